Source: an optimization exercise on an open RTL-to-GDS flow (aim: small area). Production flows keep margins and buffers that such runs may drop. RTL that was checked went through simulation tests only; none was proved equivalent to the original. Order is by start time. A run may have started before the one above it ended, and the first run may already hold edits. Not every run is shown, and edits may drop behaviour that the tests do not exercise. The RTL of runs 9 and 13 was laid out without a check of its function. No activity file was given, so power comes from the tool's default toggle rates.

==> flow/design.v <==
package rv_isa_pkg;
    typedef logic [5-1:0] reg_idx_t;  
    typedef enum logic [6:0] {
        OPC_LOAD   = 7'b0000011,
        OPC_STORE  = 7'b0100011,
        OPC_OP     = 7'b0110011,
        OPC_OP_IMM = 7'b0010011
    } opcode_e;
    localparam logic [2:0] F3_ADD_SUB = 3'b000;
    localparam logic [2:0] F3_SLL     = 3'b001;
    localparam logic [2:0] F3_SLT     = 3'b010;
    localparam logic [2:0] F3_SLTU    = 3'b011;
    localparam logic [2:0] F3_XOR     = 3'b100;
    localparam logic [2:0] F3_SRL_SRA = 3'b101;
    localparam logic [2:0] F3_OR      = 3'b110;
    localparam logic [2:0] F3_AND     = 3'b111;
    localparam logic [2:0] F3_LB  = 3'b000;
    localparam logic [2:0] F3_LH  = 3'b001;
    localparam logic [2:0] F3_LW  = 3'b010;
    localparam logic [2:0] F3_LBU = 3'b100;
    localparam logic [2:0] F3_LHU = 3'b101;
    localparam logic [2:0] F3_SB = 3'b000;
    localparam logic [2:0] F3_SH = 3'b001;
    localparam logic [2:0] F3_SW = 3'b010;
    localparam int FUNCT7_ALT_BIT = 30;  
    typedef enum logic [3:0] {
        ALU_ADD,
        ALU_SUB,
        ALU_SLL,
        ALU_SLT,
        ALU_SLTU,
        ALU_XOR,
        ALU_SRL,
        ALU_SRA,
        ALU_OR,
        ALU_AND
    } alu_op_e;
endpackage
package rv_pipe_pkg;
    typedef enum logic [1:0] {
        MEM_NONE,
        MEM_LOAD,
        MEM_STORE
    } mem_op_e;
    typedef struct packed {
        logic                  valid;
        logic [3:0]            alu_op;     
        mem_op_e               mem_op;
        logic [2:0]            funct3;     
        logic [5-1:0] rd;
        logic                  reg_write;
        logic [32-1:0]   opa;
        logic [32-1:0]   opb;        
        logic [32-1:0]   store_val;
    } id_ex_t;
    typedef struct packed {
        logic                  valid;
        mem_op_e               mem_op;
        logic [2:0]            funct3;
        logic [5-1:0] rd;
        logic                  reg_write;
        logic [32-1:0]   result;      
        logic [32-1:0]   store_data;  
        logic [3:0]            byte_en;
    } ex_mem_t;
    typedef struct packed {
        logic                  valid;
        logic [5-1:0] rd;
        logic                  reg_write;
        logic [32-1:0]   value;
    } mem_wb_t;
endpackage
`timescale 1ns/1ns
module rv_fetch (
    input  logic        clk,
    input  logic        rst_n,
    input  logic        stall,
    input  logic [31:0] imem_insn,
    output logic [31:0] imem_addr,
    output logic [31:0] insn,
    output logic        insn_valid
);
    logic [32-1:0] pc;
    assign imem_addr = pc;  
    always_ff @(posedge clk) begin
        if (!rst_n) begin
            pc         <= '0;
            insn       <= 32'h0000_0013;
            insn_valid <= 1'b0;
        end else if (!stall) begin
            pc         <= pc + 32'd4;
            insn       <= imem_insn;
            insn_valid <= 1'b1;
        end
    end
endmodule
`timescale 1ns/1ns
module rv_regfile (
    input  logic        clk,
    input  logic        rst_n,
    input  logic [4:0]  rs1_addr,
    input  logic [4:0]  rs2_addr,
    input  logic [4:0]  wb_rd,
    input  logic        wb_en,
    input  logic [31:0] wb_data,
    output logic [31:0] rs1_data,
    output logic [31:0] rs2_data
);
    logic [32-1:0] regs [32];
    logic                wr_live;
    assign wr_live = wb_en && (wb_rd != '0);  
    always_ff @(posedge clk) begin
        if (!rst_n) begin
            for (int i = 0; i < 32; i++) begin
                regs[i] <= '0;
            end
        end else if (wr_live) begin
            regs[wb_rd] <= wb_data;
        end
    end
    assign rs1_data = (wr_live && wb_rd == rs1_addr) ? wb_data : regs[rs1_addr];
    assign rs2_data = (wr_live && wb_rd == rs2_addr) ? wb_data : regs[rs2_addr];
endmodule
`timescale 1ns/1ns
module rv_decode (
    input  logic                clk,
    input  logic                rst_n,
    input  logic [31:0]         insn,
    input  logic                insn_valid,
    input  logic [31:0]         rs1_data,
    input  logic [31:0]         rs2_data,
    input  logic [4:0]          ex_mem_rd,
    input  logic                ex_mem_writes,
    output logic [4:0]          rs1_addr,
    output logic [4:0]          rs2_addr,
    output logic                stall,
    output rv_pipe_pkg::id_ex_t id_ex
);
    logic [6:0]          opcode;
    logic [2:0]          funct3;
    logic [4:0]          rd;
    logic [32-1:0] imm_i;
    logic [32-1:0] imm_s;
    logic [32-1:0] shamt_ext;
    logic                use_rs1;
    logic                use_rs2;
    logic                hit1;
    logic                hit2;
    logic                load_ok;
    logic                store_ok;
    rv_pipe_pkg::id_ex_t id_next;
    function automatic logic [3:0] alu_sel(input logic [2:0] f3, input logic alt);
        logic [3:0] op;
        op = rv_isa_pkg::ALU_ADD;
        case (f3)
            rv_isa_pkg::F3_ADD_SUB: op = alt ? rv_isa_pkg::ALU_SUB : rv_isa_pkg::ALU_ADD;
            rv_isa_pkg::F3_SLL:     op = rv_isa_pkg::ALU_SLL;
            rv_isa_pkg::F3_SLT:     op = rv_isa_pkg::ALU_SLT;
            rv_isa_pkg::F3_SLTU:    op = rv_isa_pkg::ALU_SLTU;
            rv_isa_pkg::F3_XOR:     op = rv_isa_pkg::ALU_XOR;
            rv_isa_pkg::F3_SRL_SRA: op = alt ? rv_isa_pkg::ALU_SRA : rv_isa_pkg::ALU_SRL;
            rv_isa_pkg::F3_OR:      op = rv_isa_pkg::ALU_OR;
            rv_isa_pkg::F3_AND:     op = rv_isa_pkg::ALU_AND;
            default:                op = rv_isa_pkg::ALU_ADD;
        endcase
        alu_sel = op;
    endfunction
    assign opcode    = insn[6:0];
    assign funct3    = insn[14:12];
    assign rd        = insn[11:7];
    assign rs1_addr  = insn[19:15];
    assign rs2_addr  = insn[24:20];
    assign imm_i     = {{(32-12){insn[31]}}, insn[31:20]};
    assign imm_s     = {{(32-12){insn[31]}}, insn[31:25], insn[11:7]};
    assign shamt_ext = {{(32-5){1'b0}}, insn[24:20]};
    assign load_ok  = funct3 == rv_isa_pkg::F3_LB || funct3 == rv_isa_pkg::F3_LH ||
                      funct3 == rv_isa_pkg::F3_LW || funct3 == rv_isa_pkg::F3_LBU ||
                      funct3 == rv_isa_pkg::F3_LHU;
    assign store_ok = funct3 == rv_isa_pkg::F3_SB || funct3 == rv_isa_pkg::F3_SH ||
                      funct3 == rv_isa_pkg::F3_SW;
    assign use_rs1 = opcode == rv_isa_pkg::OPC_OP || opcode == rv_isa_pkg::OPC_OP_IMM ||
                     opcode == rv_isa_pkg::OPC_LOAD || opcode == rv_isa_pkg::OPC_STORE;
    assign use_rs2 = opcode == rv_isa_pkg::OPC_OP || opcode == rv_isa_pkg::OPC_STORE;
    assign hit1 = (rs1_addr != '0) &&
                  ((id_ex.valid && id_ex.reg_write && id_ex.rd == rs1_addr) ||
                   (ex_mem_writes && ex_mem_rd == rs1_addr));
    assign hit2 = (rs2_addr != '0) &&
                  ((id_ex.valid && id_ex.reg_write && id_ex.rd == rs2_addr) ||
                   (ex_mem_writes && ex_mem_rd == rs2_addr));
    assign stall = insn_valid && ((use_rs1 && hit1) || (use_rs2 && hit2));
    always_comb begin
        id_next           = '0;
        id_next.valid     = insn_valid && !stall;  
        id_next.funct3    = funct3;
        id_next.rd        = rd;
        id_next.opa       = rs1_data;
        id_next.opb       = rs2_data;
        id_next.store_val = rs2_data;
        id_next.alu_op    = rv_isa_pkg::ALU_ADD;
        id_next.mem_op    = rv_pipe_pkg::MEM_NONE;
        id_next.reg_write = 1'b0;
        case (opcode)
            rv_isa_pkg::OPC_OP: begin
                id_next.reg_write = 1'b1;
                id_next.alu_op    = alu_sel(funct3, insn[rv_isa_pkg::FUNCT7_ALT_BIT]);
            end
            rv_isa_pkg::OPC_OP_IMM: begin
                id_next.reg_write = 1'b1;
                id_next.alu_op    = alu_sel(funct3, funct3 == rv_isa_pkg::F3_SRL_SRA &&
                                            insn[rv_isa_pkg::FUNCT7_ALT_BIT]);
                if (funct3 == rv_isa_pkg::F3_SLL || funct3 == rv_isa_pkg::F3_SRL_SRA) begin
                    id_next.opb = shamt_ext;
                end else begin
                    id_next.opb = imm_i;
                end
            end
            rv_isa_pkg::OPC_LOAD: begin
                id_next.reg_write = load_ok;
                id_next.mem_op    = load_ok ? rv_pipe_pkg::MEM_LOAD : rv_pipe_pkg::MEM_NONE;
                id_next.opb       = imm_i;
            end
            rv_isa_pkg::OPC_STORE: begin
                id_next.mem_op = store_ok ? rv_pipe_pkg::MEM_STORE : rv_pipe_pkg::MEM_NONE;
                id_next.opb    = imm_s;
            end
            default: ;  
        endcase
    end
    always_ff @(posedge clk) begin
        if (!rst_n) begin
            id_ex <= '0;
        end else begin
            id_ex <= id_next;
        end
    end
endmodule
`timescale 1ns/1ns
module rv_execute (
    input  logic                 clk,
    input  logic                 rst_n,
    input  rv_pipe_pkg::id_ex_t  id_ex,
    output rv_pipe_pkg::ex_mem_t ex_mem,
    output logic [4:0]           ex_mem_rd,
    output logic                 ex_mem_writes
);
    logic [32-1:0]  alu_out;
    logic [4:0]           shamt;
    logic [1:0]           lane;
    logic [3:0]           base_en;
    logic                 lt_s;
    logic                 lt_u;
    rv_pipe_pkg::ex_mem_t ex_next;
    assign shamt = id_ex.opb[4:0];
    assign lt_s  = $signed(id_ex.opa) < $signed(id_ex.opb);
    assign lt_u  = id_ex.opa < id_ex.opb;
    always_comb begin
        case (id_ex.alu_op)
            rv_isa_pkg::ALU_ADD:  alu_out = id_ex.opa + id_ex.opb;  
            rv_isa_pkg::ALU_SUB:  alu_out = id_ex.opa - id_ex.opb;
            rv_isa_pkg::ALU_SLL:  alu_out = id_ex.opa << shamt;
            rv_isa_pkg::ALU_SLT:  alu_out = {{(32-1){1'b0}}, lt_s};
            rv_isa_pkg::ALU_SLTU: alu_out = {{(32-1){1'b0}}, lt_u};
            rv_isa_pkg::ALU_XOR:  alu_out = id_ex.opa ^ id_ex.opb;
            rv_isa_pkg::ALU_SRL:  alu_out = id_ex.opa >> shamt;
            rv_isa_pkg::ALU_SRA:  alu_out = $unsigned($signed(id_ex.opa) >>> shamt);
            rv_isa_pkg::ALU_OR:   alu_out = id_ex.opa | id_ex.opb;
            rv_isa_pkg::ALU_AND:  alu_out = id_ex.opa & id_ex.opb;
            default:              alu_out = id_ex.opa + id_ex.opb;
        endcase
    end
    assign lane = alu_out[1:0];  
    always_comb begin
        case (id_ex.funct3)
            rv_isa_pkg::F3_SB: base_en = 4'b0001;
            rv_isa_pkg::F3_SH: base_en = 4'b0011;
            rv_isa_pkg::F3_SW: base_en = 4'b1111;
            default:           base_en = 4'b0000;
        endcase
    end
    always_comb begin
        ex_next.valid      = id_ex.valid;
        ex_next.mem_op     = id_ex.mem_op;
        ex_next.funct3     = id_ex.funct3;
        ex_next.rd         = id_ex.rd;
        ex_next.reg_write  = id_ex.reg_write;
        ex_next.result     = alu_out;
        ex_next.store_data = id_ex.store_val << {lane, 3'b000};  
        if (id_ex.mem_op == rv_pipe_pkg::MEM_STORE) begin
            ex_next.byte_en = base_en << lane;
        end else begin
            ex_next.byte_en = 4'b0000;
        end
    end
    always_ff @(posedge clk) begin
        if (!rst_n) begin
            ex_mem <= '0;
        end else begin
            ex_mem <= ex_next;
        end
    end
    assign ex_mem_rd     = ex_mem.rd;
    assign ex_mem_writes = ex_mem.valid && ex_mem.reg_write;
endmodule
`timescale 1ns/1ns
module rv_mem_wb (
    input  logic                 clk,
    input  logic                 rst_n,
    input  rv_pipe_pkg::ex_mem_t ex_mem,
    input  logic [31:0]          dmem_rdata,
    output logic [31:0]          dmem_addr,
    output logic [31:0]          dmem_wdata,
    output logic                 dmem_wen,
    output logic [3:0]           byte_en,
    output logic                 wb_en,
    output logic [4:0]           wb_rd,
    output logic [31:0]          wb_data
);
    logic [32-1:0]  rd_shift;
    logic [32-1:0]  load_val;
    rv_pipe_pkg::mem_wb_t mem_wb;
    assign dmem_addr  = ex_mem.result;
    assign dmem_wdata = ex_mem.store_data;
    assign dmem_wen   = ex_mem.valid && (ex_mem.mem_op == rv_pipe_pkg::MEM_STORE);
    assign byte_en    = dmem_wen ? ex_mem.byte_en : 4'b0000;
    assign rd_shift = dmem_rdata >> {ex_mem.result[1:0], 3'b000};  
    always_comb begin
        case (ex_mem.funct3)
            rv_isa_pkg::F3_LB:  load_val = {{(32-8){rd_shift[7]}}, rd_shift[7:0]};
            rv_isa_pkg::F3_LH:  load_val = {{(32-16){rd_shift[15]}}, rd_shift[15:0]};
            rv_isa_pkg::F3_LW:  load_val = dmem_rdata;
            rv_isa_pkg::F3_LBU: load_val = {{(32-8){1'b0}}, rd_shift[7:0]};
            rv_isa_pkg::F3_LHU: load_val = {{(32-16){1'b0}}, rd_shift[15:0]};
            default:            load_val = dmem_rdata;
        endcase
    end
    always_ff @(posedge clk) begin
        if (!rst_n) begin
            mem_wb.valid <= 1'b0;
        end else begin
            mem_wb.valid     <= ex_mem.valid;
            mem_wb.rd        <= ex_mem.rd;
            mem_wb.reg_write <= ex_mem.reg_write;
            if (ex_mem.mem_op == rv_pipe_pkg::MEM_LOAD) begin
                mem_wb.value <= load_val;
            end else begin
                mem_wb.value <= ex_mem.result;
            end
        end
    end
    assign wb_en   = mem_wb.valid && mem_wb.reg_write;  
    assign wb_rd   = mem_wb.rd;
    assign wb_data = mem_wb.value;
endmodule
`timescale 1ns/1ns
module rv_core (
    input  logic        clk,
    input  logic        rst_n,
    output logic [31:0] imem_addr,
    input  logic [31:0] imem_insn,
    output logic [31:0] dmem_addr,
    output logic [31:0] dmem_wdata,
    input  logic [31:0] dmem_rdata,
    output logic        dmem_wen,
    output logic [3:0]  byte_en
);
    logic [31:0]          insn;
    logic                 insn_valid;
    logic                 stall;
    logic [4:0]           rs1_addr;
    logic [4:0]           rs2_addr;
    logic [31:0]          rs1_data;
    logic [31:0]          rs2_data;
    logic [4:0]           ex_mem_rd;
    logic                 ex_mem_writes;
    logic                 wb_en;
    logic [4:0]           wb_rd;
    logic [31:0]          wb_data;
    rv_pipe_pkg::id_ex_t  id_ex;
    rv_pipe_pkg::ex_mem_t ex_mem;
    rv_fetch u_fetch (
        .clk(clk), .rst_n(rst_n), .stall(stall),
        .imem_insn(imem_insn), .imem_addr(imem_addr),
        .insn(insn), .insn_valid(insn_valid)
    );
    rv_regfile u_regfile (
        .clk(clk), .rst_n(rst_n),
        .rs1_addr(rs1_addr), .rs2_addr(rs2_addr),
        .wb_rd(wb_rd), .wb_en(wb_en), .wb_data(wb_data),
        .rs1_data(rs1_data), .rs2_data(rs2_data)
    );
    rv_decode u_decode (
        .clk(clk), .rst_n(rst_n), .insn(insn), .insn_valid(insn_valid),
        .rs1_data(rs1_data), .rs2_data(rs2_data),
        .ex_mem_rd(ex_mem_rd), .ex_mem_writes(ex_mem_writes),
        .rs1_addr(rs1_addr), .rs2_addr(rs2_addr),
        .stall(stall), .id_ex(id_ex)
    );
    rv_execute u_execute (
        .clk(clk), .rst_n(rst_n), .id_ex(id_ex), .ex_mem(ex_mem),
        .ex_mem_rd(ex_mem_rd), .ex_mem_writes(ex_mem_writes)
    );
    rv_mem_wb u_mem_wb (
        .clk(clk), .rst_n(rst_n), .ex_mem(ex_mem), .dmem_rdata(dmem_rdata),
        .dmem_addr(dmem_addr), .dmem_wdata(dmem_wdata),
        .dmem_wen(dmem_wen), .byte_en(byte_en),
        .wb_en(wb_en), .wb_rd(wb_rd), .wb_data(wb_data)
    );
endmodule
==> flow/run.sh <==
#!/bin/bash
# synth_recipe.tcl (not shown) runs the flow's synth.tcl, then flattens the netlist and writes it again
# the make line also repeats each setting of config.mk as NAME=value (left out here)
make -C /OpenROAD-flow-scripts/flow DESIGN_CONFIG=/design/flow/config.mk WORK_HOME=/design/flow/orfs CLKGATE_MAP_FILE= SYNTH_SCRIPT=/design/flow/synth_recipe.tcl finish
==> flow/config.mk <==
export PLATFORM = sky130hd
export DESIGN_NAME = rv_core
export DESIGN_NICKNAME = rv_core
export VERILOG_FILES = /design/flow/design.v
export SDC_FILE = /design/flow/constraint.sdc
export NUM_CORES = 4
export LEC_CHECK = 0
export CAP_MARGIN = 20
export CORE_MARGIN = 2
export CORE_UTILIZATION = 40
export PLACE_DENSITY = 0.6
export SLEW_MARGIN = 20
==> flow/constraint.sdc <==
create_clock -name core_clock -period 6.5 [get_ports {clk}]
set_input_delay 1.3000 -clock core_clock [delete_from_list [all_inputs] [get_ports {clk}]]
set_output_delay 1.3000 -clock core_clock [all_outputs]
set_load 0.01 [all_outputs]
==> results by group, run 1 <==
Floorplan
  – Die W: between 400 and 500 um
  – Top Ports: about 170
  – FP Rows: about 160
  – Die area: 0.1896 mm^2
  – Chip Height: about 440 um
  – Initial core utilization: 0.4018
  – Core area: 0.1852 mm^2

Power
  – Clock network power share: 0.381
  – Leak: ~0.03 uW
  – Gate power share: 0.172
  – Seq pwr share: 0.447
  – Power per cell area: 267.0 mW/mm^2
  – Switch Pwr: between 6000 and 7000 uW
  – Max VDD drop: approximately 0.25 mV
  – Cell-internal power: 15810 uW
  – Switch share: 0.2934

STA
  – Final Setup Violations: 0
  – Setup Skew: 0.04206 ns
  – Fin crit share: 0.7160
  – Final Slew Violations: 0
  – Setup TNS: 0 ns
  – Final Hold Vio Count: 0
  – Worst-margin pin slew: approximately 1.2 ns
  – RSZ-0062 raised after global routing: false
  – Fmax achieved: ~210 MHz
  – Max_slew headroom: 0.2109
  – Tmin final: between 4 and 5 ns

Logic synthesis
  – Post-synth design cell area: ~0.074 mm^2
  – Ys Warns: 5
  – Share of the synthesized area in the top cell type: 0.4284
  – Async S/R FF share, synth: 0
  – Top cells by area, synth: edfxtp_1 (43%), mux4_2 (21%), and2_1 (8.7%)
  – Post-Synthesis Cells: around 5600
  – Post-synth EDFFs: ~1100
  – Distinct cells, synth: about 110
  – Top-count cell post-synth: edfxtp_1
  – Synth top cells by count: edfxtp_1 (1062), and2_1 (1035), mux4_2 (689)
  – Post-synthesis register bit count: between 1000 and 1500
  – Cell taking the most area after synthesis: edfxtp_1
  – Synth Area per Inst: roughly 13 um^2
  – Register area share after synthesis: 0.4986
  – Synth Flop Type: edfxtp_1

Route
  – Residual DRC: 0
  – DRT Wirelength: between 200000 and 300000 um
  – Vias per std cell: between 6 and 7
  – Initial DRC count: slightly below 8000
  – Number of antenna-violating nets in the routed design: 0
  – Total number of vias: slightly above 50000
  – 1st-pass router iterations: 7
  – Drt wl/cell: between 30 and 40 um

GRT
  – Total gr overflow: 0
  – Met2 Usage GRT: 0.4684
  – Total GRT Usage: 0.2938
  – Largest net degree at the start of global routing: 101
  – Initial antenna violation count: 32
  – Vias in the first global route: between 50000 and 60000
  – Met1 Usage GRT: 0.3708
  – First-pass GRT wire length: 393400 um
  – Top Usage Layer GRT: met2
  – M3 GR Usage: 0.06506

Layout
  – Final Non-Filler Cells: 8148
  – Fin area: 0.08382 mm^2
  – Layout Nets: around 5700
  – Ratio of cells with drive above 1 in the final layout: 0.2183
  – P&R area growth vs syn: 12.61%

Min path
  – HP Class: reg2reg

Job
  – Max-cap viol count: 0

Clocking
  – CTS tree: built
  – Root buf cell: clkbuf_16
  – CTS H-tree depth: 4
  – CTS hold repair buffers: 0
  – CTS Buf Count: 152
  – CTS sink count: between 1000 and 1500
  – Clock tree buffer depth: 3
  – Worst-path clk slew: around 0.06 ns
  – Post-CTS Setup Inserts: 0
  – Worst skew pair latency: approximately 0.84 ns
  – CTS resizes: 0

Critical path
  – Worst Path Required: just over 7 ns
  – Critical path peak fanout: 56
  – CP Capture Type: flip-flop
  – Worst path arrival time: approximately 5.4 ns
  – CP Class: reg2reg
  – CP Launch Type: flip-flop

Outcome
  – Status: complete, no violations

Place
  – Gp weighted congestion: around 0.98
  – Dpl cell area: approximately 0.079 mm^2
  – DP HPWL: between 150000 and 200000 um
  – Cell count after placement: between 7000 and 8000
  – PortBufs: 164
-- cells by family after synthesis --
family,count (synthesis),synth area share
DFF,1323,0.4986
muxes,870,0.2332
and+or+nand+nor,1799,0.1341
buffers and inverters,714,0.04209
xor gates and xnor gates,77,0.009060
other,1,0.00005038
adders and majority gates,100,0.01701
AOI/OAI and AO/OA,729,0.06591
-- metrics by stage --
step                  util  power, uW  hold WS (ns)  setup slack, ns
floorplan                -      12370        0.4254            1.764
global placement    0.4250      13870        0.4512            1.579
detailed placement  0.4262      13920        0.4493            1.558
CTS                 0.4522      22360        0.4635            1.941
global route        0.4524      22950        0.4852            1.545
finish              0.4525      22380        0.4626            1.846
-- layout make-up --
cell class              instances  area (um^2)
diodes                          7        17.52
clock buffers                 200         4056
clock inverters                76        753.2
fillers                     16499       101400
inverters                     105        404.1
multi-input cells            3609        34970
flip-flops and latches       1323        37160
well taps                    2480         3103
repair buffers                348         3356
-- routing by layer --
layer,share of wire,wire length (um)
met1,0.37,104700
met2,0.47,132000
met3,0.096,27160
met4,0.066,18680
met5,0.00029,83
-- sequential cells by signal (all words and copies together) (netlist names), named ones only --
register / count
u_fetch.insn_valid: 1
u_mem_wb.mem_wb: 39
u_decode.id_ex: 112
u_fetch.pc: 30
u_execute.ex_mem: 80
u_fetch.insn: 32
u_regfile.regs: 1024
-- worst paths after layout --
| check | startpoint | end | slack [ns] | depth (start not counted) |
|---|---|---|---|---|
| max | u_decode.id_ex[32] | u_execute.ex_mem[66] | 1.85 | 13 |
| max reg2reg | u_decode.id_ex[32] | u_execute.ex_mem[66] | 1.85 | 13 |
| min | u_fetch.insn_valid | u_decode.id_ex[111] | 0.46 | 2 |
| min reg2reg | u_fetch.insn_valid | u_decode.id_ex[111] | 0.46 | 2 |
-- power groups by stage --
stage | logic, uW | registers (uW) | clock network, uW
after floorplan | 2480 | 9890 | 0
after global placement | 3680 | 10200 | 0
after detailed placement | 3740 | 10200 | 0
after CTS | 3750 | 10000 | 8600
after global routing | 4010 | 10000 | 8910
final | 3850 | 10000 | 8520
-- cells in the final DEF (no fill, tap or decap), drive strengths merged, types with 25 or more instances in the layout --
cell type	Yosys	routed
o21ai	169	169
clkbuf	401	200
xnor2	45	45
xor2	32	32
clkinv	2	56
mux4	689	689
a221oi	25	25
clkdlybuf4s50	0	163
mux2i	162	162
ha	98	98
dfxtp	261	261
nor3	42	42
a211oi	89	89
nand2	190	190
and2	1035	1035
buf	208	185
nor2	342	342
a21oi	178	178
nand3	46	46
inv	103	114
a22o	27	27
conb	1	34
edfxtp	1062	1062
-- critical path: stages, from the launching register on --
cell and delay [ns]:
dfxtp_4 0.70, buf_4 0.77, ha_1 0.39, inv_1 0.08, fa_1 0.43, nor2b_1 0.18, o2111ai_1 0.26, a21oi_1 0.26
nor3_1 0.15, o21ai_0 0.54, a221o_1 0.27, a21oi_1 0.08, xor2_1 0.17, a221oi_2 0.21
==> inputs of run 2 (changes only) <==
==> flow/design.v (replaced) <==
`timescale 1ns/1ns
module rv_regfile (
    input  logic       clk,
    input  logic       we_all,    
    input  logic       wen,
    input  logic [4:0] rd,
    input  logic [3:0] wd,
    input  logic [4:0] rs1,
    input  logic [4:0] rs2,
    output logic [3:0] ra,
    output logic [3:0] rb
);
    logic [31:0] r [1:31];
    always_ff @(posedge clk) begin
        for (int i = 1; i < 32; i++) begin
            r[i] <= {(we_all || (wen && rd == 5'(i))) ? wd : r[i][3:0], r[i][31:4]};
        end
    end
    logic [3:0] dig [32];
    always_comb begin
        dig[0] = 4'd0;
        for (int i = 1; i < 32; i++) dig[i] = r[i][3:0];
    end
    assign ra = dig[rs1];
    assign rb = dig[rs2];
endmodule
`timescale 1ns/1ns
module rv_core (
    input  logic        clk,
    input  logic        rst_n,
    output logic [31:0] imem_addr,
    input  logic [31:0] imem_insn,
    output logic [31:0] dmem_addr,
    output logic [31:0] dmem_wdata,
    input  logic [31:0] dmem_rdata,
    output logic        dmem_wen,
    output logic [3:0]  byte_en
);
    logic [2:0]  ph;       
    logic        p2;       
    logic        clr;      
    logic [29:0] pc;
    logic [31:0] insn;
    logic [6:0]  opcode;
    logic [2:0]  f3;
    logic        alt;
    assign insn   = imem_insn;
    assign opcode = insn[6:0];
    assign f3     = insn[14:12];
    assign alt    = insn[30];
    logic is_op, is_opi, is_ld, is_st, alu_cls, is_sh, is_slt, ld_ok, st_ok;
    logic two, last, writes, ph0, ph7;
    assign is_op   = opcode == 7'b0110011;
    assign is_opi  = opcode == 7'b0010011;
    assign is_ld   = opcode == 7'b0000011;
    assign is_st   = opcode == 7'b0100011;
    assign alu_cls = is_op || is_opi;
    assign is_sh   = alu_cls && f3[1:0] == 2'b01;
    assign is_slt  = alu_cls && f3[2:1] == 2'b01;
    assign ld_ok   = is_ld && f3 != 3'd3 && f3 != 3'd6 && f3 != 3'd7;
    assign st_ok   = is_st && (f3 == 3'd0 || f3 == 3'd1 || f3 == 3'd2);
    assign two     = is_sh || is_slt || ld_ok || st_ok;
    assign last    = p2 || !two;
    assign writes  = alu_cls || ld_ok;
    assign ph0     = ph == 3'd0;
    assign ph7     = ph == 3'd7;
    always_ff @(posedge clk) begin
        if (!rst_n) begin
            ph  <= 3'd0;
            p2  <= 1'b0;
            clr <= 1'b1;
            pc  <= 30'd0;
        end else begin
            ph <= ph + 3'd1;
            if (ph7) begin
                clr <= 1'b0;
                if (!clr) begin
                    p2 <= two && !p2;
                    if (last) pc <= pc + 30'd1;
                end
            end
        end
    end
    assign imem_addr = {pc, 2'b00};
    logic [3:0] ra, rb, wd;
    logic       wen;
    assign wen = !clr && writes && last;
    rv_regfile u_rf (
        .clk(clk), .we_all(clr), .wen(wen), .rd(insn[11:7]), .wd(wd),
        .rs1(insn[19:15]), .rs2(insn[24:20]), .ra(ra), .rb(rb)
    );
    logic [3:0] imm_i, imm_s, b, bb, sum, alu_dig;
    logic       sub, cin, cout, cq, lt;
    always_comb begin
        case (ph)
            3'd0:    imm_i = insn[23:20];
            3'd1:    imm_i = insn[27:24];
            3'd2:    imm_i = insn[31:28];
            default: imm_i = {4{insn[31]}};
        endcase
        case (ph)
            3'd0:    imm_s = insn[10:7];
            3'd1:    imm_s = {insn[27:25], insn[11]};
            3'd2:    imm_s = insn[31:28];
            default: imm_s = {4{insn[31]}};
        endcase
    end
    assign b   = is_op ? rb : (is_st ? imm_s : imm_i);
    assign sub = (is_op && f3 == 3'd0 && alt) || is_slt;
    assign bb  = b ^ {4{sub}};
    assign cin = ph0 ? sub : cq;
    assign {cout, sum} = {1'b0, ra} + {1'b0, bb} + {4'd0, cin};
    assign lt  = (f3[0] ? 1'b1 : (ra[3] ^ ~b[3])) ^ cout;
    always_ff @(posedge clk) begin
        cq <= (ph7 && is_slt) ? lt : cout;
    end
    always_comb begin
        case (f3)
            3'd4:    alu_dig = ra ^ b;
            3'd6:    alu_dig = ra | b;
            3'd7:    alu_dig = ra & b;
            default: alu_dig = sum;
        endcase
    end
    logic [31:0] A, W;
    always_ff @(posedge clk) begin
        if (!p2) A <= {sum, A[31:4]};
        W <= {is_st ? rb : ra, W[31:4]};
    end
    assign dmem_addr  = A;
    assign dmem_wdata = W;
    logic [4:0] shq, s;
    logic [2:0] q, k;
    logic [3:0] qp;
    logic [1:0] rr;
    logic       sll, sra, cv, pv;
    logic [3:0] cur, prevq, curm, prevm, fill, sh_dig;
    logic [7:0] fun;
    logic       fsign;
    always_ff @(posedge clk) begin
        if (!p2 && ph0) shq[3:0] <= rb;
        if (!p2 && ph == 3'd1) shq[4] <= rb[0];
    end
    assign s   = is_op ? shq : insn[24:20];
    assign sll = !f3[2];
    assign sra = alt;
    assign q   = s[4:2];
    assign qp  = {1'b0, q} + {3'd0, s[1:0] != 2'd0};
    assign k   = sll ? 3'd0 - q : qp[2:0];
    assign rr  = sll ? s[1:0] : 2'd0 - s[1:0];
    always_comb begin
        case (k)
            3'd0:    cur = ra;
            3'd1:    cur = W[7:4];
            3'd2:    cur = W[11:8];
            3'd3:    cur = W[15:12];
            3'd4:    cur = W[19:16];
            3'd5:    cur = W[23:20];
            3'd6:    cur = W[27:24];
            default: cur = W[31:28];
        endcase
    end
    always_ff @(posedge clk) prevq <= cur;
    assign cv   = sll ? (ph >= q) : ({1'b0, ph} + qp <= 4'd7);
    assign pv   = sll ? (ph > q)  : ({1'b0, ph} + qp <= 4'd8);
    assign fill = {4{!sll && sra && fsign}};
    assign curm  = cv ? cur : fill;
    assign prevm = pv ? prevq : fill;
    assign fun   = {curm, prevm} << rr;
    assign sh_dig = fun[7:4];
    logic [1:0] m2;
    logic [3:0] idx, raw, ld_dig;
    logic       lw, inr;
    assign m2  = A[1:0];
    assign lw  = f3[1];
    assign idx = {1'b0, ph} + (lw ? 4'd0 : {1'b0, m2, 1'b0});
    always_comb begin
        case (idx)
            4'd0:    raw = dmem_rdata[3:0];
            4'd1:    raw = dmem_rdata[7:4];
            4'd2:    raw = dmem_rdata[11:8];
            4'd3:    raw = dmem_rdata[15:12];
            4'd4:    raw = dmem_rdata[19:16];
            4'd5:    raw = dmem_rdata[23:20];
            4'd6:    raw = dmem_rdata[27:24];
            4'd7:    raw = dmem_rdata[31:28];
            default: raw = 4'd0;
        endcase
    end
    assign inr    = lw || (f3[0] ? ph <= 3'd3 : ph <= 3'd1);
    assign ld_dig = inr ? raw : {4{!f3[2] && fsign}};
    always_ff @(posedge clk) begin
        if (!p2 && ph7) fsign <= ra[3];
        else if (p2 && is_ld && ph == {1'b0, f3[0], 1'b1}) fsign <= raw[3];
    end
    always_comb begin
        if (clr)          wd = 4'd0;
        else if (!p2)     wd = alu_dig;
        else if (is_ld)   wd = ld_dig;
        else if (is_sh)   wd = sh_dig;
        else              wd = {3'd0, ph0 && cq};
    end
    assign dmem_wen = p2 && st_ok && ph == {2'd0 - m2, 1'b0};
    always_comb begin
        case (m2)
            2'd0:    byte_en = {f3[1], f3[1], f3[1] || f3[0], 1'b1};
            2'd1:    byte_en = {f3[1], f3[1] || f3[0], 1'b1, 1'b0};
            2'd2:    byte_en = {f3[1] || f3[0], 1'b1, 2'b00};
            default: byte_en = 4'b1000;
        endcase
    end
endmodule
==> results by group, run 2 <==
Logic synthesis
  – Ys Warns: 4
  – Share of the synthesized area in the top cell type: 0.7046
  – Synth Area per Inst: approximately 13 um^2
  – Top-count cell post-synth: dfxtp_1
  – Post-synth design cell area: roughly 0.030 mm^2
  – Cell taking the most area after synthesis: dfxtp_1
  – Post-synthesis simple-gate area fraction: 0.09160
  – Post-Synthesis Cells: 2337
  – Distinct cells, synth: 87
  – Synth Flop Type: dfxtp_1
  – Async S/R FF share, synth: 0
  – Post-synth EDFFs: 38
  – Adder-Cell Fraction of Synth Area: 0.01674
  – Top cells by area, synth: dfxtp_1 (70%), edfxtp_1 (3.8%), nand3_1 (2.9%)
  – Post-synthesis register bit count: about 1100
  – Synth top cells by count: dfxtp_1 (1063), nand3_1 (175), o21ai_1 (101)
  – Register area share after synthesis: 0.7424
  – Compound-gate portion of the synthesized area: 0.08414
  – XOR/XNOR share of the synthesized area: 0.01044
  – Post-synthesis mux area share: 0.03343
  – Largest family of logic cells by synthesized area: simple AND/OR/NAND/NOR gates

Clocking
  – CTS hold repair buffers: 0
  – Worst skew pair latency: about 0.67 ns
  – Clock tree buffer depth: 3
  – CTS Buf Count: between 100 and 150
  – CTS resizes: 0
  – CTS H-tree depth: 3
  – Post-CTS Setup Inserts: 0
  – CTS tree: built
  – Worst-path clk slew: 0.06 ns
  – CTS sink count: roughly 1100
  – Root buf cell: clkbuf_16

Critical path
  – Worst path cell trace: clkdlybuf4s50_1, or3_1, nor2_1, nor2_1, a21o_1, inv_1, ha_1, inv_1, ha_1, ha_1, ha_1, a21o_1, a21o_1, and2_1, a211oi_1, o41a_1, o311ai_0, a31oi_1, a221oi_4, buf_12, o21ai_0
  – Critical path peak fanout: 31
  – Register-to-register setup slack: about 1.7 ns
  – Critical path's top delay family: compound AO/OA/AOI/OAI gates
  – CP Capture Type: flip-flop
  – CP Buf/Inv Count: 4
  – CP Launch Type: input pin
  – Worst path arrival time: 6.37 ns
  – Slowest-stage cell, CP: a211oi_1
  – Most frequent CP cell: ha_1
  – CP Class: in2reg
  – Worst path max stage delay: around 0.57 ns
  – Worst Path Required: a little over 7 ns

Route
  – Residual DRC: 0
  – Vias per std cell: ~5
  – Total number of vias: around 18000
  – Drt wl/cell: between 20 and 25 um
  – 1st-pass router iterations: 6
  – DRT Wirelength: 80580 um
  – Initial DRC count: about 1200
  – Number of antenna-violating nets in the routed design: 0

STA
  – Setup Skew: approximately 0.032 ns
  – Setup TNS: 0 ns
  – Final Slew Violations: 0
  – Fin crit share: 0.8937
  – Max_slew headroom: 0.2156
  – RSZ-0062 raised after global routing: false
  – Final Hold Vio Count: 0
  – Final Setup Violations: 0
  – Hold WS: approximately 0.30 ns
  – Tmin final: 5.809 ns
  – Worst-margin pin slew: about 1.2 ns
  – Fmax achieved: 172.2 MHz

Floorplan
  – Die W: around 280 um
  – Chip Height: around 280 um
  – FP Rows: 100
  – Die area: around 0.078 mm^2
  – Initial core utilization: 0.4050
  – Core area: approximately 0.075 mm^2
  – Top Ports: 167

Layout
  – Most common cell after layout, fill and taps aside: dfxtp_1
  – Reg area: 0.02242 mm^2
  – Multi-input gate area: approximately 0.007 mm^2
  – Top flop regs: u_rf.r: 992 flops, A: 32 flops, W: 32 flops
  – Max reg flops: around 1000
  – Fill cells: between 6000 and 7000
  – Layout Nets: 2668
  – Layout Utilization: 0.4925
  – Ratio of cells with drive above 1 in the final layout: 0.1174
  – Fin area: ~0.037 mm^2
  – Most frequent cells in the layout: dfxtp_1 (1063), nand3_1 (175), clkdlybuf4s50_1 (163)
  – P&R area growth vs syn: 21.61%
  – Reg with most FFs: u_rf.r

Place
  – PortBufs: 164
  – Dpl cell area: 0.03321 mm^2
  – DP HPWL: ~57000 um
  – Gp weighted congestion: between 0.9 and 1

Power
  – Max VDD drop: roughly 0.23 mV
  – Power per cell area: roughly 380 mW/mm^2
  – Leak: between 0.01 and 0.015 uW

Job
  – Max-cap viol count: 0

GRT
  – Largest net degree at the start of global routing: 78
  – Initial antenna violation count: 2
  – Total GRT Usage: 0.2065
  – Vias in the first global route: between 15000 and 20000
  – First-pass GRT wire length: between 100000 and 150000 um
  – Total gr overflow: 0

Outcome
  – Status: complete, no violations

Min path
  – HP Class: reg2reg
run 2: changes by cell type after synthesis, moves of 68 or more:
| cell | before | now |
|---|---|---|
| edfxtp_1 | 1062 | 38 |
| and2_1 | 1035 | 35 |
| dfxtp_1 | 261 | 1063 |
| mux4_2 | 689 | 9 |
| clkbuf_1 | 400 | 65 |
| nor2_1 | 340 | 67 |
| nand3_1 | 46 | 175 |
| a21oi_1 | 177 | 53 |
| mux2i_1 | 162 | 42 |
| o21ai_1 | 2 | 101 |
| nand2_1 | 188 | 90 |
| o21ai_0 | 164 | 76 |
| a211oi_1 | 89 | 6 |
| buf_4 | 70 | 2 |
run 2: final timing paths:
path                                    start              to  cells after the start
worst min register to register  u_rf.r[21][9]   u_rf.r[21][5]                      0
worst max-delay path             imem_insn[3]  u_rf.r[24][30]                     21
worst min-delay path            u_rf.r[21][9]   u_rf.r[21][5]                      0
worst max register to register   u_rf.r[7][0]  u_rf.r[24][30]                     19
run 2: cell type report:
type / count / share of cell area
repair buffers: 230 / 0.06146
well taps: 969 / 0.03301
multi-input cells: 1088 / 0.1949
clock buffers: 143 / 0.08085
clock inverters: 45 / 0.01479
diodes: 2 / 0.0001363
flip-flops and latches: 1101 / 0.6105
inverters: 42 / 0.004327
run 2: worst reg2reg max path: cells and delay by family (launching register included):
family | cells | cell delay, ns
AOI/OAI and AO/OA | 11 | 2.28
adders and majority gates | 2 | 0.92
DFF | 1 | 0.46
muxes | 1 | 0.22
and+or+nand+nor | 2 | 0.13
buffers and inverters | 1 | 0.25
xor gates and xnor gates | 2 | 0.39
run 2: through the flow:
stage / setup WS, ns / total power (uW) / instances
after floorplan: 0.8220 / 7601 / 2338
after global placement: 0.05374 / 8095 / 3430
after detailed placement: 0.005213 / 8108 / 3430
after CTS: 0.6962 / 14100 / 3618
after global routing: 0.3669 / 14460 / 3619
final: 0.6912 / 13950 / 3620
run 2: power by group:
part | internal (uW) | switching, uW | total (uW)
Combinational | 461 | 485 | 946
Sequential | 6940 | 81.1 | 7020
Clock | 3470 | 2510 | 5980
Total | 10900 | 3080 | 13900
run 2: cells by family after synthesis:
| family | Yosys count |
|---|---|
| buffers and inverters | 149 |
| AO/OA/AOI/OAI | 394 |
| adder cells (fa/ha/maj) | 38 |
| AND/OR/NAND/NOR | 533 |
| other | 1 |
| XOR/XNOR | 36 |
| flip-flops | 1101 |
| multiplexers | 85 |
run 2: layer usage:
layer	GRT usage	up-vias	part of all wire
met2	0.3355	605	0.46
li1	-	8582	-
met1	0.2736	8846	0.45
met3	0.03799	136	0.057
met4	0.08037	0	0.033
met5	0	-	0
==> inputs of run 3 (changes only) <==
==> flow/flow/run.sh (new file) <==
#!/bin/bash
# Standard ORFS layout with three changes that only affect buffering:
#  - port buffers use the smallest buffer cell instead of clkdlybuf4s50_1
#  - CTS uses small clock buffers and inserts no dummy loads
# Every tool's output goes to the ORFS logs under orfs/logs; make's own
# output goes to flow_make.log in the work folder.
set -euo pipefail
cat >> config.mk <<'CFG'
export BUFFER_PORTS_ARGS = -buffer_cell sky130_fd_sc_hd__buf_1
export CTS_ARGS = -sink_clustering_enable -repair_clock_nets -dont_use_dummy_load -buf_list sky130_fd_sc_hd__clkbuf_4
CFG
bash standard.sh > flow_make.log 2>&1
==> flow/standard.sh (new file) <==
#!/bin/bash
# synth_recipe.tcl (not shown) runs the flow's synth.tcl, then flattens the netlist and writes it again
# the make line also repeats each setting of config.mk as NAME=value (left out here)
make -C /OpenROAD-flow-scripts/flow DESIGN_CONFIG=/design/flow/config.mk WORK_HOME=/design/flow/orfs CLKGATE_MAP_FILE= SYNTH_SCRIPT=/design/flow/synth_recipe.tcl "${@:-finish}"
--- a/flow/config.mk
+++ b/flow/config.mk
@@ -6,4 +6,5 @@
 export NUM_CORES = 4
 export LEC_CHECK = 0
+export ABC_AREA = 1
 export CAP_MARGIN = 20
 export CORE_MARGIN = 2
@@ -11,2 +12,4 @@
 export PLACE_DENSITY = 0.6
 export SLEW_MARGIN = 20
+export BUFFER_PORTS_ARGS = -buffer_cell sky130_fd_sc_hd__buf_1
+export CTS_ARGS = -sink_clustering_enable -repair_clock_nets -dont_use_dummy_load -buf_list sky130_fd_sc_hd__clkbuf_4
removed: flow/run.sh
==> results by group, run 3 <==
Critical path
  – Critical path peak fanout: 17
  – CP Launch Type: input pin
  – Critical Path Source: imem_insn[2]
  – Most frequent CP cell: nand2_1
  – Register-to-register setup slack: about 2.3 ns
  – Worst reg2reg endpoint: u_rf.r[15][31]
  – Worst Path Required: 7.49 ns
  – Slowest-stage cell, CP: nand2_2
  – Worst R2R Path Depth: 18
  – Worst path max stage delay: 0.50 ns
  – Reg-to-Reg Start: ph[0]
  – CP Buf/Inv Count: 5
  – CP Class: in2reg
  – Worst path arrival time: about 6 ns
  – Critical path's top delay family: simple AND/OR/NAND/NOR gates
  – CP Capture Type: flip-flop

Route
  – Vias per std cell: approximately 4.8
  – Number of antenna-violating nets in the routed design: 0
  – Residual DRC: 0
  – Total number of vias: 20525
  – DRT Wirelength: 79060 um
  – Initial DRC count: 1584
  – 1st-pass router iterations: 5
  – Drt wl/cell: roughly 18 um

STA
  – RSZ-0062 raised after global routing: false
  – Setup Skew: around 0.096 ns
  – Setup TNS: 0 ns
  – Final Slew Violations: 0
  – Final Hold Vio Count: 0
  – Final Setup Violations: 0
  – Max_slew headroom: 0.1559
  – Fmax achieved: between 200 and 250 MHz
  – Tmin final: between 4 and 5 ns
  – Worst-margin pin slew: ~1.2 ns
  – Fin crit share: 0.7675

GRT
  – Largest net degree at the start of global routing: 42
  – First-pass GRT wire length: 117800 um
  – Total GRT Usage: 0.2033
  – Vias in the first global route: ~20000
  – Total gr overflow: 0
  – Initial antenna violation count: 4

Place
  – DP HPWL: 56370 um
  – Gp weighted congestion: roughly 1
  – PortBufs: between 150 and 200

Clocking
  – CTS tree: built
  – CTS H-tree depth: 5
  – Worst-path clk slew: roughly 0.05 ns
  – CTS sink count: around 1100
  – CTS resizes: 0
  – CTS Buf Count: about 290
  – Worst skew pair latency: 1.10 ns
  – Clock tree buffer depth: 4
  – Root buf cell: clkbuf_4
  – CTS hold repair buffers: 0
  – Post-CTS Setup Inserts: 0

Power
  – Total power: about 12000 uW
  – Gate power share: 0.037
  – Seq pwr share: 0.598
  – Clock network power share: 0.365
  – Switch share: 0.2228
  – Switch Pwr: ~2600 uW
  – Power per cell area: between 300 and 400 mW/mm^2
  – Max VDD drop: roughly 0.16 mV
  – Cell-internal power: 9012 uW
  – Leak: 0.01482 uW

Floorplan
  – Initial core utilization: 0.4037
  – Core area: between 0.07 and 0.08 mm^2
  – Die W: between 200 and 300 um
  – Die area: between 0.07 and 0.08 mm^2
  – Top Ports: around 170
  – FP Rows: around 100
  – Chip Height: around 280 um

Layout
  – Most common cell after layout, fill and taps aside: dfxtp_1
  – Top flop regs: u_rf.r: 992 flops, A: 32 flops, W: 32 flops
  – Ratio of cells with drive above 1 in the final layout: 0.1061
  – Max reg flops: 992
  – P&R area growth vs syn: 13.02%
  – Reg with most FFs: u_rf.r
  – Reg area: 0.02242 mm^2
  – Fill cells: between 7000 and 8000
  – Layout Nets: 3368
  – Most frequent cells in the layout: dfxtp_1 (1063), nand2_1 (688), clkbuf_4 (286)
  – Multi-input gate area: roughly 0.007 mm^2

Min path
  – HP Class: reg2reg
  – WHS Path Cells: 0
  – Hold Path Sink: u_rf.r[11][14]
  – Worst hold start: u_rf.r[11][18]

Logic synthesis
  – Post-synthesis register bit count: between 1000 and 1500
  – Post-synth design cell area: about 0.031 mm^2
  – Top cells by area, synth: dfxtp_1 (69%), nand2_1 (8.4%), nand3_1 (4.2%)
  – Distinct cells, synth: 55
  – Share of the synthesized area in the top cell type: 0.6941
  – Post-Synthesis Cells: 2853
  – Ys Warns: 4
  – Register area share after synthesis: 0.7314
  – Async S/R FF share, synth: 0
  – Synth top cells by count: dfxtp_1 (1063), nand2_1 (688), nand3_1 (257)
  – Top-count cell post-synth: dfxtp_1
  – Synth Area per Inst: between 10 and 15 um^2
  – Post-synth EDFFs: 38
  – Cell taking the most area after synthesis: dfxtp_1
  – Synth Flop Type: dfxtp_1

Outcome
  – Status: complete, no violations

Job
  – Max-cap viol count: 0
run 3: cell count changes after synthesis, moves of 45 or more:
| cell | previous run | this run |
|---|---|---|
| nand2_1 | 90 | 688 |
| clkbuf_1 | 65 | 20 |
| nor2_1 | 67 | 185 |
| nand3_1 | 175 | 257 |
| inv_1 | 37 | 198 |
| o21ai_1 | 101 | 5 |
run 3: worst max-delay path by stage:
stage | endpoint | slack (ns) | cells after the start
after global placement | u_rf.r[20][31] | 0.56 | 27
final | u_rf.r[20][31] | 1.51 | 27
after floorplan | u_rf.r[14][30] | 1.84 | 22
after CTS | u_rf.r[20][31] | 1.64 | 27
after detailed placement | u_rf.r[20][31] | 0.50 | 27
after global routing | u_rf.r[20][31] | 1.06 | 27
run 3: final cells by class:
type | count | share of cell area
inverters | 204 | 0.02214
clock buffers | 286 | 0.06197
well taps | 1030 | 0.03720
flip-flops and latches | 1101 | 0.6471
diodes | 9 | 0.0006500
repair buffers | 184 | 0.02394
multi-input cells | 1487 | 0.2070
run 3: metal layers:
metal	track usage	wire, um	up-vias
met5	0	22	-
met3	0.06052	5192	154
met2	0.2890	33430	700
li1	-	-	10006
met1	0.2837	38110	9661
met4	0.09187	2307	4
run 3: cells by family (layout without fill, tap and decap cells):
logic type / after synthesis / in the layout / synth area share
compound gates: 173 / 173 / 0.03632
xor+xnor: 23 / 23 / 0.006571
fa+ha+maj: 38 / 38 / 0.01649
buf+inv: 266 / 674 / 0.03632
flops: 1101 / 1101 / 0.7314
mux: 2 / 2 / 0.0006530
other cells: 1 / 11 / 0.0001223
simple gates: 1249 / 1249 / 0.1721
run 3: worst register-to-register path: stages (launching register included):
cell	delay (ns)
dfxtp_1	0.64
inv_1	0.24
ha_1	0.24
nand2_1	0.31
nand4_1	0.33
nand4_1	0.19
inv_1	0.05
o21ai_0	0.34
xor2_1	0.20
ha_1	0.29
nand3_1	0.10
nand3_1	0.09
xnor2_1	0.14
inv_1	0.17
nand2_1	0.13
a21oi_4	0.19
buf_12	0.26
nand3_1	0.14
nand2_1	0.11
run 3: through the flow:
step,worst slack [ns],util,area (um^2),cells,hold WS (ns)
global route,1.056,0.4561,34640,4298,0.2533
floorplan,1.839,-,30660,2854,0.3096
CTS,1.644,0.4559,34620,4292,0.2555
detailed placement,0.5012,0.4276,32480,4006,0.3121
global placement,0.5592,0.4276,32480,4006,0.3096
finish,1.511,0.4562,34650,4301,0.2584
run 3: power by group through the flow:
| stage | combinational, uW | clock [uW] | sequential (uW) |
|---|---|---|---|
| 4_1_cts | 423 | 4440 | 6930 |
| 6_report | 428 | 4240 | 6930 |
| 5_1_grt | 470 | 4790 | 6930 |
| 2_1_floorplan | 244 | 0 | 7080 |
| 3_3_place_gp | 421 | 0 | 7070 |
| 3_5_place_dp | 421 | 0 | 7070 |
==> inputs of run 4 (changes only) <==
==> flow/run.sh (new file) <==
#!/bin/bash
# synth_recipe.tcl (not shown) runs the flow's synth.tcl, then flattens the netlist and writes it again
# the make line also repeats each setting of config.mk as NAME=value (left out here)
make -C /OpenROAD-flow-scripts/flow DESIGN_CONFIG=/design/flow/config.mk WORK_HOME=/design/flow/orfs CLKGATE_MAP_FILE= SYNTH_SCRIPT=/design/flow/synth_recipe.tcl finish
--- a/flow/config.mk
+++ b/flow/config.mk
@@ -12,4 +12,2 @@
 export PLACE_DENSITY = 0.6
 export SLEW_MARGIN = 20
-export BUFFER_PORTS_ARGS = -buffer_cell sky130_fd_sc_hd__buf_1
-export CTS_ARGS = -sink_clustering_enable -repair_clock_nets -dont_use_dummy_load -buf_list sky130_fd_sc_hd__clkbuf_4
removed: flow/flow/run.sh
removed: flow/standard.sh
==> results by group, run 4 <==
Layout
  – Reg with most FFs: u_rf.r
  – Most frequent cells in the layout: dfxtp_1 (1063), nand2_1 (688), nand3_1 (257)
  – Ratio of cells with drive above 1 in the final layout: 0.07438
  – Final Non-Filler Cells: about 4200
  – Top flop regs: u_rf.r: 992 flops, A: 32 flops, W: 32 flops
  – Layout Utilization: 0.4882
  – Layout Nets: around 3200
  – P&R area growth vs syn: 20.95%
  – Most common cell after layout, fill and taps aside: dfxtp_1
  – Max reg flops: ~1000

Floorplan
  – FP Rows: approximately 100
  – Die W: 280.8 um
  – Top Ports: approximately 170
  – Chip Height: between 200 and 300 um
  – Core area: 0.07595 mm^2
  – Initial core utilization: 0.4037
  – Die area: between 0.07 and 0.08 mm^2

Clocking
  – Worst skew pair latency: 0.67 ns
  – Root buf cell: clkbuf_16
  – CTS resizes: 0
  – Worst-path clk slew: ~0.060 ns
  – CTS H-tree depth: 3
  – CTS Buf Count: between 100 and 150
  – CTS hold repair buffers: 0
  – CTS tree: built
  – CTS sink count: between 1000 and 1500
  – Post-CTS Setup Inserts: 0
  – Clock tree buffer depth: 3

Logic synthesis
  – Top cells by area, synth: dfxtp_1 (69%), nand2_1 (8.4%), nand3_1 (4.2%)
  – Synth Flop Type: dfxtp_1
  – Post-synthesis mux area share: 0.0006530
  – Distinct cells, synth: 55
  – Register area share after synthesis: 0.7314
  – XOR/XNOR share of the synthesized area: 0.006571
  – Post-Synthesis Cells: 2853
  – Post-synthesis register bit count: about 1100
  – Async S/R FF share, synth: 0
  – Synth Area per Inst: roughly 11 um^2
  – Cell taking the most area after synthesis: dfxtp_1
  – Compound-gate portion of the synthesized area: 0.03632
  – Post-synthesis simple-gate area fraction: 0.1721
  – Synth top cells by count: dfxtp_1 (1063), nand2_1 (688), nand3_1 (257)
  – Largest family of logic cells by synthesized area: simple AND/OR/NAND/NOR gates
  – Ys Warns: 4
  – Post-synth EDFFs: 38
  – Share of the synthesized area in the top cell type: 0.6941
  – Post-synth design cell area: between 0.03 and 0.04 mm^2
  – Top-count cell post-synth: dfxtp_1
  – Adder-Cell Fraction of Synth Area: 0.01649

GRT
  – Largest net degree at the start of global routing: 43
  – Met2 Usage GRT: 0.2970
  – Top Usage Layer GRT: met2
  – Vias in the first global route: around 19000
  – First-pass GRT wire length: 117200 um
  – Total GRT Usage: 0.1999
  – Met1 Usage GRT: 0.2953
  – Initial antenna violation count: 1
  – Total gr overflow: 0
  – M3 GR Usage: 0.03167

Critical path
  – Worst Path Required: about 7.1 ns
  – CP Launch Type: input pin
  – CP Capture Type: flip-flop
  – Worst reg2reg endpoint: u_rf.r[15][31]
  – Worst path arrival time: approximately 6.6 ns
  – Most frequent CP cell: nand2_1
  – Critical Path Source: imem_insn[6]
  – Register-to-register setup slack: 2.08 ns
  – Worst path max stage delay: 0.56 ns
  – Worst R2R Path Depth: 23
  – Slowest-stage cell, CP: clkdlybuf4s50_1
  – CP Class: in2reg
  – Reg-to-Reg Start: shq[0]
  – Critical path peak fanout: 31

STA
  – Final Slew Violations: 0
  – Final Hold Vio Count: 0
  – Setup Skew: just over 0.03 ns
  – Setup TNS: 0 ns
  – Max_slew headroom: 0.2887
  – Fmax achieved: ~170 MHz
  – Fin crit share: 0.9197
  – Tmin final: between 5 and 6 ns
  – Post-route setup slack: 0.5222 ns
  – Worst-margin pin slew: 1.040 ns
  – RSZ-0062 raised after global routing: false
  – Final Setup Violations: 0

Power
  – Total power: 13530 uW
  – Leak: approximately 0.016 uW
  – Power per cell area: between 300 and 400 mW/mm^2
  – Max VDD drop: about 0.22 mV

Outcome
  – Status: complete, no violations

Min path
  – WHS Path Cells: 0
  – Hold Path Sink: u_rf.r[31][3]
  – HP Class: reg2reg
  – Worst hold start: u_rf.r[31][7]

Place
  – Placement Setup Slack: 0.07202 ns
  – Cell count after placement: 4015
  – DP HPWL: 57020 um
  – Gp weighted congestion: between 0.9 and 1
  – PortBufs: 164

Route
  – Residual DRC: 0
  – 1st-pass router iterations: 6
  – Initial DRC count: 1842
  – DRT Wirelength: 79080 um
  – Number of antenna-violating nets in the routed design: 0
  – Drt wl/cell: 18.81 um
  – Vias per std cell: between 4 and 5
  – Total number of vias: 19986

Job
  – Max-cap viol count: 0
==> run 4: cell families after synthesis <==
family / after synthesis
XOR/XNOR: 23
other: 1
multiplexers: 2
adder cells (fa/ha/maj): 38
flip-flops: 1101
AO/OA/AOI/OAI: 173
buffers and inverters: 266
AND/OR/NAND/NOR: 1249
==> run 4: how the worst max path moves through the flow <==
stage | to | slack, ns | cells after the start
after floorplan | u_rf.r[14][30] | 1.84 | 22
after global placement | u_rf.r[30][28] | 0.04 | 27
after detailed placement | u_rf.r[15][31] | 0.07 | 25
after CTS | u_rf.r[15][31] | 0.74 | 25
after global routing | u_rf.r[2][31] | 0.11 | 26
final | u_rf.r[15][31] | 0.52 | 25
==> run 4: critical path, delay by kind of cell <==
family | cells | cell delay (ns)
simple gates | 15 | 2.16
compound gates | 3 | 1.14
fa+ha+maj | 3 | 0.69
buf+inv | 4 | 1.23
==> run 4: where the power goes <==
group	internal, uW	total [uW]	switching [uW]
registers	6870	6930	52.1
clock network	3600	6070	2470
logic	222	528	306
total	10700	13500	2820
==> run 4: final cells by class <==
class,instances,area (um^2)
Timing Repair Buffer,193,1909
Multi-Input combinational cell,1487,7171
Clock inverter,44,588.1
Tap cell,1030,1289
Sequential cell,1101,22420
Clock buffer,144,2932
Inverter,204,767.0
Fill cell,6898,38870
Antenna cell,1,2.502
==> run 4: stage by stage <==
step,instance area [um^2],hold WS [ns]
6_report,37080,0.3068
5_1_grt,37080,0.3056
3_3_place_gp,33560,0.3095
2_1_floorplan,30660,0.3096
3_5_place_dp,33560,0.3121
4_1_cts,37080,0.2986
==> run 4: metal layers <==
metal | wire [um] | vias up | part of all wire
met5 | 13 | - | 0.00016
met4 | 2278 | 2 | 0.029
met3 | 4549 | 141 | 0.058
met2 | 33450 | 678 | 0.42
met1 | 38780 | 9503 | 0.49
li1 | - | 9662 | -
==> inputs of run 5 (changes only) <==
==> flow/flow/run.sh (new file) <==
#!/bin/bash
# Standard ORFS layout (standard.sh) with changes that only affect buffering:
#  - port buffers use the smallest buffer cell instead of clkdlybuf4s50_1
#  - CTS clusters more sinks per clock buffer and inserts no dummy loads
# Every tool's output goes to the ORFS logs under orfs/logs; make's own
# output goes to flow_make.log in the work folder.
set -euo pipefail
cat >> config.mk <<'CFG'
export BUFFER_PORTS_ARGS = -buffer_cell sky130_fd_sc_hd__buf_1
export CTS_ARGS = -sink_clustering_enable -repair_clock_nets -dont_use_dummy_load -buf_list sky130_fd_sc_hd__clkbuf_8 -sink_clustering_size 20 -sink_clustering_max_diameter 60
CFG
bash standard.sh > flow_make.log 2>&1
==> flow/standard.sh (new file) <==
#!/bin/bash
# synth_recipe.tcl (not shown) runs the flow's synth.tcl, then flattens the netlist and writes it again
# the make line also repeats each setting of config.mk as NAME=value (left out here)
make -C /OpenROAD-flow-scripts/flow DESIGN_CONFIG=/design/flow/config.mk WORK_HOME=/design/flow/orfs CLKGATE_MAP_FILE= SYNTH_SCRIPT=/design/flow/synth_recipe.tcl "${@:-finish}"
--- a/flow/config.mk
+++ b/flow/config.mk
@@ -6,5 +6,4 @@
 export NUM_CORES = 4
 export LEC_CHECK = 0
-export ABC_AREA = 1
 export CAP_MARGIN = 20
 export CORE_MARGIN = 2
@@ -12,2 +11,4 @@
 export PLACE_DENSITY = 0.6
 export SLEW_MARGIN = 20
+export BUFFER_PORTS_ARGS = -buffer_cell sky130_fd_sc_hd__buf_1
+export CTS_ARGS = -sink_clustering_enable -repair_clock_nets -dont_use_dummy_load -buf_list sky130_fd_sc_hd__clkbuf_8 -sink_clustering_size 20 -sink_clustering_max_diameter 60
removed: flow/run.sh
==> results by group, run 5 <==
Outcome
  – Status: complete, no violations

Place
  – PortBufs: 164
  – DP HPWL: between 50000 and 60000 um
  – Cell count after placement: around 3400
  – Dpl cell area: around 0.032 mm^2
  – Gp weighted congestion: approximately 0.95

STA
  – Fmax achieved: about 170 MHz
  – Max_slew headroom: 0.2526
  – Final Hold Vio Count: 0
  – Worst-margin pin slew: roughly 1.1 ns
  – Final Setup Violations: 0
  – RSZ-0062 raised after global routing: false
  – Setup TNS: 0 ns
  – Tmin final: around 5.7 ns
  – Final Slew Violations: 0
  – Fin crit share: 0.8800
  – Setup Skew: ~0.086 ns

Route
  – Total number of vias: 17888
  – 1st-pass router iterations: 5
  – Drt wl/cell: about 23 um
  – DRT Wirelength: around 80000 um
  – Initial DRC count: roughly 1300
  – Number of antenna-violating nets in the routed design: 0
  – Vias per std cell: between 5 and 6
  – Residual DRC: 0

Floorplan
  – Top Ports: around 170
  – Initial core utilization: 0.4050
  – Core area: between 0.07 and 0.08 mm^2
  – Die W: ~280 um
  – Chip Height: 278.8 um
  – Die area: 0.07772 mm^2
  – FP Rows: 100

Clocking
  – CTS Buf Count: 71
  – Worst-path clk slew: approximately 0.10 ns
  – Worst skew pair latency: about 0.7 ns
  – Post-CTS Setup Inserts: 0
  – Root buf cell: clkbuf_8
  – CTS resizes: 0
  – CTS tree: built
  – Clock tree buffer depth: 3
  – CTS sink count: 1101
  – CTS H-tree depth: 3
  – CTS hold repair buffers: 0

Layout
  – P&R area growth vs syn: 9.529%
  – Most frequent cells in the layout: dfxtp_1 (1063), nand3_1 (175), buf_1 (160)
  – Fill cells: between 6000 and 7000
  – Fin area: roughly 0.033 mm^2
  – Final Non-Filler Cells: 3497
  – Reg with most FFs: u_rf.r
  – Max reg flops: roughly 990
  – Ratio of cells with drive above 1 in the final layout: 0.08155
  – Layout Utilization: 0.4436
  – Layout Nets: between 2000 and 3000
  – Most common cell after layout, fill and taps aside: dfxtp_1
  – Top flop regs: u_rf.r: 992 flops, A: 32 flops, W: 32 flops

Logic synthesis
  – Post-synth design cell area: about 0.03 mm^2
  – Distinct cells, synth: between 80 and 90
  – Share of the synthesized area in the top cell type: 0.7046
  – Post-synthesis register bit count: 1101
  – Synth Area per Inst: about 13 um^2
  – Top-count cell post-synth: dfxtp_1
  – Top cells by area, synth: dfxtp_1 (70%), edfxtp_1 (3.8%), nand3_1 (2.9%)
  – Synth Flop Type: dfxtp_1
  – Ys Warns: 4
  – Synth top cells by count: dfxtp_1 (1063), nand3_1 (175), o21ai_1 (101)
  – Cell taking the most area after synthesis: dfxtp_1
  – Post-Synthesis Cells: 2337
  – Register area share after synthesis: 0.7424
  – Post-synth EDFFs: 38
  – Async S/R FF share, synth: 0

Critical path
  – CP Class: in2reg
  – CP Capture Type: flip-flop
  – Critical path peak fanout: 31
  – Worst path arrival time: approximately 6.3 ns
  – CP Launch Type: input pin
  – Worst Path Required: 7.10 ns

GRT
  – Total GRT Usage: 0.2043
  – Initial antenna violation count: 6
  – Largest net degree at the start of global routing: 66
  – Total gr overflow: 0
  – Vias in the first global route: roughly 17000
  – First-pass GRT wire length: around 120000 um

Power
  – Switch Pwr: 2432 uW
  – Power per cell area: about 320 mW/mm^2
  – Max VDD drop: between 0.1 and 0.15 mV
  – Clock network power share: 0.268
  – Gate power share: 0.072
  – Switch share: 0.2288
  – Seq pwr share: 0.660
  – Cell-internal power: 8194 uW
  – Leak: between 0.01 and 0.015 uW

Min path
  – HP Class: reg2reg

Job
  – Max-cap viol count: 0
-- run 5: cell types whose count changed after synthesis, moves of 40 or more --
cell      change
nor2_1      -118
nand2_1     -598
clkbuf_1     +45
nand3_1      -82
inv_1       -161
o21ai_1      +96
mux2i_1      +40
-- run 5: final cells by class --
class | count | area [um^2] | share of cell area
timing repair buffer | 224 | 1146 | 0.03465
antenna | 2 | 5.005 | 0.0001513
sequential | 1101 | 22420 | 0.6778
inverter | 42 | 158.9 | 0.004804
tap | 969 | 1212 | 0.03665
clock buffer | 71 | 977.2 | 0.02954
multi-input combinational | 1088 | 7157 | 0.2164
-- run 5: power groups by stage --
| stage | combinational [uW] | clock [uW] | sequential (uW) |
|---|---|---|---|
| after floorplan | 401 | 0 | 7200 |
| after global placement | 744 | 0 | 7160 |
| after detailed placement | 753 | 0 | 7170 |
| after CTS | 756 | 2990 | 7010 |
| after global routing | 819 | 3230 | 7030 |
| final | 760 | 2850 | 7010 |
-- run 5: metal layers --
metal  wire, um  global-route usage  part of all wire
met5         46                   0           0.00057
met3       4920             0.04108             0.061
met1      35990              0.2702              0.45
met4       2929             0.08051             0.036
met2      36430              0.3294              0.45
-- run 5: worst max-delay path: stages --
cell      delay, ns
buf_1          0.70
and3b_1        0.33
a221oi_1       0.30
nor3_1         0.14
nor4_1         0.70
and2_1         0.31
inv_1          0.11
fa_1           0.48
fa_1           0.43
xor2_1         0.22
a21oi_1        0.07
a21oi_1        0.26
o21ai_0        0.12
a31oi_1        0.26
a221oi_4       0.11
buf_12         0.22
o21ai_0        0.23
-- run 5: path summary, 6_finish.rpt --
check / start / end / slack, ns / depth (start not counted)
max: imem_insn[16] / u_rf.r[16][30] / 0.78 / 17
min: u_rf.r[4][20] / u_rf.r[4][16] / 0.25 / 0
max reg2reg: u_rf.r[7][0] / u_rf.r[16][30] / 1.45 / 19
min reg2reg: u_rf.r[4][20] / u_rf.r[4][16] / 0.25 / 0
-- run 5: metrics by stage --
step / setup WS (ns) / power (uW) / hold slack (ns)
after floorplan: 0.8220 / 7601 / 0.3096
after global routing: 0.5533 / 11080 / 0.2477
after global placement: 0.3017 / 7905 / 0.3095
after detailed placement: 0.2137 / 7921 / 0.3121
final: 0.7797 / 10630 / 0.2511
after CTS: 0.9484 / 10760 / 0.2508
-- run 5: kinds of logic after synthesis --
| kind of cell | count (synthesis) | synth area share |
|---|---|---|
| muxes | 85 | 0.03343 |
| and+or+nand+nor | 533 | 0.09160 |
| buffers and inverters | 149 | 0.02109 |
| adders and majority gates | 38 | 0.01674 |
| other | 1 | 0.0001242 |
| xor gates and xnor gates | 36 | 0.01044 |
| AOI/OAI and AO/OA | 394 | 0.08414 |
| DFF | 1101 | 0.7424 |
==> inputs of run 6 (changes only) <==
--- a/flow/config.mk
+++ b/flow/config.mk
@@ -8,6 +8,6 @@
 export CAP_MARGIN = 20
 export CORE_MARGIN = 2
-export CORE_UTILIZATION = 40
-export PLACE_DENSITY = 0.6
+export CORE_UTILIZATION = 65
+export PLACE_DENSITY = 0.8
 export SLEW_MARGIN = 20
 export BUFFER_PORTS_ARGS = -buffer_cell sky130_fd_sc_hd__buf_1
==> results by group, run 6 <==
Logic synthesis
  – Largest family of logic cells by synthesized area: simple AND/OR/NAND/NOR gates
  – Share of the synthesized area in the top cell type: 0.7046
  – Synth Area per Inst: roughly 13 um^2
  – Synth Flop Type: dfxtp_1
  – Post-synth design cell area: ~0.030 mm^2
  – Post-synth EDFFs: 38
  – Post-Synthesis Cells: between 2000 and 2500
  – Compound-gate portion of the synthesized area: 0.08414
  – Post-synthesis register bit count: 1101
  – Post-synthesis simple-gate area fraction: 0.09160
  – XOR/XNOR share of the synthesized area: 0.01044
  – Register area share after synthesis: 0.7424
  – Distinct cells, synth: 87
  – Top-count cell post-synth: dfxtp_1
  – Async S/R FF share, synth: 0
  – Adder-Cell Fraction of Synth Area: 0.01674
  – Top cells by area, synth: dfxtp_1 (70%), edfxtp_1 (3.8%), nand3_1 (2.9%)
  – Synth top cells by count: dfxtp_1 (1063), nand3_1 (175), o21ai_1 (101)
  – Cell taking the most area after synthesis: dfxtp_1
  – Post-synthesis mux area share: 0.03343
  – Ys Warns: 4

STA
  – Fin crit share: 0.8914
  – Final Setup Violations: 0
  – Max_slew headroom: 0.2832
  – Final Hold Vio Count: 0
  – Worst-margin pin slew: between 1 and 1.5 ns
  – Tmin final: roughly 5.8 ns
  – Final Slew Violations: 0
  – RSZ-0062 raised after global routing: false
  – Fmax achieved: 172.6 MHz
  – Hold WS: 0.2284 ns
  – Setup TNS: 0 ns
  – Setup Skew: between 0.1 and 0.15 ns

Power
  – Max VDD drop: 0.3029 mV
  – Seq pwr share: 0.662
  – Gate power share: 0.072
  – Cell-internal power: around 8000 uW
  – Clock network power share: 0.266
  – Switch share: 0.2313
  – Leak: approximately 0.012 uW
  – Switch Pwr: ~2500 uW
  – Power per cell area: between 300 and 400 mW/mm^2

Layout
  – Top flop regs: u_rf.r: 992 flops, A: 32 flops, W: 32 flops
  – Ratio of cells with drive above 1 in the final layout: 0.07903
  – Max reg flops: ~1000
  – Multi-input gate area: 0.007159 mm^2
  – ANT cells: 0
  – Reg area: approximately 0.022 mm^2
  – Reg with most FFs: u_rf.r
  – Most frequent cells in the layout: dfxtp_1 (1063), nand3_1 (175), buf_1 (160)
  – Most common cell after layout, fill and taps aside: dfxtp_1
  – Layout Nets: between 2000 and 3000
  – P&R area growth vs syn: 7.648%
  – Final Non-Filler Cells: 3118
  – Fill cells: 2976
  – Layout Utilization: 0.7133

Route
  – Initial DRC count: about 1900
  – Drt wl/cell: 25.18 um
  – Residual DRC: 0
  – 1st-pass router iterations: 6
  – Total number of vias: 18427
  – Vias per std cell: approximately 6
  – DRT Wirelength: ~78000 um
  – Number of antenna-violating nets in the routed design: 0

Critical path
  – Critical Path Source: imem_insn[16]
  – Worst R2R Path Depth: 19
  – CP Capture Type: flip-flop
  – Worst Path Required: approximately 7.0 ns
  – Reg-to-Reg Start: u_rf.r[7][0]
  – CP Class: in2reg
  – Worst reg2reg endpoint: u_rf.r[16][30]
  – Worst path arrival time: between 6 and 7 ns
  – Setup crit end: u_rf.r[16][30]
  – Register-to-register setup slack: approximately 1.5 ns
  – CP Launch Type: input pin
  – Critical path peak fanout: 31

Clocking
  – Worst-path clk slew: about 0.11 ns
  – Worst skew pair latency: 0.71 ns
  – CTS resizes: 0
  – CTS sink count: between 1000 and 1500
  – CTS Buf Count: between 60 and 70
  – CTS H-tree depth: 3
  – Clock tree buffer depth: 3
  – CTS hold repair buffers: 0
  – Post-CTS Setup Inserts: 0
  – Root buf cell: clkbuf_8
  – CTS tree: built

Floorplan
  – Die area: 0.04820 mm^2
  – Core area: 0.04558 mm^2
  – FP Rows: 78
  – Top Ports: roughly 170
  – Chip Height: 219.6 um
  – Initial core utilization: 0.6626
  – Die W: 219.6 um

GRT
  – Vias in the first global route: ~18000
  – Total GRT Usage: 0.3271
  – Largest net degree at the start of global routing: between 80 and 90
  – Total gr overflow: 0
  – First-pass GRT wire length: ~110000 um
  – Initial antenna violation count: 2

Place
  – DP HPWL: 56340 um
  – Gp weighted congestion: 0.9727
  – Cell count after placement: about 3100
  – PortBufs: about 160

Outcome
  – Status: complete, no violations

Min path
  – HP Class: reg2reg

Job
  – Max-cap viol count: 0
[run 6: cell count changes in the layout (fill, tap and decap cells not counted), moves of 2 or more]
cell / change
buf_12: -2
diode_2: -2
buf_4: -3
clkbuf_8: -3
[run 6: kinds of logic after synthesis]
kind of cell	count (synthesis)
compound gates	394
xor+xnor	36
fa+ha+maj	38
buf+inv	149
flops	1101
mux	85
other cells	1
simple gates	533
[run 6: how the worst min path moves through the flow]
| stage | cells past startpoint | slack [ns] | startpoint | to |
|---|---|---|---|---|
| after CTS | 0 | 0.21 | u_rf.r[26][18] | u_rf.r[26][14] |
| final | 0 | 0.23 | u_rf.r[16][30] | u_rf.r[16][26] |
| after detailed placement | 0 | 0.31 | u_rf.r[28][31] | u_rf.r[28][27] |
| after global routing | 0 | 0.22 | u_rf.r[26][18] | u_rf.r[26][14] |
| after global placement | 0 | 0.31 | u_rf.r[6][9] | u_rf.r[6][5] |
| after floorplan | 0 | 0.31 | u_rf.r[10][4] | u_rf.r[10][0] |
[run 6: power by group through the flow]
stage / Sequential (uW) / Combinational [uW] / Clock, uW
2_1_floorplan: 7200 / 401 / 0
3_3_place_gp: 7160 / 739 / 0
3_5_place_dp: 7180 / 749 / 0
4_1_cts: 7030 / 754 / 2860
5_1_grt: 7040 / 821 / 3080
6_report: 7030 / 760 / 2830
[run 6: stage by stage]
| stage | area [um^2] | power, uW | worst slack, ns |
|---|---|---|---|
| 2_1_floorplan | 30200 | 7601 | 0.8220 |
| 3_3_place_gp | 31570 | 7900 | 0.2462 |
| 3_5_place_dp | 31570 | 7933 | 0.1441 |
| 4_1_cts | 32510 | 10640 | 0.8175 |
| 5_1_grt | 32510 | 10950 | 0.4240 |
| 6_report | 32510 | 10610 | 0.7056 |
[run 6: cell type report]
| type | count | share of cell area |
|---|---|---|
| Tap cell | 600 | 0.02309 |
| Timing Repair Buffer | 219 | 0.03333 |
| Clock buffer | 68 | 0.02879 |
| Multi-Input combinational cell | 1088 | 0.2202 |
| Inverter | 42 | 0.004888 |
| Sequential cell | 1101 | 0.6897 |
[run 6: critical path: stages]
cell and delay [ns]:
buf_1 0.32, buf_4 0.31, and2_1 0.27, a221oi_1 0.34, nor3_1 0.11, nor4_1 0.85, and2_1 0.30, inv_1 0.10
fa_1 0.47, fa_1 0.44, xor2_1 0.21, a21oi_1 0.06, a21oi_1 0.28, o21ai_0 0.13, a31oi_1 0.28, a221oi_4 0.11
buf_12 0.22, o21ai_0 0.21
[run 6: routing by layer]
layer	up-vias	global-route usage	share of wire
met5	-	0	0
met3	193	0.04472	0.065
met2	840	0.5285	0.46
li1	8383	-	-
met4	0	0.1649	0.048
met1	9011	0.4351	0.43
==> inputs of run 7 (changes only) <==
--- a/flow/flow/run.sh
+++ b/flow/flow/run.sh
@@ -8,5 +8,5 @@
 cat >> config.mk <<'CFG'
 export BUFFER_PORTS_ARGS = -buffer_cell sky130_fd_sc_hd__buf_1
-export CTS_ARGS = -sink_clustering_enable -repair_clock_nets -dont_use_dummy_load -buf_list sky130_fd_sc_hd__clkbuf_8 -sink_clustering_size 20 -sink_clustering_max_diameter 60
+export CTS_ARGS = -sink_clustering_enable -repair_clock_nets -dont_use_dummy_load -buf_list sky130_fd_sc_hd__clkbuf_8 -sink_clustering_size 18 -sink_clustering_max_diameter 50
 CFG
 bash standard.sh > flow_make.log 2>&1
--- a/flow/config.mk
+++ b/flow/config.mk
@@ -12,3 +12,3 @@
 export SLEW_MARGIN = 20
 export BUFFER_PORTS_ARGS = -buffer_cell sky130_fd_sc_hd__buf_1
-export CTS_ARGS = -sink_clustering_enable -repair_clock_nets -dont_use_dummy_load -buf_list sky130_fd_sc_hd__clkbuf_8 -sink_clustering_size 20 -sink_clustering_max_diameter 60
+export CTS_ARGS = -sink_clustering_enable -repair_clock_nets -dont_use_dummy_load -buf_list sky130_fd_sc_hd__clkbuf_8 -sink_clustering_size 18 -sink_clustering_max_diameter 50
==> results by group, run 7 <==
Outcome
  – Status: complete, no violations

Critical path
  – Critical path peak fanout: 31
  – Critical path's top delay family: simple AND/OR/NAND/NOR gates
  – WP depth: 18
  – Register-to-register setup slack: approximately 1.5 ns
  – CP Capture Type: flip-flop
  – Worst path arrival time: about 6.4 ns
  – Reg-to-Reg Start: u_rf.r[7][0]
  – Worst R2R Path Depth: 19
  – Worst Path Required: roughly 7 ns
  – CP Launch Type: input pin
  – Worst path cell trace: buf_1, buf_4, and2_1, a221oi_1, nor3_1, nor4_1, and2_1, inv_1, fa_1, fa_1, xor2_1, a21oi_1, a21oi_1, o21ai_0, a31oi_1, a221oi_4, buf_12, o21ai_0
  – Worst reg2reg endpoint: u_rf.r[16][30]
  – CP Buf/Inv Count: 4
  – Slowest-stage cell, CP: nor4_1
  – CP Class: in2reg
  – Worst path max stage delay: about 0.9 ns

Power
  – Gate power share: 0.071
  – Switch Pwr: 2453 uW
  – Switch share: 0.2289
  – Clock network power share: 0.273
  – Power per cell area: between 300 and 400 mW/mm^2
  – Seq pwr share: 0.656
  – Cell-internal power: around 8300 uW
  – Max VDD drop: 0.3486 mV
  – Leak: around 0.012 uW

STA
  – Fin crit share: 0.9020
  – Max_slew headroom: 0.2664
  – Final Hold Vio Count: 0
  – Final Setup Violations: 0
  – Tmin final: slightly below 6 ns
  – RSZ-0062 raised after global routing: false
  – Setup Skew: a little under 0.1 ns
  – Final Slew Violations: 0
  – Fmax achieved: between 150 and 200 MHz
  – Setup TNS: 0 ns
  – Worst-margin pin slew: 1.100 ns

Logic synthesis
  – Post-synth EDFFs: 38
  – Top cells by area, synth: dfxtp_1 (70%), edfxtp_1 (3.8%), nand3_1 (2.9%)
  – Share of the synthesized area in the top cell type: 0.7046
  – Post-synth design cell area: 0.03020 mm^2
  – Distinct cells, synth: between 80 and 90
  – Top-count cell post-synth: dfxtp_1
  – Synth Flop Type: dfxtp_1
  – Cell taking the most area after synthesis: dfxtp_1
  – Post-Synthesis Cells: ~2300
  – Async S/R FF share, synth: 0
  – Ys Warns: 4
  – Synth top cells by count: dfxtp_1 (1063), nand3_1 (175), o21ai_1 (101)
  – Register area share after synthesis: 0.7424
  – Synth Area per Inst: 12.92 um^2
  – Post-synthesis register bit count: about 1100

Clocking
  – CTS hold repair buffers: 0
  – Clock tree buffer depth: 3
  – CTS H-tree depth: 3
  – CTS tree: built
  – Worst-path clk slew: ~0.11 ns
  – Root buf cell: clkbuf_8
  – CTS resizes: 0
  – Post-CTS Setup Inserts: 0
  – CTS sink count: approximately 1100
  – Worst skew pair latency: a little over 0.7 ns
  – CTS Buf Count: 76

GRT
  – Total gr overflow: 0
  – Initial antenna violation count: 2
  – Largest net degree at the start of global routing: 86
  – Vias in the first global route: between 15000 and 20000
  – Total GRT Usage: 0.3232
  – First-pass GRT wire length: around 110000 um

Route
  – 1st-pass router iterations: 6
  – Vias per std cell: between 5 and 6
  – Total number of vias: between 15000 and 20000
  – Drt wl/cell: 24.82 um
  – Residual DRC: 0
  – DRT Wirelength: around 78000 um
  – Initial DRC count: about 1900
  – Number of antenna-violating nets in the routed design: 0

Layout
  – Ratio of cells with drive above 1 in the final layout: 0.08195
  – Top flop regs: u_rf.r: 992 flops, A: 32 flops, W: 32 flops
  – Max reg flops: 992
  – Layout Nets: about 2600
  – ANT cells: 0
  – Most common cell after layout, fill and taps aside: dfxtp_1
  – P&R area growth vs syn: 8.012%
  – Reg with most FFs: u_rf.r
  – Most frequent cells in the layout: dfxtp_1 (1063), nand3_1 (175), buf_1 (160)
  – Layout Utilization: 0.7157

Floorplan
  – Core area: 0.04558 mm^2
  – Die area: 0.04820 mm^2
  – Die W: ~220 um
  – Top Ports: roughly 170
  – Chip Height: 219.6 um
  – FP Rows: 78
  – Initial core utilization: 0.6626

Min path
  – WHS Path Cells: 0
  – Worst hold start: u_rf.r[15][22]
  – Hold Path Sink: u_rf.r[15][18]
  – HP Class: reg2reg

Place
  – DP HPWL: ~56000 um
  – PortBufs: ~160
  – Gp weighted congestion: 0.9727

Job
  – Max-cap viol count: 0
[run 7: cell counts after synthesis]
Identical to the previous run, type by type.
[run 7: routing by layer]
layer  wire length (um)  GRT usage  vias to the layer above
met2              35530     0.5228                      837
met5                  0          0                        -
met1              33140     0.4288                     8963
li1                   -          -                     8398
met4               3621     0.1432                        0
met3               5303    0.05714                      186
[run 7: stage by stage]
| stage | area (um^2) | instances | total power (uW) | hold WS, ns | setup slack, ns |
|---|---|---|---|---|---|
| 2_1_floorplan | 30200 | 2338 | 7601 | 0.3096 | 0.8220 |
| 3_3_place_gp | 31570 | 3050 | 7900 | 0.3096 | 0.2462 |
| 3_5_place_dp | 31570 | 3050 | 7933 | 0.3121 | 0.1441 |
| 4_1_cts | 32620 | 3126 | 10750 | 0.2647 | 0.8501 |
| 5_1_grt | 32620 | 3126 | 11050 | 0.2615 | 0.4604 |
| 6_report | 32620 | 3126 | 10710 | 0.2625 | 0.6373 |
[run 7: power by group through the flow]
stage               combinational [uW]  clock (uW)  sequential, uW
floorplan                          401           0            7200
global placement                   739           0            7160
detailed placement                 749           0            7180
CTS                                753        2970            7030
global route                       821        3190            7040
finish                             761        2930            7020
[run 7: worst max-delay path by stage]
stage                              from        endpoint  slack [ns]
after floorplan            imem_insn[3]  u_rf.r[19][28]        0.82
after global placement    imem_insn[16]  u_rf.r[31][31]        0.25
after detailed placement  imem_insn[17]  u_rf.r[20][31]        0.14
after CTS                 imem_insn[16]  u_rf.r[15][30]        0.85
after global routing      imem_insn[17]  u_rf.r[16][30]        0.46
final                     imem_insn[16]  u_rf.r[16][30]        0.64
[run 7: final cells by class]
| cell class | instances | area, um^2 |
|---|---|---|
| multi-input combinational | 1088 | 7159 |
| fill | 2997 | 12960 |
| inverter | 42 | 158.9 |
| sequential | 1101 | 22420 |
| tap | 600 | 750.7 |
| timing repair buffer | 219 | 1084 |
| clock buffer | 76 | 1046 |
[run 7: logic make-up after synthesis]
family / count (synthesis) / share of synthesized area
and+or+nand+nor: 533 / 0.09160
buffers and inverters: 149 / 0.02109
AOI/OAI and AO/OA: 394 / 0.08414
other: 1 / 0.0001242
xor gates and xnor gates: 36 / 0.01044
muxes: 85 / 0.03343
adders and majority gates: 38 / 0.01674
DFF: 1101 / 0.7424
[run 7: worst register-to-register path: cells and delay by family (launching register included)]
family / cells / cell delay, ns
multiplexers: 1 / 0.29
AND/OR/NAND/NOR: 2 / 0.14
flip-flops: 1 / 0.44
adder cells (fa/ha/maj): 2 / 0.93
AO/OA/AOI/OAI: 11 / 2.40
buffers and inverters: 1 / 0.22
XOR/XNOR: 2 / 0.43
==> inputs of run 8 (changes only) <==
--- a/flow/flow/run.sh
+++ b/flow/flow/run.sh
@@ -8,5 +8,5 @@
 cat >> config.mk <<'CFG'
 export BUFFER_PORTS_ARGS = -buffer_cell sky130_fd_sc_hd__buf_1
-export CTS_ARGS = -sink_clustering_enable -repair_clock_nets -dont_use_dummy_load -buf_list sky130_fd_sc_hd__clkbuf_8 -sink_clustering_size 18 -sink_clustering_max_diameter 50
+export CTS_ARGS = -sink_clustering_enable -repair_clock_nets -dont_use_dummy_load -buf_list sky130_fd_sc_hd__clkbuf_16 -sink_clustering_size 30 -sink_clustering_max_diameter 60
 CFG
 bash standard.sh > flow_make.log 2>&1
--- a/flow/config.mk
+++ b/flow/config.mk
@@ -12,3 +12,3 @@
 export SLEW_MARGIN = 20
 export BUFFER_PORTS_ARGS = -buffer_cell sky130_fd_sc_hd__buf_1
-export CTS_ARGS = -sink_clustering_enable -repair_clock_nets -dont_use_dummy_load -buf_list sky130_fd_sc_hd__clkbuf_8 -sink_clustering_size 18 -sink_clustering_max_diameter 50
+export CTS_ARGS = -sink_clustering_enable -repair_clock_nets -dont_use_dummy_load -buf_list sky130_fd_sc_hd__clkbuf_16 -sink_clustering_size 30 -sink_clustering_max_diameter 60
==> results by group, run 8 <==
STA
  – Worst-margin pin slew: between 1 and 1.5 ns
  – Setup Skew: approximately 0.12 ns
  – RSZ-0062 raised after global routing: false
  – Fin crit share: 0.9120
  – Final Setup Violations: 0
  – Final Slew Violations: 0
  – Setup TNS: 0 ns
  – Fmax achieved: about 170 MHz
  – Tmin final: between 5 and 6 ns
  – Max_slew headroom: 0.2504
  – Final Hold Vio Count: 0

Logic synthesis
  – Register area share after synthesis: 0.7424
  – Synth Area per Inst: approximately 13 um^2
  – Synth Flop Type: dfxtp_1
  – Async S/R FF share, synth: 0
  – Top cells by area, synth: dfxtp_1 (70%), edfxtp_1 (3.8%), nand3_1 (2.9%)
  – Ys Warns: 4
  – Share of the synthesized area in the top cell type: 0.7046
  – Distinct cells, synth: 87
  – Post-Synthesis Cells: approximately 2300
  – Post-synthesis register bit count: ~1100
  – Cell taking the most area after synthesis: dfxtp_1
  – Post-synth design cell area: 0.03020 mm^2
  – Post-synth EDFFs: 38
  – Top-count cell post-synth: dfxtp_1
  – Synth top cells by count: dfxtp_1 (1063), nand3_1 (175), o21ai_1 (101)

Route
  – Number of antenna-violating nets in the routed design: 0
  – Residual DRC: 0
  – Vias per std cell: 5.972
  – Drt wl/cell: about 26 um
  – Total number of vias: about 19000
  – DRT Wirelength: between 80000 and 90000 um
  – 1st-pass router iterations: 6
  – Initial DRC count: 2102

Clocking
  – CTS resizes: 0
  – CTS H-tree depth: 2
  – CTS tree: built
  – CTS sink count: 1101
  – Worst skew pair latency: 0.64 ns
  – CTS Buf Count: 48
  – Clock tree buffer depth: 3
  – CTS hold repair buffers: 0
  – Worst-path clk slew: 0.10 ns
  – Post-CTS Setup Inserts: 0
  – Root buf cell: clkbuf_16

Layout
  – Most frequent cells in the layout: dfxtp_1 (1063), nand3_1 (175), buf_1 (160)
  – Reg with most FFs: u_rf.r
  – Top flop regs: u_rf.r: 992 flops, A: 32 flops, W: 32 flops
  – Most common cell after layout, fill and taps aside: dfxtp_1
  – Ratio of cells with drive above 1 in the final layout: 0.07166
  – Layout Nets: approximately 2600
  – P&R area growth vs syn: 8.535%
  – Max reg flops: 992

Power
  – Cell-internal power: roughly 8500 uW
  – Total power: 11010 uW
  – Leak: 0.01237 uW
  – Switch share: 0.2247
  – Max VDD drop: about 0.36 mV
  – Switch Pwr: 2474 uW
  – Power per cell area: around 340 mW/mm^2
  – Clock network power share: 0.292
  – Seq pwr share: 0.638
  – Gate power share: 0.069

Place
  – Gp weighted congestion: 0.9727
  – PortBufs: roughly 160
  – DP HPWL: around 56000 um

GRT
  – First-pass GRT wire length: 117100 um
  – Total GRT Usage: 0.3339
  – Vias in the first global route: roughly 19000
  – Total gr overflow: 0
  – Largest net degree at the start of global routing: between 80 and 90
  – Initial antenna violation count: 1

Critical path
  – Worst path arrival time: approximately 6.4 ns
  – CP Class: in2reg
  – CP Launch Type: input pin
  – Worst Path Required: 7.00 ns
  – Worst path max stage delay: slightly above 0.9 ns
  – Critical path peak fanout: 31
  – Slowest-stage cell, CP: nor4_1
  – CP Capture Type: flip-flop
  – Worst path cell trace: buf_1, buf_4, nor3b_1, a221oi_1, nor3_1, nor4_1, and2_1, inv_1, fa_1, fa_1, xor2_1, a21oi_1, a21oi_1, o21ai_0, a31oi_1, a221oi_4, buf_12, o21ai_0

Floorplan
  – Die W: about 220 um
  – Core area: 0.04558 mm^2
  – Initial core utilization: 0.6626
  – Chip Height: around 220 um
  – Top Ports: between 150 and 200
  – Die area: between 0.04 and 0.05 mm^2
  – FP Rows: between 70 and 80

Job
  – Max-cap viol count: 0

Outcome
  – Status: complete, no violations

Min path
  – HP Class: reg2reg
[run 8: worst max-delay path, delay by kind of cell]
kind | cells | cell delay (ns)
AO/OA/AOI/OAI | 7 | 1.42
XOR/XNOR | 1 | 0.21
adder cells (fa/ha/maj) | 2 | 0.91
buffers and inverters | 4 | 1.14
AND/OR/NAND/NOR | 4 | 1.42
[run 8: final timing paths]
path                                      from             end  slack [ns]  depth (start not counted)
worst min register to register  u_rf.r[15][22]  u_rf.r[15][18]        0.28                          0
worst max register to register    u_rf.r[7][0]  u_rf.r[16][30]        1.49                         19
worst min-delay path            u_rf.r[15][22]  u_rf.r[15][18]        0.28                          0
worst max-delay path             imem_insn[17]  u_rf.r[16][30]        0.57                         18
[run 8: cell families after synthesis]
family | count (synthesis) | share of synthesized area
flip-flops | 1101 | 0.7424
buffers and inverters | 149 | 0.02109
other | 1 | 0.0001242
AND/OR/NAND/NOR | 533 | 0.09160
multiplexers | 85 | 0.03343
AO/OA/AOI/OAI | 394 | 0.08414
XOR/XNOR | 36 | 0.01044
adder cells (fa/ha/maj) | 38 | 0.01674
[run 8: per-layer routing]
layer / global-route usage / vias up / routed length, um / share of wire
met5: 0 / - / 0 / 0
met4: 0.1626 / 0 / 4152 / 0.052
met3: 0.05273 / 214 / 5791 / 0.072
met2: 0.5506 / 946 / 37540 / 0.47
met1: 0.4321 / 8991 / 33050 / 0.41
li1: - / 8356 / - / -
[run 8: per-stage QoR]
step / cells / cell area [um^2] / setup WS, ns / hold slack, ns / util
floorplan: 2338 / 30200 / 0.8220 / 0.3096 / -
global placement: 3050 / 31570 / 0.2462 / 0.3096 / 0.6927
detailed placement: 3050 / 31570 / 0.1441 / 0.3121 / 0.6927
CTS: 3098 / 32770 / 0.7510 / 0.2770 / 0.7191
global route: 3098 / 32780 / 0.3850 / 0.2696 / 0.7191
finish: 3099 / 32780 / 0.5719 / 0.2791 / 0.7192
[run 8: cell type report]
cell class	count	area [um^2]
flip-flops and latches	1101	22420
fillers	2929	12800
multi-input cells	1088	7159
clock buffers	48	1201
repair buffers	219	1084
well taps	600	750.7
inverters	42	158.9
diodes	1	2.502
[run 8: power by group through the flow]
stage / Clock [uW] / Combinational, uW / Sequential, uW
finish: 3220 / 762 / 7030
CTS: 3240 / 755 / 7030
floorplan: 0 / 401 / 7200
global placement: 0 / 739 / 7160
detailed placement: 0 / 749 / 7180
global route: 3450 / 822 / 7040
==> inputs of run 9 (changes only) <==
--- a/flow/design.v
+++ b/flow/design.v
@@ -12,7 +12,13 @@
 );
     logic [31:0] r [1:31];
+    logic [7:0] lo;
+    logic [3:0] hi;
+    always_comb begin
+        for (int k = 0; k < 8; k++) lo[k] = we_all || rd[2:0] == 3'(k);
+        for (int j = 0; j < 4; j++) hi[j] = we_all || (wen && rd[4:3] == 2'(j));
+    end
     always_ff @(posedge clk) begin
         for (int i = 1; i < 32; i++) begin
-            r[i] <= {(we_all || (wen && rd == 5'(i))) ? wd : r[i][3:0], r[i][31:4]};
+            r[i] <= {(hi[i / 8] && lo[i % 8]) ? wd : r[i][3:0], r[i][31:4]};
         end
     end
@@ -124,49 +130,54 @@
     end
     logic [31:0] A, W;
+    logic [3:0]  w_sh;
     always_ff @(posedge clk) begin
         if (!p2) A <= {sum, A[31:4]};
-        W <= {is_st ? rb : ra, W[31:4]};
+        W <= {is_st ? rb : w_sh, W[31:4]};
     end
     assign dmem_addr  = A;
     assign dmem_wdata = W;
-    logic [4:0] shq, s;
-    logic [2:0] q, k;
-    logic [3:0] qp;
-    logic [1:0] rr;
-    logic       sll, sra, cv, pv;
-    logic [3:0] cur, prevq, curm, prevm, fill, sh_dig;
-    logic [7:0] fun;
-    logic       fsign;
-    always_ff @(posedge clk) begin
-        if (!p2 && ph0) shq[3:0] <= rb;
-        if (!p2 && ph == 3'd1) shq[4] <= rb[0];
-    end
-    assign s   = is_op ? shq : insn[24:20];
-    assign sll = !f3[2];
-    assign sra = alt;
-    assign q   = s[4:2];
-    assign qp  = {1'b0, q} + {3'd0, s[1:0] != 2'd0};
-    assign k   = sll ? 3'd0 - q : qp[2:0];
-    assign rr  = sll ? s[1:0] : 2'd0 - s[1:0];
+    logic [4:0] shq;
+    logic [2:0] q, k, fsel;
+    logic [1:0] r;
+    logic       sll, valid, fsign;
+    logic [3:0] prevq, cur_f, prev_f, fill, tap, sh_dig;
+    logic [7:0] cat;
+    always_ff @(posedge clk) begin
+        if (!p2 && ph0) shq[3:0] <= b;
+        if (!p2 && ph == 3'd1) shq[4] <= b[0];
+        prevq <= ra;
+    end
+    assign sll  = !f3[2];
+    assign q    = shq[4:2];
+    assign r    = shq[1:0];
+    assign fill = {4{!sll && alt && fsign}};
+    assign cur_f  = (p2 && ph0 && !sll) ? fill : ra;
+    assign prev_f = (ph0 && sll) ? 4'd0 : prevq;
+    assign cat    = {cur_f, prev_f};
+    assign fsel   = sll ? 3'd4 - {1'b0, r} : {1'b0, r};
+    always_comb begin
+        case (fsel)
+            3'd0:    w_sh = cat[3:0];
+            3'd1:    w_sh = cat[4:1];
+            3'd2:    w_sh = cat[5:2];
+            3'd3:    w_sh = cat[6:3];
+            default: w_sh = cat[7:4];
+        endcase
+    end
+    assign k = sll ? 3'd0 - q : q + 3'd1;
     always_comb begin
         case (k)
-            3'd0:    cur = ra;
-            3'd1:    cur = W[7:4];
-            3'd2:    cur = W[11:8];
-            3'd3:    cur = W[15:12];
-            3'd4:    cur = W[19:16];
-            3'd5:    cur = W[23:20];
-            3'd6:    cur = W[27:24];
-            default: cur = W[31:28];
-        endcase
-    end
-    always_ff @(posedge clk) prevq <= cur;
-    assign cv   = sll ? (ph >= q) : ({1'b0, ph} + qp <= 4'd7);
-    assign pv   = sll ? (ph > q)  : ({1'b0, ph} + qp <= 4'd8);
-    assign fill = {4{!sll && sra && fsign}};
-    assign curm  = cv ? cur : fill;
-    assign prevm = pv ? prevq : fill;
-    assign fun   = {curm, prevm} << rr;
-    assign sh_dig = fun[7:4];
+            3'd0:    tap = w_sh;
+            3'd1:    tap = W[7:4];
+            3'd2:    tap = W[11:8];
+            3'd3:    tap = W[15:12];
+            3'd4:    tap = W[19:16];
+            3'd5:    tap = W[23:20];
+            3'd6:    tap = W[27:24];
+            default: tap = W[31:28];
+        endcase
+    end
+    assign valid  = sll ? (ph >= q) : (ph <= ~q);
+    assign sh_dig = valid ? tap : fill;
     logic [1:0] m2;
     logic [3:0] idx, raw, ld_dig;
==> flow/flow/run.sh (replaced) <==
#!/bin/bash
# Layout flow: the standard ORFS flow (standard.sh) with these changes:
#  - synthesis is the standard synthesis script, except that ABC maps the
#    logic with an area-oriented script (flow/abc_area_nf.script) instead of
#    ORFS's speed script; registers, names, flattening and renaming are unchanged
#  - port buffers use the smallest buffer cell instead of clkdlybuf4s50_1
#  - CTS clusters more sinks per clock buffer and inserts no dummy loads
# Each tool writes its full log under orfs/logs/; make's own output goes to
# flow_make.log in the work folder.
set -euo pipefail
W=$PWD
cat >> config.mk <<'CFG'
export BUFFER_PORTS_ARGS = -buffer_cell sky130_fd_sc_hd__buf_1
export CTS_ARGS = -sink_clustering_enable -repair_clock_nets -dont_use_dummy_load -buf_list sky130_fd_sc_hd__clkbuf_8 -sink_clustering_size 18 -sink_clustering_max_diameter 50
CFG
cat > flow/synth_area.tcl <<TCL
proc abc {args} {
  set i [lsearch -exact \$args -script]
  if {\$i >= 0} { lset args [expr {\$i + 1}] $W/flow/abc_area_nf.script }
  yosys abc {*}\$args
}
source $W/synth_recipe.tcl
TCL
sed "s#SYNTH_SCRIPT=[^ ]*#SYNTH_SCRIPT=$W/flow/synth_area.tcl#" standard.sh > flow/standard_area.sh
grep -q "SYNTH_SCRIPT=$W/flow/synth_area.tcl" flow/standard_area.sh
bash flow/standard_area.sh > flow_make.log 2>&1
==> flow/flow/abc_area_nf.script (new file) <==
strash
&get -n
&st
&dch
&nf -R 1000
&put
==> flow/flow/standard_area.sh (new file) <==
#!/bin/bash
# The standard flow's own layout of this design, on the ORFS make targets given (by default finish). After
# finish it leaves the final layout's DEF at /design/flow/out/final.def.
set -euo pipefail
make -C /OpenROAD-flow-scripts/flow DESIGN_CONFIG=/design/flow/config.mk WORK_HOME=/design/flow/orfs CLKGATE_MAP_FILE= SYNTH_SCRIPT=/design/flow/flow/synth_area.tcl CAP_MARGIN=20 CORE_MARGIN=2 CORE_UTILIZATION=65 PLACE_DENSITY=0.8 SLEW_MARGIN=20 "${@:-finish}"
if [[ -f /design/flow/orfs/results/sky130hd/rv_core/base/6_final.odb ]]; then
  : # left out here: write the final layout as DEF
fi
==> flow/flow/synth_area.tcl (new file) <==
proc abc {args} {
  set i [lsearch -exact $args -script]
  if {$i >= 0} { lset args [expr {$i + 1}] /design/flow/flow/abc_area_nf.script }
  yosys abc {*}$args
}
source /design/flow/synth_recipe.tcl
--- a/flow/config.mk
+++ b/flow/config.mk
@@ -12,3 +12,3 @@
 export SLEW_MARGIN = 20
 export BUFFER_PORTS_ARGS = -buffer_cell sky130_fd_sc_hd__buf_1
-export CTS_ARGS = -sink_clustering_enable -repair_clock_nets -dont_use_dummy_load -buf_list sky130_fd_sc_hd__clkbuf_16 -sink_clustering_size 30 -sink_clustering_max_diameter 60
+export CTS_ARGS = -sink_clustering_enable -repair_clock_nets -dont_use_dummy_load -buf_list sky130_fd_sc_hd__clkbuf_8 -sink_clustering_size 18 -sink_clustering_max_diameter 50
==> results by group, run 9 <==
Clocking
  – CTS sink count: between 1000 and 1500
  – Post-CTS Setup Inserts: 0
  – CTS resizes: 0
  – CTS H-tree depth: 3
  – CTS tree: built
  – Root buf cell: clkbuf_8
  – Worst skew pair latency: about 0.7 ns
  – CTS hold repair buffers: 0
  – CTS Buf Count: between 70 and 80
  – Clock tree buffer depth: 3
  – Worst-path clk slew: about 0.1 ns

Critical path
  – Worst path max stage delay: ~0.88 ns
  – CP Capture Type: flip-flop
  – Worst path arrival time: slightly above 6 ns
  – Critical Path Source: imem_insn[19]
  – Worst R2R Path Depth: 18
  – CP Class: in2reg
  – Worst Path Required: 7.00 ns
  – Setup crit end: u_rf.r[28][31]
  – Worst path cell trace: buf_1, nor3_1, a22o_1, a221oi_1, nand4_1, or3_1, o21a_1, a22oi_1, nand3_1, a21oi_1, nor2_1, o21ai_0, a21oi_1, o21ai_4, o21ai_0
  – Critical path peak fanout: 31
  – Reg-to-Reg Start: ph[0]
  – Register-to-register setup slack: between 1.5 and 2 ns
  – Slowest-stage cell, CP: o21ai_4
  – Worst reg2reg endpoint: u_rf.r[3][30]
  – CP Launch Type: input pin

Route
  – Initial DRC count: between 1500 and 2000
  – Drt wl/cell: ~23 um
  – Vias per std cell: between 5 and 6
  – Residual DRC: 0
  – DRT Wirelength: roughly 67000 um
  – Total number of vias: around 17000
  – 1st-pass router iterations: 10
  – Number of antenna-violating nets in the routed design: 0

Place
  – Dpl cell area: slightly below 0.03 mm^2
  – DP HPWL: 47950 um
  – PortBufs: 164
  – Gp weighted congestion: around 0.94
  – Placement Setup Slack: around 0.40 ns

STA
  – Worst-margin pin slew: roughly 1.1 ns
  – Max_slew headroom: 0.2657
  – Fmax achieved: 180.1 MHz
  – Final Setup Violations: 0
  – Setup TNS: 0 ns
  – Setup Skew: about 0.11 ns
  – Post-route setup slack: between 0.9 and 1 ns
  – Fin crit share: 0.8542
  – Tmin final: ~5.6 ns
  – Final Hold Vio Count: 0
  – RSZ-0062 raised after global routing: false
  – Final Slew Violations: 0

Logic synthesis
  – Share of the synthesized area in the top cell type: 0.7535
  – Top-count cell post-synth: dfxtp_1
  – Post-synth design cell area: around 0.028 mm^2
  – Post-synthesis register bit count: around 1100
  – Register area share after synthesis: 0.7939
  – Cell taking the most area after synthesis: dfxtp_1
  – Post-synth EDFFs: 38
  – Ys Warns: 4
  – Synth Flop Type: dfxtp_1
  – Synth top cells by count: dfxtp_1 (1064), nand2_1 (213), o21ai_0 (160)
  – Top cells by area, synth: dfxtp_1 (75%), edfxtp_1 (4.0%), o21ai_0 (2.8%)
  – Post-Synthesis Cells: approximately 2100
  – Distinct cells, synth: 48
  – Async S/R FF share, synth: 0
  – Synth Area per Inst: 13.31 um^2

Power
  – Switch share: 0.2221
  – Max VDD drop: 0.3399 mV
  – Power per cell area: 339.2 mW/mm^2
  – Cell-internal power: between 8000 and 9000 uW
  – Clock network power share: 0.279
  – Switch Pwr: around 2300 uW
  – Gate power share: 0.049
  – Leak: approximately 0.012 uW
  – Seq pwr share: 0.672

GRT
  – First-pass GRT wire length: just under 100000 um
  – Initial antenna violation count: 0
  – Total gr overflow: 0
  – Total GRT Usage: 0.2970
  – Largest net degree at the start of global routing: 36
  – Vias in the first global route: 16218

Min path
  – HP Class: reg2reg
  – WHS Path Cells: 0

Floorplan
  – Initial core utilization: 0.6577
  – Core area: 0.04298 mm^2
  – Die area: 0.04517 mm^2
  – Top Ports: approximately 170
  – Chip Height: 212.5 um
  – FP Rows: 76
  – Die W: roughly 210 um

Layout
  – P&R area growth vs syn: 9.251%
  – Layout Utilization: 0.7185
  – Layout Nets: 2495
  – Top flop regs: u_rf.r: 992 flops, A: 32 flops, W: 32 flops
  – Fin area: between 0.03 and 0.04 mm^2
  – Reg with most FFs: u_rf.r
  – Max reg flops: 992
  – Most common cell after layout, fill and taps aside: dfxtp_1
  – Most frequent cells in the layout: dfxtp_1 (1064), nand2_1 (213), buf_1 (163)
  – Ratio of cells with drive above 1 in the final layout: 0.04479

Job
  – Max-cap viol count: 0

Outcome
  – Status: complete, no violations
## run 9: cell types whose count changed in the layout (fill, tap and decap cells not counted), moves of 35 or more
| cell | change |
|---|---|
| clkbuf_16 | -48 |
| a22oi_1 | +45 |
| and2_1 | -35 |
| nand3_1 | -148 |
| o21ai_1 | -101 |
| clkbuf_8 | +75 |
| o21ai_0 | +82 |
| nor2_1 | +43 |
| mux2i_1 | -40 |
| inv_1 | -37 |
| nand2_1 | +123 |
## run 9: per-stage QoR
stage	total power, uW	cells	hold slack, ns
4_1_cts	10500	2974	0.2880
5_1_grt	10800	2974	0.2850
3_3_place_gp	7670	2899	0.3096
2_1_floorplan	7449	2125	0.3096
6_report	10470	2975	0.2885
3_5_place_dp	7698	2899	0.3121
## run 9: how the worst min path moves through the flow
stage / slack [ns] / endpoint / from
after CTS: 0.29 / u_rf.r[2][22] / u_rf.r[2][26]
after global placement: 0.31 / u_rf.r[4][16] / u_rf.r[4][20]
after global routing: 0.29 / u_rf.r[2][22] / u_rf.r[2][26]
after detailed placement: 0.31 / u_rf.r[25][23] / u_rf.r[25][27]
final: 0.29 / u_rf.r[2][27] / u_rf.r[2][31]
after floorplan: 0.31 / u_rf.r[10][0] / u_rf.r[10][4]
## run 9: logic make-up (layout without fill, tap and decap cells)
family / after synthesis / after routing / synth area share
AOI/OAI and AO/OA: 398 / 398 / 0.09118
xor gates and xnor gates: 14 / 14 / 0.004338
adders and majority gates: 38 / 38 / 0.01762
buffers and inverters: 38 / 302 / 0.005311
DFF: 1102 / 1102 / 0.7939
muxes: 3 / 3 / 0.001107
other: 1 / 3 / 0.0001327
and+or+nand+nor: 530 / 530 / 0.08640
## run 9: power groups by stage
stage	clock (uW)	combinational (uW)	sequential, uW
after global routing	3180	565	7060
after CTS	2950	507	7040
final	2920	513	7040
after global placement	0	490	7180
after floorplan	0	251	7200
after detailed placement	0	503	7200
## run 9: layout make-up
cell class                 count  area, um^2
tap                          585       732.0
antenna                        1       2.502
inverter                      36       135.1
timing repair buffer         191       832.0
clock buffer                  75        1032
fill                        2783       12100
multi-input combinational    985        5707
sequential                  1102       22440
## run 9: worst max-delay path, delay by kind of cell
kind,cells,cell delay [ns]
compound gates,9,2.80
simple gates,5,1.24
buf+inv,1,0.68
## run 9: metal layers
| layer | GRT usage | vias up | part of all wire |
|---|---|---|---|
| met5 | 0 | - | 0 |
| met4 | 0.1088 | 0 | 0.034 |
| met3 | 0.05775 | 130 | 0.064 |
| met2 | 0.4954 | 697 | 0.47 |
| met1 | 0.3873 | 8082 | 0.43 |
| li1 | - | 7842 | - |
==> inputs of run 10 (changes only) <==
--- a/flow/design.v
+++ b/flow/design.v
@@ -23,11 +23,27 @@
         end
     end
-    logic [3:0] dig [32];
-    always_comb begin
-        dig[0] = 4'd0;
-        for (int i = 1; i < 32; i++) dig[i] = r[i][3:0];
-    end
-    assign ra = dig[rs1];
-    assign rb = dig[rs2];
+    function automatic logic [3:0] rd_port(input logic [4:0] s, input logic [127:0] d);
+        logic [7:0] l;
+        logic [3:0] h;
+        logic [3:0] o, g;
+        for (int k = 0; k < 8; k++) l[k] = s[2:0] == 3'(k);
+        for (int j = 0; j < 4; j++) h[j] = s[4:3] == 2'(j);
+        o = 4'd0;
+        for (int j = 0; j < 4; j++) begin
+            g = 4'd0;
+            for (int k = 0; k < 8; k++) begin
+                if (j * 8 + k != 0) g = g | ({4{l[k]}} & d[(j * 8 + k) * 4 +: 4]);
+            end
+            o = o | ({4{h[j]}} & g);
+        end
+        rd_port = o;
+    endfunction
+    logic [127:0] dig;
+    always_comb begin
+        dig[3:0] = 4'd0;
+        for (int i = 1; i < 32; i++) dig[i * 4 +: 4] = r[i][3:0];
+    end
+    assign ra = rd_port(rs1, dig);
+    assign rb = rd_port(rs2, dig);
 endmodule
 `timescale 1ns/1ns
removed: flow/flow/standard_area.sh
removed: flow/flow/synth_area.tcl
==> results by group, run 10 <==
Floorplan
  – Chip Height: about 210 um
  – Die W: ~210 um
  – Core area: ~0.042 mm^2
  – Top Ports: between 150 and 200
  – Die area: roughly 0.045 mm^2
  – Initial core utilization: 0.6622
  – FP Rows: 75

Critical path
  – Worst path arrival time: ~5.9 ns
  – Worst path cell trace: buf_1, clkinv_1, and3_1, a22o_1, a221oi_1, a31oi_1, nor4_1, a21oi_1, xnor2_1, fa_1, fa_1, xnor2_1, nand2b_1, a21oi_1, nor2_1, nand2_1, buf_4, o21ai_0
  – CP Launch Type: input pin
  – Worst path max stage delay: between 0.5 and 0.6 ns
  – CP Class: in2reg
  – Reg-to-Reg Start: ph[0]
  – Worst R2R Path Depth: 17
  – Register-to-register setup slack: approximately 1.5 ns
  – Slowest-stage cell, CP: nor4_1
  – CP Buf/Inv Count: 3
  – Critical path peak fanout: 31
  – Worst reg2reg endpoint: u_rf.r[2][30]
  – CP Capture Type: flip-flop
  – Critical path's top delay family: compound AO/OA/AOI/OAI gates
  – Worst Path Required: between 7 and 8 ns

Place
  – DP HPWL: approximately 43000 um
  – Gp weighted congestion: 0.9442
  – Cell count after placement: around 2800
  – PortBufs: between 150 and 200

Clocking
  – Post-CTS Setup Inserts: 0
  – Clock tree buffer depth: 3
  – CTS sink count: between 1000 and 1500
  – CTS tree: built
  – Worst-path clk slew: ~0.1 ns
  – CTS Buf Count: 75
  – Root buf cell: clkbuf_8
  – Worst skew pair latency: between 0.6 and 0.7 ns
  – CTS hold repair buffers: 0
  – CTS H-tree depth: 3
  – CTS resizes: 0

STA
  – Fin crit share: 0.8251
  – Final Setup Violations: 0
  – Setup TNS: 0 ns
  – Setup Skew: roughly 0.1 ns
  – Final Slew Violations: 0
  – Worst-margin pin slew: 1.124 ns
  – Final Hold Vio Count: 0
  – RSZ-0062 raised after global routing: false
  – Tmin final: 5.363 ns
  – Max_slew headroom: 0.2476
  – Fmax achieved: 186.5 MHz

Min path
  – HP Class: reg2reg
  – WHS Path Cells: 0
  – Worst hold start: u_rf.r[11][5]
  – Hold Path Sink: u_rf.r[11][1]

Route
  – Residual DRC: 0
  – Total number of vias: approximately 16000
  – 1st-pass router iterations: 10
  – Drt wl/cell: 21.18 um
  – Number of antenna-violating nets in the routed design: 0
  – Initial DRC count: roughly 1700
  – DRT Wirelength: about 60000 um
  – Vias per std cell: roughly 5.6

Logic synthesis
  – Synth Area per Inst: approximately 14 um^2
  – Distinct cells, synth: 48
  – Post-synth EDFFs: 38
  – Synth Flop Type: dfxtp_1
  – Post-synthesis register bit count: about 1100
  – Post-Synthesis Cells: about 2100
  – Register area share after synthesis: 0.8044
  – Cell taking the most area after synthesis: dfxtp_1
  – Ys Warns: 3
  – Top cells by area, synth: dfxtp_1 (76%), edfxtp_1 (4.1%), nand2_1 (3.1%)
  – Share of the synthesized area in the top cell type: 0.7635
  – Post-synth design cell area: between 0.02 and 0.03 mm^2
  – Top-count cell post-synth: dfxtp_1
  – Async S/R FF share, synth: 0
  – Synth top cells by count: dfxtp_1 (1064), nand2_1 (234), o21ai_0 (148)

Power
  – Max VDD drop: 0.2663 mV
  – Leak: between 0.01 and 0.015 uW
  – Power per cell area: 340.0 mW/mm^2

Layout
  – Most frequent cells in the layout: dfxtp_1 (1064), nand2_1 (234), buf_1 (164)
  – Final Non-Filler Cells: ~2900
  – P&R area growth vs syn: 9.090%
  – Top flop regs: u_rf.r: 992 flops, A: 32 flops, W: 32 flops
  – Layout Nets: ~2400
  – Ratio of cells with drive above 1 in the final layout: 0.04512
  – Layout Utilization: 0.7223
  – Reg with most FFs: u_rf.r
  – Max reg flops: 992
  – Most common cell after layout, fill and taps aside: dfxtp_1

GRT
  – Vias in the first global route: 15500
  – Total gr overflow: 0
  – First-pass GRT wire length: between 80000 and 90000 um
  – Largest net degree at the start of global routing: 38
  – Initial antenna violation count: 7
  – Total GRT Usage: 0.2718

Outcome
  – Status: complete, no violations

Job
  – Max-cap viol count: 0
==> run 10: cell types whose count changed after synthesis, moves of 12 or more <==
cell / previous run / this run
a31oi_1: 12 / 37
nand2_1: 213 / 234
nand4_1: 28 / 9
o21ai_0: 160 / 148
a222oi_1: 19 / 37
a22oi_1: 70 / 54
and3_1: 39 / 13
nor2_1: 110 / 96
==> run 10: worst max path at each step <==
stage | start | depth (start not counted) | to | slack, ns
6_report | imem_insn[21] | 18 | u_rf.r[2][30] | 1.14
5_1_grt | imem_insn[16] | 18 | u_rf.r[11][29] | 0.82
4_1_cts | imem_insn[21] | 18 | u_rf.r[2][30] | 1.25
3_5_place_dp | imem_insn[21] | 18 | u_rf.r[11][30] | 0.56
3_3_place_gp | imem_insn[21] | 18 | u_rf.r[15][30] | 0.76
2_1_floorplan | imem_insn[22] | 13 | u_rf.r[10][29] | 0.95
==> run 10: metal layers <==
metal | track usage | up-vias | part of all wire
met5 | 0 | - | 0.00031
met3 | 0.05159 | 158 | 0.070
met2 | 0.4341 | 665 | 0.45
li1 | - | 7625 | -
met4 | 0.1331 | 4 | 0.045
met1 | 0.3593 | 7629 | 0.43
==> run 10: per-stage QoR <==
stage	worst slack, ns	total power, uW	area, um^2	hold WS (ns)
after global routing	0.8166	10690	30440	0.2650
after CTS	1.250	10390	30410	0.2681
final	1.137	10350	30440	0.2640
after floorplan	0.9527	7394	27900	0.3096
after global placement	0.7578	7581	29370	0.3096
after detailed placement	0.5559	7600	29380	0.3121
==> run 10: kinds of logic after synthesis <==
family,count (synthesis),share of synthesized area
buf+inv,41,0.005785
other cells,1,0.0001344
mux,2,0.0007176
xor+xnor,13,0.004081
fa+ha+maj,36,0.01695
simple gates,460,0.07184
flops,1102,0.8044
compound gates,411,0.09611
==> run 10: area by class of cell <==
type | instances | area, um^2
inverter | 39 | 146.4
timing repair buffer | 187 | 785.8
antenna | 5 | 12.51
multi-input combinational | 924 | 5343
clock buffer | 75 | 1032
sequential | 1102 | 22440
tap | 539 | 674.4
fill | 2687 | 11700
==> run 10: power by group <==
part / switching [uW] / leakage (uW) / internal [uW]
logic: 315 / 0.00218 / 152
clock network: 1850 / 0.000539 / 1040
registers: 76.4 / 0.00897 / 6910
total: 2240 / 0.0117 / 8110
==> run 10: worst reg2reg max path, stage by stage (launching register included) <==
cell and delay, ns:
dfxtp_1 0.57, clkinv_1 0.34, ha_1 0.29, nor2b_1 0.29
or3_1 0.53, or2_0 0.33, a21oi_1 0.17, a21oi_1 0.13
xnor2_1 0.21, fa_1 0.46, fa_1 0.42, xnor2_1 0.17
nand2b_1 0.15, a21oi_1 0.15, nor2_1 0.05, nand2_1 0.08
buf_4 0.39, o21ai_0 0.20
==> inputs of run 11 (changes only) <==
--- a/flow/flow/run.sh
+++ b/flow/flow/run.sh
@@ -3,5 +3,7 @@
 #  - synthesis is the standard synthesis script, except that ABC maps the
 #    logic with an area-oriented script (flow/abc_area_nf.script) instead of
-#    ORFS's speed script; registers, names, flattening and renaming are unchanged
+#    ORFS's speed script, and adders are left to ABC instead of being mapped to
+#    full/half-adder cells first (ADDER_MAP_FILE empty); registers, names,
+#    flattening and renaming are unchanged
 #  - port buffers use the smallest buffer cell instead of clkdlybuf4s50_1
 #  - CTS clusters more sinks per clock buffer and inserts no dummy loads
@@ -22,5 +24,5 @@
 source $W/synth_recipe.tcl
 TCL
-sed "s#SYNTH_SCRIPT=[^ ]*#SYNTH_SCRIPT=$W/flow/synth_area.tcl#" standard.sh > flow/standard_area.sh
+sed "s#SYNTH_SCRIPT=[^ ]*#SYNTH_SCRIPT=$W/flow/synth_area.tcl ADDER_MAP_FILE=#" standard.sh > flow/standard_area.sh
 grep -q "SYNTH_SCRIPT=$W/flow/synth_area.tcl" flow/standard_area.sh
 bash flow/standard_area.sh > flow_make.log 2>&1
==> flow/flow/abc_area_nf.script (replaced) <==
strash
dc2
&get -n
&st
&dch -f
&nf -R 1000
&put
==> flow/flow/standard_area.sh (new file) <==
#!/bin/bash
# The standard flow's own layout of this design, on the ORFS make targets given (by default finish). After
# finish it leaves the final layout's DEF at /design/flow/out/final.def.
set -euo pipefail
make -C /OpenROAD-flow-scripts/flow DESIGN_CONFIG=/design/flow/config.mk WORK_HOME=/design/flow/orfs CLKGATE_MAP_FILE= SYNTH_SCRIPT=/design/flow/flow/synth_area.tcl ADDER_MAP_FILE= CAP_MARGIN=20 CORE_MARGIN=2 CORE_UTILIZATION=65 PLACE_DENSITY=0.8 SLEW_MARGIN=20 "${@:-finish}"
if [[ -f /design/flow/orfs/results/sky130hd/rv_core/base/6_final.odb ]]; then
  : # left out here: write the final layout as DEF
fi
==> flow/flow/synth_area.tcl (new file) <==
proc abc {args} {
  set i [lsearch -exact $args -script]
  if {$i >= 0} { lset args [expr {$i + 1}] /design/flow/flow/abc_area_nf.script }
  yosys abc {*}$args
}
source /design/flow/synth_recipe.tcl
==> results by group, run 11 <==
STA
  – Tmin final: 5.843 ns
  – Final Hold Vio Count: 0
  – Setup Skew: 0.07282 ns
  – Worst-margin pin slew: about 1.1 ns
  – Post-route setup slack: ~0.66 ns
  – Max_slew headroom: 0.2508
  – RSZ-0062 raised after global routing: false
  – Final Slew Violations: 0
  – Fmax achieved: 171.1 MHz
  – Final Setup Violations: 0
  – Fin crit share: 0.8990

Logic synthesis
  – Cell taking the most area after synthesis: dfxtp_1
  – Register area share after synthesis: 0.8132
  – Synth Area per Inst: approximately 15 um^2
  – Distinct cells, synth: 46
  – Async S/R FF share, synth: 0
  – Post-synth EDFFs: 38
  – Synth top cells by count: dfxtp_1 (1064), mux2_1 (125), nand2_1 (78)
  – Top-count cell post-synth: dfxtp_1
  – Post-Synthesis Cells: roughly 1800
  – Post-synthesis register bit count: ~1100
  – Post-synth design cell area: about 0.028 mm^2
  – Share of the synthesized area in the top cell type: 0.7719
  – Top cells by area, synth: dfxtp_1 (77%), mux2_1 (5.1%), edfxtp_1 (4.1%)
  – Synth Flop Type: dfxtp_1
  – Ys Warns: 3

Floorplan
  – Die area: roughly 0.044 mm^2
  – Initial core utilization: 0.6579
  – Top Ports: between 150 and 200
  – FP Rows: 75
  – Core area: roughly 0.042 mm^2
  – Chip Height: about 210 um
  – Die W: roughly 210 um

Layout
  – Reg with most FFs: u_rf.r
  – Top flop regs: u_rf.r: 992 flops, A: 32 flops, W: 32 flops
  – Most frequent cells in the layout: dfxtp_1 (1064), buf_1 (163), mux2_1 (125)
  – Layout Utilization: 0.7221
  – Layout Nets: 2174
  – Ratio of cells with drive above 1 in the final layout: 0.05840
  – Most common cell after layout, fill and taps aside: dfxtp_1
  – Max reg flops: 992
  – Fin area: 0.03029 mm^2
  – P&R area growth vs syn: 9.762%
  – Final Non-Filler Cells: 2646

GRT
  – First-pass GRT wire length: just under 90000 um
  – Largest net degree at the start of global routing: 36
  – Total gr overflow: 0
  – Total GRT Usage: 0.2733
  – Initial antenna violation count: 6
  – Vias in the first global route: about 15000

Outcome
  – Status: complete, no violations

Critical path
  – CP Class: in2reg
  – CP Capture Type: flip-flop
  – CP Launch Type: input pin
  – Critical path peak fanout: 5
  – Worst Path Required: roughly 7 ns
  – Worst path arrival time: 6.36 ns
  – Register-to-register setup slack: approximately 1.3 ns

Route
  – Number of antenna-violating nets in the routed design: 0
  – DRT Wirelength: around 60000 um
  – Vias per std cell: between 5 and 6
  – Drt wl/cell: about 23 um
  – Total number of vias: around 15000
  – 1st-pass router iterations: 12
  – Residual DRC: 0
  – Initial DRC count: about 1800

Power
  – Clock network power share: 0.280
  – Total power: roughly 10000 uW
  – Gate power share: 0.039
  – Switch share: 0.2122
  – Switch Pwr: ~2200 uW
  – Max VDD drop: 0.2507 mV
  – Leak: roughly 0.012 uW
  – Cell-internal power: 8053 uW
  – Seq pwr share: 0.681
  – Power per cell area: around 340 mW/mm^2

Clocking
  – CTS sink count: 1102
  – Worst skew pair latency: 0.66 ns
  – Root buf cell: clkbuf_8
  – CTS hold repair buffers: 0
  – CTS H-tree depth: 3
  – Post-CTS Setup Inserts: 0
  – Clock tree buffer depth: 3
  – CTS tree: built
  – CTS Buf Count: 74
  – Worst-path clk slew: roughly 0.1 ns
  – CTS resizes: 0

Place
  – Cell count after placement: approximately 2600
  – Placement Setup Slack: -0.07087 ns
  – Gp weighted congestion: just under 1
  – Dpl cell area: 0.02925 mm^2
  – DP HPWL: between 40000 and 50000 um
  – PortBufs: between 150 and 200

Job
  – Max-cap viol count: 0

Min path
  – HP Class: reg2reg
[run 11: cell count changes after synthesis, moves of 10 or more]
cell / change
a21oi_1: -10
a221oi_1: -13
a222oi_1: +26
a22oi_1: -19
clkinv_1: -24
ha_1: -33
mux2_1: +125
nand2_1: -156
nor2_1: -34
nor3_1: -15
nor3b_1: +14
o21ai_0: -95
[run 11: worst paths after layout]
path	start	end	cells after the start
setup / recovery	imem_insn[0]	pc[29]	28
hold reg to reg	u_rf.r[31][19]	u_rf.r[31][15]	0
hold / removal	u_rf.r[31][19]	u_rf.r[31][15]	0
setup reg to reg	ph[0]	pc[29]	22
[run 11: cell type report]
class / count / area, um^2
Sequential cell: 1102 / 22440
Fill cell: 2644 / 11660
Multi-Input combinational cell: 714 / 5189
Clock buffer: 74 / 1018
Timing Repair Buffer: 201 / 907.1
Tap cell: 539 / 674.4
Inverter: 15 / 56.30
Antenna cell: 1 / 2.502
[run 11: cell families (layout without fill, tap and decap cells)]
| group | Yosys count | in the layout | synth area share |
|---|---|---|---|
| compound gates | 298 | 298 | 0.07776 |
| xor+xnor | 20 | 20 | 0.006348 |
| fa+ha+maj | 3 | 3 | 0.001088 |
| buf+inv | 17 | 290 | 0.002584 |
| flops | 1102 | 1102 | 0.8132 |
| mux | 125 | 125 | 0.05101 |
| other cells | 1 | 3 | 0.0001359 |
| simple gates | 266 | 266 | 0.04783 |
[run 11: power groups by stage]
stage	Combinational [uW]	Sequential [uW]	Clock (uW)
final	399	6960	2860
after global routing	429	6980	3150
after CTS	392	6960	2920
after detailed placement	390	7120	0
after global placement	388	7110	0
after floorplan	186	7130	0
[run 11: layer usage]
| metal | vias up | global-route usage | part of all wire |
|---|---|---|---|
| met5 | - | 0 | 0.00090 |
| met2 | 774 | 0.4388 | 0.45 |
| li1 | 6994 | - | - |
| met3 | 162 | 0.06004 | 0.077 |
| met4 | 8 | 0.1130 | 0.042 |
| met1 | 7197 | 0.3636 | 0.43 |
[run 11: critical path, cell delays in order]
cell and delay, ns:
buf_1 0.09, nand2_1 0.07, nor3_1 0.05, buf_4 0.15, and3_1 0.18, and3_1 0.18
nor2_1 0.10, a31oi_1 0.13, nor3_2 0.29, and2_0 0.19, and3_1 0.20, and2_0 0.16
and3_1 0.17, and3_1 0.17, and3_1 0.17, and3_1 0.23, and3_1 0.25, and3_1 0.25
and3_1 0.26, and3_1 0.25, and3_1 0.26, nand3_1 0.16, nor2_1 0.22, and3_1 0.24
and2_0 0.23, nand2_1 0.10, xnor2_1 0.14, and2_0 0.15
[run 11: metrics by stage]
| stage | TNS (ns) | hold slack [ns] |
|---|---|---|
| 5_1_grt | 0 | 0.2994 |
| 2_1_floorplan | 0 | 0.3096 |
| 3_3_place_gp | 0 | 0.3096 |
| 3_5_place_dp | -0.07087 | 0.3121 |
| 4_1_cts | 0 | 0.3048 |
| 6_report | 0 | 0.3017 |
==> inputs of run 12 (changes only) <==
--- a/flow/design.v
+++ b/flow/design.v
@@ -2,4 +2,5 @@
 module rv_regfile (
     input  logic       clk,
+    input  logic       pol,
     input  logic       we_all,    
     input  logic       wen,
@@ -18,7 +19,9 @@
         for (int j = 0; j < 4; j++) hi[j] = we_all || (wen && rd[4:3] == 2'(j));
     end
+    logic [3:0] x;
+    assign x = wd ^ {4{pol}};
     always_ff @(posedge clk) begin
         for (int i = 1; i < 32; i++) begin
-            r[i] <= {(hi[i / 8] && lo[i % 8]) ? wd : r[i][3:0], r[i][31:4]};
+            r[i] <= {~((hi[i / 8] && lo[i % 8]) ? x : r[i][3:0]), r[i][31:4]};
         end
     end
@@ -44,6 +47,6 @@
         for (int i = 1; i < 32; i++) dig[i * 4 +: 4] = r[i][3:0];
     end
-    assign ra = rd_port(rs1, dig);
-    assign rb = rd_port(rs2, dig);
+    assign ra = rd_port(rs1, dig) ^ {4{pol && rs1 != 5'd0}};
+    assign rb = rd_port(rs2, dig) ^ {4{pol && rs2 != 5'd0}};
 endmodule
 `timescale 1ns/1ns
@@ -63,4 +66,5 @@
     logic        clr;      
     logic [29:0] pc;
+    logic        pol;      
     logic [31:0] insn;
     logic [6:0]  opcode;
@@ -93,6 +97,8 @@
             clr <= 1'b1;
             pc  <= 30'd0;
+            pol <= 1'b0;
         end else begin
             ph <= ph + 3'd1;
+            if (ph7) pol <= !pol;
             if (ph7) begin
                 clr <= 1'b0;
@@ -109,5 +115,5 @@
     assign wen = !clr && writes && last;
     rv_regfile u_rf (
-        .clk(clk), .we_all(clr), .wen(wen), .rd(insn[11:7]), .wd(wd),
+        .clk(clk), .pol(pol), .we_all(clr), .wen(wen), .rd(insn[11:7]), .wd(wd),
         .rs1(insn[19:15]), .rs2(insn[24:20]), .ra(ra), .rb(rb)
     );
@@ -154,8 +160,8 @@
     assign dmem_wdata = W;
     logic [4:0] shq;
-    logic [2:0] q, k, fsel;
-    logic [1:0] r;
-    logic       sll, valid, fsign;
-    logic [3:0] prevq, cur_f, prev_f, fill, tap, sh_dig;
+    logic [2:0] q, k;
+    logic [1:0] r, m;
+    logic       sll, fsign;
+    logic [3:0] prevq, cur_f, prev_f, fill, sh_dig;
     logic [7:0] cat;
     always_ff @(posedge clk) begin
@@ -164,36 +170,33 @@
         prevq <= ra;
     end
-    assign sll  = !f3[2];
-    assign q    = shq[4:2];
-    assign r    = shq[1:0];
-    assign fill = {4{!sll && alt && fsign}};
-    assign cur_f  = (p2 && ph0 && !sll) ? fill : ra;
-    assign prev_f = (ph0 && sll) ? 4'd0 : prevq;
+    assign sll    = !f3[2] || shq == 5'd0;
+    assign q      = shq[4:2];
+    assign r      = shq[1:0];
+    assign fill   = {4{!sll && alt && fsign}};
+    assign cur_f  = (p2 == sll) ? ra : fill;
+    assign prev_f = ((p2 && !ph0) == sll) ? prevq : fill;
     assign cat    = {cur_f, prev_f};
-    assign fsel   = sll ? 3'd4 - {1'b0, r} : {1'b0, r};
-    always_comb begin
-        case (fsel)
-            3'd0:    w_sh = cat[3:0];
-            3'd1:    w_sh = cat[4:1];
-            3'd2:    w_sh = cat[5:2];
-            3'd3:    w_sh = cat[6:3];
+    assign m      = (r == 2'd0) ? 2'd0 : (sll ? 2'd0 - r : r);
+    always_comb begin
+        case (m)
+            2'd1:    w_sh = cat[4:1];
+            2'd2:    w_sh = cat[5:2];
+            2'd3:    w_sh = cat[6:3];
             default: w_sh = cat[7:4];
         endcase
     end
-    assign k = sll ? 3'd0 - q : q + 3'd1;
+    assign k = sll ? 3'd0 - q : q + {2'd0, r != 2'd0};
     always_comb begin
         case (k)
-            3'd0:    tap = w_sh;
-            3'd1:    tap = W[7:4];
-            3'd2:    tap = W[11:8];
-            3'd3:    tap = W[15:12];
-            3'd4:    tap = W[19:16];
-            3'd5:    tap = W[23:20];
-            3'd6:    tap = W[27:24];
-            default: tap = W[31:28];
-        endcase
-    end
-    assign valid  = sll ? (ph >= q) : (ph <= ~q);
-    assign sh_dig = valid ? tap : fill;
+            3'd0:    sh_dig = w_sh;
+            3'd1:    sh_dig = W[7:4];
+            3'd2:    sh_dig = W[11:8];
+            3'd3:    sh_dig = W[15:12];
+            3'd4:    sh_dig = W[19:16];
+            3'd5:    sh_dig = W[23:20];
+            3'd6:    sh_dig = W[27:24];
+            default: sh_dig = W[31:28];
+        endcase
+    end
     logic [1:0] m2;
     logic [3:0] idx, raw, ld_dig;
removed: flow/flow/standard_area.sh
removed: flow/flow/synth_area.tcl
==> results by group, run 12 <==
Logic synthesis
  – Ys Warns: 3
  – Cell taking the most area after synthesis: dfxtp_1
  – Synth Area per Inst: 15.05 um^2
  – Distinct cells, synth: between 50 and 60
  – Async S/R FF share, synth: 0
  – Synth Flop Type: dfxtp_1
  – Top cells by area, synth: dfxtp_1 (78%), mux2i_1 (4.6%), edfxtp_1 (4.2%)
  – Post-synth EDFFs: 38
  – Synth top cells by count: dfxtp_1 (1064), mux2i_1 (127), nand2_1 (82)
  – Share of the synthesized area in the top cell type: 0.7753
  – Register area share after synthesis: 0.8168
  – Post-synthesis register bit count: between 1000 and 1500
  – Post-synth design cell area: 0.02747 mm^2
  – Post-Synthesis Cells: 1825
  – Top-count cell post-synth: dfxtp_1

Critical path
  – Worst R2R Path Depth: 23
  – Register-to-register setup slack: 1.06 ns
  – Most frequent CP cell: and3_1
  – Critical path peak fanout: 5
  – CP Class: in2reg
  – CP Launch Type: input pin
  – Worst reg2reg endpoint: pc[28]
  – Critical path's top delay family: simple AND/OR/NAND/NOR gates
  – Slowest-stage cell, CP: or3_1
  – Critical Path Source: imem_insn[3]
  – CP Buf/Inv Count: 2
  – Reg-to-Reg Start: ph[1]
  – Worst path max stage delay: 0.34 ns
  – Worst Path Required: about 7.1 ns
  – Worst path arrival time: roughly 6.5 ns
  – CP Capture Type: flip-flop

Floorplan
  – Chip Height: roughly 210 um
  – Core area: between 0.04 and 0.05 mm^2
  – Top Ports: ~170
  – FP Rows: between 70 and 80
  – Die W: ~210 um
  – Initial core utilization: 0.6564
  – Die area: ~0.044 mm^2

STA
  – Final Slew Violations: 0
  – Setup Skew: roughly 0.056 ns
  – Fin crit share: 0.9172
  – Final Hold Vio Count: 0
  – Tmin final: ~6.0 ns
  – Fmax achieved: about 170 MHz
  – Final Setup Violations: 0
  – RSZ-0062 raised after global routing: false
  – Worst-margin pin slew: around 1.1 ns
  – Max_slew headroom: 0.2689
  – Hold WS: between 0.2 and 0.3 ns
  – Setup TNS: 0 ns

Route
  – Drt wl/cell: 22.65 um
  – Number of antenna-violating nets in the routed design: 0
  – Vias per std cell: 5.673
  – Initial DRC count: 1760
  – Residual DRC: 0
  – Total number of vias: roughly 15000
  – DRT Wirelength: about 60000 um
  – 1st-pass router iterations: 12

Clocking
  – Clock tree buffer depth: 3
  – CTS H-tree depth: 3
  – Worst skew pair latency: about 0.67 ns
  – CTS resizes: 0
  – CTS Buf Count: 74
  – CTS hold repair buffers: 0
  – Worst-path clk slew: approximately 0.090 ns
  – Root buf cell: clkbuf_8
  – CTS sink count: about 1100
  – CTS tree: built
  – Post-CTS Setup Inserts: 0

GRT
  – Total gr overflow: 0
  – Largest net degree at the start of global routing: 37
  – First-pass GRT wire length: ~90000 um
  – Initial antenna violation count: 5
  – Total GRT Usage: 0.2761
  – Vias in the first global route: around 15000

Min path
  – Hold Path Sink: u_rf.r[11][25]
  – WHS Path Cells: 0
  – HP Class: reg2reg
  – Worst hold start: u_rf.r[11][29]

Layout
  – Most frequent cells in the layout: dfxtp_1 (1064), buf_1 (163), mux2i_1 (127)
  – Final Non-Filler Cells: about 2700
  – Reg with most FFs: u_rf.r
  – Top flop regs: u_rf.r: 992 flops, A: 32 flops, W: 32 flops
  – Max reg flops: slightly below 1000
  – Reg area: around 0.022 mm^2
  – Multi-input gate area: 0.005056 mm^2
  – P&R area growth vs syn: 10.60%
  – Ratio of cells with drive above 1 in the final layout: 0.06927
  – Layout Nets: roughly 2200
  – Most common cell after layout, fill and taps aside: dfxtp_1
  – Fill cells: around 2700
  – Layout Utilization: 0.7260

Power
  – Total power: between 10000 and 15000 uW
  – Power per cell area: 363.6 mW/mm^2
  – Leak: about 0.012 uW
  – Max VDD drop: between 0.2 and 0.3 mV

Place
  – Gp weighted congestion: 0.9620
  – Cell count after placement: about 2600
  – PortBufs: between 150 and 200
  – DP HPWL: between 40000 and 50000 um

Outcome
  – Status: complete, no violations

Job
  – Max-cap viol count: 0
run 12: cell types whose count changed after synthesis, sizes merged, moves of 5 or more:
cell / delta
o22ai: +7
mux2i: +127
or4: -8
xor2: +7
and2: +8
nand3: -6
and3: -6
a21oi: -7
o21ai: -10
nor4: +5
mux2: -125
xnor2: +10
run 12: layer usage:
layer	part of all wire	global-route usage
met5	0.00096	0
met1	0.42	0.3618
met4	0.046	0.1296
met2	0.46	0.4479
met3	0.076	0.05402
run 12: power by group:
group | leakage (uW) | switching, uW | internal, uW
sequential | 0.00904 | 223 | 7170
clock | 0.000532 | 1860 | 1030
combinational | 0.00224 | 490 | 279
run 12: layout make-up:
type / instances / area share
flip-flops and latches: 1102 / 0.7385
repair buffers: 224 / 0.03759
well taps: 539 / 0.02219
clock buffers: 74 / 0.03352
diodes: 2 / 0.0001647
multi-input cells: 709 / 0.1664
inverters: 13 / 0.001606
run 12: logic make-up (layout without fill, tap and decap cells):
kind of cell	Yosys count	after routing	synth area share
xor+xnor	37	37	0.01180
compound gates	289	289	0.07701
fa+ha+maj	2	2	0.0007287
mux	127	127	0.04627
simple gates	252	252	0.04490
flops	1102	1102	0.8168
buf+inv	15	311	0.002323
other cells	1	4	0.0001365
run 12: worst max-delay path by stage:
stage,to,slack (ns),cells past startpoint
after floorplan,pc[29],0.02,28
after global placement,pc[29],0.05,28
after detailed placement,pc[28],-0.11,27
after CTS,pc[28],0.57,27
after global routing,pc[29],0.07,28
final,pc[28],0.54,27
run 12: through the flow:
step	worst slack [ns]	cell area (um^2)
after floorplan	0.01755	27500
after global placement	0.04927	29360
after detailed placement	-0.1145	29360
after CTS	0.5743	30380
after global routing	0.07467	30380
final	0.5379	30390
==> inputs of run 13 (changes only) <==
--- a/flow/design.v
+++ b/flow/design.v
@@ -136,5 +136,5 @@
     assign b   = is_op ? rb : (is_st ? imm_s : imm_i);
     assign sub = (is_op && f3 == 3'd0 && alt) || is_slt;
-    assign bb  = b ^ {4{sub}};
+    assign bb  = is_sh ? 4'd0 : b ^ {4{sub}};
     assign cin = ph0 ? sub : cq;
     assign {cout, sum} = {1'b0, ra} + {1'b0, bb} + {4'd0, cin};
@@ -154,5 +154,5 @@
     logic [3:0]  w_sh;
     always_ff @(posedge clk) begin
-        if (!p2) A <= {sum, A[31:4]};
+        if (!p2 || is_sh) A <= {sum, A[31:4]};
         W <= {is_st ? rb : w_sh, W[31:4]};
     end
@@ -168,6 +168,6 @@
         if (!p2 && ph0) shq[3:0] <= b;
         if (!p2 && ph == 3'd1) shq[4] <= b[0];
-        prevq <= ra;
-    end
+    end
+    assign prevq = A[31:28];
     assign sll    = !f3[2] || shq == 5'd0;
     assign q      = shq[4:2];
==> flow/flow/standard_area.sh (new file) <==
#!/bin/bash
# The standard flow's own layout of this design, on the ORFS make targets given (by default finish). After
# finish it leaves the final layout's DEF at /design/flow/out/final.def.
set -euo pipefail
make -C /OpenROAD-flow-scripts/flow DESIGN_CONFIG=/design/flow/config.mk WORK_HOME=/design/flow/orfs CLKGATE_MAP_FILE= SYNTH_SCRIPT=/design/flow/flow/synth_area.tcl ADDER_MAP_FILE= CAP_MARGIN=5 CORE_MARGIN=2 CORE_UTILIZATION=65 PLACE_DENSITY=0.8 SLEW_MARGIN=5 "${@:-finish}"
if [[ -f /design/flow/orfs/results/sky130hd/rv_core/base/6_final.odb ]]; then
  : # left out here: write the final layout as DEF
fi
==> flow/flow/synth_area.tcl (new file) <==
proc abc {args} {
  set i [lsearch -exact $args -script]
  if {$i >= 0} { lset args [expr {$i + 1}] /design/flow/flow/abc_area_nf.script }
  yosys abc {*}$args
}
source /design/flow/synth_recipe.tcl
--- a/flow/config.mk
+++ b/flow/config.mk
@@ -6,9 +6,9 @@
 export NUM_CORES = 4
 export LEC_CHECK = 0
-export CAP_MARGIN = 20
+export CAP_MARGIN = 5
 export CORE_MARGIN = 2
 export CORE_UTILIZATION = 65
 export PLACE_DENSITY = 0.8
-export SLEW_MARGIN = 20
+export SLEW_MARGIN = 5
 export BUFFER_PORTS_ARGS = -buffer_cell sky130_fd_sc_hd__buf_1
 export CTS_ARGS = -sink_clustering_enable -repair_clock_nets -dont_use_dummy_load -buf_list sky130_fd_sc_hd__clkbuf_8 -sink_clustering_size 18 -sink_clustering_max_diameter 50
==> results by group, run 13 <==
Route
  – Total number of vias: between 15000 and 20000
  – DRT Wirelength: 62970 um
  – Residual DRC: 0
  – Wire length on met2: approximately 30000 um
  – Routed met3 length: 5032 um
  – Number of antenna-violating nets in the routed design: 0
  – Wire length on met1: between 20000 and 30000 um
  – DR top layer: met5
  – Vias per std cell: ~5.7
  – Initial DRC count: 1923
  – Drt wl/cell: ~23 um
  – 1st-pass router iterations: 9

Place
  – Gp weighted congestion: between 0.9 and 1
  – DP HPWL: 44040 um
  – PortBufs: ~160
  – Cell count after placement: roughly 2600
  – Dpl cell area: 0.02947 mm^2

Clocking
  – CTS H-tree depth: 3
  – Clock tree buffer depth: 3
  – Worst-path clk slew: 0.11 ns
  – CTS sink count: approximately 1100
  – Worst skew pair latency: around 0.67 ns
  – Root buf cell: clkbuf_8
  – CTS hold repair buffers: 0
  – Post-CTS Setup Inserts: 0
  – CTS Buf Count: 76
  – CTS resizes: 0
  – CTS tree: built

Floorplan
  – Top Ports: ~170
  – Die W: roughly 210 um
  – Chip Height: 209.5 um
  – Die area: between 0.04 and 0.05 mm^2
  – Initial core utilization: 0.6559
  – Core area: roughly 0.042 mm^2
  – FP Rows: 75

Logic synthesis
  – Register area share after synthesis: 0.8153
  – Top cells by area, synth: dfxtp_1 (77%), mux2i_1 (4.6%), edfxtp_1 (4.2%)
  – Cell taking the most area after synthesis: dfxtp_1
  – Ys Warns: 3
  – Share of the synthesized area in the top cell type: 0.7737
  – Post-synth EDFFs: 38
  – Top-count cell post-synth: dfxtp_1
  – Synth Area per Inst: 14.96 um^2
  – Synth top cells by count: dfxtp_1 (1061), mux2i_1 (127), nand2_1 (82)
  – Post-synthesis register bit count: roughly 1100
  – Post-Synthesis Cells: between 1500 and 2000
  – Async S/R FF share, synth: 0
  – Post-synth design cell area: approximately 0.027 mm^2
  – Distinct cells, synth: 46
  – Synth Flop Type: dfxtp_1

Critical path
  – Worst Path Required: 6.99 ns
  – CP Class: in2reg
  – CP Capture Type: flip-flop
  – Slowest-stage cell, CP: and3b_1
  – Worst path arrival time: roughly 6.5 ns
  – Worst path max stage delay: around 0.46 ns
  – CP Launch Type: input pin
  – Critical path peak fanout: 17
  – CP Buf/Inv Count: 3
  – Worst path cell trace: buf_1, and3b_1, buf_4, a222oi_1, a31oi_1, nor4_1, xnor2_1, o22ai_1, xor2_1, nand2_1, xnor2_1, nand2_1, a21oi_1, a21oi_1, maj3_1, xnor2_1, nor2_1, a21oi_1, o21ai_0, xnor2_2, buf_12, mux2i_1
  – Critical path's top delay family: compound AO/OA/AOI/OAI gates

GRT
  – Largest net degree at the start of global routing: 37
  – Vias in the first global route: approximately 15000
  – Initial antenna violation count: 6
  – Total GRT Usage: 0.2866
  – First-pass GRT wire length: roughly 92000 um
  – Total gr overflow: 0

Layout
  – Max reg flops: slightly below 1000
  – Fill cells: between 2000 and 3000
  – Top flop regs: u_rf.r: 992 flops, A: 32 flops, W: 32 flops
  – Most frequent cells in the layout: dfxtp_1 (1061), buf_1 (163), mux2i_1 (127)
  – Ratio of cells with drive above 1 in the final layout: 0.07588
  – Final Non-Filler Cells: 2688
  – Layout Utilization: 0.7292
  – P&R area growth vs syn: 11.18%
  – Multi-input gate area: between 0.005 and 0.006 mm^2
  – Layout Nets: 2216
  – Fin area: 0.03052 mm^2
  – Reg with most FFs: u_rf.r
  – Most common cell after layout, fill and taps aside: dfxtp_1
  – Reg area: 0.02238 mm^2

STA
  – Final Hold Vio Count: 0
  – Worst-margin pin slew: between 0.9 and 1 ns
  – Tmin final: 6.016 ns
  – Final Setup Violations: 0
  – Max_slew headroom: 0.3971
  – Fmax achieved: between 150 and 200 MHz
  – Setup Skew: about 0.086 ns
  – Setup TNS: 0 ns
  – Fin crit share: 0.9255
  – RSZ-0062 raised after global routing: false
  – Final Slew Violations: 0

Min path
  – HP Class: reg2reg

Power
  – Leak: about 0.012 uW
  – Max VDD drop: approximately 0.27 mV
  – Power per cell area: between 300 and 400 mW/mm^2
  – Total power: 11150 uW

Job
  – Max-cap viol count: 0

Outcome
  – Status: complete, no violations
==> run 13: cell type report <==
class,count,share of cell area
Antenna cell,1,0.00008199
Inverter,11,0.001353
Multi-Input combinational cell,724,0.1672
Clock buffer,76,0.03427
Tap cell,539,0.02210
Sequential cell,1099,0.7333
Timing Repair Buffer,238,0.04169
==> run 13: cells by family (layout without fill, tap and decap cells) <==
family                     count (synthesis)  after routing  share of synthesized area
muxes                                    128            128                    0.04672
xor gates and xnor gates                  32             32                    0.01021
other                                      1              3                  0.0001366
buffers and inverters                     13            325                   0.002051
DFF                                     1099           1099                     0.8153
adders and majority gates                  2              2                  0.0007293
and+or+nand+nor                          266            266                    0.04758
AOI/OAI and AO/OA                        294            294                    0.07730
==> run 13: power by group <==
part           internal (uW)  switching [uW]  total [uW]
Sequential              7150             222        7380
Combinational            296             545         841
Clock                   1050            1880        2930
==> run 13: worst paths after layout <==
kind,startpoint,end,slack (ns),depth (start not counted)
worst max-delay path,imem_insn[20],u_rf.r[27][31],0.48,22
worst min-delay path,u_rf.r[17][19],u_rf.r[17][15],0.29,0
worst max register to register,ph[2],pc[29],1.10,23
worst min register to register,u_rf.r[17][19],u_rf.r[17][15],0.29,0
==> run 13: stage by stage <==
step / hold slack (ns) / setup slack (ns)
final: 0.2937 / 0.4844
after global routing: 0.2922 / 0.2095
after CTS: 0.2936 / 0.6500
after detailed placement: 0.3121 / -0.003578
after global placement: 0.3095 / 0.08447
after floorplan: 0.3096 / 0.009884
==> run 13: layer usage <==
layer / GRT usage / vias up
met2: 0.4741 / 852
met1: 0.3651 / 7203
li1: - / 7046
met4: 0.1277 / 8
met3: 0.06329 / 227
met5: 0 / -
==> inputs of run 14 (changes only) <==
--- a/flow/design.v
+++ b/flow/design.v
@@ -2,5 +2,4 @@
 module rv_regfile (
     input  logic       clk,
-    input  logic       pol,
     input  logic       we_all,    
     input  logic       wen,
@@ -19,9 +18,7 @@
         for (int j = 0; j < 4; j++) hi[j] = we_all || (wen && rd[4:3] == 2'(j));
     end
-    logic [3:0] x;
-    assign x = wd ^ {4{pol}};
     always_ff @(posedge clk) begin
         for (int i = 1; i < 32; i++) begin
-            r[i] <= {~((hi[i / 8] && lo[i % 8]) ? x : r[i][3:0]), r[i][31:4]};
+            r[i] <= {(hi[i / 8] && lo[i % 8]) ? wd : r[i][3:0], r[i][31:4]};
         end
     end
@@ -47,6 +44,6 @@
         for (int i = 1; i < 32; i++) dig[i * 4 +: 4] = r[i][3:0];
     end
-    assign ra = rd_port(rs1, dig) ^ {4{pol && rs1 != 5'd0}};
-    assign rb = rd_port(rs2, dig) ^ {4{pol && rs2 != 5'd0}};
+    assign ra = rd_port(rs1, dig);
+    assign rb = rd_port(rs2, dig);
 endmodule
 `timescale 1ns/1ns
@@ -66,5 +63,5 @@
     logic        clr;      
     logic [29:0] pc;
-    logic        pol;      
+    logic        inc;      
     logic [31:0] insn;
     logic [6:0]  opcode;
@@ -97,14 +94,12 @@
             clr <= 1'b1;
             pc  <= 30'd0;
-            pol <= 1'b0;
+            inc <= 1'b0;
         end else begin
-            ph <= ph + 3'd1;
-            if (ph7) pol <= !pol;
+            ph  <= ph + 3'd1;
+            inc <= ph == 3'd6 && !clr && last;
+            if (inc) pc <= pc + 30'd1;
             if (ph7) begin
                 clr <= 1'b0;
-                if (!clr) begin
-                    p2 <= two && !p2;
-                    if (last) pc <= pc + 30'd1;
-                end
+                if (!clr) p2 <= two && !p2;
             end
         end
@@ -115,5 +110,5 @@
     assign wen = !clr && writes && last;
     rv_regfile u_rf (
-        .clk(clk), .pol(pol), .we_all(clr), .wen(wen), .rd(insn[11:7]), .wd(wd),
+        .clk(clk), .we_all(clr), .wen(wen), .rd(insn[11:7]), .wd(wd),
         .rs1(insn[19:15]), .rs2(insn[24:20]), .ra(ra), .rb(rb)
     );
==> flow/flow/standard_area.sh (replaced) <==
#!/bin/bash
# The standard flow's own layout of this design, on the ORFS make targets given (by default finish). After
# finish it leaves the final layout's DEF at /design/flow/out/final.def.
set -euo pipefail
make -C /OpenROAD-flow-scripts/flow DESIGN_CONFIG=/design/flow/config.mk WORK_HOME=/design/flow/orfs CLKGATE_MAP_FILE= SYNTH_SCRIPT=/design/flow/flow/synth_area.tcl ADDER_MAP_FILE= CAP_MARGIN=20 CORE_MARGIN=2 CORE_UTILIZATION=65 PLACE_DENSITY=0.8 SLEW_MARGIN=20 "${@:-finish}"
if [[ -f /design/flow/orfs/results/sky130hd/rv_core/base/6_final.odb ]]; then
  : # left out here: write the final layout as DEF
fi
--- a/flow/config.mk
+++ b/flow/config.mk
@@ -6,9 +6,9 @@
 export NUM_CORES = 4
 export LEC_CHECK = 0
-export CAP_MARGIN = 5
+export CAP_MARGIN = 20
 export CORE_MARGIN = 2
 export CORE_UTILIZATION = 65
 export PLACE_DENSITY = 0.8
-export SLEW_MARGIN = 5
+export SLEW_MARGIN = 20
 export BUFFER_PORTS_ARGS = -buffer_cell sky130_fd_sc_hd__buf_1
 export CTS_ARGS = -sink_clustering_enable -repair_clock_nets -dont_use_dummy_load -buf_list sky130_fd_sc_hd__clkbuf_8 -sink_clustering_size 18 -sink_clustering_max_diameter 50
==> results by group, run 14 <==
Clocking
  – CTS H-tree depth: 3
  – Worst-path clk slew: approximately 0.10 ns
  – CTS resizes: 0
  – CTS hold repair buffers: 0
  – CTS Buf Count: 73
  – Root buf cell: clkbuf_8
  – CTS sink count: roughly 1100
  – Post-CTS Setup Inserts: 0
  – Worst skew pair latency: 0.67 ns
  – CTS tree: built
  – Clock tree buffer depth: 3

Floorplan
  – Die area: approximately 0.044 mm^2
  – Top Ports: approximately 170
  – FP Rows: 75
  – Chip Height: between 200 and 250 um
  – Die W: between 200 and 250 um
  – Core area: approximately 0.042 mm^2
  – Initial core utilization: 0.6596

Layout
  – Reg with most FFs: u_rf.r
  – Layout Nets: roughly 2200
  – Top flop regs: u_rf.r: 992 flops, A: 32 flops, W: 32 flops
  – P&R area growth vs syn: 9.434%
  – Ratio of cells with drive above 1 in the final layout: 0.05407
  – Most frequent cells in the layout: dfxtp_1 (1061), buf_1 (163), mux2_1 (124)
  – Most common cell after layout, fill and taps aside: dfxtp_1
  – Max reg flops: between 900 and 1000
  – Fill cells: roughly 2600
  – Final Non-Filler Cells: ~2700

Critical path
  – Worst Path Required: 7.08 ns
  – CP Capture Type: flip-flop
  – CP Launch Type: input pin
  – Critical path peak fanout: 31
  – Reg-to-Reg Start: ph[0]
  – CP Buf/Inv Count: 4
  – Worst path max stage delay: approximately 0.66 ns
  – Worst path arrival time: between 6 and 7 ns
  – Worst R2R Path Depth: 16
  – Worst path cell trace: buf_1, clkinv_1, and3_1, buf_4, a222oi_1, a31oi_1, nor4_1, o21ai_0, xor2_1, nand2_1, maj3_1, maj3_1, xnor2_1, nand2_1, a221oi_4, buf_12, mux2_1
  – Slowest-stage cell, CP: nor4_1
  – Critical path's top delay family: simple AND/OR/NAND/NOR gates
  – Register-to-register setup slack: between 1.5 and 2 ns
  – CP Class: in2reg
  – Worst reg2reg endpoint: u_rf.r[20][31]

Logic synthesis
  – Ys Warns: 3
  – Cell taking the most area after synthesis: dfxtp_1
  – Register area share after synthesis: 0.8090
  – Distinct cells, synth: 55
  – Post-synthesis register bit count: approximately 1100
  – Post-Synthesis Cells: approximately 1900
  – Post-synth design cell area: between 0.02 and 0.03 mm^2
  – Top-count cell post-synth: dfxtp_1
  – Top cells by area, synth: dfxtp_1 (77%), mux2_1 (5.0%), edfxtp_1 (4.1%)
  – Synth Flop Type: dfxtp_1
  – Share of the synthesized area in the top cell type: 0.7677
  – Synth top cells by count: dfxtp_1 (1061), mux2_1 (124), nand2_1 (92)
  – Post-synth EDFFs: 38
  – Synth Area per Inst: 14.87 um^2
  – Async S/R FF share, synth: 0

STA
  – Fin crit share: 0.8544
  – Worst-margin pin slew: about 1.1 ns
  – RSZ-0062 raised after global routing: false
  – Final Hold Vio Count: 0
  – Tmin final: approximately 5.6 ns
  – Post-route setup slack: between 0.9 and 1 ns
  – Final Setup Violations: 0
  – Fmax achieved: 180.1 MHz
  – Setup Skew: 0.07024 ns
  – Final Slew Violations: 0
  – Max_slew headroom: 0.2561
  – Setup TNS: 0 ns

Route
  – DRT Wirelength: roughly 63000 um
  – Vias per std cell: between 5 and 6
  – Initial DRC count: roughly 1800
  – Drt wl/cell: 23.60 um
  – Total number of vias: between 15000 and 20000
  – Residual DRC: 0
  – 1st-pass router iterations: 13
  – Number of antenna-violating nets in the routed design: 0

Place
  – PortBufs: between 150 and 200
  – Cell count after placement: around 2600
  – DP HPWL: 43330 um
  – Gp weighted congestion: 0.9182
  – Placement Setup Slack: 0.4017 ns

Min path
  – HP Class: reg2reg
  – Worst hold start: u_rf.r[6][31]
  – Hold Path Sink: u_rf.r[6][27]
  – WHS Path Cells: 0

GRT
  – Total gr overflow: 0
  – Largest net degree at the start of global routing: 37
  – Initial antenna violation count: 3
  – Total GRT Usage: 0.2838
  – Vias in the first global route: between 15000 and 20000
  – First-pass GRT wire length: roughly 93000 um

Power
  – Power per cell area: between 300 and 400 mW/mm^2
  – Max VDD drop: slightly below 0.3 mV
  – Leak: between 0.01 and 0.015 uW

Job
  – Max-cap viol count: 0

Outcome
  – Status: complete, no violations
==> run 14: cell count changes after synthesis, moves of 10 or more <==
cell,previous run,this run
mux2i_1,127,2
mux2_1,1,124
nand4_1,1,14
a31oi_1,23,35
nor3_1,17,29
a22oi_1,35,45
nand2_1,82,92
==> run 14: how the worst max path moves through the flow <==
stage                  startpoint        endpoint  slack, ns  depth (start not counted)
finish              imem_insn[21]  u_rf.r[20][31]       0.95                         17
global route        imem_insn[22]  u_rf.r[20][31]       0.69                         18
CTS                 imem_insn[21]  u_rf.r[20][31]       1.09                         17
detailed placement  imem_insn[22]   u_rf.r[8][31]       0.40                         18
global placement    imem_insn[22]  u_rf.r[29][31]       0.58                         18
floorplan           imem_insn[21]  u_rf.r[27][31]       0.28                         15
==> run 14: cell type report <==
cell class	count	area [um^2]	share of cell area
Multi-Input combinational cell	742	5280	0.1744
Sequential cell	1099	22380	0.7392
Inverter	19	71.32	0.002356
Antenna cell	4	10.01	0.0003306
Tap cell	539	674.4	0.02227
Clock buffer	73	1005	0.03318
Timing Repair Buffer	194	854.6	0.02823
==> run 14: cell families after synthesis <==
group	count (synthesis)	synth area share
adders and majority gates	3	0.001085
other	1	0.0001355
and+or+nand+nor	298	0.05219
muxes	126	0.05119
xor gates and xnor gates	24	0.007598
AOI/OAI and AO/OA	289	0.07571
buffers and inverters	21	0.003120
DFF	1099	0.8090
==> run 14: where the power goes <==
group | switching [uW] | internal, uW | total [uW]
Clock | 1850 | 1020 | 2870
Sequential | 110 | 6920 | 7030
Combinational | 343 | 162 | 506
==> run 14: worst register-to-register path, cell delays in order, from the launching register on <==
cell and delay, ns:
dfxtp_1 0.65, nor2b_1 0.41, nor2b_1 0.35, a22o_1 0.19
a22oi_1 0.07, o211ai_1 0.14, a32o_1 0.31, xor2_1 0.21
nand3_1 0.11, a21boi_0 0.20, maj3_1 0.42, maj3_1 0.40
xnor2_1 0.23, nand2_1 0.12, a221oi_4 0.32, buf_12 0.24
mux2_1 0.19
==> run 14: metrics by stage <==
step | util | instance area, um^2 | hold WS [ns] | total power [uW]
final | 0.7218 | 30280 | 0.2977 | 10400
after global routing | 0.7216 | 30270 | 0.2950 | 10730
after CTS | 0.7216 | 30270 | 0.2935 | 10440
after detailed placement | 0.6976 | 29260 | 0.3121 | 7681
after global placement | 0.6976 | 29260 | 0.3095 | 7666
after floorplan | - | 27670 | 0.3096 | 7419
==> run 14: routing by layer <==
layer	GRT usage	share of wire	vias up
met4	0.1184	0.040	0
met2	0.4596	0.45	755
li1	-	-	7090
met5	0	0	-
met3	0.05825	0.078	163
met1	0.3762	0.43	7426
==> inputs of run 15 (changes only) <==
==> flow/flow/standard_area.sh (replaced) <==
#!/bin/bash
# The standard flow's own layout of this design, on the ORFS make targets given (by default finish). After
# finish it leaves the final layout's DEF at /design/flow/out/final.def.
set -euo pipefail
make -C /OpenROAD-flow-scripts/flow DESIGN_CONFIG=/design/flow/config.mk WORK_HOME=/design/flow/orfs CLKGATE_MAP_FILE= SYNTH_SCRIPT=/design/flow/flow/synth_area.tcl ADDER_MAP_FILE= CAP_MARGIN=20 CORE_MARGIN=2 CORE_UTILIZATION=65 GPL_TIMING_DRIVEN=0 PLACE_DENSITY=0.8 SLEW_MARGIN=20 "${@:-finish}"
if [[ -f /design/flow/orfs/results/sky130hd/rv_core/base/6_final.odb ]]; then
  : # left out here: write the final layout as DEF
fi
--- a/flow/config.mk
+++ b/flow/config.mk
@@ -9,4 +9,5 @@
 export CORE_MARGIN = 2
 export CORE_UTILIZATION = 65
+export GPL_TIMING_DRIVEN = 0
 export PLACE_DENSITY = 0.8
 export SLEW_MARGIN = 20
==> results by group, run 15 <==
Power
  – Leak: 0.01183 uW
  – Seq pwr share: 0.673
  – Gate power share: 0.049
  – Cell-internal power: 8120 uW
  – Switch share: 0.2223
  – Switch Pwr: around 2300 uW
  – Total power: ~10000 uW
  – Clock network power share: 0.278
  – Power per cell area: ~340 mW/mm^2
  – Max VDD drop: 0.2686 mV

Clocking
  – CTS resizes: 0
  – CTS hold repair buffers: 0
  – CTS tree: built
  – Root buf cell: clkbuf_8
  – Clock tree buffer depth: 3
  – Worst-path clk slew: approximately 0.10 ns
  – CTS H-tree depth: 3
  – Post-CTS Setup Inserts: 0
  – Worst skew pair latency: 0.69 ns
  – CTS sink count: approximately 1100
  – CTS Buf Count: 75

STA
  – Setup Skew: 0.1120 ns
  – Fin crit share: 0.9757
  – Final Setup Violations: 0
  – Final Hold Vio Count: 0
  – RSZ-0062 raised after global routing: false
  – Tmin final: roughly 6.3 ns
  – Fmax achieved: approximately 160 MHz
  – Post-route setup slack: about 0.16 ns
  – Max_slew headroom: 0.1395
  – Final Slew Violations: 0
  – Worst-margin pin slew: ~1.3 ns

Layout
  – Layout Nets: between 2000 and 2500
  – Max reg flops: around 990
  – Most common cell after layout, fill and taps aside: dfxtp_1
  – Ratio of cells with drive above 1 in the final layout: 0.05608
  – Reg with most FFs: u_rf.r
  – Most frequent cells in the layout: dfxtp_1 (1061), buf_1 (163), mux2_1 (124)
  – Top flop regs: u_rf.r: 992 flops, A: 32 flops, W: 32 flops
  – P&R area growth vs syn: 9.606%
  – Fin area: a little over 0.03 mm^2

Critical path
  – Register-to-register setup slack: 1.53 ns
  – Reg-to-Reg Start: u_rf.r[13][0]
  – CP Capture Type: flip-flop
  – Critical path peak fanout: 16
  – CP Class: in2reg
  – Worst R2R Path Depth: 14
  – Worst path arrival time: slightly below 7 ns
  – Worst Path Required: around 7.1 ns
  – Worst reg2reg endpoint: u_rf.r[11][31]
  – CP Launch Type: input pin

Outcome
  – Status: complete, no violations

GRT
  – Initial antenna violation count: 8
  – First-pass GRT wire length: about 90000 um
  – Total gr overflow: 0
  – Total GRT Usage: 0.2726
  – Largest net degree at the start of global routing: 37
  – Vias in the first global route: 15195

Floorplan
  – Die area: 0.04423 mm^2
  – Chip Height: 210.3 um
  – Core area: 0.04195 mm^2
  – Die W: around 210 um
  – FP Rows: 75
  – Top Ports: ~170
  – Initial core utilization: 0.6596

Route
  – Initial DRC count: 1762
  – Total number of vias: 15500
  – Drt wl/cell: around 22 um
  – Number of antenna-violating nets in the routed design: 0
  – Vias per std cell: around 5.8
  – 1st-pass router iterations: 14
  – DRT Wirelength: approximately 60000 um
  – Residual DRC: 0

Logic synthesis
  – Synth top cells by count: dfxtp_1 (1061), mux2_1 (124), nand2_1 (92)
  – Post-synthesis mux area share: 0.05119
  – Register area share after synthesis: 0.8090
  – Post-synthesis simple-gate area fraction: 0.05219
  – Async S/R FF share, synth: 0
  – Synth Area per Inst: 14.87 um^2
  – Distinct cells, synth: 55
  – Share of the synthesized area in the top cell type: 0.7677
  – Post-synth design cell area: 0.02767 mm^2
  – Top-count cell post-synth: dfxtp_1
  – XOR/XNOR share of the synthesized area: 0.007598
  – Post-synthesis register bit count: 1099
  – Compound-gate portion of the synthesized area: 0.07571
  – Synth Flop Type: dfxtp_1
  – Top cells by area, synth: dfxtp_1 (77%), mux2_1 (5.0%), edfxtp_1 (4.1%)
  – Largest family of logic cells by synthesized area: compound AO/OA/AOI/OAI gates
  – Post-synth EDFFs: 38
  – Post-Synthesis Cells: between 1500 and 2000
  – Cell taking the most area after synthesis: dfxtp_1
  – Adder-Cell Fraction of Synth Area: 0.001085
  – Ys Warns: 3

Job
  – Max-cap viol count: 0

Place
  – Gp weighted congestion: 0.9122
  – DP HPWL: about 42000 um
  – Placement Setup Slack: -0.3813 ns
  – Dpl cell area: between 0.02 and 0.03 mm^2
  – PortBufs: about 160

Min path
  – Hold Path Sink: u_rf.r[4][27]
  – HP Class: reg2reg
  – WHS Path Cells: 0
  – Worst hold start: u_rf.r[4][31]
-- run 15: cell counts after synthesis --
Identical to the previous run, type by type.
-- run 15: critical path: stages --
cell	delay, ns
buf_1	0.37
nand2_1	0.18
nor2_2	0.76
a222oi_1	0.26
a31oi_1	0.51
or4_1	0.28
a32o_1	0.34
xor2_1	0.21
nand3_1	0.12
a21boi_0	0.20
maj3_1	0.41
maj3_1	0.40
xnor2_1	0.26
nand2_1	0.14
a221oi_4	0.64
buf_6	0.29
mux2_1	0.20
-- run 15: metrics by stage --
| stage | instances | hold slack, ns | setup TNS [ns] | util |
|---|---|---|---|---|
| after floorplan | 1862 | 0.3096 | 0 | - |
| after global placement | 2565 | 0.3095 | -458.46 | 0.6904 |
| after detailed placement | 2586 | 0.3121 | -11.15 | 0.6980 |
| after CTS | 2661 | 0.2608 | 0 | 0.7226 |
| after global routing | 2665 | 0.2656 | 0 | 0.7229 |
| final | 2665 | 0.2646 | 0 | 0.7229 |
-- run 15: cell type report --
cell class | instances | area, um^2
repair buffers | 185 | 825.8
flip-flops and latches | 1099 | 22380
well taps | 539 | 674.4
inverters | 19 | 71.32
clock buffers | 75 | 1032
diodes | 4 | 10.01
plain buffers | 2 | 15.01
multi-input cells | 742 | 5314
fillers | 2691 | 11620
-- run 15: kinds of logic (layout without fill, tap and decap cells) --
family          count (synthesis)  after routing
compound gates                289            289
flops                        1099           1099
fa+ha+maj                       3              3
buf+inv                        21            281
other cells                     1              6
xor+xnor                       24             24
mux                           126            126
simple gates                  298            298
-- run 15: worst max-delay path by stage --
stage                       start             end  depth (start not counted)
floorplan           imem_insn[21]  u_rf.r[27][31]                         15
global route        imem_insn[21]   u_rf.r[9][31]                         17
finish              imem_insn[20]  u_rf.r[11][31]                         17
global placement    imem_insn[21]  u_rf.r[13][31]                         16
CTS                 imem_insn[22]  u_rf.r[11][31]                         17
detailed placement  imem_insn[22]  u_rf.r[12][31]                         17
-- run 15: power by group through the flow --
stage / clock network (uW) / registers (uW) / logic, uW
final: 2900 / 7030 / 508
after global routing: 3200 / 7040 / 549
after CTS: 2970 / 7030 / 501
after detailed placement: 0 / 7180 / 500
after global placement: 0 / 7170 / 484
after floorplan: 0 / 7200 / 221
-- run 15: per-layer routing --
metal	vias up	GRT usage	part of all wire
met5	-	0	0.0013
met4	8	0.1648	0.061
met3	240	0.05676	0.090
met2	906	0.4252	0.44
met1	7266	0.3540	0.41
li1	7080	-	-
==> inputs of run 16 (changes only) <==
--- a/flow/config.mk
+++ b/flow/config.mk
@@ -9,5 +9,4 @@
 export CORE_MARGIN = 2
 export CORE_UTILIZATION = 65
-export GPL_TIMING_DRIVEN = 0
 export PLACE_DENSITY = 0.8
 export SLEW_MARGIN = 20
removed: flow/flow/standard_area.sh
removed: flow/flow/synth_area.tcl
==> results by group, run 16 <==
Floorplan
  – Chip Height: ~210 um
  – Initial core utilization: 0.6596
  – Die W: 210.3 um
  – FP Rows: 75
  – Core area: around 0.042 mm^2
  – Top Ports: ~170
  – Die area: about 0.044 mm^2

Critical path
  – Worst R2R Path Depth: 16
  – Setup crit end: u_rf.r[20][31]
  – Critical Path Source: imem_insn[21]
  – CP Launch Type: input pin
  – CP Capture Type: flip-flop
  – Worst reg2reg endpoint: u_rf.r[20][31]
  – Worst Path Required: 7.08 ns
  – Critical path peak fanout: 31
  – CP Class: in2reg
  – Register-to-register setup slack: 1.90 ns
  – Worst path arrival time: 6.13 ns
  – Reg-to-Reg Start: ph[0]

Clocking
  – Clock tree buffer depth: 3
  – CTS sink count: between 1000 and 1500
  – Worst skew pair latency: between 0.6 and 0.7 ns
  – CTS H-tree depth: 3
  – Worst-path clk slew: 0.10 ns
  – CTS resizes: 0
  – CTS tree: built
  – Post-CTS Setup Inserts: 0
  – Root buf cell: clkbuf_8
  – CTS Buf Count: 73
  – CTS hold repair buffers: 0

Logic synthesis
  – Synth top cells by count: dfxtp_1 (1061), mux2_1 (124), nand2_1 (92)
  – Distinct cells, synth: 55
  – Post-synth design cell area: 0.02767 mm^2
  – Post-Synthesis Cells: between 1500 and 2000
  – Async S/R FF share, synth: 0
  – Share of the synthesized area in the top cell type: 0.7677
  – Post-synth EDFFs: 38
  – Cell taking the most area after synthesis: dfxtp_1
  – Synth Flop Type: dfxtp_1
  – Top cells by area, synth: dfxtp_1 (77%), mux2_1 (5.0%), edfxtp_1 (4.1%)
  – Ys Warns: 3
  – Register area share after synthesis: 0.8090
  – Top-count cell post-synth: dfxtp_1
  – Post-synthesis register bit count: ~1100
  – Synth Area per Inst: 14.87 um^2

STA
  – Final Hold Vio Count: 0
  – Fmax achieved: between 150 and 200 MHz
  – Setup TNS: 0 ns
  – Post-route setup slack: between 0.9 and 1 ns
  – RSZ-0062 raised after global routing: false
  – Max_slew headroom: 0.2561
  – Fin crit share: 0.8544
  – Final Slew Violations: 0
  – Tmin final: 5.554 ns
  – Final Setup Violations: 0
  – Setup Skew: 0.07024 ns
  – Worst-margin pin slew: 1.108 ns

Layout
  – Ratio of cells with drive above 1 in the final layout: 0.05407
  – P&R area growth vs syn: 9.434%
  – Most frequent cells in the layout: dfxtp_1 (1061), buf_1 (163), mux2_1 (124)
  – Max reg flops: slightly below 1000
  – Top flop regs: u_rf.r: 992 flops, A: 32 flops, W: 32 flops
  – Final Non-Filler Cells: 2670
  – Layout Nets: about 2200
  – Layout Utilization: 0.7218
  – Most common cell after layout, fill and taps aside: dfxtp_1
  – Reg with most FFs: u_rf.r

GRT
  – Total GRT Usage: 0.2838
  – First-pass GRT wire length: between 90000 and 100000 um
  – Total gr overflow: 0
  – Vias in the first global route: between 15000 and 20000
  – Initial antenna violation count: 3
  – Met1 Usage GRT: 0.3762
  – Met2 Usage GRT: 0.4596
  – Top Usage Layer GRT: met2
  – M3 GR Usage: 0.05825
  – Largest net degree at the start of global routing: 37

Place
  – Cell count after placement: about 2600
  – Placement Setup Slack: approximately 0.40 ns
  – DP HPWL: approximately 43000 um
  – Gp weighted congestion: ~0.92
  – PortBufs: around 160

Min path
  – HP Class: reg2reg

Route
  – Total number of vias: 15434
  – Initial DRC count: around 1800
  – 1st-pass router iterations: 13
  – Number of antenna-violating nets in the routed design: 0
  – Drt wl/cell: roughly 24 um
  – DRT Wirelength: 63000 um
  – Residual DRC: 0
  – Vias per std cell: 5.781

Power
  – Total power: 10400 uW
  – Leak: 0.01184 uW
  – Power per cell area: approximately 340 mW/mm^2
  – Max VDD drop: between 0.2 and 0.3 mV

Outcome
  – Status: complete, no violations

Job
  – Max-cap viol count: 0
==> run 16: worst min-delay path by stage <==
stage	start	endpoint	slack, ns	cells past startpoint
after floorplan	u_rf.r[10][4]	u_rf.r[10][0]	0.31	0
after global placement	u_rf.r[6][18]	u_rf.r[6][14]	0.31	0
after detailed placement	u_rf.r[30][6]	u_rf.r[30][2]	0.31	0
after CTS	u_rf.r[6][31]	u_rf.r[6][27]	0.29	0
after global routing	u_rf.r[6][31]	u_rf.r[6][27]	0.29	0
final	u_rf.r[6][31]	u_rf.r[6][27]	0.30	0
==> run 16: area by class of cell <==
class                           instances  area (um^2)
Inverter                               19        71.32
Fill cell                            2581        11670
Clock buffer                           73         1005
Tap cell                              539        674.4
Multi-Input combinational cell        742         5280
Sequential cell                      1099        22380
Antenna cell                            4        10.01
Timing Repair Buffer                  194        854.6
==> run 16: cell families after synthesis <==
family / after synthesis / share of synthesized area
DFF: 1099 / 0.8090
buffers and inverters: 21 / 0.003120
xor gates and xnor gates: 24 / 0.007598
AOI/OAI and AO/OA: 289 / 0.07571
and+or+nand+nor: 298 / 0.05219
adders and majority gates: 3 / 0.001085
other: 1 / 0.0001355
muxes: 126 / 0.05119
==> run 16: per-stage QoR <==
stage,hold WS [ns],cell area [um^2]
5_1_grt,0.2950,30270
3_5_place_dp,0.3121,29260
4_1_cts,0.2935,30270
2_1_floorplan,0.3096,27670
6_report,0.2977,30280
3_3_place_gp,0.3095,29260
==> run 16: power by group <==
part	switching (uW)	leakage, uW	internal (uW)
sequential	110	0.00896	6920
clock	1850	0.000525	1020
combinational	343	0.00236	162
==> run 16: worst max-delay path, stage by stage <==
cell and delay (ns):
buf_1 0.18, clkinv_1 0.21, and3_1 0.40, buf_4 0.27, a222oi_1 0.30, a31oi_1 0.23
nor4_1 0.66, o21ai_0 0.34, xor2_1 0.21, nand2_1 0.10, maj3_1 0.42, maj3_1 0.40
xnor2_1 0.23, nand2_1 0.12, a221oi_4 0.32, buf_12 0.24, mux2_1 0.17
==> run 16: per-layer routing <==
layer  routed length [um]  vias up
met1                26990     7426
li1                     -     7090
met2                28640      755
met3                 4884      163
met5                    0        -
met4                 2493        0
==> inputs of run 17 (changes only) <==
==> flow/flow/standard_area.sh (new file) <==
#!/bin/bash
# The standard flow's own layout of this design, on the ORFS make targets given (by default finish). After
# finish it leaves the final layout's DEF at /design/flow/out/final.def.
set -euo pipefail
make -C /OpenROAD-flow-scripts/flow DESIGN_CONFIG=/design/flow/config.mk WORK_HOME=/design/flow/orfs CLKGATE_MAP_FILE= SYNTH_SCRIPT=/design/flow/flow/synth_area.tcl ADDER_MAP_FILE= CAP_MARGIN=20 CORE_MARGIN=2 CORE_UTILIZATION=75 PLACE_DENSITY=0.85 SLEW_MARGIN=20 "${@:-finish}"
if [[ -f /design/flow/orfs/results/sky130hd/rv_core/base/6_final.odb ]]; then
  : # left out here: write the final layout as DEF
fi
==> flow/flow/synth_area.tcl (new file) <==
proc abc {args} {
  set i [lsearch -exact $args -script]
  if {$i >= 0} { lset args [expr {$i + 1}] /design/flow/flow/abc_area_nf.script }
  yosys abc {*}$args
}
source /design/flow/synth_recipe.tcl
--- a/flow/config.mk
+++ b/flow/config.mk
@@ -8,6 +8,6 @@
 export CAP_MARGIN = 20
 export CORE_MARGIN = 2
-export CORE_UTILIZATION = 65
-export PLACE_DENSITY = 0.8
+export CORE_UTILIZATION = 75
+export PLACE_DENSITY = 0.85
 export SLEW_MARGIN = 20
 export BUFFER_PORTS_ARGS = -buffer_cell sky130_fd_sc_hd__buf_1
==> results by group, run 17 <==
Outcome
  – Status: complete, no violations

Critical path
  – CP Capture Type: flip-flop
  – Slowest-stage cell, CP: or4_1
  – Worst path cell trace: buf_1, clkinv_1, and3_1, a222oi_1, a31oi_1, or4_1, a32o_1, xor2_1, nand3_1, a21boi_0, maj3_1, maj3_1, xnor2_1, nand2_1, a221oi_2, buf_4, mux2_1
  – CP Buf/Inv Count: 3
  – Critical path peak fanout: 31
  – Most frequent CP cell: maj3_1
  – CP Class: in2reg
  – Critical path's top delay family: compound AO/OA/AOI/OAI gates
  – CP Launch Type: input pin
  – Worst path max stage delay: approximately 0.61 ns
  – Worst Path Required: a little over 7 ns
  – Register-to-register setup slack: roughly 1.8 ns
  – Worst path arrival time: roughly 6.4 ns

Place
  – PortBufs: approximately 160
  – DP HPWL: roughly 45000 um
  – Gp weighted congestion: 0.9960

Layout
  – Most common cell after layout, fill and taps aside: dfxtp_1
  – P&R area growth vs syn: 9.027%
  – Top flop regs: u_rf.r: 992 flops, A: 32 flops, W: 32 flops
  – Layout Nets: approximately 2200
  – Reg with most FFs: u_rf.r
  – Most frequent cells in the layout: dfxtp_1 (1061), buf_1 (164), mux2_1 (124)
  – Ratio of cells with drive above 1 in the final layout: 0.05181
  – Max reg flops: just under 1000

Clocking
  – Worst skew pair latency: 0.67 ns
  – CTS H-tree depth: 3
  – CTS resizes: 0
  – CTS hold repair buffers: 0
  – Worst-path clk slew: about 0.11 ns
  – CTS tree: built
  – CTS Buf Count: 74
  – CTS sink count: around 1100
  – Clock tree buffer depth: 3
  – Post-CTS Setup Inserts: 0
  – Root buf cell: clkbuf_8

GRT
  – Total GRT Usage: 0.3569
  – Largest net degree at the start of global routing: 32
  – Vias in the first global route: between 15000 and 20000
  – Total gr overflow: 0
  – First-pass GRT wire length: around 100000 um
  – Initial antenna violation count: 5

Floorplan
  – Die W: roughly 200 um
  – Initial core utilization: 0.7593
  – Top Ports: 167
  – FP Rows: 70
  – Die area: ~0.038 mm^2
  – Chip Height: 196.1 um
  – Core area: about 0.036 mm^2

Route
  – DR top layer: met5
  – Routed met3 length: between 6000 and 7000 um
  – Wire length on met1: about 25000 um
  – Vias per std cell: around 6.2
  – 1st-pass router iterations: 13
  – Residual DRC: 0
  – Initial DRC count: about 2200
  – Wire length on met2: between 30000 and 40000 um
  – Number of antenna-violating nets in the routed design: 0
  – Total number of vias: between 15000 and 20000
  – DRT Wirelength: roughly 68000 um
  – Drt wl/cell: about 26 um

Power
  – Total power: 10450 uW
  – Max VDD drop: between 0.3 and 0.4 mV
  – Power per cell area: between 300 and 400 mW/mm^2
  – Leak: 0.01182 uW

STA
  – Final Slew Violations: 0
  – Setup Skew: approximately 0.061 ns
  – Worst-margin pin slew: around 1.2 ns
  – Final Hold Vio Count: 0
  – Final Setup Violations: 0
  – Fmax achieved: approximately 170 MHz
  – Tmin final: 5.814 ns
  – RSZ-0062 raised after global routing: false
  – Fin crit share: 0.8944
  – Max_slew headroom: 0.2203
  – Setup TNS: 0 ns

Logic synthesis
  – Async S/R FF share, synth: 0
  – Synth Flop Type: dfxtp_1
  – Post-Synthesis Cells: approximately 1900
  – Distinct cells, synth: 55
  – Share of the synthesized area in the top cell type: 0.7677
  – Top cells by area, synth: dfxtp_1 (77%), mux2_1 (5.0%), edfxtp_1 (4.1%)
  – Post-synth EDFFs: 38
  – Cell taking the most area after synthesis: dfxtp_1
  – Top-count cell post-synth: dfxtp_1
  – Register area share after synthesis: 0.8090
  – Synth Area per Inst: 14.87 um^2
  – Post-synth design cell area: ~0.028 mm^2
  – Ys Warns: 3
  – Post-synthesis register bit count: around 1100
  – Synth top cells by count: dfxtp_1 (1061), mux2_1 (124), nand2_1 (92)

Job
  – Max-cap viol count: 0

Min path
  – HP Class: reg2reg
## run 17: cell type report
cell class	count	area, um^2
Fill cell	1667	6271
Sequential cell	1099	22380
Inverter	19	71.32
Clock buffer	74	1018
Antenna cell	5	12.51
Tap cell	468	585.6
Multi-Input combinational cell	742	5288
Timing Repair Buffer	189	807.0
## run 17: routing by layer
layer	GRT usage	up-vias
li1	-	7088
met1	0.4329	7609
met2	0.5817	1069
met3	0.08527	303
met4	0.2222	2
met5	0.001277	-
## run 17: stage by stage
stage	area (um^2)	hold slack, ns	setup slack, ns	util	instances
global route	30160	0.3019	0.5882	0.8278	2595
CTS	30130	0.2990	0.8440	0.8270	2591
global placement	29100	0.3095	0.5126	0.7988	2516
floorplan	27670	0.3096	0.2785	-	1862
finish	30160	0.3004	0.6863	0.8279	2596
detailed placement	29110	0.3121	0.1759	0.7991	2517
## run 17: final timing paths
check,from,to,cells past startpoint
worst min register to register,u_rf.r[22][18],u_rf.r[22][14],0
worst max register to register,ph[0],u_rf.r[28][31],16
worst min-delay path,u_rf.r[22][18],u_rf.r[22][14],0
worst max-delay path,imem_insn[22],u_rf.r[28][31],17
## run 17: kinds of logic after synthesis
kind of cell / count (synthesis) / synth area share
muxes: 126 / 0.05119
other: 1 / 0.0001355
and+or+nand+nor: 298 / 0.05219
adders and majority gates: 3 / 0.001085
buffers and inverters: 21 / 0.003120
DFF: 1099 / 0.8090
AOI/OAI and AO/OA: 289 / 0.07571
xor gates and xnor gates: 24 / 0.007598
## run 17: where the power goes
| group | switching, uW | internal [uW] | total (uW) | leakage, uW |
|---|---|---|---|---|
| Combinational | 337 | 161 | 498 | 0.00233 |
| Sequential | 113 | 6920 | 7030 | 0.00896 |
| Clock | 1890 | 1030 | 2920 | 0.000532 |
| Total | 2340 | 8110 | 10500 | 0.0118 |
## run 17: worst reg2reg max path: cells and delay by family (launching register included)
kind,cells,cell delay (ns)
compound gates,6,1.08
mux,1,0.25
xor+xnor,2,0.47
flops,1,0.66
simple gates,4,0.92
fa+ha+maj,2,0.83
buf+inv,1,0.41
==> inputs of run 18 (changes only) <==
--- a/flow/design.v
+++ b/flow/design.v
@@ -113,25 +113,29 @@
         .rs1(insn[19:15]), .rs2(insn[24:20]), .ra(ra), .rb(rb)
     );
-    logic [3:0] imm_i, imm_s, b, bb, sum, alu_dig;
+    logic [3:0] b, bb, sum, alu_dig;
     logic       sub, cin, cout, cq, lt;
+    logic [3:0] imm;
     always_comb begin
         case (ph)
-            3'd0:    imm_i = insn[23:20];
-            3'd1:    imm_i = insn[27:24];
-            3'd2:    imm_i = insn[31:28];
-            default: imm_i = {4{insn[31]}};
-        endcase
-        case (ph)
-            3'd0:    imm_s = insn[10:7];
-            3'd1:    imm_s = {insn[27:25], insn[11]};
-            3'd2:    imm_s = insn[31:28];
-            default: imm_s = {4{insn[31]}};
-        endcase
-    end
-    assign b   = is_op ? rb : (is_st ? imm_s : imm_i);
+            3'd0:    imm = is_st ? insn[10:7] : insn[23:20];
+            3'd1:    imm = {insn[27:25], is_st ? insn[11] : insn[24]};
+            3'd2:    imm = insn[31:28];
+            default: imm = {4{insn[31]}};
+        endcase
+    end
+    assign b   = is_op ? rb : imm;
     assign sub = (is_op && f3 == 3'd0 && alt) || is_slt;
     assign bb  = is_sh ? 4'd0 : b ^ {4{sub}};
     assign cin = ph0 ? sub : cq;
-    assign {cout, sum} = {1'b0, ra} + {1'b0, bb} + {4'd0, cin};
+    logic [3:0] pp, gg;
+    logic [4:0] cc;
+    assign pp = ra ^ bb;
+    assign gg = ra & bb;
+    always_comb begin
+        cc[0] = cin;
+        for (int i = 0; i < 4; i++) cc[i + 1] = gg[i] | (pp[i] & cc[i]);
+    end
+    assign sum  = pp ^ cc[3:0];
+    assign cout = cc[4];
     assign lt  = (f3[0] ? 1'b1 : (ra[3] ^ ~b[3])) ^ cout;
     always_ff @(posedge clk) begin
@@ -140,7 +144,7 @@
     always_comb begin
         case (f3)
-            3'd4:    alu_dig = ra ^ b;
-            3'd6:    alu_dig = ra | b;
-            3'd7:    alu_dig = ra & b;
+            3'd4:    alu_dig = pp;
+            3'd6:    alu_dig = pp | gg;
+            3'd7:    alu_dig = gg;
             default: alu_dig = sum;
         endcase
--- a/flow/config.mk
+++ b/flow/config.mk
@@ -8,6 +8,6 @@
 export CAP_MARGIN = 20
 export CORE_MARGIN = 2
-export CORE_UTILIZATION = 75
-export PLACE_DENSITY = 0.85
+export CORE_UTILIZATION = 65
+export PLACE_DENSITY = 0.8
 export SLEW_MARGIN = 20
 export BUFFER_PORTS_ARGS = -buffer_cell sky130_fd_sc_hd__buf_1
removed: flow/flow/standard_area.sh
removed: flow/flow/synth_area.tcl
==> results by group, run 18 <==
Layout
  – Layout Utilization: 0.7231
  – Multi-input gate area: 0.005299 mm^2
  – Final Non-Filler Cells: around 2700
  – Layout Nets: about 2200
  – Fill cells: between 2000 and 3000
  – Top flop regs: u_rf.r: 992 flops, A: 32 flops, W: 32 flops
  – Max reg flops: between 900 and 1000
  – Most common cell after layout, fill and taps aside: dfxtp_1
  – P&R area growth vs syn: 9.712%
  – Reg area: around 0.022 mm^2
  – Ratio of cells with drive above 1 in the final layout: 0.05650
  – Most frequent cells in the layout: dfxtp_1 (1061), buf_1 (163), mux2_1 (124)
  – Reg with most FFs: u_rf.r

Power
  – Cell-internal power: 8072 uW
  – Switch Pwr: between 2000 and 2500 uW
  – Gate power share: 0.042
  – Seq pwr share: 0.678
  – Clock network power share: 0.280
  – Switch share: 0.2162
  – Max VDD drop: between 0.3 and 0.4 mV
  – Total power: roughly 10000 uW
  – Leak: 0.01191 uW
  – Power per cell area: 339.5 mW/mm^2

Logic synthesis
  – Top cells by area, synth: dfxtp_1 (77%), mux2_1 (5.1%), edfxtp_1 (4.1%)
  – Post-synth design cell area: 0.02765 mm^2
  – Post-Synthesis Cells: roughly 1900
  – Async S/R FF share, synth: 0
  – Register area share after synthesis: 0.8096
  – Cell taking the most area after synthesis: dfxtp_1
  – Synth Flop Type: dfxtp_1
  – Synth top cells by count: dfxtp_1 (1061), mux2_1 (124), nand2_1 (99)
  – Distinct cells, synth: 53
  – Post-synthesis register bit count: approximately 1100
  – Post-synth EDFFs: 38
  – Share of the synthesized area in the top cell type: 0.7683
  – Synth Area per Inst: approximately 15 um^2
  – Top-count cell post-synth: dfxtp_1
  – Ys Warns: 3

Clocking
  – Worst skew pair latency: around 0.66 ns
  – Clock tree buffer depth: 3
  – CTS hold repair buffers: 0
  – Root buf cell: clkbuf_8
  – CTS sink count: approximately 1100
  – Worst-path clk slew: 0.10 ns
  – CTS resizes: 0
  – CTS tree: built
  – CTS H-tree depth: 3
  – Post-CTS Setup Inserts: 0
  – CTS Buf Count: 75

STA
  – Setup Skew: 0.07037 ns
  – RSZ-0062 raised after global routing: false
  – Setup TNS: 0 ns
  – Final Slew Violations: 0
  – Max_slew headroom: 0.2998
  – Tmin final: 5.811 ns
  – Fin crit share: 0.8940
  – Final Hold Vio Count: 0
  – Final Setup Violations: 0
  – Worst-margin pin slew: approximately 1.0 ns
  – Fmax achieved: roughly 170 MHz

Critical path
  – Critical path peak fanout: 31
  – Worst Path Required: 7.04 ns
  – Reg-to-Reg Start: ph[1]
  – WP depth: 19
  – Worst R2R Path Depth: 16
  – CP Capture Type: flip-flop
  – Critical path's top delay family: compound AO/OA/AOI/OAI gates
  – CP Launch Type: input pin
  – Critical Path Source: imem_insn[22]
  – Worst reg2reg endpoint: u_rf.r[30][31]
  – Setup crit end: u_rf.r[30][31]
  – Slowest-stage cell, CP: and3b_1
  – Worst path cell trace: buf_1, and3b_1, a222oi_1, a311oi_1, nor4_1, buf_4, a31oi_1, xor2_1, nand3_1, and2_0, nand2_1, nand2_1, a21o_1, maj3_1, xnor2_1, a211oi_1, a311oi_4, buf_4, mux2_1
  – Worst path arrival time: roughly 6.4 ns
  – Worst path max stage delay: approximately 0.73 ns
  – CP Buf/Inv Count: 3
  – Register-to-register setup slack: approximately 1.6 ns
  – CP Class: in2reg

Route
  – Total number of vias: ~15000
  – 1st-pass router iterations: 7
  – Vias per std cell: 5.751
  – Residual DRC: 0
  – Initial DRC count: between 1500 and 2000
  – Drt wl/cell: between 20 and 25 um
  – DRT Wirelength: 63590 um
  – Number of antenna-violating nets in the routed design: 0

GRT
  – First-pass GRT wire length: 93060 um
  – Total gr overflow: 0
  – Vias in the first global route: around 15000
  – Largest net degree at the start of global routing: 36
  – Initial antenna violation count: 9
  – Total GRT Usage: 0.2879

Place
  – Cell count after placement: around 2600
  – DP HPWL: between 40000 and 50000 um
  – PortBufs: 164
  – Gp weighted congestion: around 0.93

Min path
  – HP Class: reg2reg
  – WHS Path Cells: 0

Job
  – Max-cap viol count: 0

Floorplan
  – Chip Height: 210.2 um
  – FP Rows: 75
  – Die area: around 0.044 mm^2
  – Top Ports: between 150 and 200
  – Die W: 210.2 um
  – Core area: roughly 0.042 mm^2
  – Initial core utilization: 0.6591

Outcome
  – Status: complete, no violations
-- run 18: cell count changes after synthesis, moves of 6 or more --
cell	change
nor3_1	-10
a21oi_1	-7
nand2_1	+7
a311oi_1	+6
-- run 18: worst min-delay path by stage --
stage,start,endpoint,slack [ns]
2_1_floorplan,u_rf.r[10][4],u_rf.r[10][0],0.31
3_3_place_gp,u_rf.r[30][13],u_rf.r[30][9],0.31
3_5_place_dp,u_rf.r[17][28],u_rf.r[17][24],0.31
4_1_cts,u_rf.r[9][10],u_rf.r[9][6],0.28
5_1_grt,u_rf.r[9][10],u_rf.r[9][6],0.29
6_report,u_rf.r[9][10],u_rf.r[9][6],0.28
-- run 18: power groups by stage --
| stage | sequential (uW) | combinational, uW | clock, uW |
|---|---|---|---|
| 5_1_grt | 7000 | 461 | 3150 |
| 6_report | 6980 | 429 | 2880 |
| 4_1_cts | 6980 | 422 | 2940 |
| 3_3_place_gp | 7130 | 416 | 0 |
| 3_5_place_dp | 7140 | 420 | 0 |
| 2_1_floorplan | 7140 | 186 | 0 |
-- run 18: logic make-up after synthesis --
| group | after synthesis | share of synthesized area |
|---|---|---|
| AO/OA/AOI/OAI | 293 | 0.07793 |
| other | 1 | 0.0001356 |
| buffers and inverters | 18 | 0.002715 |
| AND/OR/NAND/NOR | 295 | 0.05177 |
| flip-flops | 1099 | 0.8096 |
| multiplexers | 125 | 0.05087 |
| adder cells (fa/ha/maj) | 1 | 0.0003621 |
| XOR/XNOR | 21 | 0.006653 |
-- run 18: through the flow --
stage | hold slack (ns) | worst slack, ns | instance area, um^2
final | 0.2793 | 0.6893 | 30330
after global routing | 0.2859 | 0.4184 | 30320
after CTS | 0.2814 | 0.8076 | 30320
after detailed placement | 0.3121 | 0.1008 | 29290
after global placement | 0.3095 | 0.3115 | 29290
after floorplan | 0.3096 | 0.2825 | 27650
-- run 18: final cells by class --
cell class                 count  area share
sequential                  1099      0.7379
multi-input combinational    737      0.1747
clock buffer                  75     0.03403
timing repair buffer         197     0.02892
tap                          539     0.02223
inverter                      16    0.001980
antenna                        3   0.0002475
-- run 18: layer usage --
metal / routed length [um] / GRT usage / up-vias
met5: 49 / 0 / -
met4: 2244 / 0.1164 / 8
met3: 4832 / 0.06168 / 166
met2: 29510 / 0.4717 / 736
met1: 26950 / 0.3764 / 7342
li1: - / - / 7080
-- run 18: worst register-to-register path: stages (launching register included) --
cell and delay [ns]:
dfxtp_1 0.65, clkinv_1 0.20, nor3_1 0.64, a2111oi_0 0.26, a31oi_1 0.37, xor2_1 0.22
nand3_1 0.16, and2_0 0.21, nand2_1 0.07, nand2_1 0.09, a21o_1 0.20, maj3_1 0.38
xnor2_1 0.16, a211oi_1 0.42, a311oi_4 0.08, buf_4 0.33, mux2_1 0.39

## separate check: timing with driven ports
In the flow no input, the clock included, has a driving cell. The finished layouts below were timed again as built, in two steps.
Step 1, drivers: a clkbuf_16 drives clk and a buf_2 each remaining input, both assumed.
Step 2 times the ports against the registers' clock, not the clock port: input delays grow and output delays shrink by t, the midpoint of the rising clock arrivals with the driver on.
Slacks: ideal ports / drivers / drivers and shift; pairs: ideal ports / drivers.
run	t, ns	setup slack, ns	hold slack, ns	worst setup path after step 2
run 1	0.899	1.846 / 1.846 / 1.435	0.463 / 0.463 / 0.463	input to register
run 2	0.722	0.691 / 0.702 / -0.019	0.298 / 0.298 / 0.298	input to register
run 3	1.101	1.511 / 1.542 / 0.441	0.258 / 0.258 / 0.258	input to register
run 4	0.717	0.522 / 0.548 / -0.169	0.307 / 0.307 / 0.307	input to register
run 5	0.710	0.780 / 0.731 / 0.021	0.251 / 0.251 / 0.251	input to register
run 6	0.721	0.706 / 0.713 / -0.007	0.228 / 0.228 / 0.228	input to register
run 7	0.718	0.637 / 0.648 / -0.070	0.262 / 0.262 / 0.262	input to register
run 8	0.642	0.572 / 0.563 / -0.079	0.279 / 0.279 / 0.279	input to register
run 9	0.697	0.948 / 0.941 / 0.245	0.289 / 0.289 / 0.289	input to register
run 10	0.687	1.137 / 1.081 / 0.394	0.264 / 0.264 / 0.264	input to register
run 11	0.662	0.657 / 0.684 / 0.022	0.302 / 0.302 / 0.302	input to register
run 12	0.693	0.538 / 0.566 / -0.126	0.290 / 0.290 / 0.290	input to register
run 13	0.674	0.484 / 0.505 / -0.169	0.294 / 0.294 / 0.294	input to register
run 14	0.690	0.946 / 0.926 / 0.236	0.298 / 0.298 / 0.298	input to register
run 15	0.683	0.158 / 0.102 / -0.582	0.265 / 0.265 / 0.265	input to register
run 16	0.690	0.946 / 0.926 / 0.236	0.298 / 0.298 / 0.298	input to register
run 17	0.693	0.686 / 0.605 / -0.088	0.300 / 0.300 / 0.300	input to register
run 18	0.681	0.689 / 0.655 / -0.026	0.279 / 0.279 / 0.279	input to register
Met with ideal ports but missed after step 2: setup timing in 10 of these runs. The setup slack of run 3, which loses most, moves by +0.031 ns with the drivers and by -1.070 ns with both steps.
